Context: an optimization exercise on an open-source flow, tuned for small area. The choices shown serve that exercise and are no tape-out recipe. Where RTL was checked, it was by simulation tests only, not by an equivalence proof against the original. The runs stand in the order in which they began. Some may have run side by side, so a run need not build on the results above it, and the first need not be the original design. Some runs may be left out. An edit can pass the tests and still lose a function that they never use. Only the layout flow was run in runs 2 to 5, 9, 10 and 15 to 17; the RTL was not checked for function there. No driver is modelled on the clock port, so clocking that relies on it looks cheaper here than on a real chip.

==> design.v <==
package ssf_pkg;
	localparam int NUM_LANES = 8;
	localparam int BLOCK_LEN = 4;
	localparam int START_GAP = 64;
	localparam int SAMPLE_W  = 32;
	localparam int LANE_W    = $clog2(NUM_LANES);
	localparam int ACC_W = SAMPLE_W + $clog2(BLOCK_LEN) + 1;
	localparam int GAP_W = $clog2(START_GAP);
	localparam int CNT_W = $clog2(BLOCK_LEN + 1);
	typedef logic signed [SAMPLE_W-1:0] sample_t;
	typedef logic signed [ACC_W-1:0]    acc_t;
	typedef logic [LANE_W-1:0]          lane_t;
	typedef logic [NUM_LANES-1:0]       lane_mask_t;
	typedef logic [GAP_W-1:0]           gap_cnt_t;
	typedef logic [CNT_W-1:0]           count_t;
	localparam sample_t SAMPLE_MAX = {1'b0, {(SAMPLE_W-1){1'b1}}};
	localparam sample_t SAMPLE_MIN = {1'b1, {(SAMPLE_W-1){1'b0}}};
	typedef enum logic [1:0] {
		FILLING,
		HOLDING,
		IDLE
	} lane_state_t;
endpackage
`timescale 1ns/1ps
module lane_starter (
	input  logic       clk,
	input  logic       rst,
	output ssf_pkg::lane_mask_t lane_run
);
	ssf_pkg::gap_cnt_t gap_cnt;
	logic     all_running;
	assign all_running = lane_run[ssf_pkg::NUM_LANES-1];
	always_ff @(posedge clk) begin
		if (rst) begin
			lane_run <= ssf_pkg::lane_mask_t'(1);
			gap_cnt  <= '0;
		end else if (!all_running) begin
			if (gap_cnt == ssf_pkg::gap_cnt_t'(ssf_pkg::START_GAP - 1)) begin
				gap_cnt  <= '0;
				lane_run <= {lane_run[ssf_pkg::NUM_LANES-2:0], 1'b1};
			end else begin
				gap_cnt <= gap_cnt + 1'b1;
			end
		end
	end
endmodule
`timescale 1ns/1ps
module sample_dispatcher (
	input  logic       clk,
	input  logic       rst,
	input  ssf_pkg::sample_t    sample_in,
	input  logic       sample_valid,
	input  ssf_pkg::lane_mask_t lane_req,
	output logic       sample_req,
	output ssf_pkg::lane_mask_t lane_grant,
	output ssf_pkg::sample_t    lane_data,
	output ssf_pkg::lane_mask_t lane_load
);
	logic           accept;
	ssf_pkg::lane_t last_grant;
	ssf_pkg::lane_t cand;
	logic           found;
	assign sample_req = |lane_req;
	assign accept     = sample_valid & sample_req;
	always_comb begin
		lane_grant = '0;
		found      = 1'b0;
		cand       = '0;
		if (accept) begin
			for (int k = 1; k <= ssf_pkg::NUM_LANES; k++) begin
				cand = last_grant + ssf_pkg::lane_t'(k);
				if (!found && lane_req[cand]) begin
					found            = 1'b1;
					lane_grant[cand] = 1'b1;
				end
			end
		end
	end
	always_ff @(posedge clk) begin
		if (rst) begin
			last_grant <= ssf_pkg::lane_t'(ssf_pkg::NUM_LANES - 1);
		end else begin
			for (int i = 0; i < ssf_pkg::NUM_LANES; i++) begin
				if (lane_grant[i]) begin
					last_grant <= ssf_pkg::lane_t'(i);
				end
			end
		end
	end
	always_ff @(posedge clk) begin
		if (rst) begin
			lane_load <= '0;
		end else begin
			lane_load <= lane_grant;
		end
	end
	always_ff @(posedge clk) begin
		if (accept) begin
			lane_data <= sample_in;
		end
	end
endmodule
`timescale 1ns/1ps
module ssf_lane (
	input  logic    clk,
	input  logic    rst,
	input  logic    run,
	input  logic    grant,
	input  logic    load,
	input  ssf_pkg::sample_t data,
	input  logic    ack,
	output logic    req,
	output logic    pending,
	output ssf_pkg::sample_t result
);
	ssf_pkg::lane_state_t state;
	ssf_pkg::count_t      taken;
	ssf_pkg::acc_t        sum;
	ssf_pkg::acc_t        next_sum;
	logic        last_add;
	function automatic ssf_pkg::sample_t saturate(input ssf_pkg::acc_t value);
		ssf_pkg::sample_t clamped;
		if (value > ssf_pkg::acc_t'(ssf_pkg::SAMPLE_MAX)) begin
			clamped = ssf_pkg::SAMPLE_MAX;
		end else if (value < ssf_pkg::acc_t'(ssf_pkg::SAMPLE_MIN)) begin
			clamped = ssf_pkg::SAMPLE_MIN;
		end else begin
			clamped = ssf_pkg::sample_t'(value);
		end
		saturate = clamped;
	endfunction
	assign next_sum = sum + ssf_pkg::acc_t'(data);
	assign last_add = load && (taken == ssf_pkg::count_t'(ssf_pkg::BLOCK_LEN));
	assign req     = run && (state != ssf_pkg::HOLDING) && (taken != ssf_pkg::count_t'(ssf_pkg::BLOCK_LEN));
	assign pending = (state == ssf_pkg::HOLDING);
	always_ff @(posedge clk) begin
		if (rst) begin
			state <= ssf_pkg::IDLE;
			taken <= '0;
			sum   <= '0;
		end else begin
			if (grant) begin
				taken <= taken + 1'b1;
			end
			case (state)
				ssf_pkg::IDLE: begin
					if (run) begin
						state <= ssf_pkg::FILLING;
					end
				end
				ssf_pkg::FILLING: begin
					if (load) begin
						sum <= next_sum;
					end
					if (last_add) begin
						state <= ssf_pkg::HOLDING;
					end
				end
				ssf_pkg::HOLDING: begin
					if (ack) begin
						state <= ssf_pkg::FILLING;
						taken <= '0;
						sum   <= '0;
					end
				end
				default: state <= ssf_pkg::IDLE;
			endcase
		end
	end
	always_ff @(posedge clk) begin
		if (last_add) begin
			result <= saturate(next_sum);
		end
	end
endmodule
`timescale 1ns/1ps
module result_collector (
	input  logic       clk,
	input  logic       rst,
	input  ssf_pkg::lane_mask_t lane_pending,
	input  logic [ssf_pkg::NUM_LANES-1:0][ssf_pkg::SAMPLE_W-1:0] lane_result,
	output ssf_pkg::lane_mask_t lane_ack,
	output ssf_pkg::sample_t    result_out,
	output ssf_pkg::lane_t      result_lane,
	output logic       result_valid
);
	logic  pick_found;
	ssf_pkg::lane_t pick_lane;
	always_comb begin
		pick_found = 1'b0;
		pick_lane  = '0;
		for (int i = ssf_pkg::NUM_LANES - 1; i >= 0; i--) begin
			if (lane_pending[i]) begin
				pick_found = 1'b1;
				pick_lane  = ssf_pkg::lane_t'(i);
			end
		end
	end
	always_comb begin
		lane_ack = '0;
		if (pick_found) begin
			lane_ack[pick_lane] = 1'b1;
		end
	end
	always_ff @(posedge clk) begin
		if (rst) begin
			result_valid <= 1'b0;
		end else begin
			result_valid <= pick_found;
		end
	end
	always_ff @(posedge clk) begin
		if (pick_found) begin
			result_out  <= lane_result[pick_lane];
			result_lane <= pick_lane;
		end
	end
endmodule
`timescale 1ns/1ps
module ssf_array (
	input  logic    clk,
	input  logic    rst,
	input  ssf_pkg::sample_t sample_in,
	input  logic    sample_valid,
	output logic    sample_req,
	output ssf_pkg::sample_t result_out,
	output ssf_pkg::lane_t   result_lane,
	output logic    result_valid
);
	ssf_pkg::lane_mask_t lane_run;
	ssf_pkg::lane_mask_t lane_req;
	ssf_pkg::lane_mask_t lane_grant;
	ssf_pkg::lane_mask_t lane_load;
	ssf_pkg::sample_t    lane_data;
	ssf_pkg::lane_mask_t lane_pending;
	ssf_pkg::lane_mask_t lane_ack;
	logic [ssf_pkg::NUM_LANES-1:0][ssf_pkg::SAMPLE_W-1:0] lane_result;
	lane_starter u_starter (
		.clk      (clk),
		.rst      (rst),
		.lane_run (lane_run)
	);
	sample_dispatcher u_dispatcher (
		.clk          (clk),
		.rst          (rst),
		.sample_in    (sample_in),
		.sample_valid (sample_valid),
		.lane_req     (lane_req),
		.sample_req   (sample_req),
		.lane_grant   (lane_grant),
		.lane_data    (lane_data),
		.lane_load    (lane_load)
	);
	for (genvar i = 0; i < ssf_pkg::NUM_LANES; i++) begin : g_lane
		ssf_lane u_lane (
			.clk     (clk),
			.rst     (rst),
			.run     (lane_run[i]),
			.grant   (lane_grant[i]),
			.load    (lane_load[i]),
			.data    (lane_data),
			.ack     (lane_ack[i]),
			.req     (lane_req[i]),
			.pending (lane_pending[i]),
			.result  (lane_result[i])
		);
	end
	result_collector u_collector (
		.clk          (clk),
		.rst          (rst),
		.lane_pending (lane_pending),
		.lane_result  (lane_result),
		.lane_ack     (lane_ack),
		.result_out   (result_out),
		.result_lane  (result_lane),
		.result_valid (result_valid)
	);
endmodule
==> run.sh <==
#!/bin/bash
# synth_recipe.tcl (not shown) runs the flow's synth.tcl, then flattens the netlist and writes it again
# the make line also repeats each setting of config.mk as NAME=value (left out here)
make -C /OpenROAD-flow-scripts/flow DESIGN_CONFIG=/design/flow/config.mk WORK_HOME=/design/flow/orfs CLKGATE_MAP_FILE= SYNTH_SCRIPT=/design/flow/synth_recipe.tcl finish
==> config.mk <==
export PLATFORM = sky130hd
export DESIGN_NAME = ssf_array
export DESIGN_NICKNAME = ssf_array
export VERILOG_FILES = /design/flow/design.v
export SDC_FILE = /design/flow/constraint.sdc
export NUM_CORES = 4
export LEC_CHECK = 0
export CAP_MARGIN = 20
export CORE_MARGIN = 2
export CORE_UTILIZATION = 40
export SLEW_MARGIN = 20
==> constraint.sdc <==
create_clock -name core_clock -period 6.0 [get_ports {clk}]
set_input_delay 1.2000 -clock core_clock [delete_from_list [all_inputs] [get_ports {clk}]]
set_output_delay 1.2000 -clock core_clock [all_outputs]
set_load 0.01 [all_outputs]
==> results.toml, run 1 <==
[finish]
final_core_util_pct = 44.9
area_growth_pct = 11.7
seqCellArea_sq_um = 16600
nFillCells = 10300
design_area_sq_um = 47200
drive_above_1_share_pct = 6.06
final_nets = 5216
multi_input_area_sq_um = 24300

[yosys]
yosysWarnings = 4
syn_nets = 5238
ys_types = 94
synth_edf_count = 323
synthSimpleGateAreaFrac_pct = 18.8
synth_compound_area_share_pct = 21.6
async_flop_share_pct = 0
syn-instance-count = 4891
netlist_area_sq_um = 42200
yosys-top-cells-count = "530 x nand2_1, 506 x nor2_1, 359 x a21oi_1"
synth.most_common_cell = "nand2_1"
synth_seq_cells = 668
synth_comb_area_leader = "compound AO/OA/AOI/OAI gates"
avgSynthCellArea_sq_um = 8.63
synth.area.mux_share_pct = 0.954
yosysTopAreaCellShare_pct = 23.0
yosys-top-cells-area = "edfxtp_1 23%, dfxtp_1 16%, ha_1 9.0%"
synth_xor_area_share_pct = 6.33
yosysSeqAreaShare_pct = 39.3
yosys.area_share.adder_pct = 9.39
yosysTopAreaCell = "edfxtp_1"
synth_top_flop_cell = "dfxtp_1"

[die]
die_y_microns = 329
coreArea_sq_um = 105000
num_rows = 119
dieArea_sq_um = 108000
die_w_microns = 329
num_io_pins = 72
initial_core_util_pct = 40.2

[clock_network]
post-cts-setup-buffers = 0
numCtsBuffers = 82
postCtsHoldBufs = 0
clkSinkCount = 668
cts_resized = 0
clk_latency_ps = 650
clock_path_buffers = 3
cts_tree = "done"
cts_root_buf = "clkbuf_16"
cts_htree_levels = 3
clk_pin_slew_worst_paths_ps = 60

[setup_path]
crit_path_max_incr_delay_ps = 800
r2r_end = "g_lane[7].u_lane.result[16]$_SDFFCE_PN1P_"
arrival_ps = 5530
crit_slowest_cell = "a2111oi_0"
critPathKind = "flip-flop to flip-flop"
crit_top_cell = "o21ai_0"
crit_chain = "ha_1 -> fa_1 -> a21o_1 -> a21oi_1 -> o21a_1 -> o21ai_0 -> a21boi_0 -> o31ai_1 -> a2111oi_0 -> nor4_1 -> nor3_1 -> a31o_2 -> o21ai_0"
r2r_cells = 13
timing.rr.start = "u_dispatcher.lane_data[0]$_DFFE_PP_"
crit_path_end_kind = "flip-flop"
cp-start-kind = "flip-flop"
crit_required_ps = 6350
r2r_setup_slack_ps = 820
crit_fanout = 31
startpoint = "u_dispatcher.lane_data[0]$_DFFE_PP_"

[timing]
fin_skew_ps = 24.0
setup-tns-final_ps = 0
hold_viol_final = 0
rsz0062_at_grt = "no"
finalWorstSetupSlack_ps = 817
timing.final.crit_share_pct = 86.4
max_freq_mhz = 193
setup_viol = 0
slew_violations = 0
worstMarginPinSlew_ps = 1100
finalCriticalPeriod_ps = 5180
slew-limit-headroom_pct = 26.6

[detailed_routing]
vias = 37200
wl_met1_microns = 67600
dr.max_layer_used = "met4"
via_per_inst = 5.88
ant_nets = 0
dr.pass1.iters = 6
wl_per_cell_microns = 22.7
drc = 0
route.met2.wl_microns = 59500
finalWirelength_microns = 144000
drt_iter0_markers = 4042
wl_met3_microns = 10900

[run_status]
status = "timing/DRC/antenna clean"

[place]
place_ws_ps = 1010
numPortBuffers = 71
dpl-instance-area_sq_um = 44600
gp_congestion = 0.974
hpwl_microns = 103000

[grt]
grt-ovfl-total = 0
grt_pass1_vias = 34300
grt_pass1_wl_microns = 215000
antenna_found_initial = 5
grt_use_total_pct = 26.0
grt_max_degree = 110

[worst_hold_path]
min_from = "g_lane[1].u_lane.state[1]$_SDFFE_PP1P_"
min_to = "g_lane[1].u_lane.state[0]$_SDFFE_PP0P_"
hold_depth = 1
hold_path_class = "flip-flop to flip-flop"

[flow_run]
drv_cap = 0
flip-flops by register name, indices dropped and copies added, names as in the netlist, 7 cells and up:
signal / count
u_collector.result_out: 32
u_dispatcher.lane_data: 32
u_starter.lane_run: 7
g_lane.u_lane.state: 16
g_lane.u_lane.result: 256
g_lane.u_lane.taken: 24
u_dispatcher.lane_load: 8
g_lane.u_lane.sum: 280
critical path, delay by kind of cell, from the launching register on:
family          cells  cell delay, ps
fa+ha+maj           2             750
flops               1             630
compound gates      9            2930
simple gates        2             560
per-stage QoR:
| step | hold slack (ps) | cells |
|---|---|---|
| after floorplan | 436 | 4891 |
| after global placement | 459 | 6175 |
| after CTS | 464 | 6325 |
| after global routing | 494 | 6326 |
| after detailed placement | 456 | 6175 |
| final | 465 | 6327 |
routing by layer:
layer | track usage, % | vias up
li1 | - | 17700
met1 | 38.5 | 17900
met2 | 38.0 | 1407
met3 | 3.41 | 230
met4 | 10.1 | 0
met5 | 0 | -
layout by cell type, fill, tap and decap left out, types with 44 or more instances in the layout:
cell,count
nand2_1,525
inv_1,113
and3_1,44
a31oi_1,107
nor2_1,502
clkbuf_16,86
nor3_1,79
buf_4,94
clkdlybuf4s50_1,70
nor2b_1,60
xnor2_1,175
dfxtp_1,345
ha_1,304
a22oi_1,108
edfxtp_1,323
a21o_1,192
a21oi_1,359
o21bai_1,44
xor2_1,127
o21ai_0,348
nand3_1,338
cell type report:
| class | instances | area share, % |
|---|---|---|
| antenna | 1 | 0.00530 |
| clock buffer | 119 | 4.99 |
| clock inverter | 31 | 0.491 |
| inverter | 116 | 0.928 |
| multi-input combinational | 3832 | 51.5 |
| sequential | 668 | 35.2 |
| tap | 1391 | 3.69 |
| timing repair buffer | 169 | 3.17 |
kinds of logic (layout without fill, tap and decap cells):
kind of cell / count (synthesis) / count (layout)
AOI/OAI and AO/OA: 1432 / 1432
buffers and inverters: 391 / 435
and+or+nand+nor: 1752 / 1752
muxes: 31 / 31
DFF: 668 / 668
xor gates and xnor gates: 305 / 305
other: 0 / 1
adders and majority gates: 312 / 312
worst max-delay path by stage:
stage,to,depth (start not counted)
2_1_floorplan,g_lane[5].u_lane.result[14]$_SDFFCE_PN1P_,14
3_3_place_gp,g_lane[5].u_lane.result[0]$_SDFFCE_PN1P_,15
3_5_place_dp,g_lane[7].u_lane.result[24]$_SDFFCE_PN1P_,13
4_1_cts,g_lane[7].u_lane.result[14]$_SDFFCE_PN1P_,13
5_1_grt,g_lane[7].u_lane.result[7]$_SDFFCE_PN1P_,13
6_report,g_lane[7].u_lane.result[16]$_SDFFCE_PN1P_,13
Power of run 1 is not shown: the default activity estimate is doubtful for this run.
==> run 2: changes to the inputs <==
==> design.v (replaced) <==
package ssf_pkg;
	localparam int NUM_LANES = 8;
	localparam int BLOCK_LEN = 4;
	localparam int START_GAP = 64;
	localparam int SAMPLE_W  = 32;
	localparam int LANE_W    = $clog2(NUM_LANES);
	localparam int ACC_W = SAMPLE_W + $clog2(BLOCK_LEN) + 1;
	localparam int GAP_W = $clog2(START_GAP);
	localparam int CNT_W = $clog2(BLOCK_LEN + 1);
	typedef logic signed [SAMPLE_W-1:0] sample_t;
	typedef logic signed [ACC_W-1:0]    acc_t;
	typedef logic [LANE_W-1:0]          lane_t;
	typedef logic [NUM_LANES-1:0]       lane_mask_t;
	typedef logic [GAP_W-1:0]           gap_cnt_t;
	typedef logic [CNT_W-1:0]           count_t;
	localparam sample_t SAMPLE_MAX = {1'b0, {(SAMPLE_W-1){1'b1}}};
	localparam sample_t SAMPLE_MIN = {1'b1, {(SAMPLE_W-1){1'b0}}};
	typedef enum logic [1:0] {
		FILLING,
		HOLDING,
		IDLE
	} lane_state_t;
endpackage
`timescale 1ns/1ps
module ssf_array (
	input  logic    clk,
	input  logic    rst,
	input  ssf_pkg::sample_t sample_in,
	input  logic    sample_valid,
	output logic    sample_req,
	output ssf_pkg::sample_t result_out,
	output ssf_pkg::lane_t   result_lane,
	output logic    result_valid
);
	localparam int NL = ssf_pkg::NUM_LANES;
	localparam int PW = ssf_pkg::SAMPLE_W + 1;    
	logic [8:0] rel_cnt;
	logic [NL-1:0] run;
	always_ff @(posedge clk) begin
		if (rst) begin
			rel_cnt <= '0;
		end else if (rel_cnt[8:6] != 3'd7) begin
			rel_cnt <= rel_cnt + 1'b1;
		end
	end
	always_comb begin
		for (int k = 0; k < NL; k++) begin
			run[k] = (rel_cnt[8:6] >= 3'(k));
		end
	end
	logic [1:0]    cnt [NL];           
	logic [PW-1:0] word [NL];          
	ssf_pkg::lane_t last_grant;        
	logic           fin1;              
	logic           fin2;              
	ssf_pkg::lane_t fin2_lane;
	logic [NL-1:0] req;
	ssf_pkg::lane_t cand;
	logic [NL-1:0] cand_oh;
	logic [NL-1:0] grant;
	logic          accept;
	always_comb begin
		for (int i = 0; i < NL; i++) begin
			req[i] = run[i]
			       && !(fin1 && last_grant == 3'(i))
			       && !(fin2 && fin2_lane == 3'(i));
		end
	end
	assign sample_req = |req;
	assign accept     = sample_valid & sample_req;
	always_comb begin
		logic found;
		ssf_pkg::lane_t idx;
		found = 1'b0;
		cand  = '0;
		for (int k = 1; k <= NL; k++) begin
			idx = last_grant + 3'(k);
			if (!found && req[idx]) begin
				found = 1'b1;
				cand  = idx;
			end
		end
	end
	always_comb begin
		for (int i = 0; i < NL; i++) begin
			cand_oh[i] = (cand == 3'(i));
			grant[i]   = accept & cand_oh[i];
		end
	end
	logic [PW-1:0] part;
	logic          last4;
	logic [PW:0]   sum;
	logic          sign;
	logic          ovf;
	logic [PW-1:0] wdata;
	always_comb begin
		part  = '0;
		last4 = 1'b0;
		for (int i = 0; i < NL; i++) begin
			if (cand_oh[i] && cnt[i] != 2'd0) part = part | word[i];
			if (cand_oh[i] && cnt[i] == 2'd3) last4 = 1'b1;
		end
	end
	assign sum  = {part[PW-1], part} + {{2{sample_in[31]}}, sample_in};
	assign sign = sum[PW];
	assign ovf  = last4 ? !((sum[PW] == sum[PW-1]) && (sum[PW-1] == sum[PW-2]))
	                    : (sum[PW] != sum[PW-1]);
	always_comb begin
		wdata[PW-1]   = sign;
		wdata[PW-2]   = ovf ? (last4 ? sign : !sign) : sum[PW-2];
		wdata[PW-3:0] = ovf ? {(PW-2){!sign}} : sum[PW-3:0];
	end
	always_ff @(posedge clk) begin
		for (int i = 0; i < NL; i++) begin
			if (grant[i]) begin
				word[i] <= wdata;
			end
		end
	end
	always_ff @(posedge clk) begin
		if (rst) begin
			for (int i = 0; i < NL; i++) cnt[i] <= '0;
			last_grant   <= 3'(NL - 1);
			fin1         <= 1'b0;
			fin2         <= 1'b0;
			result_valid <= 1'b0;
		end else begin
			for (int i = 0; i < NL; i++) begin
				if (grant[i]) cnt[i] <= cnt[i] + 1'b1;
			end
			if (accept) last_grant <= cand;
			fin1         <= accept & last4;
			fin2         <= fin1;
			result_valid <= fin2;
		end
	end
	always_ff @(posedge clk) begin
		fin2_lane   <= last_grant;
		result_lane <= fin2_lane;
	end
	always_comb begin
		result_out = '0;
		for (int i = 0; i < NL; i++) begin
			if (result_lane == 3'(i)) result_out = result_out | word[i][31:0];
		end
	end
endmodule
==> run 2 against run 1 <==
  * Now fails the layout checks on setup timing
  * Area after synthesis is 62% lower
  * Die area is 61% lower
  * Worst setup slack got worse by 1900 ps
  * Sequential share of layout area rose by 3.9 points
  * First-iteration DRC count fell by 59%
  * Core utilization rose by 11 points
  * Hold slack lost 46 ps
  * Sequential cell count shrank 367
  * Global-route usage about the same
==> results.toml, run 2 <==
[clock_network]
clk_pin_slew_worst_paths_ps = 60
clk_latency_ps = 570
cts_root_buf = "clkbuf_16"
clock_path_buffers = 3
cts_htree_levels = 2
numCtsBuffers = 34
cts_tree = "done"
clkSinkCount = 301

[timing]
rsz0062_at_grt = "yes"
hold_viol_final = 0
fin_skew_ps = 30.1
setup_viol = 264
finalWorstSetupSlack_ps = -1060
slew-limit-headroom_pct = 26.3
finalCriticalPeriod_ps = 7060
slew_violations = 0
max_freq_mhz = 142
worstMarginPinSlew_ps = 1110
timing.final.crit_share_pct = 118

[grt]
grt_max_degree = 34
grt_pass1_vias = 13700
grt_use_total_pct = 26.0
antenna_found_initial = 0
grt-ovfl-total = 0
grt_pass1_wl_microns = 81300

[yosys]
synth_comb_area_leader = "compound AO/OA/AOI/OAI gates"
yosys.area_share.adder_pct = 4.57
netlist_area_sq_um = 16000
yosys-top-cells-area = "edfxtp_1 49%, a22oi_1 10%, dfxtp_1 4.6%"
yosysWarnings = 3
synth_compound_area_share_pct = 21.6
synth_edf_count = 264
async_flop_share_pct = 0
synth.area.mux_share_pct = 3.58
synth.most_common_cell = "edfxtp_1"
synth_seq_cells = 301
yosys-top-cells-count = "264 x edfxtp_1, 222 x a22oi_1, 66 x clkbuf_1"
synth_top_flop_cell = "edfxtp_1"
syn_nets = 1408
synth_xor_area_share_pct = 2.35
synthSimpleGateAreaFrac_pct = 10.6
ys_types = 75
yosysTopAreaCellShare_pct = 49.4
avgSynthCellArea_sq_um = 12.2
yosysSeqAreaShare_pct = 54.1
syn-instance-count = 1315
yosysTopAreaCell = "edfxtp_1"

[die]
initial_core_util_pct = 40.4
coreArea_sq_um = 39600
num_io_pins = 72
dieArea_sq_um = 41700
die_y_microns = 204
die_w_microns = 204
num_rows = 73

[finish]
area_growth_pct = 38.3
largestRegisters = "word: 264 flops, cnt: 16 flops, rel_cnt: 9 flops"
final_nets = 1759
diodes = 0
nFillCells = 3279
final_common_cell = "buf_4"
drive_above_1_share_pct = 33.2
largest_reg_flops = 264
regMostFlops = "word"
most-common-layout-cells = "280 x buf_4, 264 x edfxtp_1, 216 x a22oi_1, 71 x clkdlybuf4s50_1, 61 x nand4_1"

[flow_run]
drv_cap = 0

[detailed_routing]
via_per_inst = 6.25
ant_nets = 0
finalWirelength_microns = 55800
wl_per_cell_microns = 25.2
dr.pass1.iters = 6
drc = 0
drt_iter0_markers = 1650
vias = 13800

[setup_path]
arrival_ps = 7410
crit_slowest_cell = "mux4_2"
crit_required_ps = 6350
critPathKind = "flip-flop to flip-flop"
crit_path_max_incr_delay_ps = 500
r2r_setup_slack_ps = -1060
crit_path_end_kind = "flip-flop"
cp-start-kind = "flip-flop"
crit_fanout = 10

[place]
numPortBuffers = 71
gp_congestion = 0.865
place_ws_ps = -1720
hpwl_microns = 34800

[run_status]
violations = "setup timing"
status = "finished with violations"

[worst_hold_path]
hold_path_class = "flip-flop to flip-flop"
run 2: changes by cell type in the layout (fill, tap and decap cells not counted), sizes merged, moves of 104 or more:
cell | before | now
xnor2 | 178 | 24
buf | 99 | 327
ha | 304 | 57
nor2 | 506 | 53
nand2 | 530 | 37
a21o | 192 | 23
a22oi | 108 | 222
dfxtp | 345 | 37
nand3 | 339 | 41
xor2 | 127 | 19
a21oi | 359 | 38
o21ai | 352 | 20
a31oi | 111 | 7
run 2: cell type report:
type	count	area (sq um)	area share, %
inverter	38	153	0.689
clock inverter	22	218	0.982
tap	525	657	2.96
timing repair buffer	402	3750	16.9
clock buffer	40	895	4.04
multi-input combinational	889	7820	35.3
sequential	301	8670	39.1
run 2: final timing paths:
check             cells after the start                       start                     end
hold / removal                        0        fin2_lane[1]$_DFF_P_  result_lane[1]$_DFF_P_
hold reg to reg                       0        fin2_lane[1]$_DFF_P_  result_lane[1]$_DFF_P_
setup reg to reg                     32  last_grant[0]$_SDFFE_PP1P_   word[2][17]$_DFFE_PP_
setup / recovery                     32  last_grant[0]$_SDFFE_PP1P_   word[2][17]$_DFFE_PP_
run 2: timing repair:
action | in CTS | in global routing
setup buffers | 35 | 27
gates cloned | 2 | 4
endpoints found under the setup margin | 264 | 264
gates resized for setup | 59 | 81
pin swaps | 41 | 43
hold buffers | 0 | 0
run 2: per-stage QoR:
stage                     std cells  util [%]  area [sq um]  TNS, ps  hold WS [ps]
after floorplan                1315         -         16500  -197150           352
after global placement         2089      49.6         19700  -377060           433
after detailed placement       2089      49.6         19700  -382090           450
after CTS                      2188      54.1         21500  -240450           455
after global routing           2217      55.9         22200  -312200           433
final                          2217      55.9         22200  -262010           419
run 2: kinds of logic after synthesis:
kind of cell	count (synthesis)
AOI/OAI and AO/OA	451
xor gates and xnor gates	43
adders and majority gates	58
buffers and inverters	125
DFF	301
muxes	38
and+or+nand+nor	299
run 2: worst max-delay path, delay by kind of cell (launching register included):
family                     cells  cell delay, ps
DFF                            1             360
muxes                          1             500
and+or+nand+nor               10            1840
adders and majority gates      2             460
AOI/OAI and AO/OA             10            2390
buffers and inverters          9            1260
run 2: metal layers:
layer  GRT usage, %  wire length [microns]  vias to the layer above  share of wire [%]
met5              0                      0                        -                  0
met4           9.63                   1820                        0                3.3
met3           4.93                   4850                      130                8.7
met2           41.4                  26100                      749                 47
met1           35.3                  23000                     6874                 41
li1               -                      -                     6095                  -
Power of run 2 is not shown: the default activity estimate is doubtful for this run.
==> run 3: changes to the inputs <==
--- a/design.v
+++ b/design.v
@@ -59,6 +59,7 @@
 	logic [NL-1:0] cand_oh;
 	logic [NL-1:0] grant;
 	logic          accept;
+	logic          last4;
 	always_comb begin
 		for (int i = 0; i < NL; i++) begin
 			req[i] = run[i]
@@ -87,32 +88,43 @@
 			grant[i]   = accept & cand_oh[i];
 		end
 	end
+	ssf_pkg::sample_t lane_data;
+	logic          ld_v;              
+	logic          ld_first;          
+	logic          first;
 	logic [PW-1:0] part;
-	logic          last4;
 	logic [PW:0]   sum;
 	logic          sign;
 	logic          ovf;
 	logic [PW-1:0] wdata;
 	always_comb begin
-		part  = '0;
+		first = 1'b0;
 		last4 = 1'b0;
 		for (int i = 0; i < NL; i++) begin
-			if (cand_oh[i] && cnt[i] != 2'd0) part = part | word[i];
+			if (cand_oh[i] && cnt[i] == 2'd0) first = 1'b1;
 			if (cand_oh[i] && cnt[i] == 2'd3) last4 = 1'b1;
 		end
 	end
-	assign sum  = {part[PW-1], part} + {{2{sample_in[31]}}, sample_in};
+	always_comb begin
+		part = '0;
+		for (int i = 0; i < NL; i++) begin
+			if (last_grant == 3'(i) && !ld_first) part = part | word[i];
+		end
+	end
+	assign sum  = {part[PW-1], part} + {{2{lane_data[31]}}, lane_data};
 	assign sign = sum[PW];
-	assign ovf  = last4 ? !((sum[PW] == sum[PW-1]) && (sum[PW-1] == sum[PW-2]))
-	                    : (sum[PW] != sum[PW-1]);
+	assign ovf  = fin1 ? !((sum[PW] == sum[PW-1]) && (sum[PW-1] == sum[PW-2]))
+	                   : (sum[PW] != sum[PW-1]);
 	always_comb begin
 		wdata[PW-1]   = sign;
-		wdata[PW-2]   = ovf ? (last4 ? sign : !sign) : sum[PW-2];
+		wdata[PW-2]   = ovf ? (fin1 ? sign : !sign) : sum[PW-2];
 		wdata[PW-3:0] = ovf ? {(PW-2){!sign}} : sum[PW-3:0];
 	end
 	always_ff @(posedge clk) begin
+		lane_data <= sample_in;
+		ld_first  <= first;
 		for (int i = 0; i < NL; i++) begin
-			if (grant[i]) begin
+			if (ld_v && last_grant == 3'(i)) begin
 				word[i] <= wdata;
 			end
 		end
@@ -121,6 +133,7 @@
 		if (rst) begin
 			for (int i = 0; i < NL; i++) cnt[i] <= '0;
 			last_grant   <= 3'(NL - 1);
+			ld_v         <= 1'b0;
 			fin1         <= 1'b0;
 			fin2         <= 1'b0;
 			result_valid <= 1'b0;
@@ -129,6 +142,7 @@
 				if (grant[i]) cnt[i] <= cnt[i] + 1'b1;
 			end
 			if (accept) last_grant <= cand;
+			ld_v         <= accept;
 			fin1         <= accept & last4;
 			fin2         <= fin1;
 			result_valid <= fin2;
==> run 3 against run 2 <==
  * The run now finishes clean
  * Area after synthesis is 2.6% higher
  * First-iteration DRC count is 7.8% higher
  * Fmax is 28% higher
  * Non-clock buffer count is 286 lower
  * Register-to-register slack better by 1500 ps
  * Routed wire length is 8.4% lower
==> results.toml, run 3 <==
[run_status]
status = "timing/DRC/antenna clean"

[setup_path]
crit_fanout = 24
crit_required_ps = 6330
r2r_cells = 21
crit_slowest_cell = "nor2b_4"
startpoint = "last_grant[0]$_SDFFE_PP1P_"
r2r_end = "word[3][24]$_DFFE_PP_"
crit_chain = "buf_4 -> ha_1 -> ha_1 -> nor2b_4 -> a222oi_1 -> nand3_1 -> ha_1 -> inv_1 -> fa_1 -> nor2b_1 -> o2111a_1 -> o21ai_0 -> buf_4 -> a21oi_2 -> a31oi_1 -> a211oi_1 -> nand3b_1 -> a211oi_1 -> o41ai_2 -> buf_6 -> a21o_1"
cp-start-kind = "flip-flop"
path_delay_family = "compound AO/OA/AOI/OAI gates"
arrival_ps = 5850
crit_path_end = "word[3][24]$_DFFE_PP_"
r2r_setup_slack_ps = 480
timing.rr.start = "last_grant[0]$_SDFFE_PP1P_"
critPathKind = "flip-flop to flip-flop"
crit_path_end_kind = "flip-flop"
worst-path-stages = 21
crit_path_max_incr_delay_ps = 420
crit_top_cell = "ha_1"
path_buf_inv = 4

[timing]
worstMarginPinSlew_ps = 799
max_freq_mhz = 181
slew_violations = 0
setup-tns-final_ps = 0
fin_skew_ps = 31.2
setup_viol = 0
hold_viol_final = 0
timing.final.crit_share_pct = 91.9
slew-limit-headroom_pct = 46.2
finalCriticalPeriod_ps = 5520
rsz0062_at_grt = "no"

[grt]
grt_pass1_vias = 12800
grt_pass1_wl_microns = 76400
grt_max_degree = 34
grt-ovfl-total = 0
antenna_found_initial = 1
grt_use_total_pct = 23.7

[yosys]
yosysTopAreaCellShare_pct = 48.2
ys_types = 86
synth_top_flop_cell = "edfxtp_1"
yosysSeqAreaShare_pct = 56.8
yosys-top-cells-count = "264 x edfxtp_1, 161 x a22oi_1, 71 x dfxtp_1"
synth_seq_cells = 335
yosysWarnings = 3
yosysTopAreaCell = "edfxtp_1"
synth_edf_count = 264
syn-instance-count = 1343
synth.most_common_cell = "edfxtp_1"
syn_nets = 1436
yosys-top-cells-area = "edfxtp_1 48%, dfxtp_1 8.6%, a22oi_1 7.3%"
netlist_area_sq_um = 16500
avgSynthCellArea_sq_um = 12.3
async_flop_share_pct = 0

[clock_network]
cts_root_buf = "clkbuf_16"
post-cts-setup-buffers = 0
cts_tree = "done"
clkSinkCount = 335
cts_htree_levels = 2
clk_pin_slew_worst_paths_ps = 60
numCtsBuffers = 37
postCtsHoldBufs = 0
clock_path_buffers = 3
clk_latency_ps = 540

[place]
dpl-instance-area_sq_um = 17900
dp_cells = 1901
numPortBuffers = 71
gp_congestion = 0.925
hpwl_microns = 30600

[die]
die_y_microns = 207
die_w_microns = 207
initial_core_util_pct = 40.4
num_rows = 74
num_io_pins = 72
dieArea_sq_um = 42800
coreArea_sq_um = 40700

[finish]
largest_reg_flops = 264
final_nets = 1501
regMostFlops = "word"
nFillCells = 3631
multi_input_area_sq_um = 6680
largestRegisters = "word: 264 flops, lane_data: 32 flops, cnt: 16 flops"
diodes = 0
design_area_sq_um = 19100
seqCellArea_sq_um = 9350
final_common_cell = "edfxtp_1"
most-common-layout-cells = "264 x edfxtp_1, 161 x a22oi_1, 71 x dfxtp_1, 71 x clkdlybuf4s50_1, 65 x a222oi_1"
area_growth_pct = 16.1
drive_above_1_share_pct = 10.5
stdcell_count = 1969

[worst_hold_path]
hold_path_class = "flip-flop to flip-flop"

[detailed_routing]
vias = 12800
drt_iter0_markers = 1779
drc = 0
dr.pass1.iters = 9
wl_per_cell_microns = 25.9
via_per_inst = 6.51
ant_nets = 0
finalWirelength_microns = 51100

[flow_run]
drv_cap = 0
[run 3: logic make-up after synthesis]
| logic type | Yosys count | share of synthesized area, % |
|---|---|---|
| AO/OA/AOI/OAI | 467 | 21.6 |
| flip-flops | 335 | 56.8 |
| AND/OR/NAND/NOR | 304 | 10.3 |
| buffers and inverters | 124 | 3.03 |
| adder cells (fa/ha/maj) | 59 | 4.52 |
| XOR/XNOR | 34 | 1.81 |
| multiplexers | 20 | 1.92 |
[run 3: area by class of cell]
class                   count  area share (%)
flip-flops and latches    335            48.9
multi-input cells         884            34.9
repair buffers            116            5.57
clock buffers              50            5.53
well taps                 532            3.48
clock inverters            18           0.897
inverters                  34           0.668
[run 3: worst min path at each step]
stage	slack [ps]	depth (start not counted)	endpoint	start
2_1_floorplan	380	0	fin2_lane[2]$_DFF_P_	last_grant[2]$_SDFFE_PP1P_
3_3_place_gp	440	0	result_lane[0]$_DFF_P_	fin2_lane[0]$_DFF_P_
3_5_place_dp	450	0	result_lane[0]$_DFF_P_	fin2_lane[0]$_DFF_P_
4_1_cts	460	0	result_lane[0]$_DFF_P_	fin2_lane[0]$_DFF_P_
5_1_grt	490	0	result_lane[0]$_DFF_P_	fin2_lane[0]$_DFF_P_
6_report	470	0	result_lane[0]$_DFF_P_	fin2_lane[0]$_DFF_P_
[run 3: repair_timing]
item | in CTS | in global routing
resized for setup | 0 | 3
endpoints found under the setup margin | 0 | 208
endpoints found under the hold margin | 0 | 0
[run 3: stage by stage]
stage	util (%)	hold slack (ps)	worst slack, ps
finish	46.9	467	483
global route	46.9	489	38.6
CTS	46.9	464	237
detailed placement	43.9	452	291
global placement	43.9	435	497
floorplan	-	377	950
[run 3: metal layers]
metal	track usage [%]	part of all wire, %	routed length, microns	up-vias
met5	0	0	0	-
met4	9.63	2.8	1440	0
met3	4.00	10	5360	115
met2	38.8	47	24000	776
met1	31.5	40	20300	6263
li1	-	-	-	5665
Power of run 3 is not shown: the default activity estimate is doubtful for this run.
==> run 4: changes to the inputs <==
--- a/design.v
+++ b/design.v
@@ -69,23 +69,28 @@
 	end
 	assign sample_req = |req;
 	assign accept     = sample_valid & sample_req;
+	logic [NL-1:0] req_hi;
+	logic [NL-1:0] pick_hi;
+	logic [NL-1:0] pick_lo;
 	always_comb begin
-		logic found;
-		ssf_pkg::lane_t idx;
-		found = 1'b0;
-		cand  = '0;
-		for (int k = 1; k <= NL; k++) begin
-			idx = last_grant + 3'(k);
-			if (!found && req[idx]) begin
-				found = 1'b1;
-				cand  = idx;
+		for (int i = 0; i < NL; i++) begin
+			req_hi[i] = req[i] && (3'(i) > last_grant);
+		end
+		for (int i = 0; i < NL; i++) begin
+			pick_hi[i] = req_hi[i];
+			pick_lo[i] = req[i];
+			for (int j = 0; j < i; j++) begin
+				pick_hi[i] = pick_hi[i] && !req_hi[j];
+				pick_lo[i] = pick_lo[i] && !req[j];
 			end
 		end
-	end
-	always_comb begin
+		cand_oh = (|req_hi) ? pick_hi : pick_lo;
+		cand    = '0;
 		for (int i = 0; i < NL; i++) begin
-			cand_oh[i] = (cand == 3'(i));
-			grant[i]   = accept & cand_oh[i];
+			if (cand_oh[i]) cand = cand | 3'(i);
+		end
+		for (int i = 0; i < NL; i++) begin
+			grant[i] = accept & cand_oh[i];
 		end
 	end
 	ssf_pkg::sample_t lane_data;
@@ -111,7 +116,29 @@
 			if (last_grant == 3'(i) && !ld_first) part = part | word[i];
 		end
 	end
-	assign sum  = {part[PW-1], part} + {{2{lane_data[31]}}, lane_data};
+	logic [PW:0] add_a, add_b, add_p, add_c;
+	assign add_a = {part[PW-1], part};
+	assign add_b = {{2{lane_data[31]}}, lane_data};
+	assign add_p = add_a ^ add_b;
+	always_comb begin
+		logic [PW:0] pp, gg;
+		pp = add_p;
+		gg = add_a & add_b;
+		for (int i = 1; i <= 6; i++) begin
+			for (int j = 2**i - 1; j <= PW; j += 2**i) begin
+				gg[j] = gg[j] | (pp[j] & gg[j - 2**(i-1)]);
+				pp[j] = pp[j] & pp[j - 2**(i-1)];
+			end
+		end
+		for (int i = 6; i > 0; i--) begin
+			for (int j = 2**i + 2**(i-1) - 1; j <= PW; j += 2**i) begin
+				gg[j] = gg[j] | (pp[j] & gg[j - 2**(i-1)]);
+				pp[j] = pp[j] & pp[j - 2**(i-1)];
+			end
+		end
+		add_c = {gg[PW-1:0], 1'b0};
+	end
+	assign sum  = add_p ^ add_c;
 	assign sign = sum[PW];
 	assign ovf  = fin1 ? !((sum[PW] == sum[PW-1]) && (sum[PW-1] == sum[PW-2]))
 	                   : (sum[PW] != sum[PW-1]);
--- a/config.mk
+++ b/config.mk
@@ -8,4 +8,5 @@
 export CAP_MARGIN = 20
 export CORE_MARGIN = 2
 export CORE_UTILIZATION = 40
+export CTS_BUF_LIST = sky130_fd_sc_hd__clkbuf_4
 export SLEW_MARGIN = 20
==> run 4 against run 3 <==
  * Still clean on timing, DRC and antenna
  * Cell area down 5.9%
  * Count of clock-buffer cells in the layout up 87
  * Global-route usage down 0.96 points
  * Final cell count down 4.8%
  * Core utilization up 1.2 points
  * Via count down 13%
  * Non-clock buffer count up 1
  * Critical endpoint is now word[2][15]$_DFFE_PP_
  * Largest cell class unchanged
==> results.toml, run 4 <==
[place]
dpl-instance-area_sq_um = 16700
place_ws_ps = 273
gp_congestion = 0.806
hpwl_microns = 24600
numPortBuffers = 71

[finish]
design_area_sq_um = 18000
most-common-layout-cells = "264 x edfxtp_1, 200 x a22oi_1, 137 x clkbuf_4, 72 x nand2_1, 71 x dfxtp_1"
final_common_cell = "edfxtp_1"
final_nets = 1387
regMostFlops = "word"
largest_reg_flops = 264
largestRegisters = "word: 264 flops, lane_data: 32 flops, cnt: 16 flops"
drive_above_1_share_pct = 18.9
area_growth_pct = 19.5

[detailed_routing]
finalWirelength_microns = 44200
drc = 0
via_per_inst = 5.95
wl_per_cell_microns = 23.6
vias = 11200
drt_iter0_markers = 1253
ant_nets = 0
dr.pass1.iters = 8

[setup_path]
cp-start-kind = "flip-flop"
path_buf_inv = 3
crit_chain = "nand2b_1 -> nor3_2 -> buf_12 -> a22oi_1 -> nand3_1 -> a21o_1 -> ha_1 -> inv_1 -> fa_1 -> nand2b_1 -> a21oi_1 -> o21ai_0 -> or3b_1 -> a21o_1 -> a41oi_2 -> o21a_1 -> o21a_1 -> fa_1 -> nor2b_2 -> buf_4 -> a21oi_1"
crit_required_ps = 6490
crit_fanout = 26
crit_path_max_incr_delay_ps = 590
crit_path_end_kind = "flip-flop"
arrival_ps = 6090
crit_slowest_cell = "fa_1"
path_delay_family = "compound AO/OA/AOI/OAI gates"
critPathKind = "flip-flop to flip-flop"

[timing]
slew_violations = 0
setup_viol = 0
finalWorstSetupSlack_ps = 401
slew-limit-headroom_pct = 52.4
worstMarginPinSlew_ps = 715
rsz0062_at_grt = "yes"
hold_viol_final = 0
max_freq_mhz = 179
timing.final.crit_share_pct = 93.3
setup-tns-final_ps = 0
finalCriticalPeriod_ps = 5600
fin_skew_ps = 81.8

[worst_hold_path]
hold_path_class = "flip-flop to flip-flop"

[yosys]
yosys-top-cells-count = "264 x edfxtp_1, 200 x a22oi_1, 72 x nand2_1"
yosysTopAreaCell = "edfxtp_1"
synth.most_common_cell = "edfxtp_1"
yosysTopAreaCellShare_pct = 52.7
netlist_area_sq_um = 15100
synth_edf_count = 264
syn_nets = 1250
synth_top_flop_cell = "edfxtp_1"
yosysWarnings = 3
syn-instance-count = 1150
synth_seq_cells = 335
yosysSeqAreaShare_pct = 62.1
async_flop_share_pct = 0
avgSynthCellArea_sq_um = 13.1
yosys-top-cells-area = "edfxtp_1 53%, a22oi_1 10%, dfxtp_1 9.4%"
ys_types = 67

[die]
dieArea_sq_um = 39200
coreArea_sq_um = 37400
num_io_pins = 72
initial_core_util_pct = 40.2
die_w_microns = 198
die_y_microns = 198
num_rows = 71

[clock_network]
cts_root_buf = "clkbuf_4"
clk_pin_slew_worst_paths_ps = 60
cts_htree_levels = 3
clk_latency_ps = 780
clkSinkCount = 335
numCtsBuffers = 87
clock_path_buffers = 3
cts_tree = "done"

[grt]
antenna_found_initial = 1
grt_pass1_wl_microns = 66100
grt_use_total_pct = 22.8
grt-ovfl-total = 0
grt_max_degree = 34
grt_pass1_vias = 11300

[flow_run]
drv_cap = 0

[run_status]
status = "timing/DRC/antenna clean"
[run 4: cell types whose count changed in the layout (fill, tap and decap cells not counted), moves of 21 or more]
cell	change
a222oi_1	-34
a22oi_1	+39
clkbuf_16	-39
nand4_1	-21
nand3_1	-24
clkbuf_4	+137
a21oi_1	-26
nand2_1	+40
[run 4: cell type report]
cell class,instances,area (sq um)
flip-flops and latches,335,9350
clock buffers,137,1030
clock inverters,27,204
multi-input cells,707,5470
fillers,3380,19400
inverters,39,146
repair buffers,117,1150
well taps,511,639
diodes,2,5.00
[run 4: through the flow]
step / instances / utilization [%] / hold slack [ps]
global route: 1875 / 48.1 / 510
finish: 1875 / 48.1 / 482
detailed placement: 1709 / 44.6 / 475
floorplan: 1150 / - / 326
CTS: 1873 / 47.9 / 483
global placement: 1709 / 44.6 / 466
[run 4: worst paths after layout]
path	cells after the start	slack [ps]	endpoint	start
hold reg to reg	2	480	cnt[7][1]$_SDFFE_PP0P_	cnt[7][1]$_SDFFE_PP0P_
setup / recovery	21	400	word[2][15]$_DFFE_PP_	last_grant[1]$_SDFFE_PP1P_
setup reg to reg	21	400	word[2][15]$_DFFE_PP_	last_grant[1]$_SDFFE_PP1P_
hold / removal	2	480	cnt[7][1]$_SDFFE_PP0P_	cnt[7][1]$_SDFFE_PP0P_
[run 4: routing by layer]
metal,wire length [microns],track usage (%),up-vias,part of all wire [%]
li1,-,-,4914,-
met1,18100,30.1,5477,41
met2,20400,35.9,648,46
met3,4470,5.59,113,10
met4,1270,9.83,0,2.9
met5,0,0,-,0
[run 4: worst min-delay path, delay by kind of cell (launching register included)]
kind	cells	cell delay, ps
flip-flops	1	330
AND/OR/NAND/NOR	1	60
AO/OA/AOI/OAI	1	50
[run 4: repair_timing]
action,CTS,global route
gates resized for setup,0,27
endpoints found under the setup margin,0,184
hold buffers,0,0
setup buffers,0,0
[run 4: kinds of logic after synthesis]
kind of cell               synth area share (%)
AOI/OAI and AO/OA                          17.9
DFF                                        62.1
and+or+nand+nor                            8.69
buffers and inverters                      2.94
adders and majority gates                  6.25
xor gates and xnor gates                   1.63
muxes                                     0.465
Power of run 4 is not shown: the default activity estimate is doubtful for this run.
==> run 5: changes to the inputs <==
--- a/config.mk
+++ b/config.mk
@@ -7,6 +7,6 @@
 export LEC_CHECK = 0
 export CAP_MARGIN = 20
 export CORE_MARGIN = 2
-export CORE_UTILIZATION = 40
+export CORE_UTILIZATION = 65
 export CTS_BUF_LIST = sky130_fd_sc_hd__clkbuf_4
 export SLEW_MARGIN = 20
==> run 5 against run 4 <==
  * Register-to-register slack worse by 40 ps
  * Die area down 38%
  * First-iteration DRC count up 38%
  * Final cell count down 12%
  * Fmax down 0.77%
  * Core utilization up 29 points
  * Count of clock-buffer cells in the layout down 3
  * Global-route usage up 11 points
  * Hold slack worse by 3.6 ps
  * Critical path depth up 2
  * Worst setup slack worse by 43 ps
  * Routed wire length down 6.2%
==> results.toml, run 5 <==
[yosys]
syn_nets = 1250
yosys-top-cells-area = "edfxtp_1 53%, a22oi_1 10%, dfxtp_1 9.4%"
synth_top_flop_cell = "edfxtp_1"
ys_types = 67
synth_seq_cells = 335
synth.most_common_cell = "edfxtp_1"
avgSynthCellArea_sq_um = 13.1
yosysTopAreaCell = "edfxtp_1"
yosysTopAreaCellShare_pct = 52.7
yosys-top-cells-count = "264 x edfxtp_1, 200 x a22oi_1, 72 x nand2_1"
syn-instance-count = 1150
yosysWarnings = 3
yosysSeqAreaShare_pct = 62.1
async_flop_share_pct = 0
synth_edf_count = 264
netlist_area_sq_um = 15100

[clock_network]
cts_htree_levels = 3
cts_root_buf = "clkbuf_4"
clkSinkCount = 335
post-cts-setup-buffers = 0
cts_tree = "done"
clock_path_buffers = 3
clk_pin_slew_worst_paths_ps = 60
cts_resized = 0
postCtsHoldBufs = 0
numCtsBuffers = 85
clk_latency_ps = 720

[grt]
grt_pass1_vias = 11200
grt-ovfl-total = 0
grt_max_degree = 34
grt_pass1_wl_microns = 61900
grt_use_total_pct = 34.3
antenna_found_initial = 1

[setup_path]
critPathKind = "flip-flop to flip-flop"
cp-start-kind = "flip-flop"
r2r_setup_slack_ps = 360
crit_fanout = 21
arrival_ps = 6050
crit_path_end_kind = "flip-flop"
crit_required_ps = 6400

[die]
num_rows = 55
initial_core_util_pct = 66.3
dieArea_sq_um = 24400
coreArea_sq_um = 22700
num_io_pins = 72
die_y_microns = 156
die_w_microns = 156

[run_status]
status = "timing/DRC/antenna clean"

[place]
hpwl_microns = 23600
gp_congestion = 0.864
numPortBuffers = 71

[timing]
max_freq_mhz = 177
worstMarginPinSlew_ps = 1140
setup_viol = 0
hold_viol_final = 0
finalCriticalPeriod_ps = 5640
setup-tns-final_ps = 0
slew-limit-headroom_pct = 24.3
fin_skew_ps = 76.0
slew_violations = 0
rsz0062_at_grt = "no"
timing.final.crit_share_pct = 94.0

[finish]
largest_reg_flops = 264
drive_above_1_share_pct = 18.8
most-common-layout-cells = "264 x edfxtp_1, 200 x a22oi_1, 134 x clkbuf_4, 72 x nand2_1, 71 x clkdlybuf4s50_1"
area_growth_pct = 16.9
final_nets = 1392
final_common_cell = "edfxtp_1"
regMostFlops = "word"
largestRegisters = "word: 264 flops, lane_data: 32 flops, cnt: 16 flops"

[detailed_routing]
dr.pass1.iters = 7
ant_nets = 0
drt_iter0_markers = 1726
finalWirelength_microns = 41500
vias = 11300
via_per_inst = 6.87
drc = 0
wl_per_cell_microns = 25.2

[flow_run]
drv_cap = 0

[worst_hold_path]
hold_path_class = "flip-flop to flip-flop"
## run 5: cell counts after synthesis
Identical to the previous run, type by type.
## run 5: cell families after synthesis
family | count (synthesis) | synth area share (%)
AND/OR/NAND/NOR | 246 | 8.69
buffers and inverters | 108 | 2.94
adder cells (fa/ha/maj) | 65 | 6.25
XOR/XNOR | 28 | 1.63
multiplexers | 7 | 0.465
AO/OA/AOI/OAI | 361 | 17.9
flip-flops | 335 | 62.1
## run 5: area by class of cell
| cell class | instances | area, sq um |
|---|---|---|
| clock inverters | 22 | 119 |
| inverters | 39 | 146 |
| fillers | 1424 | 5110 |
| diodes | 1 | 2.50 |
| clock buffers | 134 | 1010 |
| multi-input cells | 707 | 5440 |
| repair buffers | 124 | 1190 |
| flip-flops and latches | 335 | 9350 |
| well taps | 285 | 357 |
## run 5: critical path: stages (launching register included)
cell	delay [ps]
dfxtp_1	370
nand2b_1	230
buf_4	200
nor3_2	220
buf_12	230
a22oi_1	110
nand3_1	100
a21o_1	90
ha_1	140
inv_1	50
fa_1	430
nand2b_1	180
a21oi_1	210
o21ai_0	160
or3b_1	300
a21o_1	190
a41oi_2	150
o21a_1	240
fa_1	380
xor2_1	210
o21ai_0	380
o21ai_2	110
buf_4	190
a21oi_1	470
## run 5: per-layer routing
layer	vias to the layer above	track usage [%]	routed length, microns
met5	-	0	0
met4	0	17.3	1570
met1	5374	46.1	15400
li1	4908	-	-
met2	875	53.0	18900
met3	152	7.92	5610
## run 5: final timing paths
path	from	cells past startpoint	endpoint
max	last_grant[0]$_SDFFE_PP1P_	23	word[2][21]$_DFFE_PP_
min reg2reg	cnt[7][1]$_SDFFE_PP0P_	2	cnt[7][1]$_SDFFE_PP0P_
max reg2reg	last_grant[0]$_SDFFE_PP1P_	23	word[2][21]$_DFFE_PP_
min	cnt[7][1]$_SDFFE_PP0P_	2	cnt[7][1]$_SDFFE_PP0P_
## run 5: per-stage QoR
| stage | std cells | setup slack, ps | area (sq um) | util [%] | hold WS (ps) |
|---|---|---|---|---|---|
| finish | 1647 | 358 | 17600 | 77.5 | 478 |
| floorplan | 1150 | 555 | 15100 | - | 326 |
| global placement | 1490 | 348 | 16400 | 72.2 | 465 |
| global route | 1647 | 23.7 | 17600 | 77.5 | 519 |
| detailed placement | 1490 | 78.1 | 16400 | 72.2 | 473 |
| CTS | 1646 | 16.8 | 17500 | 77.2 | 482 |
Power of run 5 is not shown: the default activity estimate is doubtful for this run.
==> run 6: changes to the inputs <==
==> design.v (replaced) <==
package ssf_pkg;
	localparam int NUM_LANES = 8;
	localparam int BLOCK_LEN = 4;
	localparam int START_GAP = 64;
	localparam int SAMPLE_W  = 32;
	localparam int LANE_W    = $clog2(NUM_LANES);
	localparam int ACC_W = SAMPLE_W + $clog2(BLOCK_LEN) + 1;
	localparam int GAP_W = $clog2(START_GAP);
	localparam int CNT_W = $clog2(BLOCK_LEN + 1);
	typedef logic signed [SAMPLE_W-1:0] sample_t;
	typedef logic signed [ACC_W-1:0]    acc_t;
	typedef logic [LANE_W-1:0]          lane_t;
	typedef logic [NUM_LANES-1:0]       lane_mask_t;
	typedef logic [GAP_W-1:0]           gap_cnt_t;
	typedef logic [CNT_W-1:0]           count_t;
	localparam sample_t SAMPLE_MAX = {1'b0, {(SAMPLE_W-1){1'b1}}};
	localparam sample_t SAMPLE_MIN = {1'b1, {(SAMPLE_W-1){1'b0}}};
	typedef enum logic [1:0] {
		FILLING,
		HOLDING,
		IDLE
	} lane_state_t;
endpackage
`timescale 1ns/1ps
module ssf_array (
	input  logic    clk,
	input  logic    rst,
	input  ssf_pkg::sample_t sample_in,
	input  logic    sample_valid,
	output logic    sample_req,
	output ssf_pkg::sample_t result_out,
	output ssf_pkg::lane_t   result_lane,
	output logic    result_valid
);
	localparam int NL = ssf_pkg::NUM_LANES;
	localparam int PW = ssf_pkg::SAMPLE_W + 1;    
	logic [8:0]     rel_cnt;           
	logic [1:0]     cnt [NL];          
	logic [PW-1:0]  word [NL];         
	logic [NL-1:0]  cand_oh;           
	ssf_pkg::lane_t last_grant;        
	logic           fin1;              
	logic           fin2;              
	ssf_pkg::lane_t fin2_lane;
	logic           accept;
	ssf_pkg::lane_t cand;
	logic           first;
	logic           last4;
	assign sample_req = |cand_oh;
	assign accept     = sample_valid & sample_req;
	always_comb begin
		cand  = '0;
		first = 1'b0;
		last4 = 1'b0;
		for (int i = 0; i < NL; i++) begin
			if (cand_oh[i]) cand = cand | 3'(i);
			if (cand_oh[i] && cnt[i] == 2'd0) first = 1'b1;
			if (cand_oh[i] && cnt[i] == 2'd3) last4 = 1'b1;
		end
	end
	logic [8:0]     rel_nxt;
	logic [NL-1:0]  req_nxt;
	ssf_pkg::lane_t lg_nxt;
	logic [NL-1:0]  req_hi;
	logic [NL-1:0]  pick_hi;
	logic [NL-1:0]  pick_lo;
	logic [NL-1:0]  cand_nxt;
	assign rel_nxt = (rel_cnt[8:6] != 3'd7) ? rel_cnt + 1'b1 : rel_cnt;
	assign lg_nxt  = accept ? cand : last_grant;
	always_comb begin
		for (int i = 0; i < NL; i++) begin
			req_nxt[i] = (rel_nxt[8:6] >= 3'(i))
			           && !(accept && last4 && cand_oh[i])
			           && !(fin1 && last_grant == 3'(i));
		end
	end
	always_comb begin
		for (int i = 0; i < NL; i++) begin
			req_hi[i] = req_nxt[i] && (3'(i) > lg_nxt);
		end
		for (int i = 0; i < NL; i++) begin
			pick_hi[i] = req_hi[i];
			pick_lo[i] = req_nxt[i];
			for (int j = 0; j < i; j++) begin
				pick_hi[i] = pick_hi[i] && !req_hi[j];
				pick_lo[i] = pick_lo[i] && !req_nxt[j];
			end
		end
		cand_nxt = (|req_hi) ? pick_hi : pick_lo;
	end
	logic [PW-1:0] part;
	logic [PW:0]   add_a, add_b, add_p, add_c, sum;
	logic          sign;
	logic          ovf;
	logic [PW-1:0] wdata;
	always_comb begin
		part = '0;
		for (int i = 0; i < NL; i++) begin
			if (cand_oh[i] && cnt[i] != 2'd0) part = part | word[i];
		end
	end
	assign add_a = {part[PW-1], part};
	assign add_b = {{2{sample_in[31]}}, sample_in};
	assign add_p = add_a ^ add_b;
	always_comb begin
		logic [PW:0] pp, gg;
		pp = add_p;
		gg = add_a & add_b;
		for (int i = 1; i <= 6; i++) begin
			for (int j = 2**i - 1; j <= PW; j += 2**i) begin
				gg[j] = gg[j] | (pp[j] & gg[j - 2**(i-1)]);
				pp[j] = pp[j] & pp[j - 2**(i-1)];
			end
		end
		for (int i = 6; i > 0; i--) begin
			for (int j = 2**i + 2**(i-1) - 1; j <= PW; j += 2**i) begin
				gg[j] = gg[j] | (pp[j] & gg[j - 2**(i-1)]);
				pp[j] = pp[j] & pp[j - 2**(i-1)];
			end
		end
		add_c = {gg[PW-1:0], 1'b0};
	end
	assign sum  = add_p ^ add_c;
	assign sign = sum[PW];
	assign ovf  = last4 ? !((sum[PW] == sum[PW-1]) && (sum[PW-1] == sum[PW-2]))
	                    : (sum[PW] != sum[PW-1]);
	always_comb begin
		wdata[PW-1]   = sign;
		wdata[PW-2]   = ovf ? (last4 ? sign : !sign) : sum[PW-2];
		wdata[PW-3:0] = ovf ? {(PW-2){!sign}} : sum[PW-3:0];
	end
	always_ff @(posedge clk) begin
		for (int i = 0; i < NL; i++) begin
			if (accept && cand_oh[i]) begin
				word[i] <= wdata;
			end
		end
	end
	always_ff @(posedge clk) begin
		if (rst) begin
			rel_cnt      <= '0;
			for (int i = 0; i < NL; i++) cnt[i] <= '0;
			cand_oh      <= NL'(1);
			last_grant   <= 3'(NL - 1);
			fin1         <= 1'b0;
			fin2         <= 1'b0;
			result_valid <= 1'b0;
		end else begin
			rel_cnt <= rel_nxt;
			for (int i = 0; i < NL; i++) begin
				if (accept && cand_oh[i]) cnt[i] <= cnt[i] + 1'b1;
			end
			cand_oh      <= cand_nxt;
			last_grant   <= lg_nxt;
			fin1         <= accept & last4;
			fin2         <= fin1;
			result_valid <= fin2;
		end
	end
	always_ff @(posedge clk) begin
		fin2_lane   <= last_grant;
		result_lane <= fin2_lane;
	end
	always_comb begin
		result_out = '0;
		for (int i = 0; i < NL; i++) begin
			if (result_lane == 3'(i)) result_out = result_out | word[i][31:0];
		end
	end
endmodule
==> flow/run.sh (new file) <==
#!/bin/bash
# Own layout flow: the standard flow (standard.sh, unchanged synthesis),
# with smaller port buffers, no CTS dummy loads and area recovery.
set -euo pipefail
bash standard.sh \
	"BUFFER_PORTS_ARGS=-buffer_cell sky130_fd_sc_hd__buf_1" \
	"CTS_ARGS=-sink_clustering_enable -repair_clock_nets -dont_use_dummy_load" \
	"RECOVER_POWER=100" \
	finish > make_finish.log 2>&1
==> standard.sh (new file) <==
#!/bin/bash
# synth_recipe.tcl (not shown) runs the flow's synth.tcl, then flattens the netlist and writes it again
# the make line also repeats each setting of config.mk as NAME=value (left out here)
make -C /OpenROAD-flow-scripts/flow DESIGN_CONFIG=/design/flow/config.mk WORK_HOME=/design/flow/orfs CLKGATE_MAP_FILE= SYNTH_SCRIPT=/design/flow/synth_recipe.tcl "${@:-finish}"
--- a/config.mk
+++ b/config.mk
@@ -7,6 +7,5 @@
 export LEC_CHECK = 0
 export CAP_MARGIN = 20
 export CORE_MARGIN = 2
-export CORE_UTILIZATION = 65
-export CTS_BUF_LIST = sky130_fd_sc_hd__clkbuf_4
+export CORE_UTILIZATION = 40
 export SLEW_MARGIN = 20
removed: run.sh
==> run 6 against run 5 <==
  * The layout now fails its checks (capacitance limit, slew limit)
  * Die area up 57%
  * Hold slack got worse by 150 ps
  * Core utilization decreased by 32 points
  * Highest routed layer unchanged
  * Area after synthesis decreased by 2.1%
  * Worst setup slack worse by 31 ps
  * Non-clock buffer count fell by 14
  * Sequential share of layout area increased by 0.23 points
  * Final cell count is 2.9% higher
  * Via count shrank 2.7%
  * Register-to-register slack lost 30 ps
  * Sequential cell count down 26
==> results.toml, run 6 <==
[finish]
largestRegisters = "word: 264 flops, cnt: 16 flops, rel_cnt: 9 flops"
area_growth_pct = 12.3
final_common_cell = "edfxtp_1"
stdcell_count = 1695
regMostFlops = "word"
nFillCells = 3231
diodes = 0
drive_above_1_share_pct = 8.15
largest_reg_flops = 264
final_nets = 1329
most-common-layout-cells = "264 x edfxtp_1, 241 x a22oi_1, 70 x buf_1, 66 x nand4_1, 48 x ha_1"

[clock_network]
cts_tree = "done"
clk_pin_slew_worst_paths_ps = 50
cts_root_buf = "clkbuf_16"
postCtsHoldBufs = 0
clock_path_buffers = 3
clkSinkCount = 309
cts_htree_levels = 2
numCtsBuffers = 34
clk_latency_ps = 520

[worst_hold_path]
hold_path_class = "flip-flop to flip-flop"

[yosys]
netlist_area_sq_um = 14700
yosys-top-cells-count = "264 x edfxtp_1, 241 x a22oi_1, 66 x nand4_1"
synth_seq_cells = 309
yosysTopAreaCell = "edfxtp_1"
yosysWarnings = 3
async_flop_share_pct = 0
syn_nets = 1250
syn-instance-count = 1150
synth_edf_count = 264
avgSynthCellArea_sq_um = 12.8
yosysSeqAreaShare_pct = 59.9
yosysTopAreaCellShare_pct = 53.8
yosys-top-cells-area = "edfxtp_1 54%, a22oi_1 12%, dfxtp_1 6.1%"
ys_types = 74
synth_top_flop_cell = "edfxtp_1"
synth.most_common_cell = "edfxtp_1"

[setup_path]
crit_required_ps = 6140
crit_path_max_incr_delay_ps = 610
crit_slowest_cell = "or4_1"
crit_fanout = 31
critPathKind = "flip-flop to flip-flop"
crit_top_cell = "o21ai_0"
cp-start-kind = "flip-flop"
crit_chain = "inv_1 -> ha_1 -> nor2b_4 -> buf_4 -> a22o_1 -> or4_1 -> ha_1 -> nor2b_1 -> o21ai_0 -> o21ai_0 -> a311oi_1 -> o21ai_0 -> o41ai_1 -> fa_1 -> a21oi_1 -> nand2_1 -> o21ai_2 -> buf_6 -> a21oi_1"
crit_path_end_kind = "flip-flop"
arrival_ps = 5820
path_delay_family = "compound AO/OA/AOI/OAI gates"
path_buf_inv = 3

[timing]
hold_viol_final = 0
timing.final.crit_share_pct = 94.6
finalCriticalPeriod_ps = 5670
slew-limit-headroom_pct = -109
fin_skew_ps = 58.9
worstMarginPinSlew_ps = 3140
slew_violations = 357
finalWorstSetupSlack_ps = 327
setup_viol = 0
fin_hold_ws_ps = 327
max_freq_mhz = 176

[die]
dieArea_sq_um = 38400
die_y_microns = 196
die_w_microns = 196
initial_core_util_pct = 40.5
coreArea_sq_um = 36400
num_io_pins = 72
num_rows = 70

[detailed_routing]
drc = 0
finalWirelength_microns = 46200
route.met2.wl_microns = 21500
ant_nets = 0
wl_met3_microns = 4730
wl_per_cell_microns = 27.2
wl_met1_microns = 18500
drt_iter0_markers = 1288
dr.max_layer_used = "met4"
via_per_inst = 6.49
vias = 11000
dr.pass1.iters = 6

[grt]
grt_pass1_wl_microns = 67000
grt_use_total_pct = 23.4
grt-ovfl-total = 0
grt_pass1_vias = 10900
antenna_found_initial = 1
grt_max_degree = 40

[flow_run]
drv_cap = 10

[run_status]
status = "finished with violations"
violations = "capacitance limit, slew limit"

[place]
dp_cells = 1655
hpwl_microns = 25900
numPortBuffers = 71
place_ws_ps = 253
gp_congestion = 0.794
## run 6: cell count changes in the layout (fill, tap and decap cells not counted), moves of 24 or more
| cell | before | now |
|---|---|---|
| nand3_1 | 31 | 6 |
| nand4_1 | 38 | 66 |
| clkdlybuf4s50_1 | 71 | 0 |
| nand2_1 | 72 | 47 |
| buf_1 | 0 | 70 |
| a222oi_1 | 31 | 0 |
| a22oi_1 | 200 | 241 |
| a22o_1 | 0 | 24 |
| clkbuf_4 | 134 | 0 |
| clkbuf_16 | 0 | 34 |
| dfxtp_1 | 70 | 45 |
## run 6: repair_timing
| item | in CTS | in global routing |
|---|---|---|
| setup endpoints to repair | 0 | 240 |
| resized for setup | 0 | 2 |
| setup buffers | 0 | 2 |
## run 6: stage by stage
stage	util, %	setup TNS, ps	instance area, sq um
after global placement	43.1	0	15700
after detailed placement	43.1	0	15700
after global routing	45.4	-560	16500
after CTS	45.4	0	16500
after floorplan	-	0	14700
final	45.4	0	16500
## run 6: path summary, 6_finish.rpt
| kind | startpoint | to | slack (ps) | cells after the start |
|---|---|---|---|---|
| setup / recovery | cnt[3][0]$_SDFFE_PP0P_ | word[1][22]$_DFFE_PP_ | 330 | 19 |
| hold / removal | fin2_lane[2]$_DFF_P_ | result_lane[2]$_DFF_P_ | 330 | 0 |
| setup reg to reg | cnt[3][0]$_SDFFE_PP0P_ | word[1][22]$_DFFE_PP_ | 330 | 19 |
| hold reg to reg | fin2_lane[2]$_DFF_P_ | result_lane[2]$_DFF_P_ | 330 | 0 |
## run 6: cells by family (layout without fill, tap and decap cells)
kind of cell	count (synthesis)	in the layout	synth area share, %
compound gates	394	394	19.7
xor+xnor	28	28	1.66
buf+inv	114	187	3.01
flops	309	309	59.9
fa+ha+maj	65	65	6.38
mux	5	5	0.348
simple gates	235	239	8.96
## run 6: cell type report
class / instances / area (sq um) / area share, %
Inverter: 43 / 163 / 0.983
Clock buffer: 34 / 851 / 5.14
Sequential cell: 309 / 8830 / 53.3
Multi-Input combinational cell: 731 / 5570 / 33.7
Timing Repair Buffer: 110 / 549 / 3.32
Tap cell: 468 / 586 / 3.54
## run 6: routing by layer
layer	GRT usage [%]	vias to the layer above
met2	38.0	669
met3	3.85	116
met4	9.12	0
met1	31.4	5450
li1	-	4769
met5	0	-
Power of run 6 is not shown: the default activity estimate is doubtful for this run.
==> run 7: changes to the inputs <==
==> flow/run.sh (replaced) <==
#!/bin/bash
# Own layout flow: the standard flow (standard.sh, unchanged synthesis),
# with the smallest buffer on the ports and a clock tree without dummy loads.
set -euo pipefail
bash standard.sh \
	"BUFFER_PORTS_ARGS=-buffer_cell sky130_fd_sc_hd__buf_1" \
	"CTS_ARGS=-sink_clustering_enable -repair_clock_nets -dont_use_dummy_load -sink_clustering_size 30 -sink_clustering_max_diameter 80" \
	finish > make_finish.log 2>&1
==> run 7 against run 6 <==
  * The run now finishes clean
  * Clock skew down 6.6 ps
  * Global-route usage down 0.21 points
  * Register-to-register slack got worse by 70 ps
  * Critical endpoint is now word[5][22]$_DFFE_PP_
==> results.toml, run 7 <==
[die]
num_io_pins = 72
coreArea_sq_um = 36400
die_y_microns = 196
initial_core_util_pct = 40.5
die_w_microns = 196
num_rows = 70
dieArea_sq_um = 38400

[grt]
use_met1_pct = 31.6
grtUsageMet2_pct = 37.9
grt_use_total_pct = 23.1
grt-ovfl-total = 0
use_met3_pct = 3.35
grt_pass1_vias = 10800
grt_max_degree = 40
grt_pass1_wl_microns = 66600
antenna_found_initial = 0
top_usage_layer = "met2"

[clock_network]
clock_path_buffers = 3
clk_pin_slew_worst_paths_ps = 100
numCtsBuffers = 18
cts_tree = "done"
cts_root_buf = "clkbuf_16"
clk_latency_ps = 530
clkSinkCount = 309
cts_htree_levels = 1
postCtsHoldBufs = 0

[finish]
largestRegisters = "word: 264 flops, cnt: 16 flops, rel_cnt: 9 flops"
drive_above_1_share_pct = 8.19
final_common_cell = "edfxtp_1"
largest_reg_flops = 264
final_nets = 1311
most-common-layout-cells = "264 x edfxtp_1, 241 x a22oi_1, 71 x buf_1, 66 x nand4_1, 48 x ha_1"
area_growth_pct = 9.79
regMostFlops = "word"
diodes = 0
stdcell_count = 1677
nFillCells = 3274

[yosys]
yosysWarnings = 3
async_flop_share_pct = 0
synth_edf_count = 264
yosysTopAreaCell = "edfxtp_1"
netlist_area_sq_um = 14700
yosysSeqAreaShare_pct = 59.9
synth_top_flop_cell = "edfxtp_1"
avgSynthCellArea_sq_um = 12.8
yosysTopAreaCellShare_pct = 53.8
synth_seq_cells = 309
syn-instance-count = 1150
ys_types = 74
synth.most_common_cell = "edfxtp_1"
yosys-top-cells-area = "edfxtp_1 54%, a22oi_1 12%, dfxtp_1 6.1%"
syn_nets = 1250
yosys-top-cells-count = "264 x edfxtp_1, 241 x a22oi_1, 66 x nand4_1"

[setup_path]
crit_slowest_cell = "or4_1"
crit_chain = "inv_1 -> ha_1 -> nor2b_4 -> buf_4 -> a22o_1 -> or4_1 -> ha_1 -> nor2b_1 -> o21ai_0 -> o21ai_0 -> a311oi_1 -> o21ai_0 -> o41ai_1 -> fa_1 -> a21oi_1 -> nor2b_2 -> buf_4 -> a21oi_1"
r2r_cells = 18
crit_path_max_incr_delay_ps = 620
crit_fanout = 13
crit_path_end_kind = "flip-flop"
cp-start-kind = "flip-flop"
crit_top_cell = "o21ai_0"
critPathKind = "flip-flop to flip-flop"
arrival_ps = 5950
crit_required_ps = 6210

[timing]
hold_viol_final = 0
max_freq_mhz = 174
rsz0062_at_grt = "yes"
setup_viol = 0
worstMarginPinSlew_ps = 1170
slew-limit-headroom_pct = 22.3
setup-tns-final_ps = 0
finalCriticalPeriod_ps = 5750
finalWorstSetupSlack_ps = 255
fin_skew_ps = 52.3
timing.final.crit_share_pct = 95.8
slew_violations = 0

[place]
dp_cells = 1655
hpwl_microns = 25900
numPortBuffers = 71
place_ws_ps = 253
gp_congestion = 0.794

[flow_run]
drv_cap = 0

[detailed_routing]
drt_iter0_markers = 1192
via_per_inst = 6.48
finalWirelength_microns = 45700
dr.pass1.iters = 6
vias = 10900
drc = 0
wl_per_cell_microns = 27.3
ant_nets = 0

[worst_hold_path]
hold_depth = 0
hold_path_class = "flip-flop to flip-flop"

[run_status]
status = "timing/DRC/antenna clean"
[run 7: cell count changes in the layout (fill, tap and decap cells not counted), sizes merged]
| cell | before | now |
|---|---|---|
| clkinvlp | 1 | 0 |
| inv | 40 | 42 |
| clkbuf | 42 | 19 |
| buf | 102 | 107 |
| clkinv | 2 | 1 |
[run 7: cells by family after synthesis]
family                   Yosys count  share of synthesized area (%)
XOR/XNOR                          28                           1.66
adder cells (fa/ha/maj)           65                           6.38
buffers and inverters            114                           3.01
multiplexers                       5                          0.348
AO/OA/AOI/OAI                    394                           19.7
flip-flops                       309                           59.9
AND/OR/NAND/NOR                  235                           8.96
[run 7: timing repair]
action	CTS	global route
endpoints found under the setup margin	0	248
endpoints found under the hold margin	0	0
resized for setup	0	3
setup buffers	0	0
[run 7: cell type report]
| cell class | instances | area, sq um | share of cell area, % |
|---|---|---|---|
| sequential | 309 | 8830 | 54.5 |
| multi-input combinational | 731 | 5610 | 34.6 |
| tap | 468 | 586 | 3.62 |
| timing repair buffer | 108 | 551 | 3.40 |
| clock buffer | 18 | 450 | 2.78 |
| inverter | 43 | 163 | 1.01 |
[run 7: final timing paths]
path / slack [ps] / startpoint / end
hold / removal: 330 / fin2_lane[2]$_DFF_P_ / result_lane[2]$_DFF_P_
setup reg to reg: 250 / cnt[3][0]$_SDFFE_PP0P_ / word[5][22]$_DFFE_PP_
hold reg to reg: 330 / fin2_lane[2]$_DFF_P_ / result_lane[2]$_DFF_P_
setup / recovery: 250 / cnt[3][0]$_SDFFE_PP0P_ / word[5][22]$_DFFE_PP_
[run 7: per-layer routing]
metal | part of all wire [%] | vias to the layer above | wire [microns]
li1 | - | 4733 | -
met5 | 0 | - | 0
met4 | 2.6 | 0 | 1210
met2 | 47 | 583 | 21500
met3 | 9.6 | 99 | 4370
met1 | 41 | 5460 | 18600
[run 7: critical path: cells and delay by family, from the launching register on]
family	cells	cell delay [ps]
adders and majority gates	3	1200
and+or+nand+nor	4	1020
buffers and inverters	3	560
AOI/OAI and AO/OA	8	2300
DFF	1	330
[run 7: per-stage QoR]
step,util (%),instance area [sq um],hold WS (ps)
final,44.4,16200,330
after global routing,44.4,16200,344
after CTS,44.3,16100,334
after detailed placement,43.1,15700,315
after global placement,43.1,15700,316
after floorplan,-,14700,310
Power of run 7 is not shown: the default activity estimate is doubtful for this run.
==> run 8: changes to the inputs <==
==> flow/run.sh (replaced) <==
#!/bin/bash
# Own layout flow: the standard flow (standard.sh, unchanged synthesis),
# with the smallest buffer on the ports and a clock tree without dummy loads.
set -euo pipefail
bash standard.sh \
	"BUFFER_PORTS_ARGS=-buffer_cell sky130_fd_sc_hd__buf_1" \
	"CTS_ARGS=-sink_clustering_enable -repair_clock_nets -dont_use_dummy_load -sink_clustering_size 25 -sink_clustering_max_diameter 100" \
	finish > make_finish.log 2>&1
==> run 8 against run 7 <==
  * Via count decreased by 0.68%
  * Core utilization is 0.10 points lower
  * Non-clock buffer count rose by 2
  * Die area is the same
  * Critical path type unchanged
  * Highest routed layer unchanged
==> results.toml, run 8 <==
[detailed_routing]
finalWirelength_microns = 45500
via_per_inst = 6.44
vias = 10800
ant_nets = 0
drt_iter0_markers = 1388
drc = 0
dr.pass1.iters = 6
wl_per_cell_microns = 27.2

[clock_network]
cts_root_buf = "clkbuf_16"
clk_latency_ps = 510
clk_pin_slew_worst_paths_ps = 90
cts_htree_levels = 1
cts_tree = "done"
postCtsHoldBufs = 0
clkSinkCount = 309
clock_path_buffers = 3
numCtsBuffers = 16

[finish]
largestRegisters = "word: 264 flops, cnt: 16 flops, rel_cnt: 9 flops"
area_growth_pct = 9.53
largest_reg_flops = 264
design_area_sq_um = 16100
diodes = 0
final_nets = 1311
final_core_util_pct = 44.3
final_common_cell = "edfxtp_1"
most-common-layout-cells = "264 x edfxtp_1, 241 x a22oi_1, 71 x buf_1, 66 x nand4_1, 48 x ha_1"
drive_above_1_share_pct = 8.19
regMostFlops = "word"

[setup_path]
cp-start-kind = "flip-flop"
r2r_cells = 18
crit_required_ps = 6210
r2r_setup_slack_ps = 360
arrival_ps = 5840
timing.rr.start = "cnt[3][0]$_SDFFE_PP0P_"
crit_path_end_kind = "flip-flop"
startpoint = "cnt[3][0]$_SDFFE_PP0P_"
critPathKind = "flip-flop to flip-flop"
crit_fanout = 13
r2r_end = "word[1][22]$_DFFE_PP_"
crit_path_end = "word[1][22]$_DFFE_PP_"

[yosys]
yosysWarnings = 3
yosysTopAreaCellShare_pct = 53.8
synth_xor_area_share_pct = 1.66
synth_edf_count = 264
synthSimpleGateAreaFrac_pct = 8.96
yosys-top-cells-area = "edfxtp_1 54%, a22oi_1 12%, dfxtp_1 6.1%"
netlist_area_sq_um = 14700
synth_compound_area_share_pct = 19.7
async_flop_share_pct = 0
syn_nets = 1250
synth_comb_area_leader = "compound AO/OA/AOI/OAI gates"
yosys-top-cells-count = "264 x edfxtp_1, 241 x a22oi_1, 66 x nand4_1"
synth_top_flop_cell = "edfxtp_1"
syn-instance-count = 1150
ys_types = 74
synth.area.mux_share_pct = 0.348
yosysTopAreaCell = "edfxtp_1"
avgSynthCellArea_sq_um = 12.8
synth_seq_cells = 309
yosys.area_share.adder_pct = 6.38
synth.most_common_cell = "edfxtp_1"
yosysSeqAreaShare_pct = 59.9

[grt]
top_usage_layer = "met2"
antenna_found_initial = 0
grt-ovfl-total = 0
grt_pass1_vias = 10800
use_met1_pct = 31.5
use_met3_pct = 3.52
grtUsageMet2_pct = 37.8
grt_pass1_wl_microns = 66600
grt_use_total_pct = 23.1
grt_max_degree = 40

[place]
hpwl_microns = 25900
gp_congestion = 0.794
numPortBuffers = 71
dpl-instance-area_sq_um = 15700

[die]
num_io_pins = 72
initial_core_util_pct = 40.5
dieArea_sq_um = 38400
die_w_microns = 196
num_rows = 70
die_y_microns = 196
coreArea_sq_um = 36400

[timing]
setup_viol = 0
timing.final.crit_share_pct = 94.0
slew_violations = 0
finalCriticalPeriod_ps = 5640
slew-limit-headroom_pct = 22.6
worstMarginPinSlew_ps = 1160
fin_skew_ps = 37.5
max_freq_mhz = 177
hold_viol_final = 0

[run_status]
status = "timing/DRC/antenna clean"

[flow_run]
drv_cap = 0

[worst_hold_path]
hold_path_class = "flip-flop to flip-flop"
## run 8: critical path, stage by stage, from the launching register on
cell	delay, ps
dfxtp_1	320
inv_1	90
ha_1	320
nor2b_4	170
buf_4	250
a22o_1	250
or4_1	600
ha_1	340
nor2b_1	140
o21ai_0	260
o21ai_0	190
a311oi_1	340
o21ai_0	170
o41ai_1	320
fa_1	530
a21oi_1	210
nor2b_2	90
buf_4	220
a21oi_1	530
## run 8: per-layer routing
layer,up-vias,wire length [microns]
met5,-,0
met4,0,1260
met3,101,4600
met2,623,21400
met1,5346,18300
li1,4731,-
## run 8: how the worst min path moves through the flow
| stage | endpoint | from | cells after the start | slack [ps] |
|---|---|---|---|---|
| 2_1_floorplan | result_lane[0]$_DFF_P_ | fin2_lane[0]$_DFF_P_ | 0 | 310 |
| 3_3_place_gp | result_lane[0]$_DFF_P_ | fin2_lane[0]$_DFF_P_ | 0 | 320 |
| 3_5_place_dp | result_lane[2]$_DFF_P_ | fin2_lane[2]$_DFF_P_ | 0 | 320 |
| 4_1_cts | result_lane[2]$_DFF_P_ | fin2_lane[2]$_DFF_P_ | 0 | 340 |
| 5_1_grt | result_lane[1]$_DFF_P_ | fin2_lane[1]$_DFF_P_ | 0 | 350 |
| 6_report | result_lane[2]$_DFF_P_ | fin2_lane[2]$_DFF_P_ | 0 | 340 |
## run 8: per-stage QoR
stage / cells / setup slack (ps) / hold WS (ps) / TNS, ps
after global routing: 1677 / -33.9 / 350 / -514
final: 1677 / 363 / 336 / 0
after global placement: 1655 / 313 / 316 / 0
after detailed placement: 1655 / 253 / 315 / 0
after floorplan: 1150 / 912 / 310 / 0
after CTS: 1671 / 207 / 339 / 0
## run 8: what timing repair did
item / in CTS / in global routing
setup buffers: 0 / 2
resized for setup: 0 / 2
endpoints found under the setup margin: 0 / 248
## run 8: cell families (layout without fill, tap and decap cells)
kind of cell / after synthesis / after routing
fa+ha+maj: 65 / 65
compound gates: 394 / 394
xor+xnor: 28 / 28
flops: 309 / 309
simple gates: 235 / 239
buf+inv: 114 / 169
mux: 5 / 5
## run 8: final cells by class
cell class / instances / area, sq um
Clock buffer: 16 / 400
Fill cell: 3278 / 20300
Inverter: 43 / 163
Multi-Input combinational cell: 731 / 5610
Sequential cell: 309 / 8830
Tap cell: 468 / 586
Timing Repair Buffer: 110 / 563
Power of run 8 is not shown: the default activity estimate is doubtful for this run.
==> run 9: changes to the inputs <==
--- a/design.v
+++ b/design.v
@@ -69,7 +69,7 @@
 	assign lg_nxt  = accept ? cand : last_grant;
 	always_comb begin
 		for (int i = 0; i < NL; i++) begin
-			req_nxt[i] = (rel_nxt[8:6] >= 3'(i))
+			req_nxt[i] = (rel_cnt[8:6] >= 3'(i))
 			           && !(accept && last4 && cand_oh[i])
 			           && !(fin1 && last_grant == 3'(i));
 		end
@@ -138,7 +138,7 @@
 	end
 	always_ff @(posedge clk) begin
 		if (rst) begin
-			rel_cnt      <= '0;
+			rel_cnt      <= 9'd1;
 			for (int i = 0; i < NL; i++) cnt[i] <= '0;
 			cand_oh      <= NL'(1);
 			last_grant   <= 3'(NL - 1);
--- a/config.mk
+++ b/config.mk
@@ -5,7 +5,7 @@
 export SDC_FILE = /design/flow/constraint.sdc
 export NUM_CORES = 4
 export LEC_CHECK = 0
-export CAP_MARGIN = 20
+export CAP_MARGIN = 5
 export CORE_MARGIN = 2
-export CORE_UTILIZATION = 40
-export SLEW_MARGIN = 20
+export CORE_UTILIZATION = 65
+export SLEW_MARGIN = 5
==> run 9 against run 8 <==
  * Highest routed layer unchanged
  * Synthesized cell count fell by 1.5%
  * First-iteration DRC count is 8.9% higher
  * Final cell count is 12% lower
==> results.toml, run 9 <==
[setup_path]
r2r_cells = 20
critPathKind = "flip-flop to flip-flop"
crit_path_end_kind = "flip-flop"
path_buf_inv = 3
path_delay_family = "compound AO/OA/AOI/OAI gates"
r2r_end = "word[6][8]$_DFFE_PP_"
crit_required_ps = 6300
crit_fanout = 9
r2r_setup_slack_ps = 320
crit_chain = "inv_1 -> ha_1 -> nor2b_4 -> buf_4 -> a22o_1 -> or4_1 -> ha_1 -> o21ai_0 -> o21bai_1 -> a21o_1 -> a221oi_1 -> a21oi_1 -> nand3b_1 -> a41oi_1 -> fa_1 -> o21ai_0 -> o21ai_2 -> nor2_2 -> buf_4 -> a21o_1"
cp-start-kind = "flip-flop"
crit_path_max_incr_delay_ps = 630
crit_slowest_cell = "or4_1"
timing.rr.start = "cnt[6][0]$_SDFFE_PP0P_"
arrival_ps = 5980

[timing]
max_freq_mhz = 176
finalCriticalPeriod_ps = 5680
setup_viol = 0
setup-tns-final_ps = 0
slew-limit-headroom_pct = 28.5
slew_violations = 0
hold_viol_final = 0
rsz0062_at_grt = "no"
timing.final.crit_share_pct = 94.7
worstMarginPinSlew_ps = 1070
fin_hold_ws_ps = 336
fin_skew_ps = 44.5

[grt]
grt_pass1_vias = 10800
grt_use_total_pct = 35.6
grt_pass1_wl_microns = 63400
grt_max_degree = 36
grt-ovfl-total = 0
antenna_found_initial = 0

[finish]
stdcell_count = 1476
regMostFlops = "word"
final_nets = 1298
diodes = 0
largest_reg_flops = 264
drive_above_1_share_pct = 9.36
largestRegisters = "word: 264 flops, cnt: 16 flops, rel_cnt: 9 flops"
area_growth_pct = 8.16
most-common-layout-cells = "264 x edfxtp_1, 238 x a22oi_1, 71 x buf_1, 63 x nand4_1"
nFillCells = 1535
final_common_cell = "edfxtp_1"

[clock_network]
numCtsBuffers = 16
cts_htree_levels = 1
clk_latency_ps = 510
clk_pin_slew_worst_paths_ps = 100
post-cts-setup-buffers = 0
clock_path_buffers = 3
clkSinkCount = 309
cts_tree = "done"
cts_root_buf = "clkbuf_16"

[yosys]
yosysTopAreaCellShare_pct = 54.0
yosysSeqAreaShare_pct = 60.1
yosys-top-cells-count = "264 x edfxtp_1, 238 x a22oi_1, 63 x nand4_1"
synth_comb_area_leader = "compound AO/OA/AOI/OAI gates"
synthSimpleGateAreaFrac_pct = 8.13
syn-instance-count = 1133
synth_compound_area_share_pct = 20.2
synth.most_common_cell = "edfxtp_1"
yosys-top-cells-area = "edfxtp_1 54%, a22oi_1 12%, dfxtp_1 6.1%"
yosysWarnings = 3
synth_xor_area_share_pct = 1.67
synth_seq_cells = 309
synth_edf_count = 264
yosys.area_share.adder_pct = 6.41
avgSynthCellArea_sq_um = 13.0
netlist_area_sq_um = 14700
synth.area.mux_share_pct = 0.392
ys_types = 78
async_flop_share_pct = 0
synth_top_flop_cell = "edfxtp_1"
syn_nets = 1233
yosysTopAreaCell = "edfxtp_1"

[detailed_routing]
drt_iter0_markers = 1511
via_per_inst = 7.37
finalWirelength_microns = 42300
ant_nets = 0
dr.pass1.iters = 7
wl_per_cell_microns = 28.7
drc = 0
vias = 10900

[place]
numPortBuffers = 71
gp_congestion = 0.871
dp_cells = 1460
hpwl_microns = 25500

[worst_hold_path]
hold_path_class = "flip-flop to flip-flop"
hold_depth = 0
min_from = "fin2_lane[1]$_DFF_P_"
min_to = "result_lane[1]$_DFF_P_"

[die]
dieArea_sq_um = 23800
die_y_microns = 154
num_rows = 54
coreArea_sq_um = 22000
die_w_microns = 154
initial_core_util_pct = 66.6
num_io_pins = 72

[flow_run]
drv_cap = 0

[run_status]
status = "timing/DRC/antenna clean"
[run 9: worst max-delay path by stage]
stage                      startpoint                     to  cells after the start
5_1_grt        cnt[2][0]$_SDFFE_PP0P_  word[3][15]$_DFFE_PP_                     20
3_3_place_gp             sample_in[0]   word[6][8]$_DFFE_PP_                     19
4_1_cts        cnt[7][0]$_SDFFE_PP0P_   word[6][8]$_DFFE_PP_                     23
2_1_floorplan  cnt[1][0]$_SDFFE_PP0P_  word[0][11]$_DFFE_PP_                     24
6_report       cnt[6][0]$_SDFFE_PP0P_   word[6][8]$_DFFE_PP_                     20
3_5_place_dp             sample_in[0]   word[7][2]$_DFFE_PP_                     19
[run 9: metal layers]
metal	global-route usage (%)	share of wire, %	vias up	wire length [microns]
met5	0	0	-	0
li1	-	-	4676	-
met2	56.5	45	768	19200
met3	7.03	12	140	5180
met4	11.8	3.8	0	1620
met1	50.1	39	5292	16300
[run 9: repair_timing]
action	CTS	global route
setup endpoints to repair	0	188
gates resized for setup	0	5
hold buffers	0	0
[run 9: metrics by stage]
| stage | worst slack [ps] | instance area (sq um) | utilization (%) |
|---|---|---|---|
| 2_1_floorplan | 945 | 14700 | - |
| 3_3_place_gp | 332 | 15500 | 70.2 |
| 3_5_place_dp | 170 | 15500 | 70.2 |
| 4_1_cts | 193 | 15900 | 72.0 |
| 5_1_grt | 13.9 | 15900 | 72.1 |
| 6_report | 316 | 15900 | 72.1 |
[run 9: cell type report]
type                    count  area (sq um)  area share, %
clock buffers              16           400           2.52
inverters                  43           161           1.02
repair buffers            116           621           3.91
multi-input cells         712          5510           34.7
well taps                 280           350           2.21
flip-flops and latches    309          8830           55.6
[run 9: cell families (layout without fill, tap and decap cells)]
family | Yosys count | in the layout
AOI/OAI and AO/OA | 399 | 399
buffers and inverters | 112 | 175
adders and majority gates | 65 | 65
xor gates and xnor gates | 28 | 28
muxes | 5 | 5
and+or+nand+nor | 215 | 215
DFF | 309 | 309
Power of run 9 is not shown: the default activity estimate is doubtful for this run.
==> run 10: changes to the inputs <==
--- a/config.mk
+++ b/config.mk
@@ -5,7 +5,7 @@
 export SDC_FILE = /design/flow/constraint.sdc
 export NUM_CORES = 4
 export LEC_CHECK = 0
-export CAP_MARGIN = 5
+export CAP_MARGIN = 20
 export CORE_MARGIN = 2
-export CORE_UTILIZATION = 65
-export SLEW_MARGIN = 5
+export CORE_UTILIZATION = 40
+export SLEW_MARGIN = 20
==> run 10 against run 9 <==
  * Area after synthesis is the same
  * Sequential cell count is the same
  * Cell area grew 1.5%
  * First-iteration DRC count shrank 13%
  * Via count shrank 2.1%
  * Routed wire length grew 6.7%
  * Die area grew 61%
  * Fmax grew 1.8%
  * Synthesized cell count is the same
  * Final cell count grew 12%
  * Worst setup slack gained 100 ps
==> results.toml, run 10 <==
[run_status]
status = "timing/DRC/antenna clean"

[place]
hpwl_microns = 27000
numPortBuffers = 71
gp_congestion = 0.846

[setup_path]
startpoint = "cnt[1][0]$_SDFFE_PP0P_"
crit_path_max_incr_delay_ps = 470
r2r_end = "word[7][2]$_DFFE_PP_"
path_delay_family = "compound AO/OA/AOI/OAI gates"
crit_required_ps = 6320
crit_path_end_kind = "flip-flop"
r2r_setup_slack_ps = 420
crit_chain = "inv_1 -> ha_1 -> nor2b_4 -> a22oi_1 -> nand4_1 -> ha_1 -> inv_1 -> fa_1 -> nor2b_1 -> o2111ai_1 -> a211oi_1 -> o21ai_0 -> a21oi_1 -> nand3b_1 -> nand2_1 -> fa_1 -> xor2_1 -> a21oi_1 -> nand2_1 -> o21ai_2 -> nor2_2 -> buf_4 -> a21o_1"
path_buf_inv = 3
timing.rr.start = "cnt[1][0]$_SDFFE_PP0P_"
critPathKind = "flip-flop to flip-flop"
crit_slowest_cell = "a211oi_1"
r2r_cells = 23
crit_path_end = "word[7][2]$_DFFE_PP_"
arrival_ps = 5900
crit_fanout = 12
cp-start-kind = "flip-flop"
worst-path-stages = 23

[detailed_routing]
drc = 0
vias = 10700
finalWirelength_microns = 45200
drt_iter0_markers = 1319
dr.pass1.iters = 6
ant_nets = 0
wl_per_cell_microns = 27.2
via_per_inst = 6.42

[timing]
fin_skew_ps = 37.5
slew-limit-headroom_pct = 25.6
max_freq_mhz = 179
finalCriticalPeriod_ps = 5580
timing.final.crit_share_pct = 93.1
worstMarginPinSlew_ps = 1110
hold_viol_final = 0
setup-tns-final_ps = 0
slew_violations = 0
rsz0062_at_grt = "no"
setup_viol = 0

[flow_run]
drv_cap = 0

[grt]
grt_pass1_wl_microns = 66300
grt-ovfl-total = 0
antenna_found_initial = 2
grt_max_degree = 39
grt_pass1_vias = 10600
grt_use_total_pct = 23.1

[die]
num_rows = 70
dieArea_sq_um = 38200
coreArea_sq_um = 36300
die_w_microns = 196
initial_core_util_pct = 40.4
num_io_pins = 72
die_y_microns = 196

[yosys]
yosysTopAreaCell = "edfxtp_1"
synth_seq_cells = 309
ys_types = 78
avgSynthCellArea_sq_um = 13.0
synth.most_common_cell = "edfxtp_1"
async_flop_share_pct = 0
netlist_area_sq_um = 14700
syn-instance-count = 1133
yosysWarnings = 3
synth_top_flop_cell = "edfxtp_1"
yosys-top-cells-area = "edfxtp_1 54%, a22oi_1 12%, dfxtp_1 6.1%"
yosysTopAreaCellShare_pct = 54.0
synth_edf_count = 264
yosysSeqAreaShare_pct = 60.1
yosys-top-cells-count = "264 x edfxtp_1, 238 x a22oi_1, 63 x nand4_1"
syn_nets = 1233

[clock_network]
clk_pin_slew_worst_paths_ps = 100
clk_latency_ps = 520
clock_path_buffers = 3
clkSinkCount = 309
cts_root_buf = "clkbuf_16"
post-cts-setup-buffers = 0
numCtsBuffers = 16
postCtsHoldBufs = 0
cts_tree = "done"
cts_resized = 0
cts_htree_levels = 1

[finish]
seqCellArea_sq_um = 8830
final_common_cell = "edfxtp_1"
largestRegisters = "word: 264 flops, cnt: 16 flops, rel_cnt: 9 flops"
nFillCells = 3290
area_growth_pct = 9.79
largest_reg_flops = 264
multi_input_area_sq_um = 5530
most-common-layout-cells = "264 x edfxtp_1, 238 x a22oi_1, 71 x buf_1, 63 x nand4_1"
drive_above_1_share_pct = 9.25
final_nets = 1291
regMostFlops = "word"

[worst_hold_path]
hold_path_class = "flip-flop to flip-flop"
## run 10: cell counts after synthesis
Identical to the previous run, type by type.
## run 10: how the worst min path moves through the flow
| stage | from | endpoint | slack (ps) | depth (start not counted) |
|---|---|---|---|---|
| after global routing | fin2_lane[1]$_DFF_P_ | result_lane[1]$_DFF_P_ | 340 | 0 |
| after floorplan | fin2_lane[0]$_DFF_P_ | result_lane[0]$_DFF_P_ | 310 | 0 |
| after detailed placement | fin2_lane[0]$_DFF_P_ | result_lane[0]$_DFF_P_ | 310 | 0 |
| final | fin2_lane[1]$_DFF_P_ | result_lane[1]$_DFF_P_ | 330 | 0 |
| after global placement | fin2_lane[2]$_DFF_P_ | result_lane[2]$_DFF_P_ | 310 | 0 |
| after CTS | fin2_lane[0]$_DFF_P_ | result_lane[0]$_DFF_P_ | 340 | 0 |
## run 10: final cells by class
cell class | instances | share of cell area (%)
Timing Repair Buffer | 109 | 3.76
Multi-Input combinational cell | 712 | 34.3
Inverter | 43 | 1.00
Sequential cell | 309 | 54.8
Tap cell | 468 | 3.63
Clock buffer | 16 | 2.48
Antenna cell | 1 | 0.0155
## run 10: metal layers
layer  routed length (microns)  up-vias  track usage, %
met1                     18400     5328            31.5
met3                      4320      100            3.78
li1                          -     4641               -
met5                         7        -               0
met4                      1300        2            7.63
met2                     21100      579            37.9
## run 10: worst register-to-register path, stage by stage (launching register included)
cell and delay [ps]:
dfxtp_1 350, inv_1 70, ha_1 230, nor2b_4 450
a22oi_1 170, nand4_1 130, ha_1 150, inv_1 50
fa_1 390, nor2b_1 170, o2111ai_1 150, a211oi_1 470
o21ai_0 210, a21oi_1 210, nand3b_1 150, nand2_1 70
fa_1 380, xor2_1 280, a21oi_1 180, nand2_1 140
o21ai_2 80, nor2_2 330, buf_4 310, a21o_1 250
## run 10: kinds of logic after synthesis
group	after synthesis	synth area share, %
buffers and inverters	112	3.00
adder cells (fa/ha/maj)	65	6.41
flip-flops	309	60.1
XOR/XNOR	28	1.67
AND/OR/NAND/NOR	215	8.13
multiplexers	5	0.392
AO/OA/AOI/OAI	399	20.2
## run 10: stage by stage
stage	area [sq um]	worst slack [ps]	instances	hold WS, ps	util, %
after global placement	15700	239	1641	313	43.2
final	16100	416	1658	335	44.3
after detailed placement	15700	362	1641	312	43.2
after global routing	16100	39.6	1657	343	44.3
after CTS	16100	300	1657	336	44.3
after floorplan	14700	945	1133	310	-
Power of run 10 is not shown: the default activity estimate is doubtful for this run.
==> run 11: changes to the inputs <==
--- a/design.v
+++ b/design.v
@@ -55,7 +55,7 @@
 		for (int i = 0; i < NL; i++) begin
 			if (cand_oh[i]) cand = cand | 3'(i);
 			if (cand_oh[i] && cnt[i] == 2'd0) first = 1'b1;
-			if (cand_oh[i] && cnt[i] == 2'd3) last4 = 1'b1;
+			if (cand_oh[i] && cnt[i] == 2'b10) last4 = 1'b1;
 		end
 	end
 	logic [8:0]     rel_nxt;
@@ -75,8 +75,11 @@
 		end
 	end
 	always_comb begin
+		logic above_c;
+		above_c = 1'b0;
 		for (int i = 0; i < NL; i++) begin
-			req_hi[i] = req_nxt[i] && (3'(i) > lg_nxt);
+			req_hi[i] = req_nxt[i] && (accept ? above_c : (3'(i) > last_grant));
+			above_c = above_c | cand_oh[i];
 		end
 		for (int i = 0; i < NL; i++) begin
 			pick_hi[i] = req_hi[i];
@@ -148,7 +151,7 @@
 		end else begin
 			rel_cnt <= rel_nxt;
 			for (int i = 0; i < NL; i++) begin
-				if (accept && cand_oh[i]) cnt[i] <= cnt[i] + 1'b1;
+				if (accept && cand_oh[i]) cnt[i] <= {cnt[i][0], !cnt[i][1]};
 			end
 			cand_oh      <= cand_nxt;
 			last_grant   <= lg_nxt;
==> flow/run.sh (replaced) <==
#!/bin/bash
# Own layout flow: the standard flow (standard.sh, unchanged synthesis),
# with the smallest buffer on the ports, a clock tree without dummy loads,
# and an area-recovery pass after CTS (post_cts.tcl).
set -euo pipefail
bash standard.sh \
	"BUFFER_PORTS_ARGS=-buffer_cell sky130_fd_sc_hd__buf_1" \
	"CTS_ARGS=-sink_clustering_enable -repair_clock_nets -dont_use_dummy_load -sink_clustering_size 25 -sink_clustering_max_diameter 100" \
	"POST_CTS_TCL=$PWD/flow/post_cts.tcl" \
	finish > make_finish.log 2>&1
==> flow/post_cts.tcl (new file) <==
# Area recovery after CTS: downsize gates that have slack to spare, then
# repair any slew or capacitance the smaller gates break and legalise.
puts "post_cts: area recovery"
report_design_area
repair_timing -recover_power 100 -verbose
repair_design -slew_margin 20 -cap_margin 20 -verbose
repair_timing -setup -verbose
detailed_placement
check_placement -verbose
report_design_area
report_wns
==> run 11 against run 10 <==
  * Count of clock-buffer cells in the layout stayed put
  * Area after synthesis is 2.8% lower
  * Cell area is 1.7% lower
  * Critical path depth is 3 lower
  * Via count is 3.0% lower
  * Die area is 2.7% lower
  * Worst setup slack worse by 230 ps
  * Highest routed layer is now met4
==> results.toml, run 11 <==
[run_status]
status = "timing/DRC/antenna clean"

[yosys]
syn_nets = 1172
yosysTopAreaCell = "edfxtp_1"
yosysWarnings = 3
synth_top_flop_cell = "edfxtp_1"
yosys-top-cells-area = "edfxtp_1 56%, a22oi_1 12%, dfxtp_1 6.3%"
synth.most_common_cell = "edfxtp_1"
synth_seq_cells = 309
synth_edf_count = 264
syn-instance-count = 1088
avgSynthCellArea_sq_um = 13.1
yosys-top-cells-count = "264 x edfxtp_1, 236 x a22oi_1, 63 x nand4_1"
async_flop_share_pct = 0
yosysSeqAreaShare_pct = 61.9
yosysTopAreaCellShare_pct = 55.5
ys_types = 66
netlist_area_sq_um = 14300

[place]
hpwl_microns = 24800
place_ws_ps = 52.8
dpl-instance-area_sq_um = 15300
gp_congestion = 0.841
numPortBuffers = 71

[worst_hold_path]
hold_path_class = "flip-flop to flip-flop"

[setup_path]
crit_path_max_incr_delay_ps = 500
cp-start-kind = "flip-flop"
critPathKind = "flip-flop to flip-flop"
path_delay_family = "compound AO/OA/AOI/OAI gates"
crit_fanout = 16
crit_chain = "o21a_1 -> buf_4 -> a22oi_1 -> and4_1 -> fa_1 -> nand2b_1 -> a21oi_1 -> o31ai_1 -> and3_1 -> a21oi_1 -> a221oi_1 -> o21a_1 -> o21a_1 -> fa_1 -> inv_1 -> nand2_1 -> a21oi_1 -> a21o_1 -> buf_2 -> a21oi_1"
r2r_setup_slack_ps = 180
arrival_ps = 5990
crit_slowest_cell = "fa_1"
crit_top_cell = "a21oi_1"
path_buf_inv = 3
crit_required_ps = 6170
crit_path_end_kind = "flip-flop"

[die]
initial_core_util_pct = 40.4
dieArea_sq_um = 37200
num_io_pins = 72
coreArea_sq_um = 35300
die_w_microns = 193
die_y_microns = 193
num_rows = 69

[finish]
final_core_util_pct = 44.9
drive_above_1_share_pct = 7.86
final_common_cell = "edfxtp_1"
final_nets = 1244
regMostFlops = "word"
design_area_sq_um = 15800
most-common-layout-cells = "264 x edfxtp_1, 236 x a22oi_1, 70 x buf_1, 63 x nand4_1, 53 x a21oi_1"
diodes = 0
largestRegisters = "word: 264 flops, cnt: 16 flops, rel_cnt: 9 flops"
area_growth_pct = 11.0
largest_reg_flops = 264

[detailed_routing]
ant_nets = 0
finalWirelength_microns = 43100
drt_iter0_markers = 1417
wl_per_cell_microns = 26.6
drc = 0
dr.pass1.iters = 5
via_per_inst = 6.38
vias = 10300

[timing]
worstMarginPinSlew_ps = 1040
rsz0062_at_grt = "yes"
finalCriticalPeriod_ps = 5820
slew-limit-headroom_pct = 30.3
timing.final.crit_share_pct = 97.0
fin_skew_ps = 42.4
max_freq_mhz = 172
slew_violations = 0
setup_viol = 0
hold_viol_final = 0
finalWorstSetupSlack_ps = 181

[clock_network]
clk_latency_ps = 510
clk_pin_slew_worst_paths_ps = 100
cts_tree = "done"
clkSinkCount = 309

[grt]
grt_pass1_wl_microns = 63100
grt_max_degree = 37
antenna_found_initial = 0
grt_pass1_vias = 10200
grt_use_total_pct = 23.0
grt-ovfl-total = 0

[flow_run]
drv_cap = 0
==> run 11: cell types whose count changed after synthesis, sizes merged, moves of 6 or more <==
| cell | delta |
|---|---|
| o21ai | -6 |
| nand2 | -7 |
| inv | -11 |
| xnor2 | -7 |
| ha | -16 |
| clkbuf | -8 |
| nor2b | -10 |
| a21oi | +13 |
==> run 11: layout make-up <==
cell class | instances | area [sq um]
sequential | 309 | 8830
tap | 461 | 577
timing repair buffer | 120 | 843
fill | 3167 | 19500
multi-input combinational | 681 | 5080
clock buffer | 16 | 400
inverter | 32 | 120
==> run 11: worst paths after layout <==
kind / start / endpoint / cells past startpoint
worst max-delay path: cand_oh[6]$_SDFF_PP0_ / word[7][15]$_DFFE_PP_ / 20
worst min-delay path: fin2_lane[2]$_DFF_P_ / result_lane[2]$_DFF_P_ / 0
worst max register to register: cand_oh[6]$_SDFF_PP0_ / word[7][15]$_DFFE_PP_ / 20
worst min register to register: fin2_lane[2]$_DFF_P_ / result_lane[2]$_DFF_P_ / 0
==> run 11: logic make-up (layout without fill, tap and decap cells) <==
group	Yosys count	after routing	synth area share (%)
compound gates	399	399	20.5
xor+xnor	20	20	1.23
fa+ha+maj	49	49	5.19
buf+inv	98	168	2.81
flops	309	309	61.9
mux	2	2	0.140
simple gates	211	211	8.33
==> run 11: worst register-to-register path: cells and delay by family (launching register included) <==
family | cells | cell delay [ps]
compound gates | 11 | 2570
fa+ha+maj | 2 | 910
buf+inv | 3 | 810
simple gates | 4 | 720
flops | 1 | 490
==> run 11: routing by layer <==
| metal | wire length [microns] | vias up | track usage, % | share of wire (%) |
|---|---|---|---|---|
| met5 | 0 | - | 0 | 0 |
| met4 | 1010 | 0 | 7.37 | 2.4 |
| met3 | 4190 | 80 | 3.16 | 9.7 |
| met2 | 20400 | 585 | 37.6 | 47 |
| met1 | 17500 | 5129 | 31.8 | 41 |
| li1 | - | 4533 | - | - |
==> run 11: per-stage QoR <==
step           setup TNS [ps]  cells  hold slack, ps
3_3_place_gp                0   1595             315
6_report                    0   1619             341
3_5_place_dp                0   1595             316
5_1_grt                -13330   1619             356
2_1_floorplan               0   1088             310
Power of run 11 is not shown: the default activity estimate is doubtful for this run.
==> run 12: changes to the inputs <==
==> flow/run.sh (replaced) <==
#!/bin/bash
# Own layout flow: the standard flow (standard.sh, unchanged synthesis),
# with the smallest buffer on the ports and a clock tree without dummy loads.
set -euo pipefail
bash standard.sh \
	"BUFFER_PORTS_ARGS=-buffer_cell sky130_fd_sc_hd__buf_1" \
	"CTS_ARGS=-sink_clustering_enable -repair_clock_nets -dont_use_dummy_load -sink_clustering_size 25 -sink_clustering_max_diameter 100" \
	finish > make_finish.log 2>&1
removed: flow/post_cts.tcl
==> run 12 against run 11 <==
  * Still clean
  * Core utilization fell by 0.35 points
  * First-iteration DRC count fell by 0.99%
  * Clock skew rose by 0.53 ps
  * Fmax rose by 2.9%
  * Sequential share of layout area rose by 0.44 points
  * Non-clock buffer count fell by 8
  * Hold slack barely moved
  * Die area did not move
  * Synthesized cell count did not move
  * Global-route usage fell by 0.10 points
  * Largest cell class unchanged
  * Highest routed layer unchanged
==> results.toml, run 12 <==
[finish]
drive_above_1_share_pct = 8.70
largestRegisters = "word: 264 flops, cnt: 16 flops, rel_cnt: 9 flops"
most-common-layout-cells = "264 x edfxtp_1, 236 x a22oi_1, 71 x buf_1, 63 x nand4_1, 46 x a21oi_1"
design_area_sq_um = 15700
regMostFlops = "word"
final_nets = 1236
nFillCells = 3175
area_growth_pct = 10.2
diodes = 0
largest_reg_flops = 264
final_common_cell = "edfxtp_1"

[flow_run]
drv_cap = 0

[die]
dieArea_sq_um = 37200
die_y_microns = 193
num_rows = 69
num_io_pins = 72
die_w_microns = 193
initial_core_util_pct = 40.4
coreArea_sq_um = 35300

[detailed_routing]
vias = 10300
drc = 0
drt_iter0_markers = 1403
finalWirelength_microns = 43000
ant_nets = 0
via_per_inst = 6.37
dr.pass1.iters = 6
wl_per_cell_microns = 26.7

[grt]
top_usage_layer = "met2"
grt_pass1_vias = 10200
grt_max_degree = 37
antenna_found_initial = 0
grt_use_total_pct = 22.9
use_met3_pct = 2.93
use_met1_pct = 32.0
grt_pass1_wl_microns = 62800
grtUsageMet2_pct = 37.3
grt-ovfl-total = 0

[timing]
worstMarginPinSlew_ps = 1040
fin_skew_ps = 43.0
setup-tns-final_ps = 0
rsz0062_at_grt = "yes"
max_freq_mhz = 177
slew_violations = 0
hold_viol_final = 0
setup_viol = 0
slew-limit-headroom_pct = 30.7
finalCriticalPeriod_ps = 5650
timing.final.crit_share_pct = 94.2

[yosys]
synth.area.mux_share_pct = 0.140
netlist_area_sq_um = 14300
ys_types = 66
yosysWarnings = 3
synth.most_common_cell = "edfxtp_1"
yosys-top-cells-count = "264 x edfxtp_1, 236 x a22oi_1, 63 x nand4_1"
synth_seq_cells = 309
synth_xor_area_share_pct = 1.23
synth_compound_area_share_pct = 20.5
syn-instance-count = 1088
synth_edf_count = 264
yosysSeqAreaShare_pct = 61.9
yosys.area_share.adder_pct = 5.19
yosysTopAreaCell = "edfxtp_1"
yosys-top-cells-area = "edfxtp_1 56%, a22oi_1 12%, dfxtp_1 6.3%"
synth_top_flop_cell = "edfxtp_1"
async_flop_share_pct = 0
syn_nets = 1172
synth_comb_area_leader = "compound AO/OA/AOI/OAI gates"
avgSynthCellArea_sq_um = 13.1
yosysTopAreaCellShare_pct = 55.5
synthSimpleGateAreaFrac_pct = 8.33

[setup_path]
arrival_ps = 5890
cp-start-kind = "flip-flop"
crit_fanout = 12
crit_path_end_kind = "flip-flop"
crit_required_ps = 6230
critPathKind = "flip-flop to flip-flop"

[place]
numPortBuffers = 71
hpwl_microns = 24800
gp_congestion = 0.841
dpl-instance-area_sq_um = 15300

[clock_network]
cts_htree_levels = 1
cts_tree = "done"
numCtsBuffers = 16
cts_root_buf = "clkbuf_16"
clkSinkCount = 309
clk_latency_ps = 510
clock_path_buffers = 3
clk_pin_slew_worst_paths_ps = 100
postCtsHoldBufs = 0

[worst_hold_path]
hold_path_class = "flip-flop to flip-flop"

[run_status]
status = "timing/DRC/antenna clean"
[run 12: cells by family (layout without fill, tap and decap cells)]
logic type / Yosys count / in the layout
AO/OA/AOI/OAI: 399 / 399
flip-flops: 309 / 309
AND/OR/NAND/NOR: 211 / 211
buffers and inverters: 98 / 160
adder cells (fa/ha/maj): 49 / 49
XOR/XNOR: 20 / 20
multiplexers: 2 / 2
[run 12: layout make-up]
type | count | area (sq um) | area share (%)
clock buffers | 16 | 400 | 2.55
inverters | 32 | 120 | 0.764
multi-input cells | 681 | 5120 | 32.6
flip-flops and latches | 309 | 8830 | 56.2
well taps | 461 | 577 | 3.67
repair buffers | 112 | 674 | 4.29
[run 12: repair_timing]
action                                  CTS  global route
endpoints found under the setup margin    0           112
setup buffers                             0             0
gates resized for setup                   0             8
[run 12: routing by layer]
metal  routed length, microns  vias to the layer above
met3                     3790                       78
met5                        0                        -
met2                    20300                      545
met1                    17900                     5131
met4                     1000                        0
li1                         -                     4513
[run 12: critical path: stages (launching register included)]
cell	delay [ps]
dfxtp_1	490
o21a_1	380
buf_4	270
a22oi_1	80
and4_1	240
fa_1	400
nand2b_1	170
a21oi_1	350
o31ai_1	110
and3_1	230
a21oi_1	360
a221oi_1	180
o21a_1	250
fa_1	410
xnor2_1	290
inv_1	70
a21oi_1	210
nor2_1	160
buf_4	250
a21oi_1	490
[run 12: stage by stage]
step           utilization [%]  hold slack, ps  worst slack (ps)  instances
3_5_place_dp              43.3             316              52.8       1595
3_3_place_gp              43.3             315               224       1595
6_report                  44.5             341               347       1611
2_1_floorplan                -             310              1060       1088
5_1_grt                   44.5             356             -3.17       1611
4_1_cts                   44.4             341               188       1611
[run 12: final timing paths]
| check | startpoint | to | slack, ps | depth (start not counted) |
|---|---|---|---|---|
| min | fin2_lane[2]$_DFF_P_ | result_lane[2]$_DFF_P_ | 340 | 0 |
| max | cand_oh[6]$_SDFF_PP0_ | word[2][4]$_DFFE_PP_ | 350 | 19 |
| min reg2reg | fin2_lane[2]$_DFF_P_ | result_lane[2]$_DFF_P_ | 340 | 0 |
| max reg2reg | cand_oh[6]$_SDFF_PP0_ | word[2][4]$_DFFE_PP_ | 350 | 19 |
Power of run 12 is not shown: the default activity estimate is doubtful for this run.
==> run 13: changes to the inputs <==
==> flow/run.sh (replaced) <==
#!/bin/bash
# Own layout flow: the standard flow (standard.sh, unchanged synthesis),
# with the smallest buffer on the ports and a clock tree without dummy loads.
set -euo pipefail
bash standard.sh \
	"BUFFER_PORTS_ARGS=-buffer_cell sky130_fd_sc_hd__buf_1" \
	"CTS_ARGS=-sink_clustering_enable -repair_clock_nets -dont_use_dummy_load -sink_clustering_size 32 -sink_clustering_max_diameter 100" \
	finish > make_finish.log 2>&1
==> run 13 against run 12 <==
  * Fmax fell by 1.9%
  * Hold slack improved by 1.5 ps
  * Global-route usage rose by 0.063 points
  * Routed wire length barely moved
  * Worst setup slack got worse by 110 ps
  * Critical endpoint is now word[6][15]$_DFFE_PP_
==> results.toml, run 13 <==
[setup_path]
crit_chain = "o21a_1 -> buf_4 -> a22oi_1 -> and4_1 -> fa_1 -> nand2b_1 -> a21oi_1 -> o31ai_1 -> and3_1 -> a21oi_1 -> a221oi_1 -> o21a_1 -> fa_1 -> xnor2_1 -> inv_1 -> a21oi_1 -> nor2_1 -> buf_4 -> a21oi_1"
path_buf_inv = 3
crit_path_max_incr_delay_ps = 520
crit_fanout = 12
crit_slowest_cell = "a21oi_1"
startpoint = "cand_oh[6]$_SDFF_PP0_"
crit_top_cell = "a21oi_1"
timing.rr.start = "cand_oh[6]$_SDFF_PP0_"
crit_required_ps = 6210
path_delay_family = "compound AO/OA/AOI/OAI gates"
arrival_ps = 5970
crit_path_end_kind = "flip-flop"
cp-start-kind = "flip-flop"
critPathKind = "flip-flop to flip-flop"

[place]
place_ws_ps = 52.8
numPortBuffers = 71
dp_cells = 1595
gp_congestion = 0.841
hpwl_microns = 24800

[die]
initial_core_util_pct = 40.4
coreArea_sq_um = 35300
num_io_pins = 72
die_w_microns = 193
die_y_microns = 193
dieArea_sq_um = 37200
num_rows = 69

[clock_network]
numCtsBuffers = 14
clkSinkCount = 309
clk_pin_slew_worst_paths_ps = 110
clk_latency_ps = 510
cts_tree = "done"
cts_root_buf = "clkbuf_16"
postCtsHoldBufs = 0
clock_path_buffers = 3
cts_htree_levels = 1

[timing]
setup-tns-final_ps = 0
rsz0062_at_grt = "yes"
max_freq_mhz = 174
worstMarginPinSlew_ps = 1030
slew_violations = 0
hold_viol_final = 0
setup_viol = 0
finalWorstSetupSlack_ps = 239
slew-limit-headroom_pct = 31.5
fin_skew_ps = 36.1
finalCriticalPeriod_ps = 5760
timing.final.crit_share_pct = 96.0

[grt]
grt_pass1_wl_microns = 62800
grt_use_total_pct = 23.0
grt-ovfl-total = 0
grt_max_degree = 37
antenna_found_initial = 0
grt_pass1_vias = 10100

[finish]
drive_above_1_share_pct = 8.10
largest_reg_flops = 264
stdcell_count = 1609
final_common_cell = "edfxtp_1"
largestRegisters = "word: 264 flops, cnt: 16 flops, rel_cnt: 9 flops"
final_nets = 1234
most-common-layout-cells = "264 x edfxtp_1, 236 x a22oi_1, 71 x buf_1, 63 x nand4_1, 51 x a21oi_1"
diodes = 0
regMostFlops = "word"
area_growth_pct = 9.68

[yosys]
syn_nets = 1172
yosys-top-cells-count = "264 x edfxtp_1, 236 x a22oi_1, 63 x nand4_1"
netlist_area_sq_um = 14300
yosysWarnings = 3
synth_edf_count = 264
ys_types = 66
async_flop_share_pct = 0
yosys-top-cells-area = "edfxtp_1 56%, a22oi_1 12%, dfxtp_1 6.3%"
synth.most_common_cell = "edfxtp_1"
avgSynthCellArea_sq_um = 13.1
synth_seq_cells = 309
yosysTopAreaCell = "edfxtp_1"
yosysSeqAreaShare_pct = 61.9
yosysTopAreaCellShare_pct = 55.5
synth_top_flop_cell = "edfxtp_1"
syn-instance-count = 1088

[worst_hold_path]
min_from = "fin2_lane[2]$_DFF_P_"
hold_path_class = "flip-flop to flip-flop"

[detailed_routing]
dr.pass1.iters = 6
dr.max_layer_used = "met4"
finalWirelength_microns = 43000
via_per_inst = 6.39
wl_met3_microns = 4060
drt_iter0_markers = 1353
wl_per_cell_microns = 26.7
vias = 10300
drc = 0
route.met2.wl_microns = 20200
wl_met1_microns = 17600
ant_nets = 0

[flow_run]
drv_cap = 0

[run_status]
status = "timing/DRC/antenna clean"
[run 13: area by class of cell]
cell class / count / area (sq um)
Multi-Input combinational cell: 681 / 5100
Inverter: 32 / 120
Clock buffer: 14 / 350
Timing Repair Buffer: 112 / 674
Sequential cell: 309 / 8830
Fill cell: 3187 / 19700
Tap cell: 461 / 577
[run 13: cells by family after synthesis]
group                      Yosys count  share of synthesized area, %
DFF                                309                          61.9
adders and majority gates           49                          5.19
buffers and inverters               98                          2.81
muxes                                2                         0.140
xor gates and xnor gates            20                          1.23
and+or+nand+nor                    211                          8.33
AOI/OAI and AO/OA                  399                          20.5
[run 13: path summary, 6_finish.rpt]
check                                end  slack [ps]  cells after the start
setup / recovery   word[6][15]$_DFFE_PP_         240                     19
hold / removal    result_lane[2]$_DFF_P_         340                      0
setup reg to reg   word[6][15]$_DFFE_PP_         240                     19
hold reg to reg   result_lane[2]$_DFF_P_         340                      0
[run 13: worst register-to-register path: stages, from the launching register on]
cell and delay [ps]:
dfxtp_1 500, o21a_1 380, buf_4 270, a22oi_1 80, and4_1 240, fa_1 400
nand2b_1 170, a21oi_1 350, o31ai_1 110, and3_1 240, a21oi_1 370, a221oi_1 190
o21a_1 250, fa_1 410, xnor2_1 290, inv_1 70, a21oi_1 200, nor2_1 170
buf_4 240, a21oi_1 530
[run 13: repair_timing]
| item | 4_1_cts | 5_1_grt |
|---|---|---|
| gates resized for setup | 0 | 3 |
| setup endpoints to repair | 0 | 131 |
| setup buffers | 0 | 0 |
[run 13: stage by stage]
stage / hold WS [ps] / area, sq um / utilization (%)
after global routing: 358 / 15700 / 44.3
after floorplan: 310 / 14300 / -
after CTS: 342 / 15600 / 44.3
after global placement: 315 / 15300 / 43.3
final: 342 / 15700 / 44.3
after detailed placement: 316 / 15300 / 43.3
[run 13: routing by layer]
metal	GRT usage, %	vias to the layer above
met2	37.3	579
met3	2.91	82
li1	-	4508
met5	0	-
met4	7.43	0
met1	32.1	5119
Power of run 13 is not shown: the default activity estimate is doubtful for this run.
==> run 14: changes to the inputs <==
==> flow/run.sh (replaced) <==
#!/bin/bash
# Own layout flow: the standard flow (standard.sh, unchanged synthesis),
# with the smallest buffer on the ports and a clock tree without dummy loads.
set -euo pipefail
bash standard.sh \
	"BUFFER_PORTS_ARGS=-buffer_cell sky130_fd_sc_hd__buf_1" \
	"CTS_ARGS=-sink_clustering_enable -repair_clock_nets -dont_use_dummy_load -buf_list sky130_fd_sc_hd__clkbuf_8 -sink_clustering_size 16 -sink_clustering_max_diameter 60" \
	finish > make_finish.log 2>&1
==> run 14 against run 13 <==
  * Via count up 0.60%
  * Final cell count up 0.68%
  * Fmax up 0.19%
  * Area after synthesis unchanged
  * Sequential share of layout area about the same
  * Die area unchanged
  * Cell area about the same
  * Critical path depth unchanged
  * Global-route usage about the same
  * Core utilization about the same
  * Synthesized cell count unchanged
  * Largest cell class unchanged
==> results.toml, run 14 <==
[run_status]
status = "timing/DRC/antenna clean"

[detailed_routing]
ant_nets = 0
drt_iter0_markers = 1302
drc = 0
vias = 10400
finalWirelength_microns = 43200
wl_per_cell_microns = 26.6
via_per_inst = 6.39
dr.pass1.iters = 6

[clock_network]
clkSinkCount = 309
cts_htree_levels = 1
cts_tree = "done"
postCtsHoldBufs = 0
clk_pin_slew_worst_paths_ps = 90
clock_path_buffers = 3
clk_latency_ps = 600
cts_root_buf = "clkbuf_8"
numCtsBuffers = 25
post-cts-setup-buffers = 0

[timing]
fin_hold_ws_ps = 330
setup_viol = 0
timing.final.crit_share_pct = 95.8
fin_skew_ps = 40.7
hold_viol_final = 0
slew_violations = 0
setup-tns-final_ps = 0
slew-limit-headroom_pct = 31.8
finalCriticalPeriod_ps = 5750
worstMarginPinSlew_ps = 1020
max_freq_mhz = 174
rsz0062_at_grt = "yes"

[setup_path]
timing.rr.start = "cand_oh[6]$_SDFF_PP0_"
critPathKind = "flip-flop to flip-flop"
crit_path_end_kind = "flip-flop"
r2r_end = "word[3][15]$_DFFE_PP_"
cp-start-kind = "flip-flop"
r2r_cells = 19
r2r_setup_slack_ps = 250
crit_path_max_incr_delay_ps = 530
crit_chain = "o21a_1 -> buf_4 -> a22oi_1 -> and4_1 -> fa_1 -> nand2b_1 -> a21oi_1 -> o31ai_1 -> and3_1 -> a21oi_1 -> a221oi_1 -> o21a_1 -> fa_1 -> xnor2_1 -> inv_1 -> a21oi_1 -> nor2_1 -> buf_4 -> a21oi_1"
arrival_ps = 6040
startpoint = "cand_oh[6]$_SDFF_PP0_"
crit_path_end = "word[3][15]$_DFFE_PP_"
crit_top_cell = "a21oi_1"
crit_slowest_cell = "a21oi_1"
crit_fanout = 12
crit_required_ps = 6290

[die]
num_io_pins = 72
num_rows = 69
coreArea_sq_um = 35300
die_y_microns = 193
dieArea_sq_um = 37200
initial_core_util_pct = 40.4
die_w_microns = 193

[grt]
grt_pass1_wl_microns = 62900
grt_pass1_vias = 10300
grt_max_degree = 37
grt-ovfl-total = 0
grt_use_total_pct = 23.0
antenna_found_initial = 0

[worst_hold_path]
hold_path_class = "flip-flop to flip-flop"

[yosys]
async_flop_share_pct = 0
yosys-top-cells-area = "edfxtp_1 56%, a22oi_1 12%, dfxtp_1 6.3%"
yosysWarnings = 3
synth_edf_count = 264
avgSynthCellArea_sq_um = 13.1
syn-instance-count = 1088
synth.most_common_cell = "edfxtp_1"
ys_types = 66
synth_seq_cells = 309
yosysTopAreaCell = "edfxtp_1"
synth_top_flop_cell = "edfxtp_1"
netlist_area_sq_um = 14300
yosysTopAreaCellShare_pct = 55.5
yosys-top-cells-count = "264 x edfxtp_1, 236 x a22oi_1, 63 x nand4_1"
yosysSeqAreaShare_pct = 61.9
syn_nets = 1172

[finish]
largestRegisters = "word: 264 flops, cnt: 16 flops, rel_cnt: 9 flops"
regMostFlops = "word"
design_area_sq_um = 15700
area_growth_pct = 9.66
drive_above_1_share_pct = 9.06
final_nets = 1245
diodes = 0
most-common-layout-cells = "264 x edfxtp_1, 236 x a22oi_1, 71 x buf_1, 63 x nand4_1, 50 x a21oi_1"
largest_reg_flops = 264
nFillCells = 3192
final_common_cell = "edfxtp_1"

[place]
gp_congestion = 0.841
hpwl_microns = 24800
numPortBuffers = 71
dpl-instance-area_sq_um = 15300

[flow_run]
drv_cap = 0
==> run 14: cell counts after synthesis <==
Identical to the previous run, type by type.
==> run 14: metal layers <==
metal	up-vias	wire length [microns]	GRT usage (%)
li1	4528	-	-
met4	0	1360	7.90
met2	580	20100	37.3
met3	116	4170	3.26
met5	-	0	0
met1	5126	17500	31.7
==> run 14: timing repair <==
action	4_1_cts	5_1_grt
endpoints found under the hold margin	0	0
setup endpoints to repair	0	148
resized for setup	0	4
==> run 14: worst min-delay path by stage <==
| stage | slack [ps] | from | end | cells after the start |
|---|---|---|---|---|
| floorplan | 310 | fin2_lane[0]$_DFF_P_ | result_lane[0]$_DFF_P_ | 0 |
| CTS | 340 | fin2_lane[2]$_DFF_P_ | result_lane[2]$_DFF_P_ | 0 |
| finish | 330 | fin2_lane[2]$_DFF_P_ | result_lane[2]$_DFF_P_ | 0 |
| global route | 350 | fin2_lane[2]$_DFF_P_ | result_lane[2]$_DFF_P_ | 0 |
| global placement | 310 | fin2_lane[1]$_DFF_P_ | result_lane[1]$_DFF_P_ | 0 |
| detailed placement | 320 | fin2_lane[2]$_DFF_P_ | result_lane[2]$_DFF_P_ | 0 |
==> run 14: kinds of logic (layout without fill, tap and decap cells) <==
kind of cell    after synthesis  in the layout  synth area share [%]
xor+xnor                     20             20                  1.23
compound gates              399            399                  20.5
fa+ha+maj                    49             49                  5.19
flops                       309            309                  61.9
mux                           2              2                 0.140
simple gates                211            211                  8.33
buf+inv                      98            169                  2.81
==> run 14: metrics by stage <==
step,setup slack (ps),utilization [%],instances
after floorplan,1060,-,1088
after global placement,224,43.3,1595
after detailed placement,52.8,43.3,1595
after CTS,149,44.3,1620
after global routing,-67.2,44.3,1620
final,250,44.3,1620
==> run 14: cell type report <==
type                            instances  area [sq um]  share of cell area (%)
Inverter                               32           120                   0.767
Tap cell                              461           577                    3.69
Multi-Input combinational cell        681          5110                    32.6
Sequential cell                       309          8830                    56.4
Timing Repair Buffer                  112           674                    4.31
Clock buffer                           25           344                    2.20
==> run 14: worst max-delay path, delay by kind of cell (launching register included) <==
family | cells | cell delay [ps]
AO/OA/AOI/OAI | 9 | 2440
XOR/XNOR | 1 | 290
adder cells (fa/ha/maj) | 2 | 810
buffers and inverters | 3 | 580
flip-flops | 1 | 500
AND/OR/NAND/NOR | 4 | 820
Power of run 14 is not shown: the default activity estimate is doubtful for this run.
==> run 15: changes to the inputs <==
--- a/design.v
+++ b/design.v
@@ -37,23 +37,23 @@
 	logic [8:0]     rel_cnt;           
 	logic [1:0]     cnt [NL];          
 	logic [PW-1:0]  word [NL];         
-	logic [NL-1:0]  cand_oh;           
+	ssf_pkg::lane_t cand;              
+	logic           cand_v;            
 	ssf_pkg::lane_t last_grant;        
 	logic           fin1;              
 	logic           fin2;              
 	ssf_pkg::lane_t fin2_lane;
 	logic           accept;
-	ssf_pkg::lane_t cand;
+	logic [NL-1:0]  cand_oh;
 	logic           first;
 	logic           last4;
-	assign sample_req = |cand_oh;
+	assign sample_req = cand_v;
 	assign accept     = sample_valid & sample_req;
 	always_comb begin
-		cand  = '0;
 		first = 1'b0;
 		last4 = 1'b0;
 		for (int i = 0; i < NL; i++) begin
-			if (cand_oh[i]) cand = cand | 3'(i);
+			cand_oh[i] = (cand == 3'(i));
 			if (cand_oh[i] && cnt[i] == 2'd0) first = 1'b1;
 			if (cand_oh[i] && cnt[i] == 2'b10) last4 = 1'b1;
 		end
@@ -65,6 +65,7 @@
 	logic [NL-1:0]  pick_hi;
 	logic [NL-1:0]  pick_lo;
 	logic [NL-1:0]  cand_nxt;
+	ssf_pkg::lane_t cand_nxt_enc;
 	assign rel_nxt = (rel_cnt[8:6] != 3'd7) ? rel_cnt + 1'b1 : rel_cnt;
 	assign lg_nxt  = accept ? cand : last_grant;
 	always_comb begin
@@ -90,6 +91,10 @@
 			end
 		end
 		cand_nxt = (|req_hi) ? pick_hi : pick_lo;
+		cand_nxt_enc = '0;
+		for (int i = 0; i < NL; i++) begin
+			if (cand_nxt[i]) cand_nxt_enc = cand_nxt_enc | 3'(i);
+		end
 	end
 	logic [PW-1:0] part;
 	logic [PW:0]   add_a, add_b, add_p, add_c, sum;
@@ -143,7 +148,8 @@
 		if (rst) begin
 			rel_cnt      <= 9'd1;
 			for (int i = 0; i < NL; i++) cnt[i] <= '0;
-			cand_oh      <= NL'(1);
+			cand         <= '0;
+			cand_v       <= 1'b1;
 			last_grant   <= 3'(NL - 1);
 			fin1         <= 1'b0;
 			fin2         <= 1'b0;
@@ -153,7 +159,8 @@
 			for (int i = 0; i < NL; i++) begin
 				if (accept && cand_oh[i]) cnt[i] <= {cnt[i][0], !cnt[i][1]};
 			end
-			cand_oh      <= cand_nxt;
+			cand_v       <= |cand_nxt;
+			cand         <= cand_nxt_enc;
 			last_grant   <= lg_nxt;
 			fin1         <= accept & last4;
 			fin2         <= fin1;
==> flow/run.sh (replaced) <==
#!/bin/bash
# Own layout flow: the standard flow (standard.sh, unchanged synthesis),
# with the smallest buffer on the ports and a clock tree without dummy loads.
set -euo pipefail
bash standard.sh \
	"BUFFER_PORTS_ARGS=-buffer_cell sky130_fd_sc_hd__buf_1" \
	"CTS_ARGS=-sink_clustering_enable -repair_clock_nets -dont_use_dummy_load -sink_clustering_size 25 -sink_clustering_max_diameter 100" \
	finish > make_finish.log 2>&1
==> run 15 against run 14 <==
  * Critical path type unchanged
  * Largest cell class unchanged
  * Sequential cell count shrank 4
  * Worst setup slack gained 210 ps
  * Core utilization grew 0.27 points
  * Via count shrank 0.20%
  * Non-clock buffer count grew 7
  * Critical path depth grew 1
  * Still clean on timing, DRC and antenna
  * Cell area grew 0.62%
  * Count of clock-buffer cells in the layout shrank 9
  * Hold slack gained 5.3 ps
==> results.toml, run 15 <==
[yosys]
async_flop_share_pct = 0
yosysTopAreaCellShare_pct = 55.8
yosys-top-cells-count = "264 x edfxtp_1, 194 x a22oi_1, 53 x clkbuf_1"
netlist_area_sq_um = 14200
yosysSeqAreaShare_pct = 61.6
syn-instance-count = 1084
syn_nets = 1168
yosysWarnings = 3
synth.most_common_cell = "edfxtp_1"
avgSynthCellArea_sq_um = 13.1
ys_types = 63
synth_seq_cells = 305
synth_top_flop_cell = "edfxtp_1"
yosysTopAreaCell = "edfxtp_1"
yosys-top-cells-area = "edfxtp_1 56%, a22oi_1 10%, dfxtp_1 5.8%"
synth_edf_count = 264

[finish]
largest_reg_flops = 264
design_area_sq_um = 15700
multi_input_area_sq_um = 5170
seqCellArea_sq_um = 8750
drive_above_1_share_pct = 8.81
final_nets = 1233
largestRegisters = "word: 264 flops, cnt: 16 flops, rel_cnt: 9 flops"
diodes = 0
final_common_cell = "edfxtp_1"
most-common-layout-cells = "264 x edfxtp_1, 194 x a22oi_1, 71 x buf_1, 42 x nand2_1, 40 x dfxtp_1"
stdcell_count = 1608
regMostFlops = "word"
nFillCells = 3211
area_growth_pct = 10.8

[setup_path]
critPathKind = "flip-flop to flip-flop"
crit_required_ps = 6220
arrival_ps = 5760
crit_fanout = 14
crit_path_end = "word[4][30]$_DFFE_PP_"
crit_slowest_cell = "o211a_1"
r2r_setup_slack_ps = 460
crit_chain = "nor2_1 -> o211a_1 -> buf_12 -> a22oi_1 -> nand3_1 -> ha_1 -> a211oi_1 -> nor2_1 -> a2111oi_1 -> buf_4 -> a31oi_1 -> buf_4 -> a221oi_2 -> o21a_1 -> o21a_1 -> fa_1 -> nand2b_1 -> o22ai_4 -> nor2_4 -> a21oi_1"
r2r_cells = 20
crit_path_max_incr_delay_ps = 540
r2r_end = "word[4][30]$_DFFE_PP_"
timing.rr.start = "cand[2]$_SDFF_PP0_"
crit_path_end_kind = "flip-flop"
cp-start-kind = "flip-flop"
startpoint = "cand[2]$_SDFF_PP0_"

[grt]
antenna_found_initial = 0
grt-ovfl-total = 0
grt_use_total_pct = 22.9
grt_max_degree = 35
grt_pass1_wl_microns = 62800
grt_pass1_vias = 10000

[clock_network]
cts_tree = "done"
clk_pin_slew_worst_paths_ps = 110
cts_root_buf = "clkbuf_16"
cts_htree_levels = 1
clk_latency_ps = 510
clock_path_buffers = 3
postCtsHoldBufs = 0
clkSinkCount = 305
numCtsBuffers = 16

[die]
dieArea_sq_um = 37000
coreArea_sq_um = 35300
num_io_pins = 72
initial_core_util_pct = 40.2
die_w_microns = 192
num_rows = 69
die_y_microns = 192

[place]
numPortBuffers = 71
dpl-instance-area_sq_um = 15300
place_ws_ps = 158
dp_cells = 1589
gp_congestion = 0.855
hpwl_microns = 24700

[timing]
slew_violations = 0
max_freq_mhz = 181
fin_skew_ps = 61.3
timing.final.crit_share_pct = 92.3
hold_viol_final = 0
slew-limit-headroom_pct = 49.0
worstMarginPinSlew_ps = 760
finalWorstSetupSlack_ps = 464
rsz0062_at_grt = "yes"
setup_viol = 0
finalCriticalPeriod_ps = 5540

[detailed_routing]
wl_per_cell_microns = 26.6
finalWirelength_microns = 42800
via_per_inst = 6.42
vias = 10300
drc = 0
ant_nets = 0
dr.pass1.iters = 6
drt_iter0_markers = 1160

[run_status]
status = "timing/DRC/antenna clean"

[flow_run]
drv_cap = 0

[worst_hold_path]
hold_path_class = "flip-flop to flip-flop"
run 15: area by class of cell:
cell class | count | share of cell area, %
Sequential cell | 305 | 55.6
Inverter | 27 | 0.644
Multi-Input combinational cell | 680 | 32.8
Timing Repair Buffer | 119 | 4.77
Clock buffer | 16 | 2.54
Tap cell | 461 | 3.66
run 15: through the flow:
stage	TNS [ps]	util [%]	hold WS, ps
final	0	44.6	335
after global routing	-415	44.6	342
after CTS	0	44.4	338
after detailed placement	0	43.2	315
after global placement	0	43.2	311
after floorplan	0	-	310
run 15: routing by layer:
layer  GRT usage, %  vias up  routed length [microns]
met5              0        -                        0
met4           7.16        0                     1230
met3           3.29       88                     4070
met2           37.8      615                    20200
met1           31.2     5143                    17300
li1               -     4483                        -
run 15: worst max-delay path: cells and delay by family, from the launching register on:
| kind | cells | cell delay (ps) |
|---|---|---|
| simple gates | 5 | 770 |
| fa+ha+maj | 2 | 730 |
| flops | 1 | 380 |
| compound gates | 10 | 2770 |
| buf+inv | 3 | 610 |
run 15: worst min path at each step:
| stage | startpoint | endpoint | slack, ps | depth (start not counted) |
|---|---|---|---|---|
| after floorplan | fin2_lane[0]$_DFF_P_ | result_lane[0]$_DFF_P_ | 310 | 0 |
| after global placement | fin2_lane[2]$_DFF_P_ | result_lane[2]$_DFF_P_ | 310 | 0 |
| after detailed placement | fin2_lane[1]$_DFF_P_ | result_lane[1]$_DFF_P_ | 320 | 0 |
| after CTS | fin2_lane[1]$_DFF_P_ | result_lane[1]$_DFF_P_ | 340 | 0 |
| after global routing | fin2_lane[1]$_DFF_P_ | result_lane[1]$_DFF_P_ | 340 | 0 |
| final | fin2_lane[1]$_DFF_P_ | result_lane[1]$_DFF_P_ | 330 | 0 |
run 15: cell families after synthesis:
kind of cell,synth area share (%)
AO/OA/AOI/OAI,20.4
XOR/XNOR,1.23
adder cells (fa/ha/maj),5.21
buffers and inverters,2.83
flip-flops,61.6
multiplexers,0.828
AND/OR/NAND/NOR,7.88
run 15: repair_timing:
action / 4_1_cts / 5_1_grt
endpoints found under the hold margin: 0 / 0
setup endpoints to repair: 0 / 248
gates resized for setup: 0 / 9
setup buffers: 0 / 2
Power of run 15 is not shown: the default activity estimate is doubtful for this run.
==> run 16: changes to the inputs <==
==> flow/run.sh (replaced) <==
#!/bin/bash
# Own layout flow: the standard flow (standard.sh, unchanged synthesis),
# with the smallest buffer on the ports and a clock tree without dummy loads.
set -euo pipefail
bash standard.sh \
	"BUFFER_PORTS_ARGS=-buffer_cell sky130_fd_sc_hd__buf_1" \
	"CTS_ARGS=-sink_clustering_enable -repair_clock_nets -dont_use_dummy_load -sink_clustering_size 36 -sink_clustering_max_diameter 80" \
	finish > make_finish.log 2>&1
--- a/config.mk
+++ b/config.mk
@@ -7,5 +7,5 @@
 export LEC_CHECK = 0
 export CAP_MARGIN = 20
 export CORE_MARGIN = 2
-export CORE_UTILIZATION = 40
+export CORE_UTILIZATION = 65
 export SLEW_MARGIN = 20
==> run 16 against run 15 <==
  * Still clean on timing, DRC and antenna
  * Count of clock-buffer cells in the layout shrank 2
  * Hold slack hardly changed
  * First-iteration DRC count is 31% higher
  * Cell area fell by 2.4%
  * Global-route usage up 10 points
  * Register-to-register slack worse by 130 ps
  * Via count decreased by 1.2%
  * Fmax decreased by 2.3%
  * Clock skew increased by 4.1 ps
  * Sequential share of layout area is 1.4 points higher
  * Critical path type unchanged
==> results.toml, run 16 <==
[yosys]
syn-instance-count = 1084
syn_nets = 1168
synth_edf_count = 264
yosysTopAreaCell = "edfxtp_1"
yosys-top-cells-count = "264 x edfxtp_1, 194 x a22oi_1, 53 x clkbuf_1"
synth_seq_cells = 305
yosysWarnings = 3
ys_types = 63
avgSynthCellArea_sq_um = 13.1
async_flop_share_pct = 0
synth_top_flop_cell = "edfxtp_1"
yosysSeqAreaShare_pct = 61.6
yosysTopAreaCellShare_pct = 55.8
synth.most_common_cell = "edfxtp_1"
netlist_area_sq_um = 14200
yosys-top-cells-area = "edfxtp_1 56%, a22oi_1 10%, dfxtp_1 5.8%"

[die]
num_io_pins = 72
coreArea_sq_um = 21600
die_y_microns = 152
dieArea_sq_um = 23100
num_rows = 54
initial_core_util_pct = 65.7
die_w_microns = 152

[clock_network]
postCtsHoldBufs = 0
cts_tree = "done"
clk_pin_slew_worst_paths_ps = 100
cts_root_buf = "clkbuf_16"
cts_htree_levels = 1
clk_latency_ps = 520
numCtsBuffers = 14
clock_path_buffers = 3
clkSinkCount = 305

[setup_path]
path_delay_family = "compound AO/OA/AOI/OAI gates"
crit_path_end_kind = "flip-flop"
arrival_ps = 5880
crit_required_ps = 6210
timing.rr.start = "cand[0]$_SDFF_PP0_"
crit_slowest_cell = "fa_1"
critPathKind = "flip-flop to flip-flop"
crit_fanout = 19
path_buf_inv = 5
crit_top_cell = "buf_4"
cp-start-kind = "flip-flop"
r2r_end = "word[0][26]$_DFFE_PP_"
crit_chain = "buf_4 -> nand2b_1 -> nor3b_2 -> buf_4 -> a221oi_1 -> nand3_1 -> ha_1 -> a21oi_1 -> o21ai_0 -> a2111oi_2 -> buf_4 -> a31oi_1 -> buf_4 -> a221oi_2 -> o21a_1 -> o21a_1 -> fa_1 -> o21ai_1 -> o22ai_4 -> nor2_4 -> buf_4 -> a21oi_2"
r2r_cells = 22
r2r_setup_slack_ps = 330
crit_path_max_incr_delay_ps = 460

[run_status]
status = "timing/DRC/antenna clean"

[grt]
grt_pass1_wl_microns = 58700
grt_use_total_pct = 33.3
grt_max_degree = 37
grt_pass1_vias = 10100
grt-ovfl-total = 0
antenna_found_initial = 0

[place]
numPortBuffers = 71
gp_congestion = 0.840
hpwl_microns = 22400

[timing]
worstMarginPinSlew_ps = 860
max_freq_mhz = 177
slew-limit-headroom_pct = 42.3
slew_violations = 0
rsz0062_at_grt = "no"
setup-tns-final_ps = 0
finalCriticalPeriod_ps = 5670
fin_skew_ps = 65.4
timing.final.crit_share_pct = 94.4
setup_viol = 0
hold_viol_final = 0

[detailed_routing]
wl_per_cell_microns = 27.7
via_per_inst = 7.22
dr.pass1.iters = 6
finalWirelength_microns = 39200
vias = 10200
drc = 0
drt_iter0_markers = 1521
ant_nets = 0

[finish]
largest_reg_flops = 264
final_nets = 1220
nFillCells = 1529
largestRegisters = "word: 264 flops, cnt: 16 flops, rel_cnt: 9 flops"
most-common-layout-cells = "264 x edfxtp_1, 194 x a22oi_1, 71 x buf_1, 42 x nand2_1, 41 x dfxtp_1"
area_growth_pct = 8.18
regMostFlops = "word"
final_common_cell = "edfxtp_1"
drive_above_1_share_pct = 7.85
diodes = 0

[worst_hold_path]
min_from = "fin2_lane[0]$_DFF_P_"
min_to = "result_lane[0]$_DFF_P_"
hold_path_class = "flip-flop to flip-flop"
hold_depth = 0

[flow_run]
drv_cap = 0
## run 16: cell counts after synthesis
No cell type changed its count.
## run 16: cells by family after synthesis
group           count (synthesis)  share of synthesized area [%]
fa+ha+maj                      49                           5.21
simple gates                  216                           7.88
compound gates                387                           20.4
buf+inv                        99                           2.83
flops                         305                           61.6
xor+xnor                       20                           1.23
mux                             8                          0.828
## run 16: metrics by stage
stage / hold WS (ps) / utilization, % / setup slack, ps / cell area (sq um) / cells
2_1_floorplan: 310 / - / 762 / 14200 / 1084
3_3_place_gp: 311 / 69.2 / 198 / 15000 / 1399
3_5_place_dp: 312 / 69.2 / 2.61 / 15000 / 1399
4_1_cts: 337 / 70.8 / 20.3 / 15300 / 1413
5_1_grt: 346 / 71.1 / 12.4 / 15400 / 1414
6_report: 335 / 71.1 / 335 / 15400 / 1414
## run 16: layer usage
| metal | track usage (%) | wire [microns] | vias to the layer above |
|---|---|---|---|
| met4 | 10.9 | 981 | 0 |
| li1 | - | - | 4454 |
| met2 | 54.7 | 18800 | 649 |
| met5 | 0 | 0 | - |
| met3 | 4.93 | 4330 | 96 |
| met1 | 46.6 | 15100 | 5007 |
## run 16: worst max path at each step
stage	startpoint	to	slack [ps]	depth (start not counted)
5_1_grt	cand[0]$_SDFF_PP0_	word[5][9]$_DFFE_PP_	10	21
3_3_place_gp	cand[0]$_SDFF_PP0_	word[0][21]$_DFFE_PP_	200	22
2_1_floorplan	cand[2]$_SDFF_PP0_	word[0][10]$_DFFE_PP_	760	20
3_5_place_dp	cand[0]$_SDFF_PP0_	word[0][26]$_DFFE_PP_	3	22
4_1_cts	cand[0]$_SDFF_PP0_	word[2][5]$_DFFE_PP_	20	21
6_report	cand[0]$_SDFF_PP0_	word[0][26]$_DFFE_PP_	330	22
## run 16: area by class of cell
type | instances | area, sq um | area share [%]
tap | 280 | 350 | 2.28
sequential | 305 | 8750 | 56.9
clock buffer | 14 | 350 | 2.28
multi-input combinational | 680 | 5160 | 33.6
timing repair buffer | 108 | 659 | 4.29
inverter | 27 | 101 | 0.659
## run 16: what timing repair did
action	4_1_cts	5_1_grt
cloned	0	0
endpoints found under the setup margin	1	254
gates resized for setup	1	8
setup buffers	0	0
Power of run 16 is not shown: the default activity estimate is doubtful for this run.
==> run 17: changes to the inputs <==
==> flow/run.sh (replaced) <==
#!/bin/bash
# Own layout flow: the standard flow (standard.sh, unchanged synthesis),
# with the smallest buffer on the ports and a clock tree without dummy loads.
set -euo pipefail
bash standard.sh \
	"BUFFER_PORTS_ARGS=-buffer_cell sky130_fd_sc_hd__buf_1" \
	"CTS_ARGS=-sink_clustering_enable -repair_clock_nets -dont_use_dummy_load -sink_clustering_size 28 -sink_clustering_max_diameter 100" \
	finish > make_finish.log 2>&1
--- a/config.mk
+++ b/config.mk
@@ -7,5 +7,5 @@
 export LEC_CHECK = 0
 export CAP_MARGIN = 20
 export CORE_MARGIN = 2
-export CORE_UTILIZATION = 65
+export CORE_UTILIZATION = 40
 export SLEW_MARGIN = 20
==> run 17 against run 16 <==
  * Still clean on timing, DRC and antenna
  * Via count is 0.75% higher
  * Clock skew is 36 ps lower
  * Area after synthesis stayed put
  * Synthesized cell count stayed put
  * Core utilization is 27 points lower
  * Count of clock-buffer cells in the layout stayed put
  * Worst setup slack better by 120 ps
  * Final cell count is 14% higher
  * Cell area is 2.1% higher
  * Global-route usage is 11 points lower
  * Critical endpoint is now word[7][30]$_DFFE_PP_
  * Highest routed layer unchanged
==> results.toml, run 17 <==
[detailed_routing]
vias = 10300
wl_per_cell_microns = 26.6
dr.pass1.iters = 5
ant_nets = 0
drc = 0
via_per_inst = 6.40
drt_iter0_markers = 1153
finalWirelength_microns = 42700

[yosys]
yosys-top-cells-area = "edfxtp_1 56%, a22oi_1 10%, dfxtp_1 5.8%"
yosysSeqAreaShare_pct = 61.6
netlist_area_sq_um = 14200
syn_nets = 1168
syn-instance-count = 1084
ys_types = 63
synth_edf_count = 264
yosysTopAreaCell = "edfxtp_1"
synth_seq_cells = 305
yosysTopAreaCellShare_pct = 55.8
async_flop_share_pct = 0
synth_top_flop_cell = "edfxtp_1"
yosysWarnings = 3
synth.most_common_cell = "edfxtp_1"
yosys-top-cells-count = "264 x edfxtp_1, 194 x a22oi_1, 53 x clkbuf_1"
avgSynthCellArea_sq_um = 13.1

[finish]
diodes = 0
nFillCells = 3211
drive_above_1_share_pct = 8.65
largest_reg_flops = 264
final_core_util_pct = 44.4
regMostFlops = "word"
final_common_cell = "edfxtp_1"
area_growth_pct = 10.4
seqCellArea_sq_um = 8750
multi_input_area_sq_um = 5160
most-common-layout-cells = "264 x edfxtp_1, 194 x a22oi_1, 71 x buf_1, 42 x nand2_1, 40 x dfxtp_1"
final_nets = 1231
largestRegisters = "word: 264 flops, cnt: 16 flops, rel_cnt: 9 flops"

[setup_path]
arrival_ps = 5750
crit_required_ps = 6200
cp-start-kind = "flip-flop"
crit_path_end_kind = "flip-flop"
critPathKind = "flip-flop to flip-flop"
crit_fanout = 25

[run_status]
status = "timing/DRC/antenna clean"

[die]
coreArea_sq_um = 35300
die_w_microns = 192
die_y_microns = 192
dieArea_sq_um = 37000
initial_core_util_pct = 40.2
num_rows = 69
num_io_pins = 72

[clock_network]
clkSinkCount = 305
numCtsBuffers = 14
cts_root_buf = "clkbuf_16"
clock_path_buffers = 3
cts_tree = "done"
clk_latency_ps = 510
postCtsHoldBufs = 0
clk_pin_slew_worst_paths_ps = 100
cts_htree_levels = 1

[timing]
finalWorstSetupSlack_ps = 457
fin_skew_ps = 29.6
timing.final.crit_share_pct = 92.4
hold_viol_final = 0
setup_viol = 0
worstMarginPinSlew_ps = 776
slew-limit-headroom_pct = 48.0
slew_violations = 0
rsz0062_at_grt = "yes"
finalCriticalPeriod_ps = 5540
max_freq_mhz = 180

[place]
numPortBuffers = 71
hpwl_microns = 24700
gp_congestion = 0.855
place_ws_ps = 158

[grt]
antenna_found_initial = 0
grt-ovfl-total = 0
grt_use_total_pct = 22.8
grt_max_degree = 35
grt_pass1_vias = 10000
grt_pass1_wl_microns = 62700

[worst_hold_path]
hold_path_class = "flip-flop to flip-flop"

[flow_run]
drv_cap = 0
==> run 17: cell types whose count changed in the layout (fill, tap and decap cells not counted), sizes merged <==
cell,before,now
buf,108,119
==> run 17: logic make-up after synthesis <==
kind of cell | count (synthesis) | synth area share [%]
adders and majority gates | 49 | 5.21
DFF | 305 | 61.6
buffers and inverters | 99 | 2.83
and+or+nand+nor | 216 | 7.88
xor gates and xnor gates | 20 | 1.23
AOI/OAI and AO/OA | 387 | 20.4
muxes | 8 | 0.828
==> run 17: final timing paths <==
kind                              from  slack [ps]                     end  depth (start not counted)
hold / removal    fin2_lane[1]$_DFF_P_         340  result_lane[1]$_DFF_P_                          0
hold reg to reg   fin2_lane[1]$_DFF_P_         340  result_lane[1]$_DFF_P_                          0
setup / recovery    cand[2]$_SDFF_PP0_         460   word[7][30]$_DFFE_PP_                         21
setup reg to reg    cand[2]$_SDFF_PP0_         460   word[7][30]$_DFFE_PP_                         21
==> run 17: per-layer routing <==
metal / wire length [microns] / global-route usage [%] / vias to the layer above
met5: 0 / 0 / -
met4: 1300 / 7.05 / 0
met3: 3790 / 3.15 / 97
met2: 20000 / 37.9 / 561
met1: 17500 / 31.1 / 5146
li1: - / - / 4479
==> run 17: worst max-delay path, cell delays in order, from the launching register on <==
cell and delay, ps:
dfxtp_1 450, nor3_1 110, o21a_1 150, buf_12 190, a22o_1 250, a221oi_1 230, nand3_1 130, ha_1 360
a211oi_1 220, nor2_1 80, a2111oi_1 370, buf_4 190, a31oi_1 70, buf_4 180, a221oi_2 320, o21a_1 240
o21a_1 170, fa_1 440, nand2b_1 210, o22ai_4 220, nor2_4 150, a21oi_1 510
==> run 17: repair_timing <==
action                     4_1_cts  5_1_grt
resized for setup                0        8
setup endpoints to repair        0      248
setup buffers                    0        2
==> run 17: area by class of cell <==
cell class	count	share of cell area, %
multi-input combinational	680	32.9
sequential	305	55.8
inverter	27	0.646
clock buffer	14	2.23
timing repair buffer	119	4.78
tap	461	3.68
==> run 17: metrics by stage <==
step	instance area (sq um)	TNS, ps	cells	hold slack (ps)
after detailed placement	15300	0	1589	315
final	15700	0	1606	336
after global placement	15300	0	1589	311
after floorplan	14200	0	1084	310
after global routing	15700	-197	1606	343
after CTS	15600	0	1603	339
Power of run 17 is not shown: the default activity estimate is doubtful for this run.
==> run 18: changes to the inputs <==
--- a/design.v
+++ b/design.v
@@ -110,23 +110,31 @@
 	assign add_a = {part[PW-1], part};
 	assign add_b = {{2{sample_in[31]}}, sample_in};
 	assign add_p = add_a ^ add_b;
+	localparam int NG = (PW + 2) / 2;
 	always_comb begin
-		logic [PW:0] pp, gg;
-		pp = add_p;
+		logic [PW:0]   gg;
+		logic [NG-1:0] gp, gc;
 		gg = add_a & add_b;
-		for (int i = 1; i <= 6; i++) begin
-			for (int j = 2**i - 1; j <= PW; j += 2**i) begin
-				gg[j] = gg[j] | (pp[j] & gg[j - 2**(i-1)]);
-				pp[j] = pp[j] & pp[j - 2**(i-1)];
+		for (int j = 0; j < NG; j++) begin
+			gc[j] = gg[2*j+1] | (add_p[2*j+1] & gg[2*j]);
+			gp[j] = add_p[2*j+1] & add_p[2*j];
+		end
+		for (int i = 1; i <= 5; i++) begin
+			for (int j = 2**i - 1; j < NG; j += 2**i) begin
+				gc[j] = gc[j] | (gp[j] & gc[j - 2**(i-1)]);
+				gp[j] = gp[j] & gp[j - 2**(i-1)];
 			end
 		end
-		for (int i = 6; i > 0; i--) begin
-			for (int j = 2**i + 2**(i-1) - 1; j <= PW; j += 2**i) begin
-				gg[j] = gg[j] | (pp[j] & gg[j - 2**(i-1)]);
-				pp[j] = pp[j] & pp[j - 2**(i-1)];
+		for (int i = 5; i > 0; i--) begin
+			for (int j = 2**i + 2**(i-1) - 1; j < NG; j += 2**i) begin
+				gc[j] = gc[j] | (gp[j] & gc[j - 2**(i-1)]);
+				gp[j] = gp[j] & gp[j - 2**(i-1)];
 			end
 		end
-		add_c = {gg[PW-1:0], 1'b0};
+		for (int j = 0; j < NG; j++) begin
+			add_c[2*j]   = (j == 0) ? 1'b0 : gc[j-1];
+			add_c[2*j+1] = gg[2*j] | (add_p[2*j] & add_c[2*j]);
+		end
 	end
 	assign sum  = add_p ^ add_c;
 	assign sign = sum[PW];
--- a/config.mk
+++ b/config.mk
@@ -7,5 +7,5 @@
 export LEC_CHECK = 0
 export CAP_MARGIN = 20
 export CORE_MARGIN = 2
-export CORE_UTILIZATION = 40
+export CORE_UTILIZATION = 65
 export SLEW_MARGIN = 20
==> run 18 against run 17 <==
  * Still clean on timing, DRC and antenna
  * Global-route usage up 11 points
  * Synthesized cell count up 0.28%
  * Worst setup slack worse by 180 ps
  * Area after synthesis down 0.52%
  * Die area down 38%
  * Core utilization up 28 points
  * Via count up 0.85%
  * Largest cell class unchanged
==> results.toml, run 18 <==
[run_status]
status = "timing/DRC/antenna clean"

[finish]
drive_above_1_share_pct = 9.64
regMostFlops = "word"
largest_reg_flops = 264
area_growth_pct = 8.97
most-common-layout-cells = "264 x edfxtp_1, 242 x a22oi_1, 71 x buf_1, 66 x nand4_1, 44 x buf_4"
final_common_cell = "edfxtp_1"
diodes = 0
largestRegisters = "word: 264 flops, cnt: 16 flops, rel_cnt: 9 flops"
final_nets = 1237

[timing]
hold_viol_final = 0
rsz0062_at_grt = "no"
finalCriticalPeriod_ps = 5720
fin_hold_ws_ps = 323
slew-limit-headroom_pct = 25.1
slew_violations = 0
fin_skew_ps = 29.0
timing.final.crit_share_pct = 95.4
worstMarginPinSlew_ps = 1120
max_freq_mhz = 175
setup_viol = 0

[clock_network]
clkSinkCount = 305
cts_tree = "done"
clock_path_buffers = 3
numCtsBuffers = 14
postCtsHoldBufs = 0
cts_htree_levels = 1
cts_root_buf = "clkbuf_16"
clk_pin_slew_worst_paths_ps = 100
clk_latency_ps = 490

[setup_path]
cp-start-kind = "flip-flop"
crit_slowest_cell = "fa_1"
r2r_end = "word[1][8]$_DFFE_PP_"
crit_path_max_incr_delay_ps = 550
crit_chain = "inv_1 -> o2111a_2 -> buf_4 -> a22o_1 -> or4_1 -> ha_1 -> nand4_1 -> nor3_1 -> a2111oi_0 -> buf_4 -> a2111oi_2 -> o21ai_0 -> fa_1 -> inv_1 -> nand2_1 -> mux2i_1 -> a2bb2oi_4 -> buf_4 -> a21o_1"
r2r_setup_slack_ps = 280
crit_top_cell = "buf_4"
arrival_ps = 6040
crit_fanout = 19
crit_path_end = "word[1][8]$_DFFE_PP_"
crit_path_end_kind = "flip-flop"
startpoint = "cand[0]$_SDFF_PP0_"
r2r_cells = 19
critPathKind = "flip-flop to flip-flop"
crit_required_ps = 6310
timing.rr.start = "cand[0]$_SDFF_PP0_"

[yosys]
async_flop_share_pct = 0
yosys-top-cells-count = "264 x edfxtp_1, 242 x a22oi_1, 66 x nand4_1"
yosysSeqAreaShare_pct = 61.9
yosysWarnings = 3
yosysTopAreaCellShare_pct = 56.1
yosysTopAreaCell = "edfxtp_1"
avgSynthCellArea_sq_um = 13.0
ys_types = 61
netlist_area_sq_um = 14100
syn_nets = 1171
syn-instance-count = 1087
synth_seq_cells = 305
synth_top_flop_cell = "edfxtp_1"
synth.most_common_cell = "edfxtp_1"
yosys-top-cells-area = "edfxtp_1 56%, a22oi_1 13%, dfxtp_1 5.8%"
synth_edf_count = 264

[die]
initial_core_util_pct = 66.8
die_y_microns = 151
num_io_pins = 72
dieArea_sq_um = 22900
die_w_microns = 151
coreArea_sq_um = 21200
num_rows = 53

[place]
numPortBuffers = 71
hpwl_microns = 23900
gp_congestion = 0.888

[detailed_routing]
drt_iter0_markers = 1450
dr.pass1.iters = 6
drc = 0
finalWirelength_microns = 39200
wl_per_cell_microns = 27.5
vias = 10400
via_per_inst = 7.27
ant_nets = 0

[worst_hold_path]
hold_path_class = "flip-flop to flip-flop"

[grt]
grt-ovfl-total = 0
antenna_found_initial = 0
grt_pass1_vias = 10000
grt_pass1_wl_microns = 57700
grt_max_degree = 37
grt_use_total_pct = 34.2

[flow_run]
drv_cap = 0
==> run 18: cell types whose count changed after synthesis, moves of 5 or more <==
cell,before,now
buf_1,6,1
nand4_1,36,66
a22oi_1,194,242
a22o_1,38,17
a221oi_1,28,1
nand3_1,33,7
a21oi_1,40,52
nor2_1,41,48
a21oi_2,10,0
==> run 18: final cells by class <==
class,count,area [sq um]
well taps,275,344
inverters,26,97.6
fillers,1435,5750
repair buffers,119,692
multi-input cells,687,5170
flip-flops and latches,305,8750
clock buffers,14,350
==> run 18: layer usage <==
| layer | track usage [%] | up-vias | share of wire [%] |
|---|---|---|---|
| li1 | - | 4514 | - |
| met5 | 0 | - | 0 |
| met1 | 47.6 | 5024 | 37 |
| met3 | 5.12 | 114 | 12 |
| met2 | 55.7 | 718 | 47 |
| met4 | 11.8 | 0 | 3.3 |
==> run 18: through the flow <==
stage	std cells	utilization, %	instance area (sq um)	setup TNS, ps	setup WS (ps)
finish	1426	72.8	15400	0	278
global route	1426	72.8	15400	0	39.8
CTS	1424	72.4	15300	0	17.9
detailed placement	1410	70.6	14900	-8410	-84.7
global placement	1408	70.4	14900	0	68.2
floorplan	1087	-	14100	0	458
==> run 18: how the worst min path moves through the flow <==
stage,to,startpoint,depth (start not counted)
2_1_floorplan,result_lane[0]$_DFF_P_,fin2_lane[0]$_DFF_P_,0
3_3_place_gp,result_lane[1]$_DFF_P_,fin2_lane[1]$_DFF_P_,0
3_5_place_dp,result_lane[0]$_DFF_P_,fin2_lane[0]$_DFF_P_,0
4_1_cts,result_lane[0]$_DFF_P_,fin2_lane[0]$_DFF_P_,0
5_1_grt,result_lane[0]$_DFF_P_,fin2_lane[0]$_DFF_P_,0
6_report,result_lane[0]$_DFF_P_,fin2_lane[0]$_DFF_P_,0
==> run 18: worst max-delay path: cells and delay by family (launching register included) <==
kind / cells / cell delay, ps
mux: 1 / 270
fa+ha+maj: 2 / 890
compound gates: 7 / 1780
simple gates: 4 / 1050
flops: 1 / 470
buf+inv: 5 / 1070
==> run 18: logic make-up (layout without fill, tap and decap cells) <==
family | Yosys count | in the layout | share of synthesized area, %
muxes | 7 | 7 | 0.584
adders and majority gates | 49 | 49 | 5.24
AOI/OAI and AO/OA | 386 | 386 | 19.8
buffers and inverters | 95 | 159 | 2.62
xor gates and xnor gates | 20 | 20 | 1.24
and+or+nand+nor | 225 | 225 | 8.59
DFF | 305 | 305 | 61.9
==> run 18: what timing repair did <==
item,CTS,global route
setup buffers,0,2
gates cloned,0,0
endpoints found under the hold margin,0,0
resized for setup,9,11
endpoints found under the setup margin,168,248
Power of run 18 is not shown: the default activity estimate is doubtful for this run.
==> run 19: changes to the inputs <==
==> flow/run.sh (replaced) <==
#!/bin/bash
# Own layout flow: the standard flow (standard.sh, unchanged synthesis),
# with the smallest buffer on the ports and a clock tree without dummy loads.
set -euo pipefail
bash standard.sh \
	"BUFFER_PORTS_ARGS=-buffer_cell sky130_fd_sc_hd__buf_1" \
	"CTS_ARGS=-sink_clustering_enable -repair_clock_nets -dont_use_dummy_load -sink_clustering_size 32 -sink_clustering_max_diameter 90" \
	finish > make_finish.log 2>&1
==> run 19 against run 18 <==
  * Still clean on timing, DRC and antenna
  * Largest cell class unchanged
  * Area after synthesis did not move
  * Core utilization fell by 0.18 points
  * Critical path depth rose by 2
==> results.toml, run 19 <==
[finish]
area_growth_pct = 8.70
final_core_util_pct = 72.6
largest_reg_flops = 264
final_common_cell = "edfxtp_1"
diodes = 0
regMostFlops = "word"
nFillCells = 1441
stdcell_count = 1425
final_nets = 1236
most-common-layout-cells = "264 x edfxtp_1, 242 x a22oi_1, 71 x buf_1, 66 x nand4_1, 45 x buf_4"
largestRegisters = "word: 264 flops, cnt: 16 flops, rel_cnt: 9 flops"
drive_above_1_share_pct = 9.57

[setup_path]
crit_slowest_cell = "fa_1"
crit_required_ps = 6250
crit_top_cell = "buf_4"
r2r_end = "word[4][4]$_DFFE_PP_"
crit_fanout = 15
r2r_cells = 21
critPathKind = "flip-flop to flip-flop"
crit_chain = "nor2_1 -> buf_4 -> o211a_1 -> buf_4 -> a22o_1 -> or4_1 -> ha_1 -> o21a_1 -> o31ai_1 -> a21oi_1 -> o21ai_1 -> a2111oi_2 -> o21ai_0 -> fa_1 -> inv_1 -> nand2_1 -> mux2i_1 -> a2bb2oi_4 -> nor2_1 -> buf_4 -> a21oi_2"
path_delay_family = "compound AO/OA/AOI/OAI gates"
arrival_ps = 6000
path_buf_inv = 4
startpoint = "cand[0]$_SDFF_PP0_"
cp-start-kind = "flip-flop"
r2r_setup_slack_ps = 250
crit_path_end_kind = "flip-flop"
timing.rr.start = "cand[0]$_SDFF_PP0_"
crit_path_max_incr_delay_ps = 550

[timing]
max_freq_mhz = 174
hold_viol_final = 0
slew-limit-headroom_pct = 24.0
fin_hold_ws_ps = 338
worstMarginPinSlew_ps = 1130
rsz0062_at_grt = "no"
slew_violations = 0
finalCriticalPeriod_ps = 5750
setup_viol = 0
fin_skew_ps = 40.8
timing.final.crit_share_pct = 95.8
setup-tns-final_ps = 0

[die]
initial_core_util_pct = 66.8
coreArea_sq_um = 21200
num_io_pins = 72
num_rows = 53
die_y_microns = 151
dieArea_sq_um = 22900
die_w_microns = 151

[clock_network]
clock_path_buffers = 3
cts_root_buf = "clkbuf_16"
clk_pin_slew_worst_paths_ps = 110
numCtsBuffers = 13
cts_tree = "done"
cts_htree_levels = 1
clk_latency_ps = 510
postCtsHoldBufs = 0
clkSinkCount = 305

[place]
gp_congestion = 0.888
numPortBuffers = 71
dp_cells = 1410
hpwl_microns = 23900

[yosys]
yosysSeqAreaShare_pct = 61.9
avgSynthCellArea_sq_um = 13.0
synth_seq_cells = 305
yosysWarnings = 3
syn-instance-count = 1087
synth_edf_count = 264
ys_types = 61
syn_nets = 1171
yosys-top-cells-area = "edfxtp_1 56%, a22oi_1 13%, dfxtp_1 5.8%"
yosys-top-cells-count = "264 x edfxtp_1, 242 x a22oi_1, 66 x nand4_1"
yosysTopAreaCell = "edfxtp_1"
synth_top_flop_cell = "edfxtp_1"
netlist_area_sq_um = 14100
async_flop_share_pct = 0
synth.most_common_cell = "edfxtp_1"
yosysTopAreaCellShare_pct = 56.1

[grt]
grt_pass1_wl_microns = 57800
grt_max_degree = 37
grt-ovfl-total = 0
grt_use_total_pct = 34.2
grt_pass1_vias = 10000
antenna_found_initial = 0

[detailed_routing]
vias = 10400
via_per_inst = 7.30
drc = 0
dr.pass1.iters = 6
ant_nets = 0
wl_per_cell_microns = 27.6
finalWirelength_microns = 39300
drt_iter0_markers = 1464

[run_status]
status = "timing/DRC/antenna clean"

[flow_run]
drv_cap = 0

[worst_hold_path]
hold_depth = 0
min_to = "result_lane[1]$_DFF_P_"
min_from = "fin2_lane[1]$_DFF_P_"
hold_path_class = "flip-flop to flip-flop"
## run 19: cell counts after synthesis
No cell type changed its count.
## run 19: cell families (layout without fill, tap and decap cells)
group | Yosys count | after routing | synth area share [%]
simple gates | 225 | 225 | 8.59
fa+ha+maj | 49 | 49 | 5.24
mux | 7 | 7 | 0.584
compound gates | 386 | 386 | 19.8
flops | 305 | 305 | 61.9
xor+xnor | 20 | 20 | 1.24
buf+inv | 95 | 158 | 2.62
## run 19: layer usage
layer | up-vias | part of all wire, % | global-route usage (%)
li1 | 4502 | - | -
met1 | 4999 | 36 | 47.8
met2 | 799 | 48 | 56.0
met3 | 108 | 13 | 4.82
met4 | 0 | 3.3 | 11.7
met5 | - | 0 | 0
## run 19: cell type report
class / instances / area [sq um] / area share (%)
tap: 275 / 344 / 2.24
sequential: 305 / 8750 / 56.9
timing repair buffer: 119 / 679 / 4.42
inverter: 26 / 97.6 / 0.635
multi-input combinational: 687 / 5170 / 33.6
clock buffer: 13 / 325 / 2.12
## run 19: repair_timing
item | CTS | global route
setup endpoints to repair | 201 | 248
endpoints found under the hold margin | 0 | 0
resized for setup | 9 | 11
setup buffers | 0 | 2
gates cloned | 0 | 0
## run 19: worst max path at each step
stage | to | cells after the start
finish | word[4][4]$_DFFE_PP_ | 21
floorplan | word[0][22]$_DFFE_PP_ | 24
global placement | word[5][14]$_DFFE_PP_ | 19
detailed placement | word[1][8]$_DFFE_PP_ | 19
global route | word[4][4]$_DFFE_PP_ | 21
CTS | word[0][9]$_DFFE_PP_ | 21
## run 19: metrics by stage
stage / area [sq um] / setup WS, ps
global placement: 14900 / 68.2
CTS: 15300 / 3.17
floorplan: 14100 / 458
global route: 15400 / 23.2
finish: 15400 / 250
detailed placement: 14900 / -84.7
Power of run 19 is not shown: the default activity estimate is doubtful for this run.
==> run 20: changes to the inputs <==
==> flow/run.sh (replaced) <==
#!/bin/bash
# Own layout flow: the standard flow (standard.sh, unchanged synthesis),
# with the smallest buffer on the ports and a clock tree without dummy loads.
set -euo pipefail
bash standard.sh \
	"BUFFER_PORTS_ARGS=-buffer_cell sky130_fd_sc_hd__buf_1" \
	"CTS_ARGS=-sink_clustering_enable -repair_clock_nets -dont_use_dummy_load -sink_clustering_size 28 -sink_clustering_max_diameter 100" \
	finish > make_finish.log 2>&1
--- a/config.mk
+++ b/config.mk
@@ -5,7 +5,7 @@
 export SDC_FILE = /design/flow/constraint.sdc
 export NUM_CORES = 4
 export LEC_CHECK = 0
-export CAP_MARGIN = 20
+export CAP_MARGIN = 0
 export CORE_MARGIN = 2
-export CORE_UTILIZATION = 65
-export SLEW_MARGIN = 20
+export CORE_UTILIZATION = 70
+export SLEW_MARGIN = 0
==> run 20 against run 19 <==
  * Register-to-register slack better by 140 ps
  * Critical path depth fell by 1
  * Worst setup slack better by 140 ps
  * Hold slack got worse by 4.6 ps
  * Area after synthesis is the same
  * Fmax rose by 2.5%
  * Die area is 7.0% lower
  * Routed wire length is 2.0% lower
  * Final cell count fell by 1.1%
  * Count of clock-buffer cells in the layout grew 1
  * Core utilization grew 5.4 points
  * Critical path type unchanged
==> results.toml, run 20 <==
[timing]
finalCriticalPeriod_ps = 5610
hold_viol_final = 0
worstMarginPinSlew_ps = 1270
slew_violations = 0
setup_viol = 0
slew-limit-headroom_pct = 15.3
max_freq_mhz = 178
setup-tns-final_ps = 0
fin_hold_ws_ps = 333
timing.final.crit_share_pct = 93.5
fin_skew_ps = 24.6

[grt]
grt_pass1_wl_microns = 58000
grt-ovfl-total = 0
grt_pass1_vias = 10300
grt_max_degree = 37
grt_use_total_pct = 35.6
antenna_found_initial = 0

[finish]
diodes = 0
drive_above_1_share_pct = 8.91
most-common-layout-cells = "264 x edfxtp_1, 242 x a22oi_1, 71 x buf_1, 66 x nand4_1, 42 x nor2_1"
final_common_cell = "edfxtp_1"
largest_reg_flops = 264
area_growth_pct = 8.57
largestRegisters = "word: 264 flops, cnt: 16 flops, rel_cnt: 9 flops"
final_nets = 1231
regMostFlops = "word"

[detailed_routing]
vias = 10400
via_per_inst = 7.38
ant_nets = 0
drt_iter0_markers = 1450
drc = 0
dr.pass1.iters = 7
wl_per_cell_microns = 27.3
finalWirelength_microns = 38500

[yosys]
synth.most_common_cell = "edfxtp_1"
yosysSeqAreaShare_pct = 61.9
syn_nets = 1171
netlist_area_sq_um = 14100
yosysTopAreaCellShare_pct = 56.1
yosys-top-cells-count = "264 x edfxtp_1, 242 x a22oi_1, 66 x nand4_1"
synth_top_flop_cell = "edfxtp_1"
synth_seq_cells = 305
async_flop_share_pct = 0
yosysTopAreaCell = "edfxtp_1"
avgSynthCellArea_sq_um = 13.0
ys_types = 61
yosysWarnings = 3
syn-instance-count = 1087
synth_edf_count = 264
yosys-top-cells-area = "edfxtp_1 56%, a22oi_1 13%, dfxtp_1 5.8%"

[die]
num_io_pins = 72
initial_core_util_pct = 71.9
die_w_microns = 146
dieArea_sq_um = 21300
coreArea_sq_um = 19700
num_rows = 51
die_y_microns = 146

[clock_network]
post-cts-setup-buffers = 0
cts_root_buf = "clkbuf_16"
clk_latency_ps = 500
clkSinkCount = 305
cts_htree_levels = 1
numCtsBuffers = 14
clock_path_buffers = 3
postCtsHoldBufs = 0
clk_pin_slew_worst_paths_ps = 100
cts_tree = "done"

[setup_path]
crit_fanout = 16
critPathKind = "flip-flop to flip-flop"
arrival_ps = 5880
cp-start-kind = "flip-flop"
crit_required_ps = 6270
crit_path_end_kind = "flip-flop"

[run_status]
status = "timing/DRC/antenna clean"

[place]
gp_congestion = 0.910
numPortBuffers = 71
hpwl_microns = 22800

[worst_hold_path]
hold_path_class = "flip-flop to flip-flop"

[flow_run]
drv_cap = 0
run 20: cell counts after synthesis:
Identical to the previous run, type by type.
run 20: area by class of cell:
class                   instances  area (sq um)
fillers                      1245          4310
repair buffers                113           619
multi-input cells             687          5200
well taps                     265           332
clock buffers                  14           350
flip-flops and latches        305          8750
inverters                      26          97.6
run 20: timing repair:
| action | 4_1_cts | 5_1_grt |
|---|---|---|
| resized for setup | 14 | 16 |
| pin swaps | 0 | 0 |
| endpoints found under the setup margin | 248 | 256 |
run 20: worst paths after layout:
check,from,end,slack (ps),cells after the start
max,cand[2]$_SDFF_PP0_,word[2][11]$_DFFE_PP_,390,20
min,fin2_lane[2]$_DFF_P_,result_lane[2]$_DFF_P_,330,0
max reg2reg,cand[2]$_SDFF_PP0_,word[2][11]$_DFFE_PP_,390,20
min reg2reg,fin2_lane[2]$_DFF_P_,result_lane[2]$_DFF_P_,330,0
run 20: per-stage QoR:
stage	util, %	worst slack, ps	instances	instance area [sq um]
after global routing	78.1	-5.83	1410	15300
after CTS	77.8	-69.5	1410	15300
final	78.1	389	1410	15300
after detailed placement	75.7	-170	1396	14900
after floorplan	-	458	1087	14100
after global placement	75.7	-125	1396	14900
run 20: critical path, stage by stage, from the launching register on:
cell and delay, ps:
dfxtp_1 490, buf_4 250, o211a_2 370, buf_4 330, a221oi_1 120, and3_1 210, fa_1 380, nor2b_1 160
o31ai_1 130, a21oi_2 270, o21ai_2 150, a2111oi_2 370, o21ai_0 190, fa_1 550, inv_1 140, nand2_1 110
mux2i_1 260, a2bb2oi_4 230, nor2_1 90, buf_4 210, a21oi_2 340
run 20: cells by family after synthesis:
logic type               share of synthesized area [%]
buffers and inverters                             2.62
AND/OR/NAND/NOR                                   8.59
adder cells (fa/ha/maj)                           5.24
XOR/XNOR                                          1.24
multiplexers                                     0.584
flip-flops                                        61.9
AO/OA/AOI/OAI                                     19.8
run 20: routing by layer:
metal	wire length (microns)	global-route usage (%)	vias to the layer above
met5	0	0	-
met4	1650	15.2	0
met3	5090	7.03	161
met2	18000	56.7	816
met1	13800	48.8	4926
li1	-	-	4497
Power of run 20 is not shown: the default activity estimate is doubtful for this run.

separate check: timing with driven ports:
No port has a modelled driver above. Below, the same layouts with a new extraction and two added sets of constraints.
Step 1 sets driving cells, clkbuf_16 on the clock port and buf_2 on the other inputs (assumed; they add their load-dependent delay and slew).
Step 2, shift: input delay + t, output delay - t, t = (earliest + latest rising clock arrival at the registers) / 2. This alone moves slack from input paths to output paths.
a / b / c = ideal ports / drivers / drivers and shift; a / b = the first two.
| run | t, ns | setup slack, ns | worst hold slack (ns) | worst setup path after step 2 | slew at the worst register clock pin (ns) |
|---|---|---|---|---|---|
| run 1 | 0.704 | 0.817 / 0.817 / 0.817 | 0.465 / 0.465 / 0.465 | register to register | 0.06 / 0.06 |
| run 2 | 0.609 | -1.063 / -1.063 / -1.063 | 0.419 / 0.419 / 0.419 | register to register | 0.07 / 0.07 |
| run 3 | 0.580 | 0.483 / 0.483 / 0.483 | 0.467 / 0.467 / 0.467 | register to register | 0.06 / 0.06 |
| run 4 | 0.793 | 0.401 / 0.401 / 0.401 | 0.482 / 0.482 / 0.482 | register to register | 0.08 / 0.08 |
| run 5 | 0.730 | 0.358 / 0.358 / 0.358 | 0.478 / 0.478 / 0.478 | register to register | 0.07 / 0.07 |
| run 6 | 0.543 | 0.327 / 0.327 / 0.025 | 0.327 / 0.327 / 0.327 | input to register | 0.06 / 0.06 |
| run 7 | 0.563 | 0.255 / 0.255 / 0.255 | 0.330 / 0.330 / 0.330 | register to register | 0.10 / 0.10 |
| run 8 | 0.545 | 0.363 / 0.363 / 0.363 | 0.336 / 0.336 / 0.336 | register to register | 0.10 / 0.10 |
| run 9 | 0.533 | 0.316 / 0.316 / 0.316 | 0.336 / 0.336 / 0.336 | register to register | 0.10 / 0.10 |
| run 10 | 0.548 | 0.416 / 0.416 / 0.416 | 0.335 / 0.335 / 0.335 | register to register | 0.10 / 0.10 |
| run 11 | 0.540 | 0.181 / 0.181 / 0.049 | 0.341 / 0.341 / 0.341 | input to register | 0.10 / 0.10 |
| run 12 | 0.540 | 0.347 / 0.347 / 0.235 | 0.341 / 0.341 / 0.341 | input to register | 0.10 / 0.10 |
| run 13 | 0.545 | 0.239 / 0.239 / 0.161 | 0.342 / 0.342 / 0.342 | input to register | 0.12 / 0.12 |
| run 14 | 0.623 | 0.250 / 0.250 / 0.172 | 0.330 / 0.330 / 0.330 | input to register | 0.10 / 0.10 |
| run 15 | 0.530 | 0.464 / 0.464 / 0.464 | 0.335 / 0.335 / 0.335 | register to register | 0.11 / 0.11 |
| run 16 | 0.533 | 0.335 / 0.335 / 0.335 | 0.335 / 0.335 / 0.335 | register to register | 0.12 / 0.12 |
| run 17 | 0.541 | 0.457 / 0.457 / 0.457 | 0.336 / 0.336 / 0.336 | register to register | 0.11 / 0.11 |
| run 18 | 0.526 | 0.278 / 0.278 / 0.278 | 0.323 / 0.323 / 0.323 | register to register | 0.10 / 0.10 |
| run 19 | 0.534 | 0.250 / 0.250 / 0.250 | 0.338 / 0.338 / 0.338 | register to register | 0.12 / 0.12 |
| run 20 | 0.534 | 0.389 / 0.389 / 0.389 | 0.333 / 0.333 / 0.333 | register to register | 0.10 / 0.10 |
The setup slack of run 6, which loses most, moves by 0.000 ns with the drivers and by -0.302 ns with both steps.
